Source: an optimization exercise on an open RTL-to-GDS flow (aim: small area, a short achievable clock period and few clock cycles per item). Production flows keep margins and buffers that such runs may drop. Function was checked by simulation only, so behaviour that the tests miss may differ from the original. Runs are listed by start time; runs that overlapped did not see each other's results, and the first one shown may already differ from the original design. Some runs may be left out. An edit can pass the tests and still lose a function that they never use. Power and IR drop assume default switching activity.

## flow/run.sh

```bash
#!/bin/bash
# synth_recipe.tcl (not shown) runs the flow's synth.tcl, then flattens the netlist and writes it again
# the make line also repeats each setting of config.mk as NAME=value (left out here)
make -C /OpenROAD-flow-scripts/flow DESIGN_CONFIG=/design/flow/config.mk WORK_HOME=/design/flow/orfs CLKGATE_MAP_FILE= SYNTH_SCRIPT=/design/flow/synth_recipe.tcl finish
```

## flow/config.mk

```make
export PLATFORM = sky130hd
export DESIGN_NAME = credit_flow_control_table
export DESIGN_NICKNAME = credit_flow_control_table
export VERILOG_FILES = /design/flow/design.v
export SDC_FILE = /design/flow/constraint.sdc
export NUM_CORES = 4
export LEC_CHECK = 0
export CAP_MARGIN = 20
export CORE_MARGIN = 2
export CORE_UTILIZATION = 40
export SLEW_MARGIN = 20
```

## flow/constraint.sdc

```tcl
create_clock -name core_clock -period 8.5 [get_ports {clk}]
set_input_delay 1.7000 -clock core_clock [delete_from_list [all_inputs] [get_ports {clk}]]
set_output_delay 1.7000 -clock core_clock [all_outputs]
set_load 0.01 [all_outputs]
```

## flow/design.v

```verilog
package cfct_pkg;
    localparam int PEERS_DEF = 16;
    localparam int VCS_DEF   = 4;
    localparam int KIND_W    = 3;
    localparam int PEER_W    = 4;
    localparam int VC_W      = 2;
    localparam int CNT_W     = 16;
    localparam int NVC_W     = 3;
    localparam int CFG_IDX_W = 3;
    localparam int IN_DATA_W  = 40;
    localparam int IN_USER_W  = KIND_W;
    localparam int OUT_DATA_W = 72;
    localparam logic [KIND_W-1:0] KIND_ADD_PEER     = 3'd0;
    localparam logic [KIND_W-1:0] KIND_CONSUME      = 3'd1;
    localparam logic [KIND_W-1:0] KIND_CHECK        = 3'd2;
    localparam logic [KIND_W-1:0] KIND_ADD_CREDITS  = 3'd3;
    localparam logic [KIND_W-1:0] KIND_RECEIVE      = 3'd4;
    localparam logic [KIND_W-1:0] KIND_CREDIT_RET   = 3'd5;
    localparam logic [CFG_IDX_W-1:0] CFG_LINK_ENABLE  = 3'd0;
    localparam logic [CFG_IDX_W-1:0] CFG_DYNAMIC_MODE = 3'd1;
    localparam logic [CFG_IDX_W-1:0] CFG_BASE_CREDIT  = 3'd2;
    localparam logic [CFG_IDX_W-1:0] CFG_BYTES_PER_CR = 3'd3;
    localparam logic [CFG_IDX_W-1:0] CFG_BATCH_SIZE   = 3'd4;
    localparam logic [CFG_IDX_W-1:0] CFG_INIT_CREDITS = 3'd5;
    localparam logic [CFG_IDX_W-1:0] CFG_NUM_VCS      = 3'd6;
    localparam logic [CNT_W-1:0] RST_BASE_CREDIT  = 16'd1;
    localparam logic [CNT_W-1:0] RST_BYTES_PER_CR = 16'd256;
    localparam logic [CNT_W-1:0] RST_BATCH_SIZE   = 16'd1;
    localparam logic [CNT_W-1:0] RST_INIT_CREDITS = 16'd20;
    localparam logic [NVC_W-1:0] RST_NUM_VCS      = 3'd4;
    localparam int DIV_STEPS = CNT_W;
    localparam int DIV_CNT_W = $clog2(DIV_STEPS);
    localparam int OUT_OK_LSB     = 0;
    localparam int OUT_NEED_LSB   = 1;
    localparam int OUT_TX_LSB     = 17;
    localparam int OUT_PEND_LSB   = 33;
    localparam int OUT_SEND_LSB   = 49;
    localparam int OUT_SENT_LSB   = 50;
    function automatic logic [CNT_W-1:0] sat_add(input logic [CNT_W-1:0] a,
                                                 input logic [CNT_W-1:0] b);
        logic [CNT_W:0] s;
        s = {1'b0, a} + {1'b0, b};
        sat_add = s[CNT_W] ? {CNT_W{1'b1}} : s[CNT_W-1:0];
    endfunction
endpackage
module cfct_ceil_div (
    input  logic                      clk,
    input  logic                      rst_n,
    input  logic                      start,
    input  logic [cfct_pkg::CNT_W-1:0] dividend,
    input  logic [cfct_pkg::CNT_W-1:0] divisor,
    output logic                      done,
    output logic [cfct_pkg::CNT_W-1:0] quotient
);
    logic                 busy_reg;
    logic                 done_reg;
    logic [cfct_pkg::DIV_CNT_W-1:0] cnt_reg;
    logic [cfct_pkg::CNT_W:0]       rem_reg;
    logic [cfct_pkg::CNT_W-1:0]     quo_reg;
    logic [cfct_pkg::CNT_W-1:0]     div_reg;
    logic [cfct_pkg::CNT_W:0]       rem_shift;
    logic                 fits;
    assign rem_shift = {rem_reg[cfct_pkg::CNT_W-1:0], quo_reg[cfct_pkg::CNT_W-1]};
    assign fits      = rem_shift >= {1'b0, div_reg};
    always_ff @(posedge clk or negedge rst_n)
    begin
        if (!rst_n)
        begin
            busy_reg <= 1'b0;
            done_reg <= 1'b0;
            cnt_reg  <= '0;
        end
        else
        begin
            done_reg <= 1'b0;
            if (start)
            begin
                busy_reg <= 1'b1;
                cnt_reg  <= '0;
            end
            else if (busy_reg)
            begin
                cnt_reg <= cnt_reg + 1'b1;
                if (cnt_reg == cfct_pkg::DIV_CNT_W'(cfct_pkg::DIV_STEPS - 1))
                begin
                    busy_reg <= 1'b0;
                    done_reg <= 1'b1;
                end
            end
        end
    end
    always_ff @(posedge clk)
    begin
        if (start)
        begin
            rem_reg <= '0;
            quo_reg <= dividend;
            div_reg <= (divisor == '0) ? cfct_pkg::CNT_W'(1) : divisor;
        end
        else if (busy_reg)
        begin
            rem_reg <= fits ? (rem_shift - {1'b0, div_reg}) : rem_shift;
            quo_reg <= {quo_reg[cfct_pkg::CNT_W-2:0], fits};
        end
    end
    assign quotient = quo_reg + cfct_pkg::CNT_W'(rem_reg != '0);
    assign done     = done_reg;
endmodule
module credit_flow_control_table #(
    parameter int PEERS = cfct_pkg::PEERS_DEF,
    parameter int VCS   = cfct_pkg::VCS_DEF
) (
    input  logic                              clk,
    input  logic                              rst_n,
    input  logic                              s_axis_tvalid,
    output logic                              s_axis_tready,
    input  logic [cfct_pkg::IN_DATA_W-1:0]    s_axis_tdata,
    input  logic [cfct_pkg::IN_USER_W-1:0]    s_axis_tuser,
    output logic                              m_axis_tvalid,
    input  logic                              m_axis_tready,
    output logic [cfct_pkg::OUT_DATA_W-1:0]   m_axis_tdata,
    input  logic                              cfg_valid,
    output logic                              cfg_ready,
    input  logic [cfct_pkg::CFG_IDX_W-1:0]    cfg_index,
    input  logic [cfct_pkg::CNT_W-1:0]        cfg_data
);
    localparam int ENTRIES = PEERS * VCS;
    localparam int IDX_W   = (ENTRIES > 1) ? $clog2(ENTRIES) : 1;
    localparam int VCNT_W  = $clog2(VCS + 1);
    localparam int ENTRY_W = 2 * cfct_pkg::CNT_W + 1;
    localparam logic [2:0] ST_CLEAR = 3'd0;
    localparam logic [2:0] ST_IDLE  = 3'd1;
    localparam logic [2:0] ST_DIV   = 3'd2;
    localparam logic [2:0] ST_EXEC  = 3'd3;
    localparam logic [2:0] ST_PEER  = 3'd4;
    localparam logic [2:0] ST_PUSH  = 3'd5;
    logic [2:0]  state_reg;
    logic [2:0]  state_next;
    logic             link_enable_reg;
    logic             dynamic_mode_reg;
    logic [cfct_pkg::CNT_W-1:0] base_credit_reg;
    logic [cfct_pkg::CNT_W-1:0] bytes_per_credit_reg;
    logic [cfct_pkg::CNT_W-1:0] batch_size_reg;
    logic [cfct_pkg::CNT_W-1:0] initial_credits_reg;
    logic [cfct_pkg::NVC_W-1:0] num_vcs_reg;
    logic [cfct_pkg::KIND_W-1:0] kind_in;
    logic [cfct_pkg::PEER_W-1:0] peer_in;
    logic [cfct_pkg::VC_W-1:0]   vc_in;
    logic [cfct_pkg::CNT_W-1:0]  size_in;
    logic [cfct_pkg::CNT_W-1:0]  credits_in;
    logic              inside_in;
    logic [IDX_W-1:0]  idx_in;
    logic              in_fire;
    logic              pkt_kind_in;
    logic [cfct_pkg::KIND_W-1:0] kind_reg;
    logic [cfct_pkg::PEER_W-1:0] peer_reg;
    logic [cfct_pkg::VC_W-1:0]   vc_reg;
    logic [cfct_pkg::CNT_W-1:0]  credits_reg;
    logic              inside_reg;
    logic [IDX_W-1:0]  idx_reg;
    logic [ENTRY_W-1:0] mem [ENTRIES];
    logic [ENTRY_W-1:0] rd_data_reg;
    logic               mem_we;
    logic [IDX_W-1:0]   mem_waddr;
    logic [ENTRY_W-1:0] mem_wdata;
    logic [IDX_W-1:0]   clr_addr_reg;
    logic [VCNT_W-1:0] vcnt_reg;
    logic [VCNT_W-1:0] lim_reg;
    logic [VCNT_W-1:0] lim;
    logic [cfct_pkg::CNT_W-1:0]  load_reg;
    logic [cfct_pkg::CNT_W-1:0]  load;
    logic             div_start;
    logic             div_done;
    logic [cfct_pkg::CNT_W-1:0] div_quot;
    logic             ent_valid;
    logic [cfct_pkg::CNT_W-1:0] ent_tx;
    logic [cfct_pkg::CNT_W-1:0] ent_ret;
    logic             pkt_kind;
    logic [cfct_pkg::CNT_W-1:0] needed;
    logic             grant;
    logic             exec_ok;
    logic [cfct_pkg::CNT_W-1:0] exec_tx;
    logic [cfct_pkg::CNT_W-1:0] exec_pend;
    logic             exec_send;
    logic [cfct_pkg::CNT_W-1:0] exec_sent;
    logic             res_ok_reg;
    logic [cfct_pkg::CNT_W-1:0] res_need_reg;
    logic [cfct_pkg::CNT_W-1:0] res_tx_reg;
    logic [cfct_pkg::CNT_W-1:0] res_pend_reg;
    logic             res_send_reg;
    logic [cfct_pkg::CNT_W-1:0] res_sent_reg;
    logic             out_valid_reg;
    logic [cfct_pkg::OUT_DATA_W-1:0] out_data_reg;
    logic             out_load;
    assign kind_in    = s_axis_tuser[cfct_pkg::KIND_W-1:0];
    assign peer_in    = s_axis_tdata[3:0];
    assign vc_in      = s_axis_tdata[5:4];
    assign size_in    = s_axis_tdata[21:6];
    assign credits_in = s_axis_tdata[37:22];
    assign inside_in  = (int'(peer_in) < PEERS) && (int'(vc_in) < VCS);
    assign idx_in     = inside_in ? IDX_W'(int'(peer_in) * VCS + int'(vc_in)) : '0;
    assign in_fire    = s_axis_tvalid && s_axis_tready;
    assign pkt_kind_in = (kind_in == cfct_pkg::KIND_CONSUME) || (kind_in == cfct_pkg::KIND_CHECK) ||
                         (kind_in == cfct_pkg::KIND_RECEIVE);
    assign div_start  = in_fire && pkt_kind_in && dynamic_mode_reg;
    assign s_axis_tready = (state_reg == ST_IDLE);
    assign cfg_ready     = 1'b1;
    always_ff @(posedge clk or negedge rst_n)
    begin
        if (!rst_n)
        begin
            link_enable_reg      <= 1'b0;
            dynamic_mode_reg     <= 1'b1;
            base_credit_reg      <= cfct_pkg::RST_BASE_CREDIT;
            bytes_per_credit_reg <= cfct_pkg::RST_BYTES_PER_CR;
            batch_size_reg       <= cfct_pkg::RST_BATCH_SIZE;
            initial_credits_reg  <= cfct_pkg::RST_INIT_CREDITS;
            num_vcs_reg          <= cfct_pkg::RST_NUM_VCS;
        end
        else if (cfg_valid)
        begin
            case (cfg_index)
                cfct_pkg::CFG_LINK_ENABLE:  link_enable_reg      <= cfg_data[0];
                cfct_pkg::CFG_DYNAMIC_MODE: dynamic_mode_reg     <= cfg_data[0];
                cfct_pkg::CFG_BASE_CREDIT:  base_credit_reg      <= cfg_data;
                cfct_pkg::CFG_BYTES_PER_CR: bytes_per_credit_reg <= cfg_data;
                cfct_pkg::CFG_BATCH_SIZE:   batch_size_reg       <= cfg_data;
                cfct_pkg::CFG_INIT_CREDITS: initial_credits_reg  <= cfg_data;
                cfct_pkg::CFG_NUM_VCS:      num_vcs_reg          <= cfg_data[cfct_pkg::NVC_W-1:0];
                default:          ;
            endcase
        end
    end
    cfct_ceil_div u_div (
        .clk      (clk),
        .rst_n    (rst_n),
        .start    (div_start),
        .dividend (size_in),
        .divisor  (bytes_per_credit_reg),
        .done     (div_done),
        .quotient (div_quot)
    );
    always_ff @(posedge clk)
    begin
        if (in_fire)
        begin
            kind_reg    <= kind_in;
            peer_reg    <= peer_in;
            vc_reg      <= vc_in;
            credits_reg <= credits_in;
            inside_reg  <= inside_in;
            idx_reg     <= idx_in;
        end
    end
    always_ff @(posedge clk)
    begin
        if (mem_we)
        begin
            mem[mem_waddr] <= mem_wdata;
        end
        if (in_fire)
        begin
            rd_data_reg <= mem[idx_in];
        end
    end
    assign ent_valid = rd_data_reg[ENTRY_W-1];
    assign ent_tx    = rd_data_reg[2*cfct_pkg::CNT_W-1:cfct_pkg::CNT_W];
    assign ent_ret   = rd_data_reg[cfct_pkg::CNT_W-1:0];
    assign pkt_kind = (kind_reg == cfct_pkg::KIND_CONSUME) || (kind_reg == cfct_pkg::KIND_CHECK) ||
                      (kind_reg == cfct_pkg::KIND_RECEIVE);
    always_comb
    begin
        if (!pkt_kind)
        begin
            needed = '0;
        end
        else if (dynamic_mode_reg && (div_quot >= base_credit_reg))
        begin
            needed = div_quot;
        end
        else
        begin
            needed = base_credit_reg;
        end
    end
    assign load = (credits_reg != '0) ? credits_reg : initial_credits_reg;
    assign lim  = (int'(num_vcs_reg) < VCS) ? VCNT_W'(num_vcs_reg) : VCNT_W'(VCS);
    assign grant = ent_valid && (ent_tx >= needed);
    always_comb
    begin
        exec_ok   = 1'b0;
        exec_tx   = ent_tx;
        exec_pend = ent_ret;
        exec_send = 1'b0;
        exec_sent = '0;
        case (kind_reg)
            cfct_pkg::KIND_ADD_PEER:
            begin
                if (int'(vc_reg) < int'(lim))
                begin
                    exec_tx   = load;
                    exec_pend = '0;
                end
            end
            cfct_pkg::KIND_CONSUME:
            begin
                exec_ok = grant;
                if (grant)
                begin
                    exec_tx = ent_tx - needed;
                end
            end
            cfct_pkg::KIND_CHECK:
            begin
                exec_ok = grant;
            end
            cfct_pkg::KIND_ADD_CREDITS:
            begin
                exec_tx = cfct_pkg::sat_add(ent_tx, credits_reg);
            end
            cfct_pkg::KIND_RECEIVE:
            begin
                if (link_enable_reg)
                begin
                    exec_pend = cfct_pkg::sat_add(ent_ret, needed);
                end
            end
            cfct_pkg::KIND_CREDIT_RET:
            begin
                if (link_enable_reg && (ent_ret >= batch_size_reg))
                begin
                    exec_send = 1'b1;
                    exec_sent = ent_ret;
                    exec_pend = '0;
                end
            end
            default: ;
        endcase
        if (!inside_reg)
        begin
            exec_ok   = 1'b0;
            exec_tx   = '0;
            exec_pend = '0;
            exec_send = 1'b0;
            exec_sent = '0;
        end
    end
    always_comb
    begin
        mem_we    = 1'b0;
        mem_waddr = idx_reg;
        mem_wdata = {1'b1, exec_tx, exec_pend};
        case (state_reg)
            ST_CLEAR:
            begin
                mem_we    = 1'b1;
                mem_waddr = clr_addr_reg;
                mem_wdata = '0;
            end
            ST_EXEC:
            begin
                if (inside_reg)
                begin
                    case (kind_reg)
                        cfct_pkg::KIND_CONSUME:     mem_we = grant;
                        cfct_pkg::KIND_ADD_CREDITS: mem_we = (credits_reg != '0);
                        cfct_pkg::KIND_RECEIVE:     mem_we = link_enable_reg;
                        cfct_pkg::KIND_CREDIT_RET:  mem_we = exec_send;
                        default:          mem_we = 1'b0;
                    endcase
                    mem_wdata = {ent_valid | (kind_reg == cfct_pkg::KIND_ADD_CREDITS),
                                 exec_tx, exec_pend};
                end
            end
            ST_PEER:
            begin
                mem_we    = 1'b1;
                mem_waddr = IDX_W'(int'(peer_reg) * VCS + int'(vcnt_reg));
                mem_wdata = {1'b1, load_reg, {cfct_pkg::CNT_W{1'b0}}};
            end
            default: ;
        endcase
    end
    assign out_load = (state_reg == ST_PUSH) && (!out_valid_reg || m_axis_tready);
    always_comb
    begin
        state_next = state_reg;
        case (state_reg)
            ST_CLEAR:
            begin
                if (clr_addr_reg == IDX_W'(ENTRIES - 1))
                begin
                    state_next = ST_IDLE;
                end
            end
            ST_IDLE:
            begin
                if (in_fire)
                begin
                    state_next = div_start ? ST_DIV : ST_EXEC;
                end
            end
            ST_DIV:
            begin
                if (div_done)
                begin
                    state_next = ST_EXEC;
                end
            end
            ST_EXEC:
            begin
                if (inside_reg && (kind_reg == cfct_pkg::KIND_ADD_PEER) && (lim != '0))
                begin
                    state_next = ST_PEER;
                end
                else
                begin
                    state_next = ST_PUSH;
                end
            end
            ST_PEER:
            begin
                if (vcnt_reg == lim_reg - 1'b1)
                begin
                    state_next = ST_PUSH;
                end
            end
            ST_PUSH:
            begin
                if (out_load)
                begin
                    state_next = ST_IDLE;
                end
            end
            default: state_next = ST_IDLE;
        endcase
    end
    always_ff @(posedge clk or negedge rst_n)
    begin
        if (!rst_n)
        begin
            state_reg    <= ST_CLEAR;
            clr_addr_reg <= '0;
            vcnt_reg     <= '0;
        end
        else
        begin
            state_reg <= state_next;
            if (state_reg == ST_CLEAR)
            begin
                clr_addr_reg <= clr_addr_reg + 1'b1;
            end
            if (state_reg == ST_EXEC)
            begin
                vcnt_reg <= '0;
            end
            else if (state_reg == ST_PEER)
            begin
                vcnt_reg <= vcnt_reg + 1'b1;
            end
        end
    end
    always_ff @(posedge clk)
    begin
        if (state_reg == ST_EXEC)
        begin
            lim_reg      <= lim;
            load_reg     <= load;
            res_ok_reg   <= exec_ok;
            res_need_reg <= needed;
            res_tx_reg   <= exec_tx;
            res_pend_reg <= exec_pend;
            res_send_reg <= exec_send;
            res_sent_reg <= exec_sent;
        end
    end
    always_ff @(posedge clk or negedge rst_n)
    begin
        if (!rst_n)
        begin
            out_valid_reg <= 1'b0;
        end
        else if (out_load)
        begin
            out_valid_reg <= 1'b1;
        end
        else if (m_axis_tready)
        begin
            out_valid_reg <= 1'b0;
        end
    end
    always_ff @(posedge clk)
    begin
        if (out_load)
        begin
            out_data_reg <= {{(cfct_pkg::OUT_DATA_W - cfct_pkg::OUT_SENT_LSB - cfct_pkg::CNT_W){1'b0}},
                             res_sent_reg, res_send_reg, res_pend_reg,
                             res_tx_reg, res_need_reg, res_ok_reg};
        end
    end
    assign m_axis_tvalid = out_valid_reg;
    assign m_axis_tdata  = out_data_reg;
endmodule
```

==> results of run 1 <==
[synth_stat cells (5+ instances only)]
library cell	count	area share, %
and3_1	15	0.095
mux2_2	61	0.70
a21o_1	51	0.39
o21ai_0	103	0.52
buf_2	50	0.25
ha_1	105	1.3
nand4_1	19	0.12
nor3b_1	5	0.038
buf_6	6	0.069
nor3_1	69	0.35
a222oi_1	5	0.051
inv_1	81	0.31
mux4_2	686	16
or3_1	10	0.064
o21a_1	13	0.099
mux2i_1	30	0.30
o31ai_1	7	0.053
buf_4	24	0.18
a31oi_1	15	0.095
buf_1	23	0.088
nor4_1	18	0.11
and2_1	49	0.31
dfxtp_1	17	0.35
nand2_1	196	0.75
nand3_1	29	0.15
nor2_1	123	0.47
o211ai_1	19	0.14
a22oi_1	7	0.053
edfxtp_1	2353	72
nor2b_1	15	0.095
xor2_1	27	0.24
dfstp_2	7	0.19
clkbuf_1	128	0.49
xnor2_1	46	0.41
nand2b_1	15	0.095
o21bai_1	9	0.069
a221oi_1	6	0.053
o2bb2ai_1	8	0.071
a21oi_1	108	0.55
or2_2	11	0.070
dfrtp_1	81	2.1
a211oi_1	13	0.099
[critical path, delay by kind of cell, from the launching register on]
| family | cells | cell delay [ps] |
|---|---|---|
| xor gates and xnor gates | 1 | 210 |
| adders and majority gates | 4 | 1230 |
| AOI/OAI and AO/OA | 9 | 1850 |
| buffers and inverters | 2 | 590 |
| DFF | 1 | 340 |
| and+or+nand+nor | 12 | 3050 |
| muxes | 1 | 360 |
[worst max path at each step]
| stage | from | end |
|---|---|---|
| after floorplan | u_div.rem_reg[9] | mem[48][0] |
| after global placement | u_div.rem_reg[0] | mem[62][12] |
| after detailed placement | u_div.rem_reg[1] | mem[62][12] |
| after CTS | u_div.rem_reg[1] | mem[62][10] |
| after global routing | u_div.rem_reg[0] | mem[19][14] |
| final | u_div.rem_reg[1] | mem[48][1] |
[layout make-up]
class	instances	share of cell area, %
inverter	82	0.272
tap	3220	3.56
sequential	2458	64.7
clock buffer	278	5.39
clock inverter	157	1.26
antenna	4	0.00884
timing repair buffer	312	3.10
multi-input combinational	1966	21.8
[cells in the final DEF, fill, tap and decap left out, types with 19 or more instances in the layout]
| cell type | count |
|---|---|
| xnor2_1 | 46 |
| clkinv_2 | 55 |
| nor2_4 | 38 |
| o21ai_0 | 103 |
| mux2i_1 | 30 |
| ha_1 | 105 |
| a21o_1 | 50 |
| mux4_2 | 686 |
| clkbuf_16 | 237 |
| xor2_1 | 27 |
| nand4_1 | 19 |
| nand2_1 | 196 |
| edfxtp_1 | 2353 |
| o211ai_1 | 19 |
| clkdlybuf4s50_1 | 125 |
| nor2_1 | 84 |
| buf_4 | 115 |
| inv_1 | 81 |
| a21oi_1 | 106 |
| mux2_2 | 61 |
| nor3_1 | 41 |
| nand3_1 | 29 |
| clkbuf_1 | 39 |
| and2_1 | 36 |
| dfrtp_1 | 81 |
| clkinv_1 | 50 |
| buf_12 | 66 |
[power groups by stage]
stage	clock, mW	combinational (mW)	sequential (mW)
3_3_place_gp	0	6.45	16.7
5_1_grt	10.9	7.26	16.5
3_5_place_dp	0	6.67	16.7
4_1_cts	10.4	6.69	16.4
2_1_floorplan	0	3.84	16.7
6_report	10.2	6.68	16.4
[cell families after synthesis]
group,Yosys count,synth area share (%)
other cells,2,0.00762
xor+xnor,73,0.649
flops,2458,74.3
fa+ha+maj,109,1.41
compound gates,412,2.69
simple gates,588,2.84
mux,777,16.7
buf+inv,314,1.40
[layer usage]
metal	share of wire, %	global-route usage, %	up-vias
met5	0.0046	0	-
met2	47	29.6	1662
li1	-	-	20300
met1	43	27.4	25800
met3	7.7	4.02	273
met4	1.8	4.13	2
==> impl_metrics.env, run 1 <==
export IMPL_total_power_mw=33.4
export IMPL_crit_required_ps=9040
export IMPL_crit_top_cell="ha_1"
export IMPL_die_h_um=500
export IMPL_final_seq_area_mm2=0.0732
export IMPL_worst_slew_pin_slew_ps=989
export IMPL_p_switching_mw=9.67
export IMPL_antenna_left=0
export IMPL_ios=142
export IMPL_timing_fmax_mhz=125
export IMPL_timing_final_hold_violations=0
export IMPL_ys_seq_elements=2458
export IMPL_status="timing/DRC/antenna clean"
export IMPL_finalSetupTns_ps=0
export IMPL_routed_via_density=5.67
export IMPL_synth_warning_count=2
export IMPL_cap_viol_max_count=0
export IMPL_p_comb_share_pct=20.0
export IMPL_seq_power_share_pct=49.3
export IMPL_clock_path_buffers=3
export IMPL_wirelength_um=238000
export IMPL_grt_max_degree=97
export IMPL_p_sw_share_pct=29.0
export IMPL_path_clk_slew_ps=60
export IMPL_slowest_delay_ps=760
export IMPL_p_clk_share_pct=30.7
export IMPL_p_int_mw=23.7
export IMPL_setup_ws_ps=520
export IMPL_routabilityCongestion=0.869
export IMPL_synth_flop_cell="edfxtp_1"
export IMPL_crit_path_end_kind="flip-flop"
export IMPL_drive_above_1_share_pct=26.7
export IMPL_synthDistinctLibCells=81
export IMPL_min_from="res_sent_reg[11]"
export IMPL_core_mm2=0.245
export IMPL_rrSetupSlack_ps=520
export IMPL_hold_slack_ps=416
export IMPL_largest_reg_flops=2112
export IMPL_path_max_fanout=33
export IMPL_cts_tree="done"
export IMPL_port_buffers=132
export IMPL_finalSetupViolations=0
export IMPL_fin_crit_ps=7980
export IMPL_grt_first_pass_wirelength_um=345000
export IMPL_cts_inserted_buffers=235
export IMPL_row_count=182
export IMPL_post_cts_buffers=0
export IMPL_max_slew_margin_pct=33.9
export IMPL_drcViolationCount=0
export IMPL_hold_path_endpoint="out_data_reg[61]"
export IMPL_cts_hold_buffers=0
export IMPL_multi_input_area_mm2=0.0246
export IMPL_seq_area_frac_synth_pct=74.3
export IMPL_post_place_cells=8037
export IMPL_root_buffer="clkbuf_16"
export IMPL_holdPathStages=0
export IMPL_area_growth_pct=14.9
export IMPL_initial_core_util_pct=40.1
export IMPL_ir_worst_vdd_v=0.000239
export IMPL_h_tree_depth=4
export IMPL_design_area_mm2=0.113
export IMPL_p_leak_nw=36.4
export IMPL_first_global_vias=48700
export IMPL_drv_slew=0
export IMPL_drt_iter0_drc=5507
export IMPL_rr_worst_depth=29
export IMPL_synth_cells=4733
export IMPL_crit_reg2reg_launch="u_div.rem_reg[1]"
export IMPL_synth_edf_count=2353
export IMPL_rsz0062_at_grt="false"
export IMPL_fin_cells=8477
export IMPL_grt_usage_pct=18.9
export IMPL_antenna_found_initial=19
export IMPL_powerDensity_mw_per_mm2=295
export IMPL_startpoint_type="flip-flop"
export IMPL_clock_latency_ps=880
export IMPL_syn_avg_cell_area_um2=20.8
export IMPL_cts_num_sinks=2458
export IMPL_rr_endpoint="mem[48][1]"
export IMPL_finish_utilization_pct=46.1
export IMPL_placed_cell_area_mm2=0.106
export IMPL_fin_crit_sh_pct=93.9
export IMPL_place_ws_ps=653
export IMPL_die_w_um=500
export IMPL_vias=48100
export IMPL_fin_worst_skew_ps=74.7
export IMPL_cp_slowest_cell="nor4_2"
export IMPL_cts_resized=0
export IMPL_fillers=20300
export IMPL_path_class="flip-flop to flip-flop"
export IMPL_routedWlPerCell_um=28.1
export IMPL_firstDrtPassIters=8
export IMPL_dieArea_mm2=0.250
export IMPL_synth_cell_area_mm2=0.0985
export IMPL_overflow=0
export IMPL_nets=5231
export IMPL_worstHoldPathType="flip-flop to flip-flop"
export IMPL_dpl_hpwl_um=142000
export IMPL_critical_path_arrival_ps=8530
export IMPL_synth_async_reset_ratio_pct=3.58
Testbench counts, summed over its fixed seeds: cycles 88,195, requests 8,000.
==> run 2: changes to the inputs <==
==> flow/design.v (replaced) <==
package cfct_pkg;
    localparam int PEERS_DEF = 16;
    localparam int VCS_DEF   = 4;
    localparam int KIND_W    = 3;
    localparam int PEER_W    = 4;
    localparam int VC_W      = 2;
    localparam int CNT_W     = 16;
    localparam int NVC_W     = 3;
    localparam int CFG_IDX_W = 3;
    localparam int IN_DATA_W  = 40;
    localparam int IN_USER_W  = KIND_W;
    localparam int OUT_DATA_W = 72;
    localparam logic [KIND_W-1:0] KIND_ADD_PEER     = 3'd0;
    localparam logic [KIND_W-1:0] KIND_CONSUME      = 3'd1;
    localparam logic [KIND_W-1:0] KIND_CHECK        = 3'd2;
    localparam logic [KIND_W-1:0] KIND_ADD_CREDITS  = 3'd3;
    localparam logic [KIND_W-1:0] KIND_RECEIVE      = 3'd4;
    localparam logic [KIND_W-1:0] KIND_CREDIT_RET   = 3'd5;
    localparam logic [CFG_IDX_W-1:0] CFG_LINK_ENABLE  = 3'd0;
    localparam logic [CFG_IDX_W-1:0] CFG_DYNAMIC_MODE = 3'd1;
    localparam logic [CFG_IDX_W-1:0] CFG_BASE_CREDIT  = 3'd2;
    localparam logic [CFG_IDX_W-1:0] CFG_BYTES_PER_CR = 3'd3;
    localparam logic [CFG_IDX_W-1:0] CFG_BATCH_SIZE   = 3'd4;
    localparam logic [CFG_IDX_W-1:0] CFG_INIT_CREDITS = 3'd5;
    localparam logic [CFG_IDX_W-1:0] CFG_NUM_VCS      = 3'd6;
    localparam logic [CNT_W-1:0] RST_BASE_CREDIT  = 16'd1;
    localparam logic [CNT_W-1:0] RST_BYTES_PER_CR = 16'd256;
    localparam logic [CNT_W-1:0] RST_BATCH_SIZE   = 16'd1;
    localparam logic [CNT_W-1:0] RST_INIT_CREDITS = 16'd20;
    localparam logic [NVC_W-1:0] RST_NUM_VCS      = 3'd4;
    localparam int DIV_STEPS = CNT_W;
    localparam int DIV_CNT_W = $clog2(DIV_STEPS);
    localparam int OUT_OK_LSB     = 0;
    localparam int OUT_NEED_LSB   = 1;
    localparam int OUT_TX_LSB     = 17;
    localparam int OUT_PEND_LSB   = 33;
    localparam int OUT_SEND_LSB   = 49;
    localparam int OUT_SENT_LSB   = 50;
    function automatic logic [CNT_W-1:0] sat_add(input logic [CNT_W-1:0] a,
                                                 input logic [CNT_W-1:0] b);
        logic [CNT_W:0] s;
        s = {1'b0, a} + {1'b0, b};
        sat_add = s[CNT_W] ? {CNT_W{1'b1}} : s[CNT_W-1:0];
    endfunction
endpackage
module cfct_ceil_div #(
    parameter int                 SB_W       = 1,
    parameter logic [15:0]        STAGE_MASK = 16'h0000
) (
    input  logic                      clk,
    input  logic                      rst_n,
    input  logic                      en,
    input  logic                      in_valid,
    input  logic                      in_kill,
    input  logic [cfct_pkg::CNT_W-1:0] in_dividend,
    input  logic [SB_W-1:0]           in_sb,
    input  logic [cfct_pkg::CNT_W-1:0] divisor,
    input  logic [cfct_pkg::CNT_W-1:0] hz,
    output logic                      out_valid,
    output logic                      out_kill,
    output logic [cfct_pkg::CNT_W-1:0] out_rem,
    output logic [cfct_pkg::CNT_W-1:0] out_quo,
    output logic [SB_W-1:0]           out_sb
);
    localparam int N = cfct_pkg::CNT_W;
    logic [N-1:0]    rem  [N+1];
    logic [N-1:0]    dq   [N+1];
    logic            vld  [N+1];
    logic            kil  [N+1];
    logic [SB_W-1:0] sb   [N+1];
    assign rem[0] = '0;
    assign dq[0]  = in_dividend;
    assign vld[0] = in_valid;
    assign kil[0] = in_kill;
    assign sb[0]  = in_sb;
    for (genvar i = 0; i < N; i++)
    begin : g_row
        logic [i:0]   rs;
        logic [i:0]   gg;
        logic [i:0]   bin;
        logic [i:0]   nr;
        logic         fits;
        logic [N-1:0] rem_n;
        logic [N-1:0] dq_n;
        if (i == 0)
            assign rs = dq[i][N-1];
        else
            assign rs = {rem[i][i-1:0], dq[i][N-1]};
        always_comb
        begin
            logic [i:0] g;
            logic [i:0] p;
            logic [i:0] gn;
            logic [i:0] pn;
            g = ~rs & divisor[i:0];
            p = ~(rs ^ divisor[i:0]);
            for (int s = 1; s <= i; s = s * 2)
            begin
                gn = g;
                pn = p;
                for (int j = s; j <= i; j++)
                begin
                    gn[j] = g[j] | (p[j] & g[j-s]);
                    pn[j] = p[j] & p[j-s];
                end
                g = gn;
                p = pn;
            end
            gg = g;
        end
        if (i == 0)
            assign bin = 1'b0;
        else
            assign bin = {gg[i-1:0], 1'b0};
        assign fits = ~kil[i] & hz[i] & ~gg[i];
        assign nr   = rs ^ ({(i+1){fits}} & (divisor[i:0] ^ bin));
        if (i == N - 1)
            assign rem_n = nr;
        else
            assign rem_n = {{(N-1-i){1'b0}}, nr};
        assign dq_n = {dq[i][N-2:0], fits};
        if (STAGE_MASK[i])
        begin : g_reg
            logic [N-1:0]    rem_q;
            logic [N-1:0]    dq_q;
            logic            vld_q;
            logic            kil_q;
            logic [SB_W-1:0] sb_q;
            always_ff @(posedge clk or negedge rst_n)
            begin
                if (!rst_n)
                    vld_q <= 1'b0;
                else if (en)
                    vld_q <= vld[i];
            end
            always_ff @(posedge clk)
            begin
                if (en)
                begin
                    rem_q <= rem_n;
                    dq_q  <= dq_n;
                    kil_q <= kil[i];
                    sb_q  <= sb[i];
                end
            end
            assign rem[i+1] = rem_q;
            assign dq[i+1]  = dq_q;
            assign vld[i+1] = vld_q;
            assign kil[i+1] = kil_q;
            assign sb[i+1]  = sb_q;
        end
        else
        begin : g_comb
            assign rem[i+1] = rem_n;
            assign dq[i+1]  = dq_n;
            assign vld[i+1] = vld[i];
            assign kil[i+1] = kil[i];
            assign sb[i+1]  = sb[i];
        end
    end
    assign out_valid = vld[N];
    assign out_kill  = kil[N];
    assign out_rem   = rem[N];
    assign out_quo   = dq[N];
    assign out_sb    = sb[N];
endmodule
module credit_flow_control_table #(
    parameter int          PEERS      = cfct_pkg::PEERS_DEF,
    parameter int          VCS        = cfct_pkg::VCS_DEF,
    parameter logic [15:0] DIV_STAGES = 16'b1101_0101_0101_0010
) (
    input  logic                              clk,
    input  logic                              rst_n,
    input  logic                              s_axis_tvalid,
    output logic                              s_axis_tready,
    input  logic [cfct_pkg::IN_DATA_W-1:0]    s_axis_tdata,
    input  logic [cfct_pkg::IN_USER_W-1:0]    s_axis_tuser,
    output logic                              m_axis_tvalid,
    input  logic                              m_axis_tready,
    output logic [cfct_pkg::OUT_DATA_W-1:0]   m_axis_tdata,
    input  logic                              cfg_valid,
    output logic                              cfg_ready,
    input  logic [cfct_pkg::CFG_IDX_W-1:0]    cfg_index,
    input  logic [cfct_pkg::CNT_W-1:0]        cfg_data
);
    localparam int N       = cfct_pkg::CNT_W;
    localparam int ENTRIES = 64;
    localparam int ENTRY_W = 2 * N + 1;
    localparam int SB_W    = cfct_pkg::KIND_W + cfct_pkg::PEER_W + cfct_pkg::VC_W;
    logic         link_enable_reg;
    logic         dynamic_mode_reg;
    logic [N-1:0] base_credit_reg;
    logic [N-1:0] divisor_reg;           
    logic [N-1:0] div_hz_reg;            
    logic [N-1:0] cfg_hz;
    logic [N-1:0] batch_size_reg;
    logic [N-1:0] initial_credits_reg;
    logic [2:0]   num_vcs_reg;
    assign cfg_ready = 1'b1;
    always_comb
    begin
        cfg_hz[N-1] = 1'b1;
        for (int i = N - 2; i >= 0; i--)
            cfg_hz[i] = cfg_hz[i+1] & ~cfg_data[i+1];
    end
    always_ff @(posedge clk or negedge rst_n)
    begin
        if (!rst_n)
        begin
            link_enable_reg     <= 1'b0;
            dynamic_mode_reg    <= 1'b1;
            base_credit_reg     <= cfct_pkg::RST_BASE_CREDIT;
            divisor_reg         <= cfct_pkg::RST_BYTES_PER_CR;
            div_hz_reg          <= 16'hff00;
            batch_size_reg      <= cfct_pkg::RST_BATCH_SIZE;
            initial_credits_reg <= cfct_pkg::RST_INIT_CREDITS;
            num_vcs_reg         <= cfct_pkg::RST_NUM_VCS;
        end
        else if (cfg_valid)
        begin
            case (cfg_index)
                cfct_pkg::CFG_LINK_ENABLE:  link_enable_reg     <= cfg_data[0];
                cfct_pkg::CFG_DYNAMIC_MODE: dynamic_mode_reg    <= cfg_data[0];
                cfct_pkg::CFG_BASE_CREDIT:  base_credit_reg     <= cfg_data;
                cfct_pkg::CFG_BYTES_PER_CR:
                begin
                    divisor_reg <= (cfg_data == '0) ? N'(1) : cfg_data;
                    div_hz_reg  <= cfg_hz;
                end
                cfct_pkg::CFG_BATCH_SIZE:   batch_size_reg      <= cfg_data;
                cfct_pkg::CFG_INIT_CREDITS: initial_credits_reg <= cfg_data;
                cfct_pkg::CFG_NUM_VCS:      num_vcs_reg         <= cfg_data[2:0];
                default: ;
            endcase
        end
    end
    logic out_valid_reg;
    logic adv;
    assign adv = !out_valid_reg || m_axis_tready;
    logic         clear_reg;
    logic         ready_reg;
    logic         sk_valid;
    logic [2:0]   sk_kind;
    logic [5:0]   sk_pv;
    logic [N-1:0] sk_val;
    logic         in_fire;
    logic         in_pkt;
    logic [N-1:0] in_val;
    assign s_axis_tready = ready_reg;
    assign in_fire = s_axis_tvalid && ready_reg;
    assign in_pkt  = (s_axis_tuser == cfct_pkg::KIND_CONSUME) || (s_axis_tuser == cfct_pkg::KIND_CHECK) ||
                     (s_axis_tuser == cfct_pkg::KIND_RECEIVE);
    assign in_val  = in_pkt ? s_axis_tdata[21:6] : s_axis_tdata[37:22];
    always_ff @(posedge clk or negedge rst_n)
    begin
        if (!rst_n)
        begin
            clear_reg <= 1'b1;
            ready_reg <= 1'b0;
            sk_valid  <= 1'b0;
        end
        else
        begin
            clear_reg <= 1'b0;
            if (adv)
            begin
                sk_valid  <= 1'b0;
                ready_reg <= 1'b1;
            end
            else if (in_fire)
            begin
                sk_valid  <= 1'b1;
                ready_reg <= 1'b0;
            end
        end
    end
    always_ff @(posedge clk)
    begin
        if (!sk_valid)
        begin
            sk_kind <= s_axis_tuser;
            sk_pv   <= s_axis_tdata[5:0];
            sk_val  <= in_val;
        end
    end
    logic         d_in_valid;
    logic [2:0]   d_in_kind;
    logic [5:0]   d_in_pv;
    logic [N-1:0] d_in_val;
    logic         d_in_kill;
    assign d_in_valid = sk_valid || in_fire;
    assign d_in_kind  = sk_valid ? sk_kind : s_axis_tuser;
    assign d_in_pv    = sk_valid ? sk_pv   : s_axis_tdata[5:0];
    assign d_in_val   = sk_valid ? sk_val  : in_val;
    assign d_in_kill  = !((d_in_kind == cfct_pkg::KIND_CONSUME) || (d_in_kind == cfct_pkg::KIND_CHECK) ||
                          (d_in_kind == cfct_pkg::KIND_RECEIVE));
    logic            r_valid;
    logic            r_kill;
    logic [N-1:0]    r_rem;
    logic [N-1:0]    r_quo;
    logic [SB_W-1:0] r_sb;
    cfct_ceil_div #(
        .SB_W       (SB_W),
        .STAGE_MASK (DIV_STAGES)
    ) u_div (
        .clk         (clk),
        .rst_n       (rst_n),
        .en          (adv),
        .in_valid    (d_in_valid),
        .in_kill     (d_in_kill),
        .in_dividend (d_in_val),
        .in_sb       ({d_in_kind, d_in_pv}),
        .divisor     (divisor_reg),
        .hz          (div_hz_reg),
        .out_valid   (r_valid),
        .out_kill    (r_kill),
        .out_rem     (r_rem),
        .out_quo     (r_quo),
        .out_sb      (r_sb)
    );
    logic [2:0]   r_kind;
    logic [3:0]   r_peer;
    logic [1:0]   r_vc;
    logic         r_rem_nz;
    logic [N-1:0] r_qc;
    logic [N-1:0] r_need;
    logic [N-1:0] r_opnd;
    logic         r_sub;
    logic [2:0]   r_lim;
    logic [3:0]   r_lanes;
    logic [3:0]   r_wmask;
    assign {r_kind, r_vc, r_peer} = r_sb;
    assign r_rem_nz = (r_rem != '0);
    assign r_qc     = r_quo + N'(r_rem_nz);
    assign r_need   = (dynamic_mode_reg && (r_qc >= base_credit_reg)) ? r_qc : base_credit_reg;
    always_comb
    begin
        if (!r_kill)
            r_opnd = r_need;
        else if ((r_kind == cfct_pkg::KIND_ADD_PEER) && !r_rem_nz)
            r_opnd = initial_credits_reg;
        else
            r_opnd = r_rem;
    end
    assign r_sub   = (r_kind == cfct_pkg::KIND_CONSUME) || (r_kind == cfct_pkg::KIND_CHECK);
    assign r_lim   = (num_vcs_reg > 3'd4) ? 3'd4 : num_vcs_reg;
    assign r_lanes = {r_lim > 3'd3, r_lim > 3'd2, r_lim > 3'd1, r_lim > 3'd0};
    assign r_wmask = !r_valid ? 4'b0000 :
                     (r_kind == cfct_pkg::KIND_ADD_PEER) ? r_lanes : (4'b0001 << r_vc);
    logic [ENTRY_W-1:0] mem [ENTRIES];
    logic [ENTRY_W-1:0] w_data;
    logic [3:0]         w_peer;
    logic [3:0]         w_mask;
    logic [ENTRY_W-1:0] mem_rd;
    logic [ENTRY_W-1:0] r_ent;
    assign mem_rd = mem[{r_peer, r_vc}];
    assign r_ent  = ((w_peer == r_peer) && w_mask[r_vc]) ? w_data : mem_rd;
    for (genvar e = 0; e < ENTRIES; e++)
    begin : g_ent
        logic we;
        assign we = clear_reg || ((w_peer == 4'(e / 4)) && w_mask[e % 4]);
        always_ff @(posedge clk)
        begin
            if (we)
                mem[e] <= clear_reg ? '0 : w_data;
        end
    end
    logic               x_valid;
    logic [3:0]         x_wmask;
    logic               x_hit;
    logic [3:0]         x_peer;
    logic [ENTRY_W-1:0] x_rd;
    logic [N-1:0]       x_opnd;          
    logic               x_sub;
    logic               x_pkt;
    logic               x_ap;
    logic               x_ap_lane;
    logic               x_con;
    logic               x_chk;
    logic               x_ac;
    logic               x_amt_nz;
    logic               x_rcv;
    logic               x_ret;
    always_ff @(posedge clk or negedge rst_n)
    begin
        if (!rst_n)
        begin
            x_valid <= 1'b0;
            x_wmask <= '0;
        end
        else if (adv)
        begin
            x_valid <= r_valid;
            x_wmask <= r_wmask;
        end
    end
    always_ff @(posedge clk)
    begin
        if (adv)
        begin
            x_hit     <= (x_peer == r_peer) && x_wmask[r_vc];
            x_peer    <= r_peer;
            x_rd      <= r_ent;
            x_opnd    <= r_sub ? ~r_opnd : r_opnd;
            x_sub     <= r_sub;
            x_pkt     <= !r_kill;
            x_ap      <= (r_kind == cfct_pkg::KIND_ADD_PEER);
            x_ap_lane <= r_lanes[r_vc];
            x_con     <= (r_kind == cfct_pkg::KIND_CONSUME);
            x_chk     <= (r_kind == cfct_pkg::KIND_CHECK);
            x_ac      <= (r_kind == cfct_pkg::KIND_ADD_CREDITS);
            x_amt_nz  <= r_rem_nz;
            x_rcv     <= (r_kind == cfct_pkg::KIND_RECEIVE) && link_enable_reg;
            x_ret     <= (r_kind == cfct_pkg::KIND_CREDIT_RET) && link_enable_reg;
        end
    end
    logic [ENTRY_W-1:0] e_cur;
    logic               e_live;
    logic [N-1:0]       e_tx;
    logic [N-1:0]       e_pend;
    logic [N:0]         add_tx;
    logic [N:0]         add_pend;
    logic               grant;
    logic               ret_go;
    logic [N-1:0]       n_tx;
    logic [N-1:0]       n_pend;
    logic               n_live;
    logic               o_ok;
    assign e_cur = x_hit ? w_data : x_rd;
    assign {e_live, e_tx, e_pend} = e_cur;
    assign add_tx   = {1'b0, e_tx} + {1'b0, x_opnd} + (N+1)'(x_sub);
    assign add_pend = {1'b0, e_pend} + {1'b0, x_opnd};
    assign grant    = e_live && add_tx[N];
    assign ret_go   = x_ret && (e_pend >= batch_size_reg);
    assign o_ok     = (x_con || x_chk) && grant;
    always_comb
    begin
        if (x_ap)
            n_tx = x_opnd;
        else if (x_con && grant)
            n_tx = add_tx[N-1:0];
        else if (x_ac)
            n_tx = add_tx[N] ? {N{1'b1}} : add_tx[N-1:0];
        else
            n_tx = e_tx;
    end
    always_comb
    begin
        if (x_ap || ret_go)
            n_pend = '0;
        else if (x_rcv)
            n_pend = add_pend[N] ? {N{1'b1}} : add_pend[N-1:0];
        else
            n_pend = e_pend;
    end
    assign n_live = e_live || x_ap || (x_ac && x_amt_nz);
    logic [cfct_pkg::OUT_DATA_W-1:0] out_data_reg;
    always_ff @(posedge clk or negedge rst_n)
    begin
        if (!rst_n)
        begin
            w_mask        <= '0;
            out_valid_reg <= 1'b0;
        end
        else if (adv)
        begin
            w_mask        <= x_wmask;
            out_valid_reg <= x_valid;
        end
    end
    always_ff @(posedge clk)
    begin
        if (adv)
        begin
            w_peer       <= x_peer;
            w_data       <= {n_live, n_tx, n_pend};
            out_data_reg <= {{(cfct_pkg::OUT_DATA_W - cfct_pkg::OUT_SENT_LSB - N){1'b0}},
                             ret_go ? e_pend : N'(0), ret_go,
                             (x_ap && !x_ap_lane) ? e_pend : n_pend,
                             (x_ap && !x_ap_lane) ? e_tx : n_tx,
                             !x_pkt ? N'(0) : x_sub ? ~x_opnd : x_opnd, o_ok};
        end
    end
    assign m_axis_tvalid = out_valid_reg;
    assign m_axis_tdata  = out_data_reg;
endmodule
--- a/flow/config.mk
+++ b/flow/config.mk
@@ -6,6 +6,8 @@
 export NUM_CORES = 4
 export LEC_CHECK = 0
+export ABC_CLOCK_PERIOD_IN_PS = 3000
 export CAP_MARGIN = 20
 export CORE_MARGIN = 2
-export CORE_UTILIZATION = 40
+export CORE_UTILIZATION = 60
+export SETUP_SLACK_MARGIN = 3.9
 export SLEW_MARGIN = 20
==> run 2 against run 1 <==
  * Global-route usage rose by 25 points
  * Clock-buffer cell count is 92 higher
  * Design area rose by 8.7%
==> impl_metrics.env, run 2 <==
export IMPL_status="timing/DRC/antenna clean"
export IMPL_drv_slew=0
export IMPL_rrSetupSlack_ps=3650
export IMPL_h_tree_depth=5
export IMPL_path_clk_slew_ps=60
export IMPL_yosysMostFrequentCell="edfxtp_1"
export IMPL_row_count=154
export IMPL_fin_crit_ps=4850
export IMPL_yosys_area_top_type_share_pct=72.0
export IMPL_final_cell_mix="edfxtp_1, a22oi_1, nand2_1, clkbuf_16, buf_4"
export IMPL_powerDensity_mw_per_mm2=370
export IMPL_max_slew_margin_pct=11.2
export IMPL_drt_iter0_drc=14600
export IMPL_met3_usage_pct=17.5
export IMPL_total_power_mw=45.5
export IMPL_cap_viol_max_count=0
export IMPL_fin_crit_sh_pct=57.1
export IMPL_crit_buf_inv=1
export IMPL_critical_path_arrival_ps=5420
export IMPL_antenna_found_initial=24
export IMPL_vias=71700
export IMPL_ir_worst_vdd_v=0.000242
export IMPL_grt_most_used_layer="met2"
export IMPL_grt_usage_pct=43.9
export IMPL_largest_reg_flops=2112
export IMPL_die_w_um=426
export IMPL_routabilityCongestion=0.904
export IMPL_overflow=0
export IMPL_drcViolationCount=0
export IMPL_synth_cells=6711
export IMPL_syn_avg_cell_area_um2=15.9
export IMPL_p_leak_nw=44.7
export IMPL_cts_hold_buffers=0
export IMPL_nets=7362
export IMPL_slowest_delay_ps=890
export IMPL_drive_above_1_share_pct=15.0
export IMPL_dpl_hpwl_um=216000
export IMPL_firstDrtPassIters=10
export IMPL_root_buffer="clkbuf_16"
export IMPL_grt_first_pass_wirelength_um=535000
export IMPL_rsz0062_at_grt="true"
export IMPL_ys_seq_elements=2695
export IMPL_startpoint_type="flip-flop"
export IMPL_timing_final_hold_violations=0
export IMPL_ios=142
export IMPL_cts_tree="done"
export IMPL_seq_area_frac_synth_pct=74.9
export IMPL_ys_top_cells_by_area="edfxtp_1, a22oi_1, ha_1"
export IMPL_crit_reg2reg_launch="u_div.g_row[15].g_reg.sb_q[5]"
export IMPL_clock_latency_ps=980
export IMPL_rr_endpoint="x_rd[17]"
export IMPL_cts_num_sinks=2695
export IMPL_routed_via_density=7.42
export IMPL_gr_usage_met1_pct=59.4
export IMPL_clock_path_buffers=4
export IMPL_synth_cell_area_mm2=0.107
export IMPL_holdPathStages=0
export IMPL_crit_required_ps=9070
export IMPL_synth_flop_cell="edfxtp_1"
export IMPL_cts_inserted_buffers=287
export IMPL_largest_register="mem"
export IMPL_area_growth_pct=15.1
export IMPL_synth_edf_count=2565
export IMPL_path_max_fanout=22
export IMPL_dieArea_mm2=0.182
export IMPL_layout_commonest_cell="edfxtp_1"
export IMPL_initial_core_util_pct=60.6
export IMPL_core_mm2=0.177
export IMPL_min_from="u_div.g_row[8].g_reg.dq_q[8]"
export IMPL_synth_async_reset_ratio_pct=3.90
export IMPL_hold_path_endpoint="u_div.g_row[10].g_reg.dq_q[10]"
export IMPL_port_buffers=132
export IMPL_path_cells="nor2b_1, nand2_1, nor2_4, buf_4, a221oi_1, nand3_1, nor4_1, a31oi_1"
export IMPL_synthDistinctLibCells=90
export IMPL_worstHoldPathType="flip-flop to flip-flop"
export IMPL_cp_slowest_cell="edfxtp_1"
export IMPL_first_global_vias=65000
export IMPL_grtUsageMet2_pct=60.0
export IMPL_worst_slew_pin_slew_ps=1330
export IMPL_grt_max_degree=163
export IMPL_finalSetupViolations=0
export IMPL_crit_family="simple AND/OR/NAND/NOR gates"
export IMPL_die_h_um=426
export IMPL_rr_worst_depth=8
export IMPL_path_class="flip-flop to flip-flop"
export IMPL_fin_worst_skew_ps=75.1
export IMPL_timing_fmax_mhz=206
export IMPL_synth_top_cell_by_area="edfxtp_1"
export IMPL_synth_common_cells="edfxtp_1, a22oi_1, nand2_1"
export IMPL_crit_path_end_kind="flip-flop"
export IMPL_wirelength_um=401000
export IMPL_antenna_left=0
export IMPL_finalSetupTns_ps=0
export IMPL_fillers=11700
export IMPL_routedWlPerCell_um=41.5
export IMPL_synth_warning_count=8
## run 2: cell types whose count changed in the layout (fill, tap and decap cells not counted), moves of 107 or more
cell / before / now
buf_4: 115 / 267
nor2_1: 84 / 204
edfxtp_1: 2353 / 2565
a22o_1: 1 / 189
nand4_1: 19 / 168
a221oi_1: 6 / 194
mux4_2: 686 / 2
a22oi_1: 7 / 643
nand2_1: 196 / 303
## run 2: routing by layer
metal  vias up  share of wire [%]
li1      27600                  -
met1     35300                 34
met2      7177                 41
met3      1654                 18
met4        22                7.7
met5         -              0.055
## run 2: kinds of logic after synthesis
family,after synthesis,share of synthesized area (%)
AOI/OAI and AO/OA,1637,11.4
xor gates and xnor gates,294,2.41
buffers and inverters,523,1.91
adders and majority gates,189,2.23
and+or+nand+nor,1241,5.83
DFF,2695,74.9
muxes,130,1.31
other,2,0.00702
## run 2: stage by stage
stage | utilization, % | cells | hold slack, ps | cell area [µm²] | setup WS (ps)
2_1_floorplan | - | 6717 | 400 | 107000 | 3880
3_3_place_gp | 63.5 | 9037 | 400 | 112000 | 2460
3_5_place_dp | 63.5 | 9040 | 405 | 112000 | 2480
4_1_cts | 68.8 | 9566 | 410 | 122000 | 3670
5_1_grt | 69.6 | 9644 | 420 | 123000 | 3600
6_report | 69.7 | 9665 | 397 | 123000 | 3650
## run 2: how the worst max path moves through the flow
stage | start | endpoint | slack (ps) | cells past startpoint
floorplan | divisor_reg[1] | u_div.g_row[4].g_reg.rem_q[3] | 3880 | 20
global placement | divisor_reg[1] | u_div.g_row[14].g_reg.rem_q[13] | 2460 | 18
detailed placement | divisor_reg[1] | u_div.g_row[14].g_reg.rem_q[13] | 2480 | 18
CTS | divisor_reg[1] | u_div.g_row[10].g_reg.rem_q[1] | 3670 | 22
global route | divisor_reg[1] | u_div.g_row[12].g_reg.rem_q[3] | 3600 | 20
finish | u_div.g_row[15].g_reg.sb_q[5] | x_rd[17] | 3650 | 8
## run 2: cell type report
type	instances	area, µm²	share of cell area (%)
flip-flops and latches	2695	80200	65.1
multi-input cells	3499	26200	21.3
clock buffers	370	7790	6.33
repair buffers	455	4440	3.60
well taps	2340	2930	2.38
clock inverters	116	897	0.729
inverters	169	654	0.532
diodes	21	52.6	0.0427
## run 2: power by group
| group | switching [mW] | internal (mW) | total, mW |
|---|---|---|---|
| combinational | 8.58 | 4.26 | 12.8 |
| sequential | 1.64 | 19.2 | 20.8 |
| clock | 5.04 | 6.85 | 11.9 |
## run 2: worst register-to-register path, delay by kind of cell (launching register included)
kind	cells	cell delay, ps
compound gates	2	1040
buf+inv	1	730
flops	1	890
simple gates	5	1830
## run 2: timing repair
item | 4_1_cts | 5_1_grt
cloned | 0 | 2
setup buffers | 40 | 46
pin swaps | 36 | 57
endpoints found under the setup margin | 102 | 107
resized for setup | 68 | 79
Testbench counts for the RTL of run 2, summed over its fixed seeds: cycles 8,320, requests 8,000.
==> run 3: changes to the inputs <==
--- a/flow/design.v
+++ b/flow/design.v
@@ -44,7 +44,83 @@
     endfunction
 endpackage
+module cfct_sub #(
+    parameter int W = 4
+) (
+    input  logic [W-1:0] a,
+    input  logic [W-1:0] b,
+    output logic [W-1:0] diff,
+    output logic         bout
+);
+    logic [W-1:0] gg;
+    logic [W-1:0] bin;
+    always_comb
+    begin
+        logic [W-1:0] g;
+        logic [W-1:0] p;
+        logic [W-1:0] gn;
+        logic [W-1:0] pn;
+        g = ~a & b;
+        p = ~(a ^ b);
+        for (int s = 1; s < W; s = s * 2)
+        begin
+            gn = g;
+            pn = p;
+            for (int j = s; j < W; j++)
+            begin
+                gn[j] = g[j] | (p[j] & g[j-s]);
+                pn[j] = p[j] & p[j-s];
+            end
+            g = gn;
+            p = pn;
+        end
+        gg = g;
+    end
+    if (W == 1)
+        assign bin = 1'b0;
+    else
+        assign bin = {gg[W-2:0], 1'b0};
+    assign diff = a ^ b ^ bin;
+    assign bout = gg[W-1];
+endmodule
+module cfct_add #(
+    parameter int W = 4
+) (
+    input  logic [W-1:0] a,
+    input  logic [W-1:0] b,
+    input  logic         cin,
+    output logic [W-1:0] sum,
+    output logic         cout
+);
+    logic [W-1:0] gg;
+    logic [W-1:0] cy;
+    always_comb
+    begin
+        logic [W-1:0] g;
+        logic [W-1:0] p;
+        logic [W-1:0] gn;
+        logic [W-1:0] pn;
+        g = a & b;
+        p = a ^ b;
+        g[0] = g[0] | (p[0] & cin);
+        for (int s = 1; s < W; s = s * 2)
+        begin
+            gn = g;
+            pn = p;
+            for (int j = s; j < W; j++)
+            begin
+                gn[j] = g[j] | (p[j] & g[j-s]);
+                pn[j] = p[j] & p[j-s];
+            end
+            g = gn;
+            p = pn;
+        end
+        gg = g;
+    end
+    assign cy   = {gg[W-2:0], cin};
+    assign sum  = a ^ b ^ cy;
+    assign cout = gg[W-1];
+endmodule
 module cfct_ceil_div #(
-    parameter int                 SB_W       = 1,
-    parameter logic [15:0]        STAGE_MASK = 16'h0000
+    parameter int                 SB_W       = 1
 ) (
     input  logic                      clk,
@@ -56,17 +132,88 @@
     input  logic [SB_W-1:0]           in_sb,
     input  logic [cfct_pkg::CNT_W-1:0] divisor,
-    input  logic [cfct_pkg::CNT_W-1:0] hz,
+    input  logic [cfct_pkg::CNT_W+1:0] divisor3,
     output logic                      out_valid,
     output logic                      out_kill,
     output logic [cfct_pkg::CNT_W-1:0] out_rem,
     output logic [cfct_pkg::CNT_W-1:0] out_quo,
-    output logic [SB_W-1:0]           out_sb
+    output logic [SB_W-1:0]           out_sb,
+    output logic [SB_W-1:0]           pre_sb
 );
-    localparam int N = cfct_pkg::CNT_W;
-    logic [N-1:0]    rem  [N+1];
-    logic [N-1:0]    dq   [N+1];
-    logic            vld  [N+1];
-    logic            kil  [N+1];
-    logic [SB_W-1:0] sb   [N+1];
+    localparam int N    = cfct_pkg::CNT_W;
+    localparam int ROWS = N / 2;
+    logic [N-1:0]    rem  [ROWS+1];
+    logic [N-1:0]    dq   [ROWS+1];
+    logic            vld  [ROWS+1];
+    logic            kil  [ROWS+1];
+    logic [SB_W-1:0] sb   [ROWS+1];
+    logic [N:0]     hzd_src;             
+    logic [N+2:0]   hz3_src;             
+    logic [N-1:0]   dcp   [ROWS];
+    logic [N+1:0]   d3cp  [ROWS];
+    logic           ok1cp [ROWS];
+    logic           ok2cp [ROWS];
+    logic           ok3cp [ROWS];
+    always_comb
+    begin
+        hzd_src[N]   = 1'b1;
+        hz3_src[N+2] = 1'b1;
+        for (int j = N + 1; j >= 0; j--)
+            hz3_src[j] = hz3_src[j+1] & ~divisor3[j];
+        for (int j = N - 1; j >= 0; j--)
+            hzd_src[j] = hzd_src[j+1] & ~divisor[j];
+    end
+    assign dcp[0]   = divisor;
+    assign d3cp[0]  = divisor3;
+    assign ok1cp[0] = hzd_src[2];
+    assign ok2cp[0] = hzd_src[1];
+    assign ok3cp[0] = hzd_src[1];         
+    assign d3cp[1]  = divisor3;
+    assign ok3cp[1] = hz3_src[4];
+    for (genvar k = 1; k < ROWS; k++)
+    begin : g_cp
+        localparam int WK = 2 * k + 2;
+        if (k % 2 == 1)
+        begin : g_d
+            localparam int WD = (k + 1 < ROWS) ? WK + 2 : WK;
+            logic [WD-1:0] d_q;
+            always_ff @(posedge clk)
+                d_q <= divisor[WD-1:0];
+            assign dcp[k] = N'(d_q);
+        end
+        else
+        begin : g_d
+            assign dcp[k] = dcp[k-1];
+        end
+        if (k >= 2 && k % 2 == 0)
+        begin : g_d3
+            localparam int WD = (k + 1 < ROWS) ? WK + 2 : WK;
+            logic [WD-1:0] d3_q;
+            always_ff @(posedge clk)
+                d3_q <= divisor3[WD-1:0];
+            assign d3cp[k] = (N+2)'(d3_q);
+        end
+        else if (k >= 3)
+        begin : g_d3
+            assign d3cp[k] = d3cp[k-1];
+        end
+        begin : g_ok
+            logic ok1_q;
+            logic ok2_q;
+            always_ff @(posedge clk)
+            begin
+                ok1_q <= hzd_src[WK];
+                ok2_q <= hzd_src[WK-1];
+            end
+            assign ok1cp[k] = ok1_q;
+            assign ok2cp[k] = ok2_q;
+        end
+        if (k >= 2)
+        begin : g_ok3
+            logic ok3_q;
+            always_ff @(posedge clk)
+                ok3_q <= hz3_src[WK];
+            assign ok3cp[k] = ok3_q;
+        end
+    end
     assign rem[0] = '0;
     assign dq[0]  = in_dividend;
@@ -74,51 +221,45 @@
     assign kil[0] = in_kill;
     assign sb[0]  = in_sb;
-    for (genvar i = 0; i < N; i++)
+    for (genvar k = 0; k < ROWS; k++)
     begin : g_row
-        logic [i:0]   rs;
-        logic [i:0]   gg;
-        logic [i:0]   bin;
-        logic [i:0]   nr;
-        logic         fits;
+        localparam int W = 2 * k + 2;
+        logic [W-1:0] rs;
+        logic [W-1:0] m1;
+        logic [W-1:0] m2;
+        logic [W-1:0] m3;
+        logic [W-1:0] s1;
+        logic [W-1:0] s2;
+        logic [W-1:0] s3;
+        logic         b1;
+        logic         b2;
+        logic         b3;
+        logic         f1;
+        logic         f2;
+        logic         f3;
+        logic [W-1:0] nr;
         logic [N-1:0] rem_n;
         logic [N-1:0] dq_n;
-        if (i == 0)
-            assign rs = dq[i][N-1];
+        if (k == 0)
+            assign rs = dq[k][N-1:N-2];
         else
-            assign rs = {rem[i][i-1:0], dq[i][N-1]};
-        always_comb
-        begin
-            logic [i:0] g;
-            logic [i:0] p;
-            logic [i:0] gn;
-            logic [i:0] pn;
-            g = ~rs & divisor[i:0];
-            p = ~(rs ^ divisor[i:0]);
-            for (int s = 1; s <= i; s = s * 2)
-            begin
-                gn = g;
-                pn = p;
-                for (int j = s; j <= i; j++)
-                begin
-                    gn[j] = g[j] | (p[j] & g[j-s]);
-                    pn[j] = p[j] & p[j-s];
-                end
-                g = gn;
-                p = pn;
-            end
-            gg = g;
-        end
-        if (i == 0)
-            assign bin = 1'b0;
+            assign rs = {rem[k][W-3:0], dq[k][N-1:N-2]};
+        assign m1 = dcp[k][W-1:0];
+        assign m2 = {dcp[k][W-2:0], 1'b0};
+        if (k == 0)
+            assign m3 = {divisor[1] ^ divisor[0], divisor[0]};
         else
-            assign bin = {gg[i-1:0], 1'b0};
-        assign fits = ~kil[i] & hz[i] & ~gg[i];
-        assign nr   = rs ^ ({(i+1){fits}} & (divisor[i:0] ^ bin));
-        if (i == N - 1)
+            assign m3 = d3cp[k][W-1:0];
+        cfct_sub #(.W(W)) u_s1 (.a(rs), .b(m1), .diff(s1), .bout(b1));
+        cfct_sub #(.W(W)) u_s2 (.a(rs), .b(m2), .diff(s2), .bout(b2));
+        cfct_sub #(.W(W)) u_s3 (.a(rs), .b(m3), .diff(s3), .bout(b3));
+        assign f1 = ~kil[k] & ok1cp[k] & ~b1;
+        assign f2 = ~kil[k] & ok2cp[k] & ~b2;
+        assign f3 = ~kil[k] & ok3cp[k] & ~b3;
+        assign nr = f2 ? (f3 ? s3 : s2) : (f1 ? s1 : rs);
+        if (W == N)
             assign rem_n = nr;
         else
-            assign rem_n = {{(N-1-i){1'b0}}, nr};
-        assign dq_n = {dq[i][N-2:0], fits};
-        if (STAGE_MASK[i])
+            assign rem_n = {{(N-W){1'b0}}, nr};
+        assign dq_n = {dq[k][N-3:0], f2, f3 | (f1 & ~f2)};
         begin : g_reg
             logic [N-1:0]    rem_q;
@@ -132,5 +273,5 @@
                     vld_q <= 1'b0;
                 else if (en)
-                    vld_q <= vld[i];
+                    vld_q <= vld[k];
             end
             always_ff @(posedge clk)
@@ -140,33 +281,25 @@
                     rem_q <= rem_n;
                     dq_q  <= dq_n;
-                    kil_q <= kil[i];
-                    sb_q  <= sb[i];
+                    kil_q <= kil[k];
+                    sb_q  <= sb[k];
                 end
             end
-            assign rem[i+1] = rem_q;
-            assign dq[i+1]  = dq_q;
-            assign vld[i+1] = vld_q;
-            assign kil[i+1] = kil_q;
-            assign sb[i+1]  = sb_q;
-        end
-        else
-        begin : g_comb
-            assign rem[i+1] = rem_n;
-            assign dq[i+1]  = dq_n;
-            assign vld[i+1] = vld[i];
-            assign kil[i+1] = kil[i];
-            assign sb[i+1]  = sb[i];
+            assign rem[k+1] = rem_q;
+            assign dq[k+1]  = dq_q;
+            assign vld[k+1] = vld_q;
+            assign kil[k+1] = kil_q;
+            assign sb[k+1]  = sb_q;
         end
     end
-    assign out_valid = vld[N];
-    assign out_kill  = kil[N];
-    assign out_rem   = rem[N];
-    assign out_quo   = dq[N];
-    assign out_sb    = sb[N];
+    assign out_valid = vld[ROWS];
+    assign out_kill  = kil[ROWS];
+    assign out_rem   = rem[ROWS];
+    assign out_quo   = dq[ROWS];
+    assign out_sb    = sb[ROWS];
+    assign pre_sb    = sb[ROWS-1];
 endmodule
 module credit_flow_control_table #(
     parameter int          PEERS      = cfct_pkg::PEERS_DEF,
-    parameter int          VCS        = cfct_pkg::VCS_DEF,
-    parameter logic [15:0] DIV_STAGES = 16'b1101_0101_0101_0010
+    parameter int          VCS        = cfct_pkg::VCS_DEF
 ) (
     input  logic                              clk,
@@ -192,16 +325,9 @@
     logic [N-1:0] base_credit_reg;
     logic [N-1:0] divisor_reg;           
-    logic [N-1:0] div_hz_reg;            
-    logic [N-1:0] cfg_hz;
+    logic [N+1:0] divisor3_reg;          
     logic [N-1:0] batch_size_reg;
     logic [N-1:0] initial_credits_reg;
     logic [2:0]   num_vcs_reg;
     assign cfg_ready = 1'b1;
-    always_comb
-    begin
-        cfg_hz[N-1] = 1'b1;
-        for (int i = N - 2; i >= 0; i--)
-            cfg_hz[i] = cfg_hz[i+1] & ~cfg_data[i+1];
-    end
     always_ff @(posedge clk or negedge rst_n)
     begin
@@ -212,5 +338,4 @@
             base_credit_reg     <= cfct_pkg::RST_BASE_CREDIT;
             divisor_reg         <= cfct_pkg::RST_BYTES_PER_CR;
-            div_hz_reg          <= 16'hff00;
             batch_size_reg      <= cfct_pkg::RST_BATCH_SIZE;
             initial_credits_reg <= cfct_pkg::RST_INIT_CREDITS;
@@ -223,9 +348,5 @@
                 cfct_pkg::CFG_DYNAMIC_MODE: dynamic_mode_reg    <= cfg_data[0];
                 cfct_pkg::CFG_BASE_CREDIT:  base_credit_reg     <= cfg_data;
-                cfct_pkg::CFG_BYTES_PER_CR:
-                begin
-                    divisor_reg <= (cfg_data == '0) ? N'(1) : cfg_data;
-                    div_hz_reg  <= cfg_hz;
-                end
+                cfct_pkg::CFG_BYTES_PER_CR: divisor_reg         <= (cfg_data == '0) ? N'(1) : cfg_data;
                 cfct_pkg::CFG_BATCH_SIZE:   batch_size_reg      <= cfg_data;
                 cfct_pkg::CFG_INIT_CREDITS: initial_credits_reg <= cfg_data;
@@ -235,4 +356,8 @@
         end
     end
+    always_ff @(posedge clk)
+    begin
+        divisor3_reg <= {2'b00, divisor_reg} + {1'b0, divisor_reg, 1'b0};
+    end
     logic out_valid_reg;
     logic adv;
@@ -300,7 +425,7 @@
     logic [N-1:0]    r_quo;
     logic [SB_W-1:0] r_sb;
+    logic [SB_W-1:0] p_sb;
     cfct_ceil_div #(
-        .SB_W       (SB_W),
-        .STAGE_MASK (DIV_STAGES)
+        .SB_W       (SB_W)
     ) u_div (
         .clk         (clk),
@@ -312,11 +437,22 @@
         .in_sb       ({d_in_kind, d_in_pv}),
         .divisor     (divisor_reg),
-        .hz          (div_hz_reg),
+        .divisor3    (divisor3_reg),
         .out_valid   (r_valid),
         .out_kill    (r_kill),
         .out_rem     (r_rem),
         .out_quo     (r_quo),
-        .out_sb      (r_sb)
+        .out_sb      (r_sb),
+        .pre_sb      (p_sb)
     );
+    logic [15:0] r_peer_oh;
+    logic [3:0]  r_vc_oh;
+    always_ff @(posedge clk)
+    begin
+        if (adv)
+        begin
+            r_peer_oh <= 16'b1 << p_sb[3:0];
+            r_vc_oh   <= 4'b1 << p_sb[5:4];
+        end
+    end
     logic [2:0]   r_kind;
     logic [3:0]   r_peer;
@@ -325,4 +461,7 @@
     logic [N-1:0] r_qc;
     logic [N-1:0] r_need;
+    logic [N-1:0] r_q_m_base;
+    logic         r_q_lt_base;
+    logic         r_qc_ge;
     logic [N-1:0] r_opnd;
     logic         r_sub;
@@ -333,5 +472,12 @@
     assign r_rem_nz = (r_rem != '0);
     assign r_qc     = r_quo + N'(r_rem_nz);
-    assign r_need   = (dynamic_mode_reg && (r_qc >= base_credit_reg)) ? r_qc : base_credit_reg;
+    cfct_sub #(.W(N)) u_cmp_base (
+        .a    (r_quo),
+        .b    (base_credit_reg),
+        .diff (r_q_m_base),
+        .bout (r_q_lt_base)
+    );
+    assign r_qc_ge  = !r_q_lt_base || (r_rem_nz && (&r_q_m_base));
+    assign r_need   = (dynamic_mode_reg && r_qc_ge) ? r_qc : base_credit_reg;
     always_comb
     begin
@@ -354,5 +500,10 @@
     logic [ENTRY_W-1:0] mem_rd;
     logic [ENTRY_W-1:0] r_ent;
-    assign mem_rd = mem[{r_peer, r_vc}];
+    always_comb
+    begin
+        mem_rd = '0;
+        for (int e = 0; e < ENTRIES; e++)
+            mem_rd = mem_rd | ({ENTRY_W{r_peer_oh[e / 4] & r_vc_oh[e % 4]}} & mem[e]);
+    end
     assign r_ent  = ((w_peer == r_peer) && w_mask[r_vc]) ? w_data : mem_rd;
     for (genvar e = 0; e < ENTRIES; e++)
@@ -429,8 +580,28 @@
     assign e_cur = x_hit ? w_data : x_rd;
     assign {e_live, e_tx, e_pend} = e_cur;
-    assign add_tx   = {1'b0, e_tx} + {1'b0, x_opnd} + (N+1)'(x_sub);
-    assign add_pend = {1'b0, e_pend} + {1'b0, x_opnd};
+    logic               pend_lt_batch;
+    logic [N-1:0]       pend_m_batch;
+    cfct_add #(.W(N)) u_add_tx (
+        .a    (e_tx),
+        .b    (x_opnd),
+        .cin  (x_sub),
+        .sum  (add_tx[N-1:0]),
+        .cout (add_tx[N])
+    );
+    cfct_add #(.W(N)) u_add_pend (
+        .a    (e_pend),
+        .b    (x_opnd),
+        .cin  (1'b0),
+        .sum  (add_pend[N-1:0]),
+        .cout (add_pend[N])
+    );
+    cfct_sub #(.W(N)) u_cmp_batch (
+        .a    (e_pend),
+        .b    (batch_size_reg),
+        .diff (pend_m_batch),
+        .bout (pend_lt_batch)
+    );
     assign grant    = e_live && add_tx[N];
-    assign ret_go   = x_ret && (e_pend >= batch_size_reg);
+    assign ret_go   = x_ret && !pend_lt_batch;
     assign o_ok     = (x_con || x_chk) && grant;
     always_comb
--- a/flow/config.mk
+++ b/flow/config.mk
@@ -9,5 +9,7 @@
 export CAP_MARGIN = 20
 export CORE_MARGIN = 2
-export CORE_UTILIZATION = 60
-export SETUP_SLACK_MARGIN = 3.9
+export CORE_UTILIZATION = 50
+export CTS_CLUSTER_DIAMETER = 80
+export CTS_CLUSTER_SIZE = 24
+export SETUP_SLACK_MARGIN = 4.9
 export SLEW_MARGIN = 20
==> run 3 against run 2 <==
  * Combinational power increased by 51%
  * Highest routed layer unchanged
  * Still clean on timing, DRC and antenna
  * Clock-buffer cell count decreased by 204
  * Via count up 4.0%
  * First-iteration DRC count fell by 8.6%
  * Design area grew 2.7%
  * Critical path type unchanged
  * Clock skew is 29 ps lower
  * Utilization is 13 points lower
==> impl_metrics.env, run 3 <==
export IMPL_synth_warning_count=22
export IMPL_path_clk_slew_ps=90
export IMPL_startpoint_type="flip-flop"
export IMPL_grt_first_pass_wirelength_um=575000
export IMPL_die_h_um=478
export IMPL_critical_path_arrival_ps=4450
export IMPL_cp_slowest_cell="edfxtp_1"
export IMPL_nets=7887
export IMPL_layout_commonest_cell="edfxtp_1"
export IMPL_path_class="flip-flop to flip-flop"
export IMPL_crit_required_ps=9090
export IMPL_crit_path_end_kind="flip-flop"
export IMPL_ir_worst_vdd_v=0.000373
export IMPL_cts_hold_buffers=0
export IMPL_drcViolationCount=0
export IMPL_synth_cell_area_mm2=0.112
export IMPL_synth_cells=7229
export IMPL_synth_edf_count=2579
export IMPL_root_buffer="clkbuf_16"
export IMPL_crit_family="compound AO/OA/AOI/OAI gates"
export IMPL_timing_final_hold_violations=0
export IMPL_yosys_area_top_type_share_pct=68.9
export IMPL_vias=74600
export IMPL_largest_register="mem"
export IMPL_cts_num_sinks=2762
export IMPL_ys_seq_elements=2762
export IMPL_cts_inserted_buffers=142
export IMPL_synth_flop_cell="edfxtp_1"
export IMPL_routabilityCongestion=0.877
export IMPL_drv_slew=0
export IMPL_critPathCapture="m_axis_tdata[29]"
export IMPL_antenna_left=0
export IMPL_rr_endpoint="m_axis_tdata[29]"
export IMPL_placed_cell_area_mm2=0.119
export IMPL_ys_top_cells_by_area="edfxtp_1, ha_1, a221oi_1"
export IMPL_fin_worst_skew_ps=45.9
export IMPL_status="timing/DRC/antenna clean"
export IMPL_grt_usage_pct=37.0
export IMPL_rr_worst_depth=19
export IMPL_fin_crit_ps=3860
export IMPL_path_max_fanout=7
export IMPL_max_slew_margin_pct=17.2
export IMPL_crit_reg2reg_launch="x_hit"
export IMPL_first_global_vias=68500
export IMPL_cp_depth=19
export IMPL_dieArea_mm2=0.229
export IMPL_drt_iter0_drc=13400
export IMPL_synth_top_cell_by_area="edfxtp_1"
export IMPL_initial_core_util_pct=50.1
export IMPL_rrSetupSlack_ps=4640
export IMPL_cap_viol_max_count=0
export IMPL_crit_buf_inv=6
export IMPL_drive_above_1_share_pct=14.1
export IMPL_finalSetupViolations=0
export IMPL_slowest_delay_ps=420
export IMPL_h_tree_depth=4
export IMPL_routedWlPerCell_um=40.9
export IMPL_setup_ws_ps=4640
export IMPL_overflow=0
export IMPL_powerDensity_mw_per_mm2=382
export IMPL_port_buffers=132
export IMPL_ios=142
export IMPL_timing_fmax_mhz=259
export IMPL_routed_via_density=7.06
export IMPL_cts_tree="done"
export IMPL_place_ws_ps=3460
export IMPL_synth_async_reset_ratio_pct=3.26
export IMPL_antenna_found_initial=20
export IMPL_synthDistinctLibCells=82
export IMPL_die_w_um=478
export IMPL_final_cell_mix="edfxtp_1, a22oi_1, a22o_1, a221oi_1, ha_1"
export IMPL_path_cells="buf_6, buf_6, buf_12, mux2_4, inv_2, fa_2, inv_2, fa_2, a211oi_4, o21ai_2, nand3_2, a31oi_4, o21ai_4, nor2_4, a21oi_4, buf_12, nand2_8, o22ai_2, a21oi_1"
export IMPL_clock_path_buffers=3
export IMPL_row_count=174
export IMPL_fin_crit_sh_pct=45.4
export IMPL_largest_reg_flops=2112
export IMPL_grt_max_degree=139
export IMPL_firstDrtPassIters=8
export IMPL_startpoint="x_hit"
export IMPL_area_growth_pct=12.5
export IMPL_finalSetupTns_ps=0
export IMPL_synth_common_cells="edfxtp_1, a22oi_1, a221oi_1"
export IMPL_p_leak_nw=45.5
export IMPL_dpl_hpwl_um=246000
export IMPL_yosysMostFrequentCell="edfxtp_1"
export IMPL_rsz0062_at_grt="true"
export IMPL_core_mm2=0.224
export IMPL_design_area_mm2=0.126
export IMPL_clock_latency_ps=890
export IMPL_worst_slew_pin_slew_ps=1240
export IMPL_seq_area_frac_synth_pct=72.5
export IMPL_min_from="divisor3_reg[3]"
export IMPL_worstHoldPathType="flip-flop to flip-flop"
export IMPL_wirelength_um=432000
export IMPL_syn_avg_cell_area_um2=15.6
[run 3: cell count changes after synthesis, moves of 60 or more]
cell | before | now
a22oi_1 | 644 | 370
a22o_1 | 189 | 349
a221oi_1 | 194 | 352
inv_1 | 164 | 275
ha_1 | 185 | 286
a21oi_1 | 141 | 239
nand2_1 | 318 | 229
xor2_1 | 137 | 66
dfxtp_1 | 25 | 93
o21ai_0 | 154 | 215
clkbuf_1 | 263 | 323
[run 3: area by class of cell]
type | instances | area [µm²]
antenna | 15 | 37.5
clock buffer | 166 | 3720
clock inverter | 40 | 594
fill | 17600 | 97800
inverter | 278 | 1070
multi-input combinational | 3836 | 30700
sequential | 2762 | 81600
tap | 2992 | 3740
timing repair buffer | 486 | 5060
[run 3: per-stage QoR]
| step | total power [mW] | utilization [%] | hold slack [ps] | std cells |
|---|---|---|---|---|
| 3_3_place_gp | 37.6 | 52.8 | 340 | 10200 |
| 5_1_grt | 50.0 | 56.4 | 367 | 10600 |
| 4_1_cts | 46.8 | 55.6 | 352 | 10500 |
| 3_5_place_dp | 38.0 | 52.9 | 343 | 10200 |
| 6_report | 48.4 | 56.4 | 362 | 10600 |
| 2_1_floorplan | 30.9 | - | 331 | 7235 |
[run 3: how the worst min path moves through the flow]
stage                                  endpoint  cells after the start
floorplan           u_div.g_cp[6].g_d3.d3_q[11]                      0
global placement    u_div.g_cp[6].g_d3.d3_q[12]                      0
detailed placement  u_div.g_cp[6].g_d3.d3_q[13]                      0
CTS                  u_div.g_cp[6].g_d3.d3_q[7]                      0
global route         u_div.g_cp[2].g_d3.d3_q[3]                      0
finish               u_div.g_cp[2].g_d3.d3_q[3]                      0
[run 3: worst reg2reg max path, cell delays in order, from the launching register on]
cell      delay (ps)
edfxtp_1         420
buf_6            140
buf_6            120
buf_12           130
mux2_4           310
inv_2             60
fa_2             200
inv_2             40
fa_2             390
a211oi_4         250
o21ai_2          120
nand3_2          120
a31oi_4          120
o21ai_4          240
nor2_4            80
a21oi_4          320
buf_12           170
nand2_8          110
o22ai_2          200
a21oi_1           50
[run 3: kinds of logic after synthesis]
group / after synthesis / share of synthesized area (%)
flops: 2762 / 72.5
compound gates: 1920 / 12.7
simple gates: 1162 / 5.23
buf+inv: 646 / 2.19
fa+ha+maj: 314 / 3.68
xor+xnor: 219 / 1.71
mux: 204 / 1.94
other cells: 2 / 0.00668
[run 3: routing by layer]
layer | wire, µm | GRT usage, %
met1 | 150000 | 48.9
met2 | 187000 | 54.9
met3 | 62300 | 9.87
met4 | 33200 | 22.4
met5 | 66 | 0.336
[run 3: power breakdown]
group          total (mW)  switching, mW  internal [mW]
clock network        7.82           4.52           3.30
logic                19.3           12.3           6.92
registers            21.3           1.77           19.5
[run 3: repair_timing]
action | CTS | global route
resized for setup | 219 | 225
gates cloned | 9 | 6
endpoints found under the hold margin | 0 | 0
setup buffers | 59 | 41
pin swaps | 49 | 71
endpoints found under the setup margin | 212 | 159
Testbench counts for the RTL of run 3, summed over its fixed seeds: cycles 8,320, requests 8,000.
==> run 4: changes to the inputs <==
--- a/flow/config.mk
+++ b/flow/config.mk
@@ -9,7 +9,7 @@
 export CAP_MARGIN = 20
 export CORE_MARGIN = 2
-export CORE_UTILIZATION = 50
+export CORE_UTILIZATION = 45
 export CTS_CLUSTER_DIAMETER = 80
 export CTS_CLUSTER_SIZE = 24
-export SETUP_SLACK_MARGIN = 4.9
+export SETUP_SLACK_MARGIN = 4.4
 export SLEW_MARGIN = 20
==> run 4 against run 3 <==
  * Worst setup slack got worse by 320 ps
  * Clock-buffer cell count decreased by 1
  * Synthesized area unchanged
  * Critical endpoint is now x_rd[28]
  * Sequential power about the same
  * Via count decreased by 1.6%
  * Clock power about the same
  * Synthesized cell count unchanged
  * Cell count increased by 2.2%
  * Hold slack got worse by 15 ps
  * Highest routed layer unchanged
  * Global-route usage decreased by 4.8 points
  * Critical path type unchanged
==> impl_metrics.env, run 4 <==
export IMPL_crit_reg2reg_launch="w_mask[2]"
export IMPL_startpoint_type="flip-flop"
export IMPL_cts_tree="done"
export IMPL_hold_path_endpoint="u_div.g_cp[6].g_d3.d3_q[14]"
export IMPL_cts_inserted_buffers=144
export IMPL_timing_fmax_mhz=239
export IMPL_vias=73500
export IMPL_post_place_cells=10500
export IMPL_yosysMostFrequentCell="edfxtp_1"
export IMPL_fillers=20900
export IMPL_synth_async_reset_ratio_pct=3.26
export IMPL_largest_reg_flops=2112
export IMPL_max_slew_margin_pct=12.3
export IMPL_crit_path_end_kind="flip-flop"
export IMPL_critical_path_arrival_ps=4710
export IMPL_fin_cells=10800
export IMPL_finalSetupViolations=0
export IMPL_worstHoldPathType="flip-flop to flip-flop"
export IMPL_ys_seq_elements=2762
export IMPL_firstDrtPassIters=8
export IMPL_clock_latency_ps=860
export IMPL_synth_compound_area_share_pct=12.7
export IMPL_ys_top_cells_by_area="edfxtp_1, ha_1, a221oi_1"
export IMPL_powerDensity_mw_per_mm2=374
export IMPL_rr_endpoint="x_rd[28]"
export IMPL_syn_avg_cell_area_um2=15.6
export IMPL_synthDistinctLibCells=82
export IMPL_fin_crit_ps=4180
export IMPL_antenna_left=0
export IMPL_finalSetupTns_ps=0
export IMPL_synth_xor_area_share_pct=1.71
export IMPL_antenna_found_initial=8
export IMPL_routed_via_density=6.80
export IMPL_clock_path_buffers=3
export IMPL_path_class="flip-flop to flip-flop"
export IMPL_drv_slew=0
export IMPL_cts_num_sinks=2762
export IMPL_crit_required_ps=9030
export IMPL_synth_common_cells="edfxtp_1, a22oi_1, a221oi_1"
export IMPL_p_leak_nw=44.7
export IMPL_seq_area_frac_synth_pct=72.5
export IMPL_die_h_um=504
export IMPL_grt_first_pass_wirelength_um=563000
export IMPL_first_global_vias=67800
export IMPL_synth_cells=7229
export IMPL_path_max_fanout=40
export IMPL_row_count=183
export IMPL_drive_above_1_share_pct=10.8
export IMPL_initial_core_util_pct=45.2
export IMPL_grt_usage_pct=32.2
export IMPL_root_buffer="clkbuf_16"
export IMPL_core_mm2=0.249
export IMPL_overflow=0
export IMPL_nets=7790
export IMPL_port_buffers=132
export IMPL_area_growth_pct=10.5
export IMPL_yosys_area_top_type_share_pct=68.9
export IMPL_synth_top_cell_by_area="edfxtp_1"
export IMPL_status="timing/DRC/antenna clean"
export IMPL_synth_flop_cell="edfxtp_1"
export IMPL_final_cell_mix="edfxtp_1, a22oi_1, a221oi_1, a22o_1, ha_1"
export IMPL_min_from="divisor3_reg[14]"
export IMPL_rr_worst_depth=5
export IMPL_synth_warning_count=22
export IMPL_drt_iter0_drc=13400
export IMPL_h_tree_depth=4
export IMPL_wirelength_um=421000
export IMPL_design_area_mm2=0.124
export IMPL_fin_crit_sh_pct=49.2
export IMPL_routabilityCongestion=0.879
export IMPL_ir_worst_vdd_v=0.000247
export IMPL_dieArea_mm2=0.254
export IMPL_timing_final_hold_violations=0
export IMPL_ios=142
export IMPL_yosys_area_share_simple_pct=5.23
export IMPL_largest_register="mem"
export IMPL_drcViolationCount=0
export IMPL_die_w_um=504
export IMPL_rrSetupSlack_ps=4320
export IMPL_synth_fa_ha_area_share_pct=3.68
export IMPL_grt_max_degree=145
export IMPL_routedWlPerCell_um=39.0
export IMPL_synth_cell_area_mm2=0.112
export IMPL_cap_viol_max_count=0
export IMPL_path_clk_slew_ps=100
export IMPL_worst_slew_pin_slew_ps=1320
export IMPL_layout_commonest_cell="edfxtp_1"
export IMPL_dpl_hpwl_um=231000
export IMPL_fin_worst_skew_ps=53.2
export IMPL_synth_comb_area_leader="compound AO/OA/AOI/OAI gates"
export IMPL_placed_cell_area_mm2=0.119
export IMPL_holdPathStages=0
export IMPL_rsz0062_at_grt="false"
export IMPL_synth_mux_area_share_pct=1.94
export IMPL_synth_edf_count=2579
-- run 4: cell counts after synthesis --
Identical to the previous run, type by type.
-- run 4: layout make-up --
type	count	area (µm²)	area share (%)
sequential	2762	81600	65.6
multi-input combinational	3831	29300	23.6
tap	3330	4170	3.35
timing repair buffer	392	3860	3.11
clock buffer	165	3770	3.03
inverter	278	1060	0.855
clock inverter	39	524	0.422
antenna	10	25.0	0.0201
-- run 4: routing by layer --
| layer | vias to the layer above | GRT usage, % | routed length, µm |
|---|---|---|---|
| met5 | - | 0 | 92 |
| met4 | 14 | 18.1 | 29000 |
| met3 | 1334 | 8.82 | 59600 |
| met2 | 5771 | 48.0 | 183000 |
| met1 | 37200 | 42.6 | 149000 |
| li1 | 29100 | - | - |
-- run 4: power by group --
| part | total, mW | switching (mW) | internal, mW |
|---|---|---|---|
| Combinational | 17.4 | 11.4 | 6.00 |
| Sequential | 21.2 | 1.71 | 19.5 |
| Clock | 7.81 | 4.51 | 3.30 |
| Total | 46.4 | 17.6 | 28.8 |
-- run 4: per-stage QoR --
stage / hold WS, ps / total power [mW] / utilization (%) / worst slack (ps)
floorplan: 331 / 30.8 / - / 4430
global placement: 340 / 37.4 / 47.7 / 3510
detailed placement: 344 / 37.8 / 47.8 / 3520
CTS: 355 / 45.5 / 49.6 / 4360
global route: 362 / 48.1 / 50.0 / 4360
finish: 347 / 46.4 / 50.0 / 4320
-- run 4: how the worst max path moves through the flow --
stage	from	end	cells after the start	slack, ps
2_1_floorplan	x_hit	m_axis_tdata[19]	18	4430
3_3_place_gp	x_hit	m_axis_tdata[32]	16	3510
3_5_place_dp	x_hit	m_axis_tdata[32]	16	3520
4_1_cts	x_hit	m_axis_tdata[31]	15	4360
5_1_grt	x_hit	m_axis_tdata[39]	17	4360
6_report	w_mask[2]	x_rd[28]	5	4320
-- run 4: what timing repair did --
action | 4_1_cts | 5_1_grt
resized for setup | 25 | 39
cloned | 2 | 3
pin swaps | 5 | 5
endpoints found under the setup margin | 106 | 131
hold buffers | 0 | 0
endpoints found under the hold margin | 0 | 0
setup buffers | 10 | 5
-- run 4: logic make-up (layout without fill, tap and decap cells) --
kind of cell             count (synthesis)  in the layout
AO/OA/AOI/OAI                         1920           1923
XOR/XNOR                               219            219
adder cells (fa/ha/maj)                314            314
buffers and inverters                  646            874
flip-flops                            2762           2762
multiplexers                           204            204
other                                    2             18
AND/OR/NAND/NOR                       1162           1163
-- run 4: critical path: stages, from the launching register on --
cell and delay [ps]:
dfrtp_1 870, mux4_2 380, and4_4 670, buf_4 850, nor4_2 210, a21oi_1 760
==> run 5: changes to the inputs <==
--- a/flow/design.v
+++ b/flow/design.v
@@ -325,4 +325,5 @@
     logic [N-1:0] base_credit_reg;
     logic [N-1:0] divisor_reg;           
+    logic [N-1:0] base_m1_reg;           
     logic [N+1:0] divisor3_reg;          
     logic [N-1:0] batch_size_reg;
@@ -358,4 +359,8 @@
     always_ff @(posedge clk)
     begin
+        base_m1_reg <= (base_credit_reg == '0) ? '0 : base_credit_reg - 1'b1;
+    end
+    always_ff @(posedge clk)
+    begin
         divisor3_reg <= {2'b00, divisor_reg} + {1'b0, divisor_reg, 1'b0};
     end
@@ -462,4 +467,6 @@
     logic [N-1:0] r_need;
     logic [N-1:0] r_q_m_base;
+    logic [N-1:0] r_q_m_base_m1;
+    logic         r_q_lt_base_m1;
     logic         r_q_lt_base;
     logic         r_qc_ge;
@@ -478,5 +485,11 @@
         .bout (r_q_lt_base)
     );
-    assign r_qc_ge  = !r_q_lt_base || (r_rem_nz && (&r_q_m_base));
+    cfct_sub #(.W(N)) u_cmp_base_m1 (
+        .a    (r_quo),
+        .b    (base_m1_reg),
+        .diff (r_q_m_base_m1),
+        .bout (r_q_lt_base_m1)
+    );
+    assign r_qc_ge  = r_rem_nz ? !r_q_lt_base_m1 : !r_q_lt_base;
     assign r_need   = (dynamic_mode_reg && r_qc_ge) ? r_qc : base_credit_reg;
     always_comb
--- a/flow/config.mk
+++ b/flow/config.mk
@@ -9,7 +9,7 @@
 export CAP_MARGIN = 20
 export CORE_MARGIN = 2
-export CORE_UTILIZATION = 45
+export CORE_UTILIZATION = 50
 export CTS_CLUSTER_DIAMETER = 80
 export CTS_CLUSTER_SIZE = 24
-export SETUP_SLACK_MARGIN = 4.4
+export SETUP_SLACK_MARGIN = 5.0
 export SLEW_MARGIN = 20
==> run 5 against run 4 <==
  * Register-to-register slack better by 290 ps
  * Design area is 3.8% higher
  * Hold slack better by 14 ps
  * Highest routed layer unchanged
  * Via count is 4.5% higher
  * Maximum frequency is 7.4% higher
  * Flip-flop and latch count is 16 higher
==> impl_metrics.env, run 5 <==
export IMPL_dpl_hpwl_um=246000
export IMPL_antenna_found_initial=18
export IMPL_path_class="flip-flop to flip-flop"
export IMPL_yosys_area_top_type_share_pct=67.9
export IMPL_clock_path_buffers=3
export IMPL_die_h_um=482
export IMPL_placed_cell_area_mm2=0.120
export IMPL_yosys_area_share_simple_pct=5.82
export IMPL_h_tree_depth=4
export IMPL_routed_via_density=7.11
export IMPL_seq_area_frac_synth_pct=71.8
export IMPL_synth_compound_area_share_pct=12.4
export IMPL_synth_async_reset_ratio_pct=3.24
export IMPL_synth_xor_area_share_pct=1.74
export IMPL_fin_worst_skew_ps=39.9
export IMPL_port_buffers=132
export IMPL_synth_flop_cell="edfxtp_1"
export IMPL_critical_path_arrival_ps=4490
export IMPL_syn_avg_cell_area_um2=15.5
export IMPL_largest_reg_flops=2112
export IMPL_synth_warning_count=22
export IMPL_ir_worst_vdd_v=0.000223
export IMPL_synth_top_cell_by_area="edfxtp_1"
export IMPL_worstHoldPathType="flip-flop to flip-flop"
export IMPL_finalSetupViolations=0
export IMPL_root_buffer="clkbuf_16"
export IMPL_final_cell_mix="edfxtp_1, a22oi_1, a22o_1, a221oi_1, ha_1"
export IMPL_path_max_fanout=7
export IMPL_cp_slowest_cell="a2111oi_4"
export IMPL_crit_required_ps=9090
export IMPL_synth_common_cells="edfxtp_1, a22oi_1, a221oi_1"
export IMPL_drt_iter0_drc=14400
export IMPL_vias=76700
export IMPL_routedWlPerCell_um=41.0
export IMPL_drv_slew=0
export IMPL_p_sw_share_pct=38.9
export IMPL_ios=142
export IMPL_dieArea_mm2=0.232
export IMPL_synth_cell_area_mm2=0.114
export IMPL_die_w_um=482
export IMPL_max_slew_margin_pct=12.7
export IMPL_p_leak_nw=46.8
export IMPL_synth_fa_ha_area_share_pct=3.77
export IMPL_grt_max_degree=212
export IMPL_fin_crit_sh_pct=45.8
export IMPL_grt_usage_pct=37.4
export IMPL_ys_seq_elements=2778
export IMPL_synth_comb_area_leader="compound AO/OA/AOI/OAI gates"
export IMPL_layout_commonest_cell="edfxtp_1"
export IMPL_fillers=17700
export IMPL_ys_top_cells_by_area="edfxtp_1, ha_1, a221oi_1"
export IMPL_startpoint_type="flip-flop"
export IMPL_synth_edf_count=2579
export IMPL_synthDistinctLibCells=97
export IMPL_core_mm2=0.227
export IMPL_multi_input_area_mm2=0.0319
export IMPL_final_seq_area_mm2=0.0819
export IMPL_slowest_delay_ps=490
export IMPL_timing_fmax_mhz=257
export IMPL_routabilityCongestion=0.902
export IMPL_clock_latency_ps=890
export IMPL_grt_first_pass_wirelength_um=586000
export IMPL_largest_register="mem"
export IMPL_path_clk_slew_ps=90
export IMPL_cap_viol_max_count=0
export IMPL_p_int_mw=30.3
export IMPL_fin_crit_ps=3900
export IMPL_synth_cells=7370
export IMPL_crit_path_end_kind="flip-flop"
export IMPL_wirelength_um=443000
export IMPL_cts_num_sinks=2778
export IMPL_cts_tree="done"
export IMPL_timing_final_hold_violations=0
export IMPL_antenna_left=0
export IMPL_cts_inserted_buffers=148
export IMPL_firstDrtPassIters=8
export IMPL_yosysMostFrequentCell="edfxtp_1"
export IMPL_rsz0062_at_grt="true"
export IMPL_p_clk_share_pct=16.1
export IMPL_worst_slew_pin_slew_ps=1310
export IMPL_path_cells="buf_12, mux2i_4, fa_2, inv_2, fa_2, a211o_4, a2111oi_4, nor3_4, nor3_4, o41ai_4, buf_4, a21o_4, o221ai_4, o21ai_1"
export IMPL_finalSetupTns_ps=0
export IMPL_drive_above_1_share_pct=14.5
export IMPL_seq_power_share_pct=43.6
export IMPL_synth_mux_area_share_pct=2.33
export IMPL_row_count=175
export IMPL_p_switching_mw=19.3
export IMPL_p_comb_share_pct=40.3
export IMPL_nets=8097
export IMPL_overflow=0
export IMPL_drcViolationCount=0
export IMPL_initial_core_util_pct=50.3
export IMPL_first_global_vias=69600
export IMPL_powerDensity_mw_per_mm2=385
export IMPL_area_growth_pct=13.0
export IMPL_status="timing/DRC/antenna clean"
export IMPL_design_area_mm2=0.129
## run 5: layer usage
metal / vias to the layer above / global-route usage [%] / share of wire (%)
li1: 30000 / - / -
met1: 39000 / 52.0 / 36
met2: 6406 / 54.3 / 43
met3: 1276 / 9.83 / 15
met4: 16 / 19.1 / 6.2
met5: - / 0 / 0.021
## run 5: critical path, delay by kind of cell (launching register included)
kind                       cells  cell delay, ps
muxes                          1             250
and+or+nand+nor                2             270
DFF                            1             470
adders and majority gates      2             630
buffers and inverters          3             400
AOI/OAI and AO/OA              6            1580
## run 5: power by group through the flow
stage                     Clock [mW]  Sequential, mW  Combinational [mW]
after floorplan                    0            21.0                10.5
after global placement             0            21.8                16.8
after detailed placement           0            21.9                17.1
after CTS                       7.96            21.6                18.1
after global routing            8.43            21.9                20.9
final                           7.98            21.6                20.0
## run 5: kinds of logic after synthesis
kind of cell | after synthesis
flip-flops | 2778
AO/OA/AOI/OAI | 1865
AND/OR/NAND/NOR | 1292
buffers and inverters | 627
adder cells (fa/ha/maj) | 328
multiplexers | 251
XOR/XNOR | 227
other | 2
## run 5: layout make-up
type / count / share of cell area, %
Inverter: 254 / 0.761
Antenna cell: 22 / 0.0427
Clock inverter: 51 / 0.524
Clock buffer: 162 / 2.92
Timing Repair Buffer: 545 / 4.59
Sequential cell: 2778 / 63.5
Multi-Input combinational cell: 3975 / 24.7
Tap cell: 3009 / 2.92
## run 5: worst paths after layout
kind                                  startpoint                          end  slack (ps)  depth (start not counted)
worst min-delay path            divisor3_reg[10]  u_div.g_cp[6].g_d3.d3_q[10]         360                          0
min in group asynchronous                  rst_n               divisor_reg[0]         690                          1
worst min register to register  divisor3_reg[10]  u_div.g_cp[6].g_d3.d3_q[10]         360                          0
max in group asynchronous                  rst_n                    clear_reg        6750                          3
worst max register to register             x_hit             m_axis_tdata[26]        4600                         14
worst max-delay path                       x_hit             m_axis_tdata[26]        4600                         14
## run 5: stage by stage
step	util (%)	instances	hold WS, ps	power (mW)	setup WS [ps]
5_1_grt	56.8	10800	366	51.3	4540
3_5_place_dp	53.0	10400	347	39.0	3530
4_1_cts	55.7	10700	358	47.7	4650
2_1_floorplan	-	7376	331	31.5	4810
3_3_place_gp	52.9	10400	340	38.6	3580
6_report	56.8	10800	361	49.6	4600
## run 5: timing repair
action | 4_1_cts | 5_1_grt
pin swaps | 41 | 76
setup endpoints to repair | 250 | 226
setup buffers | 71 | 74
resized for setup | 282 | 252
hold buffers | 0 | 0
cloned | 7 | 4
Testbench counts for the RTL of run 5, summed over its fixed seeds: cycles 8,320, requests 8,000.
==> run 6: changes to the inputs <==
--- a/flow/design.v
+++ b/flow/design.v
@@ -535,5 +535,5 @@
     logic [3:0]         x_peer;
     logic [ENTRY_W-1:0] x_rd;
-    logic [N-1:0]       x_opnd;          
+    logic [N-1:0]       x_opnd;
     logic               x_sub;
     logic               x_pkt;
@@ -566,5 +566,5 @@
             x_peer    <= r_peer;
             x_rd      <= r_ent;
-            x_opnd    <= r_sub ? ~r_opnd : r_opnd;
+            x_opnd    <= r_opnd;
             x_sub     <= r_sub;
             x_pkt     <= !r_kill;
@@ -579,24 +579,105 @@
         end
     end
-    logic [ENTRY_W-1:0] e_cur;
-    logic               e_live;
-    logic [N-1:0]       e_tx;
-    logic [N-1:0]       e_pend;
-    logic [N:0]         add_tx;
-    logic [N:0]         add_pend;
-    logic               grant;
-    logic               ret_go;
-    logic [N-1:0]       n_tx;
-    logic [N-1:0]       n_pend;
-    logic               n_live;
-    logic               o_ok;
-    assign e_cur = x_hit ? w_data : x_rd;
-    assign {e_live, e_tx, e_pend} = e_cur;
-    logic               pend_lt_batch;
-    logic [N-1:0]       pend_m_batch;
+    logic [ENTRY_W-1:0] xa_w;
+    logic [ENTRY_W-1:0] xb_w;
+    logic [3*N+1:0]     xa_o;
+    logic [3*N+1:0]     xb_o;
+    logic [ENTRY_W-1:0] n_ent;
+    logic [3*N+1:0]     n_out;
+    cfct_exec u_exec_rd (
+        .ent     (x_rd),
+        .opnd    (x_opnd),
+        .sub     (x_sub),
+        .ap      (x_ap),
+        .ap_lane (x_ap_lane),
+        .con     (x_con),
+        .chk     (x_chk),
+        .ac      (x_ac),
+        .amt_nz  (x_amt_nz),
+        .rcv     (x_rcv),
+        .ret     (x_ret),
+        .batch   (batch_size_reg),
+        .new_ent (xa_w),
+        .res     (xa_o)
+    );
+    cfct_exec u_exec_fwd (
+        .ent     (w_data),
+        .opnd    (x_opnd),
+        .sub     (x_sub),
+        .ap      (x_ap),
+        .ap_lane (x_ap_lane),
+        .con     (x_con),
+        .chk     (x_chk),
+        .ac      (x_ac),
+        .amt_nz  (x_amt_nz),
+        .rcv     (x_rcv),
+        .ret     (x_ret),
+        .batch   (batch_size_reg),
+        .new_ent (xb_w),
+        .res     (xb_o)
+    );
+    assign n_ent = x_hit ? xb_w : xa_w;
+    assign n_out = x_hit ? xb_o : xa_o;
+    logic [cfct_pkg::OUT_DATA_W-1:0] out_data_reg;
+    always_ff @(posedge clk or negedge rst_n)
+    begin
+        if (!rst_n)
+        begin
+            w_mask        <= '0;
+            out_valid_reg <= 1'b0;
+        end
+        else if (adv)
+        begin
+            w_mask        <= x_wmask;
+            out_valid_reg <= x_valid;
+        end
+    end
+    always_ff @(posedge clk)
+    begin
+        if (adv)
+        begin
+            w_peer       <= x_peer;
+            w_data       <= n_ent;
+            out_data_reg <= {{(cfct_pkg::OUT_DATA_W - cfct_pkg::OUT_SENT_LSB - N){1'b0}},
+                             n_out[3*N+1:1], x_pkt ? x_opnd : N'(0), n_out[0]};
+        end
+    end
+    assign m_axis_tvalid = out_valid_reg;
+    assign m_axis_tdata  = out_data_reg;
+endmodule
+module cfct_exec (
+    input  logic [2*cfct_pkg::CNT_W:0]   ent,
+    input  logic [cfct_pkg::CNT_W-1:0]   opnd,
+    input  logic                        sub,
+    input  logic                        ap,
+    input  logic                        ap_lane,
+    input  logic                        con,
+    input  logic                        chk,
+    input  logic                        ac,
+    input  logic                        amt_nz,
+    input  logic                        rcv,
+    input  logic                        ret,
+    input  logic [cfct_pkg::CNT_W-1:0]   batch,
+    output logic [2*cfct_pkg::CNT_W:0]   new_ent,
+    output logic [3*cfct_pkg::CNT_W+1:0] res
+);
+    localparam int N = cfct_pkg::CNT_W;
+    logic         e_live;
+    logic [N-1:0] e_tx;
+    logic [N-1:0] e_pend;
+    logic [N:0]   add_tx;
+    logic [N:0]   add_pend;
+    logic         pend_lt_batch;
+    logic [N-1:0] pend_m_batch;
+    logic         grant;
+    logic         ret_go;
+    logic [N-1:0] n_tx;
+    logic [N-1:0] n_pend;
+    logic         n_live;
+    assign {e_live, e_tx, e_pend} = ent;
     cfct_add #(.W(N)) u_add_tx (
         .a    (e_tx),
-        .b    (x_opnd),
-        .cin  (x_sub),
+        .b    (sub ? ~opnd : opnd),
+        .cin  (sub),
         .sum  (add_tx[N-1:0]),
         .cout (add_tx[N])
@@ -604,5 +685,5 @@
     cfct_add #(.W(N)) u_add_pend (
         .a    (e_pend),
-        .b    (x_opnd),
+        .b    (opnd),
         .cin  (1'b0),
         .sum  (add_pend[N-1:0]),
@@ -611,18 +692,17 @@
     cfct_sub #(.W(N)) u_cmp_batch (
         .a    (e_pend),
-        .b    (batch_size_reg),
+        .b    (batch),
         .diff (pend_m_batch),
         .bout (pend_lt_batch)
     );
-    assign grant    = e_live && add_tx[N];
-    assign ret_go   = x_ret && !pend_lt_batch;
-    assign o_ok     = (x_con || x_chk) && grant;
+    assign grant  = e_live && add_tx[N];
+    assign ret_go = ret && !pend_lt_batch;
     always_comb
     begin
-        if (x_ap)
-            n_tx = x_opnd;
-        else if (x_con && grant)
+        if (ap)
+            n_tx = opnd;
+        else if (con && grant)
             n_tx = add_tx[N-1:0];
-        else if (x_ac)
+        else if (ac)
             n_tx = add_tx[N] ? {N{1'b1}} : add_tx[N-1:0];
         else
@@ -631,40 +711,16 @@
     always_comb
     begin
-        if (x_ap || ret_go)
+        if (ap || ret_go)
             n_pend = '0;
-        else if (x_rcv)
+        else if (rcv)
             n_pend = add_pend[N] ? {N{1'b1}} : add_pend[N-1:0];
         else
             n_pend = e_pend;
     end
-    assign n_live = e_live || x_ap || (x_ac && x_amt_nz);
-    logic [cfct_pkg::OUT_DATA_W-1:0] out_data_reg;
-    always_ff @(posedge clk or negedge rst_n)
-    begin
-        if (!rst_n)
-        begin
-            w_mask        <= '0;
-            out_valid_reg <= 1'b0;
-        end
-        else if (adv)
-        begin
-            w_mask        <= x_wmask;
-            out_valid_reg <= x_valid;
-        end
-    end
-    always_ff @(posedge clk)
-    begin
-        if (adv)
-        begin
-            w_peer       <= x_peer;
-            w_data       <= {n_live, n_tx, n_pend};
-            out_data_reg <= {{(cfct_pkg::OUT_DATA_W - cfct_pkg::OUT_SENT_LSB - N){1'b0}},
-                             ret_go ? e_pend : N'(0), ret_go,
-                             (x_ap && !x_ap_lane) ? e_pend : n_pend,
-                             (x_ap && !x_ap_lane) ? e_tx : n_tx,
-                             !x_pkt ? N'(0) : x_sub ? ~x_opnd : x_opnd, o_ok};
-        end
-    end
-    assign m_axis_tvalid = out_valid_reg;
-    assign m_axis_tdata  = out_data_reg;
+    assign n_live  = e_live || ap || (ac && amt_nz);
+    assign new_ent = {n_live, n_tx, n_pend};
+    assign res     = {ret_go ? e_pend : N'(0), ret_go,
+                      (ap && !ap_lane) ? e_pend : n_pend,
+                      (ap && !ap_lane) ? e_tx : n_tx,
+                      (con || chk) && grant};
 endmodule
==> run 6 against run 5 <==
  * Hold slack got worse by 2.2 ps
  * Sequential share of layout area is 0.45 points lower
  * Register-to-register slack gained 210 ps
  * Routed wire length rose by 0.28%
  * Die area rose by 1.9%
  * First-iteration DRC count decreased by 1.7%
  * Clock power is 3.4% higher
  * Critical path type unchanged
  * Highest routed layer unchanged
==> impl_metrics.env, run 6 <==
export IMPL_routabilityCongestion=0.890
export IMPL_seq_area_frac_synth_pct=70.4
export IMPL_cts_num_sinks=2778
export IMPL_first_global_vias=71900
export IMPL_placed_cell_area_mm2=0.122
export IMPL_timing_final_hold_violations=0
export IMPL_ir_worst_vdd_v=0.000258
export IMPL_antenna_left=0
export IMPL_synth_top_cell_by_area="edfxtp_1"
export IMPL_synth_warning_count=23
export IMPL_ys_seq_elements=2778
export IMPL_crit_path_end_kind="flip-flop"
export IMPL_clock_latency_ps=870
export IMPL_finalSetupViolations=0
export IMPL_cts_tree="done"
export IMPL_timing_fmax_mhz=272
export IMPL_overflow=0
export IMPL_core_mm2=0.232
export IMPL_grt_usage_pct=36.8
export IMPL_root_buffer="clkbuf_16"
export IMPL_grt_max_degree=180
export IMPL_synthDistinctLibCells=95
export IMPL_ys_top_cells_by_area="edfxtp_1, ha_1, a22o_1"
export IMPL_startpoint_type="flip-flop"
export IMPL_drv_slew=0
export IMPL_synth_cell_area_mm2=0.116
export IMPL_path_clk_slew_ps=100
export IMPL_yosysMostFrequentCell="edfxtp_1"
export IMPL_path_class="flip-flop to flip-flop"
export IMPL_critical_path_arrival_ps=4220
export IMPL_total_power_mw=51.3
export IMPL_area_growth_pct=11.6
export IMPL_p_leak_nw=47.4
export IMPL_cts_hold_buffers=0
export IMPL_dieArea_mm2=0.237
export IMPL_syn_avg_cell_area_um2=15.3
export IMPL_synth_flop_cell="edfxtp_1"
export IMPL_synth_edf_count=2579
export IMPL_yosys_area_top_type_share_pct=66.6
export IMPL_largest_reg_flops=2112
export IMPL_initial_core_util_pct=50.2
export IMPL_synth_async_reset_ratio_pct=3.24
export IMPL_routedWlPerCell_um=40.3
export IMPL_die_h_um=486
export IMPL_design_area_mm2=0.130
export IMPL_firstDrtPassIters=6
export IMPL_path_max_fanout=19
export IMPL_worst_slew_pin_slew_ps=1260
export IMPL_cts_inserted_buffers=151
export IMPL_grt_first_pass_wirelength_um=596000
export IMPL_routed_via_density=7.10
export IMPL_layout_commonest_cell="edfxtp_1"
export IMPL_max_slew_margin_pct=16.1
export IMPL_fin_crit_sh_pct=43.3
export IMPL_largest_register="mem"
export IMPL_h_tree_depth=4
export IMPL_drcViolationCount=0
export IMPL_fin_worst_skew_ps=46.6
export IMPL_row_count=177
export IMPL_ios=142
export IMPL_vias=78200
export IMPL_fin_crit_ps=3680
export IMPL_port_buffers=132
export IMPL_cap_viol_max_count=0
export IMPL_finalSetupTns_ps=0
export IMPL_nets=8331
export IMPL_powerDensity_mw_per_mm2=395
export IMPL_drive_above_1_share_pct=12.8
export IMPL_antenna_found_initial=19
export IMPL_status="timing/DRC/antenna clean"
export IMPL_clock_path_buffers=3
export IMPL_crit_required_ps=9040
export IMPL_wirelength_um=444000
export IMPL_rsz0062_at_grt="true"
export IMPL_dpl_hpwl_um=250000
export IMPL_worstHoldPathType="flip-flop to flip-flop"
export IMPL_die_w_um=486
export IMPL_drt_iter0_drc=14200
export IMPL_synth_common_cells="edfxtp_1, a22o_1, a22oi_1"
export IMPL_synth_cells=7617
export IMPL_final_cell_mix="edfxtp_1, a22o_1, a22oi_1, a221oi_1, ha_1"
run 6: cell count changes after synthesis, moves of 13 or more:
cell | before | now
o211ai_1 | 23 | 63
nor2_1 | 308 | 248
mux2i_1 | 161 | 216
o221ai_1 | 7 | 46
o21ai_0 | 150 | 183
a22o_1 | 349 | 365
a21oi_1 | 214 | 231
o21a_1 | 34 | 47
nor3_1 | 113 | 90
ha_1 | 301 | 347
run 6: critical path: stages (launching register included):
cell	delay [ps]
edfxtp_1	350
buf_4	250
and2_4	540
buf_4	730
a22oi_1	190
nand4_1	160
or4_1	220
nor4_4	100
a21oi_1	800
run 6: worst paths after layout:
path,from,endpoint,slack [ps],cells past startpoint
min,divisor3_reg[8],u_div.g_cp[6].g_d3.d3_q[8],360,0
min in group asynchronous,rst_n,base_credit_reg[11],770,1
max,r_vc_oh[1],x_rd[2],4820,8
max reg2reg,r_vc_oh[1],x_rd[2],4820,8
max in group asynchronous,rst_n,w_mask[3],6600,2
min reg2reg,divisor3_reg[8],u_div.g_cp[6].g_d3.d3_q[8],360,0
run 6: layer usage:
layer / vias up / wire length (µm) / global-route usage, %
met3: 1304 / 62800 / 9.85
met1: 39500 / 160000 / 50.0
li1: 31000 / - / -
met5: - / 11 / 0.143
met4: 2 / 30100 / 20.1
met2: 6276 / 191000 / 54.1
run 6: cell families after synthesis:
logic type                 after synthesis  synth area share [%]
DFF                                   2778                  70.4
adders and majority gates              375                  4.21
muxes                                  308                  2.78
other                                    2               0.00646
and+or+nand+nor                       1271                  5.67
buffers and inverters                  634                  2.08
AOI/OAI and AO/OA                     2017                  13.1
xor gates and xnor gates               232                  1.75
run 6: what timing repair did:
action | CTS | global route
setup buffers | 60 | 54
pin swaps | 27 | 52
endpoints found under the hold margin | 0 | 0
resized for setup | 170 | 152
setup endpoints to repair | 219 | 164
gates cloned | 0 | 1
run 6: final cells by class:
cell class / count / area (µm²)
fillers: 18300 / 102000
flip-flops and latches: 2778 / 81900
multi-input cells: 4212 / 33600
repair buffers: 495 / 4790
clock buffers: 165 / 3830
well taps: 3043 / 3810
inverters: 251 / 972
clock inverters: 55 / 895
diodes: 14 / 35.0
run 6: report_power, final:
| part | total (mW) | internal [mW] | switching, mW |
|---|---|---|---|
| sequential | 21.7 | 19.7 | 1.95 |
| clock | 8.25 | 3.49 | 4.76 |
| combinational | 21.4 | 7.73 | 13.7 |
run 6: per-stage QoR:
step                      hold slack, ps  setup WS [ps]  utilization [%]  cells
final                                358           4820             56.0  11000
after global routing                 366           4910             56.0  11000
after CTS                            357           4980             55.3  10900
after detailed placement             342           3340             52.8  10600
after global placement               338           3370             52.7  10600
after floorplan                      331           4770                -   7623
Testbench counts for the RTL of run 6, summed over its fixed seeds: cycles 8,320, requests 8,000.
==> run 7: changes to the inputs <==
==> flow/design.v: back to that of run 5 <==
--- a/flow/config.mk
+++ b/flow/config.mk
@@ -6,4 +6,5 @@
 export NUM_CORES = 4
 export LEC_CHECK = 0
+export ABC_AREA = 1
 export ABC_CLOCK_PERIOD_IN_PS = 3000
 export CAP_MARGIN = 20
==> run 7 against run 6 <==
  * Still clean
  * Die area up 1.5%
  * Routed wire length grew 0.17%
  * Via count increased by 4.7%
  * Utilization fell by 0.71 points
  * Cell count is 17% higher
  * Non-clock buffer count is 95 lower
  * Worst setup slack better by 70 ps
  * Flip-flop and latch count unchanged
  * Power fell by 6.0%
  * Largest cell class unchanged
  * Largest power group unchanged
  * Highest routed layer unchanged
==> impl_metrics.env, run 7 <==
export IMPL_yosys_area_share_simple_pct=11.9
export IMPL_seq_power_share_pct=44.3
export IMPL_ir_worst_vdd_v=0.000218
export IMPL_max_slew_margin_pct=14.0
export IMPL_grt_first_pass_wirelength_um=601000
export IMPL_synth_async_reset_ratio_pct=3.24
export IMPL_design_area_mm2=0.130
export IMPL_path_class="flip-flop to flip-flop"
export IMPL_cts_inserted_buffers=142
export IMPL_root_buffer="clkbuf_16"
export IMPL_critical_path_arrival_ps=4200
export IMPL_antenna_found_initial=24
export IMPL_wirelength_um=444000
export IMPL_path_cells="buf_4, nand2_1, clkinv_2, buf_4, a22o_1, nor2_1, nand4_1, nor2_2, nand3_1, nor2_1, a21oi_1"
export IMPL_cap_viol_max_count=0
export IMPL_synthDistinctLibCells=75
export IMPL_synth_flop_cell="edfxtp_1"
export IMPL_cts_tree="done"
export IMPL_clock_latency_ps=890
export IMPL_nets=10000
export IMPL_grt_usage_pct=36.2
export IMPL_dpl_hpwl_um=263000
export IMPL_dieArea_mm2=0.240
export IMPL_largest_reg_flops=2112
export IMPL_largest_register="mem"
export IMPL_first_global_vias=74600
export IMPL_layout_commonest_cell="edfxtp_1"
export IMPL_die_w_um=490
export IMPL_fin_crit_sh_pct=42.5
export IMPL_final_cell_mix="edfxtp_1, nand2_1, a22o_1, inv_1, nor2_1"
export IMPL_seq_area_frac_synth_pct=69.3
export IMPL_placed_cell_area_mm2=0.125
export IMPL_synth_warning_count=22
export IMPL_port_buffers=132
export IMPL_rsz0062_at_grt="false"
export IMPL_synth_fa_ha_area_share_pct=3.65
export IMPL_drcViolationCount=0
export IMPL_synth_cell_area_mm2=0.118
export IMPL_syn_avg_cell_area_um2=12.6
export IMPL_drt_iter0_drc=14000
export IMPL_ys_top_cells_by_area="edfxtp_1, a22o_1, nand2_1"
export IMPL_p_int_mw=28.5
export IMPL_synth_cells=9382
export IMPL_total_power_mw=48.2
export IMPL_firstDrtPassIters=8
export IMPL_row_count=178
export IMPL_clock_path_buffers=3
export IMPL_synth_top_cell_by_area="edfxtp_1"
export IMPL_fin_cells=12800
export IMPL_slowest_delay_ps=490
export IMPL_synth_common_cells="edfxtp_1, nand2_1, inv_1"
export IMPL_p_comb_share_pct=39.6
export IMPL_h_tree_depth=4
export IMPL_p_clk_share_pct=16.1
export IMPL_overflow=0
export IMPL_die_h_um=490
export IMPL_synth_xor_area_share_pct=1.23
export IMPL_yosysMostFrequentCell="edfxtp_1"
export IMPL_p_sw_share_pct=40.8
export IMPL_ys_seq_elements=2778
export IMPL_worstHoldPathType="flip-flop to flip-flop"
export IMPL_crit_path_end_kind="flip-flop"
export IMPL_min_from="divisor3_reg[14]"
export IMPL_crit_reg2reg_launch="r_vc_oh[1]"
export IMPL_core_mm2=0.235
export IMPL_vias=81900
export IMPL_startpoint_type="flip-flop"
export IMPL_synth_edf_count=2579
export IMPL_status="timing/DRC/antenna clean"
export IMPL_timing_fmax_mhz=277
export IMPL_initial_core_util_pct=50.3
export IMPL_worst_slew_pin_slew_ps=1290
export IMPL_crit_required_ps=9080
export IMPL_drive_above_1_share_pct=8.04
export IMPL_startpoint="r_vc_oh[1]"
export IMPL_fin_crit_ps=3610
export IMPL_path_clk_slew_ps=90
export IMPL_synth_mux_area_share_pct=0
export IMPL_routedWlPerCell_um=34.6
export IMPL_finalSetupViolations=0
export IMPL_timing_final_hold_violations=0
export IMPL_fin_worst_skew_ps=49.8
export IMPL_finalSetupTns_ps=0
export IMPL_yosys_area_top_type_share_pct=65.6
export IMPL_p_leak_nw=50.0
export IMPL_cts_num_sinks=2778
export IMPL_p_switching_mw=19.7
export IMPL_synth_compound_area_share_pct=9.90
export IMPL_routabilityCongestion=0.910
export IMPL_drv_slew=0
export IMPL_ios=142
export IMPL_powerDensity_mw_per_mm2=371
export IMPL_antenna_left=0
export IMPL_synth_comb_area_leader="simple AND/OR/NAND/NOR gates"
export IMPL_cp_slowest_cell="buf_4"
export IMPL_grt_max_degree=171
export IMPL_post_place_cells=12600
export IMPL_path_max_fanout=16
export IMPL_routed_via_density=6.37
export IMPL_area_growth_pct=9.99
## run 7: through the flow
stage	setup WS (ps)	hold slack [ps]	utilization, %
after floorplan	4920	331	-
after global placement	3430	341	53.0
after detailed placement	3390	337	53.2
after CTS	5000	359	55.1
after global routing	4970	365	55.3
final	4890	358	55.3
## run 7: critical path: cells and delay by family, from the launching register on
| family | cells | cell delay (ps) |
|---|---|---|
| buffers and inverters | 3 | 1110 |
| DFF | 1 | 380 |
| AOI/OAI and AO/OA | 2 | 350 |
| and+or+nand+nor | 6 | 1450 |
## run 7: layout make-up
type | instances | area, µm²
Tap cell | 3150 | 3940
Timing Repair Buffer | 400 | 3730
Multi-Input combinational cell | 5463 | 32800
Clock buffer | 164 | 3720
Antenna cell | 14 | 35.0
Sequential cell | 2778 | 81900
Fill cell | 19300 | 105000
Clock inverter | 40 | 502
Inverter | 839 | 3320
## run 7: cell families (layout without fill, tap and decap cells)
group / Yosys count / count (layout)
buffers and inverters: 1150 / 1443
adder cells (fa/ha/maj): 328 / 328
AND/OR/NAND/NOR: 3306 / 3309
other: 2 / 22
flip-flops: 2778 / 2778
XOR/XNOR: 166 / 166
AO/OA/AOI/OAI: 1652 / 1652
## run 7: final timing paths
check | to | slack, ps | cells after the start
max reg2reg | x_rd[8] | 4890 | 11
min in group asynchronous | base_credit_reg[14] | 690 | 1
min | u_div.g_cp[6].g_d3.d3_q[14] | 360 | 0
max in group asynchronous | out_valid_reg | 6760 | 2
min reg2reg | u_div.g_cp[6].g_d3.d3_q[14] | 360 | 0
max | x_rd[8] | 4890 | 11
## run 7: power by group through the flow
stage / sequential, mW / combinational [mW] / clock, mW
floorplan: 21.0 / 11.0 / 0
global placement: 21.6 / 18.0 / 0
detailed placement: 21.7 / 18.2 / 0
CTS: 21.3 / 18.4 / 7.75
global route: 21.6 / 20.4 / 8.20
finish: 21.4 / 19.1 / 7.75
## run 7: per-layer routing
layer  routed length [µm]  vias to the layer above  share of wire (%)  track usage (%)
li1                     -                    34300                  -                -
met1               168000                    40600                 38             50.5
met2               189000                     5756                 42             52.6
met3                59400                     1172                 13             9.28
met4                28100                       20                6.3             18.7
met5                  244                        -              0.055                0
## run 7: timing repair
item / in CTS / in global routing
endpoints found under the setup margin: 219 / 286
hold buffers: 0 / 0
setup buffers: 17 / 11
resized for setup: 114 / 47
cloned: 1 / 3
pin swaps: 1 / 6
Testbench counts for the RTL of run 7, summed over its fixed seeds: cycles 8,320, requests 8,000.
==> run 8: changes to the inputs <==
==> flow/design.v: back to that of run 6 <==
==> run 8 against run 7 <==
  * Still clean
  * Cell count increased by 3.0%
  * Flip-flop and latch count did not move
  * Synthesized area up 1.9%
  * Critical path depth unchanged
==> impl_metrics.env, run 8 <==
export IMPL_firstDrtPassIters=8
export IMPL_largest_reg_flops=2112
export IMPL_synth_compound_area_share_pct=10.2
export IMPL_synth_async_reset_ratio_pct=3.24
export IMPL_p_sw_share_pct=41.8
export IMPL_overflow=0
export IMPL_synthDistinctLibCells=72
export IMPL_p_comb_share_pct=41.7
export IMPL_ios=142
export IMPL_cts_tree="done"
export IMPL_syn_avg_cell_area_um2=12.4
export IMPL_routabilityCongestion=0.922
export IMPL_final_cell_mix="edfxtp_1, nand2_1, inv_1, a22o_1, nor2_1"
export IMPL_synth_common_cells="edfxtp_1, nand2_1, inv_1"
export IMPL_crit_path_end_kind="flip-flop"
export IMPL_clock_path_buffers=3
export IMPL_yosys_area_top_type_share_pct=64.3
export IMPL_synth_warning_count=23
export IMPL_timing_final_hold_violations=0
export IMPL_fin_crit_ps=3800
export IMPL_drcViolationCount=0
export IMPL_dpl_hpwl_um=270000
export IMPL_drive_above_1_share_pct=8.21
export IMPL_p_switching_mw=21.3
export IMPL_max_slew_margin_pct=16.0
export IMPL_cap_viol_max_count=0
export IMPL_grt_max_degree=173
export IMPL_core_mm2=0.240
export IMPL_antenna_left=0
export IMPL_die_w_um=495
export IMPL_seq_area_frac_synth_pct=68.0
export IMPL_area_growth_pct=10.2
export IMPL_worstHoldPathType="flip-flop to flip-flop"
export IMPL_routed_via_density=6.42
export IMPL_crit_required_ps=9090
export IMPL_finalSetupViolations=0
export IMPL_status="timing/DRC/antenna clean"
export IMPL_synth_mux_area_share_pct=0.0582
export IMPL_critical_path_arrival_ps=4400
export IMPL_path_class="flip-flop to flip-flop"
export IMPL_synth_top_cell_by_area="edfxtp_1"
export IMPL_p_leak_nw=51.2
export IMPL_placed_cell_area_mm2=0.127
export IMPL_ir_worst_vdd_v=0.000240
export IMPL_initial_core_util_pct=50.1
export IMPL_synth_cells=9740
export IMPL_cp_slowest_cell="nand4_1"
export IMPL_p_int_mw=29.6
export IMPL_cts_hold_buffers=0
export IMPL_worst_slew_pin_slew_ps=1260
export IMPL_rsz0062_at_grt="true"
export IMPL_yosys_area_share_simple_pct=11.8
export IMPL_first_global_vias=78100
export IMPL_slowest_delay_ps=640
export IMPL_path_max_fanout=14
export IMPL_timing_fmax_mhz=263
export IMPL_antenna_found_initial=28
export IMPL_routedWlPerCell_um=34.4
export IMPL_cts_num_sinks=2778
export IMPL_row_count=180
export IMPL_h_tree_depth=4
export IMPL_finalSetupTns_ps=0
export IMPL_fin_crit_sh_pct=44.7
export IMPL_design_area_mm2=0.133
export IMPL_grt_usage_pct=36.5
export IMPL_startpoint_type="flip-flop"
export IMPL_synth_comb_area_leader="simple AND/OR/NAND/NOR gates"
export IMPL_p_clk_share_pct=16.2
export IMPL_ys_top_cells_by_area="edfxtp_1, nand2_1, a22o_1"
export IMPL_port_buffers=132
export IMPL_synth_edf_count=2579
export IMPL_synth_flop_cell="edfxtp_1"
export IMPL_dieArea_mm2=0.245
export IMPL_largest_register="mem"
export IMPL_fin_worst_skew_ps=49.5
export IMPL_path_clk_slew_ps=100
export IMPL_die_h_um=495
export IMPL_vias=84900
export IMPL_grt_first_pass_wirelength_um=616000
export IMPL_crit_family="simple AND/OR/NAND/NOR gates"
export IMPL_nets=10400
export IMPL_path_cells="nand2_1, inv_2, buf_4, buf_4, a22o_1, inv_1, nand4_1, nor2_1, nand4_1, nor2_4, a21oi_1"
export IMPL_clock_latency_ps=880
export IMPL_seq_power_share_pct=42.1
export IMPL_ys_seq_elements=2778
export IMPL_root_buffer="clkbuf_16"
export IMPL_drv_slew=0
export IMPL_cts_inserted_buffers=151
export IMPL_fillers=20000
export IMPL_synth_xor_area_share_pct=1.56
export IMPL_layout_commonest_cell="edfxtp_1"
export IMPL_crit_buf_inv=4
export IMPL_powerDensity_mw_per_mm2=384
export IMPL_synth_fa_ha_area_share_pct=4.07
export IMPL_yosysMostFrequentCell="edfxtp_1"
export IMPL_wirelength_um=455000
export IMPL_drt_iter0_drc=14800
export IMPL_synth_cell_area_mm2=0.120
run 8: timing repair:
item	in CTS	in global routing
gates cloned	1	0
resized for setup	86	64
pin swaps	12	18
setup endpoints to repair	223	309
setup buffers	32	24
run 8: final timing paths:
check | slack [ps] | end | cells after the start | from
max | 4700 | x_rd[5] | 11 | r_peer_oh[4]
min | 350 | u_div.g_cp[2].g_d3.d3_q[5] | 0 | divisor3_reg[5]
max reg2reg | 4700 | x_rd[5] | 11 | r_peer_oh[4]
min reg2reg | 350 | u_div.g_cp[2].g_d3.d3_q[5] | 0 | divisor3_reg[5]
max in group asynchronous | 6560 | out_valid_reg | 2 | rst_n
min in group asynchronous | 850 | base_credit_reg[11] | 1 | rst_n
run 8: logic make-up (layout without fill, tap and decap cells):
group	count (synthesis)	in the layout
other	2	21
buffers and inverters	1262	1551
XOR/XNOR	214	214
multiplexers	7	7
flip-flops	2778	2778
adder cells (fa/ha/maj)	375	375
AO/OA/AOI/OAI	1830	1830
AND/OR/NAND/NOR	3272	3273
run 8: routing by layer:
metal / part of all wire (%) / routed length, µm / track usage [%]
met5: 0.026 / 118 / 0
met4: 5.6 / 25300 / 16.6
met3: 13 / 59900 / 9.20
met2: 44 / 200000 / 55.6
met1: 37 / 169000 / 49.5
run 8: metrics by stage:
stage          total power [mW]  hold WS (ps)  cells  setup WS (ps)  utilization [%]
5_1_grt                    53.1           351  13200           4840             55.2
3_3_place_gp               41.5           339  12900           3300             52.8
4_1_cts                    50.1           358  13200           4840             55.0
6_report                   50.9           345  13200           4700             55.2
3_5_place_dp               41.8           341  12900           3320             52.8
2_1_floorplan              33.4           331   9746           4920                -
run 8: cell type report:
type	count	area, µm²	area share [%]
Sequential cell	2778	81900	61.8
Clock inverter	46	663	0.500
Multi-Input combinational cell	5707	34800	26.2
Clock buffer	172	4030	3.04
Antenna cell	13	32.5	0.0245
Timing Repair Buffer	397	3570	2.69
Tap cell	3185	3990	3.00
Inverter	936	3680	2.77
run 8: worst reg2reg max path, stage by stage, from the launching register on:
cell	delay, ps
edfxtp_1	500
nand2_1	360
inv_2	240
buf_4	320
buf_4	300
a22o_1	270
inv_1	50
nand4_1	100
nor2_1	220
nand4_1	640
nor2_4	460
a21oi_1	80
run 8: power groups by stage:
| stage | logic [mW] | clock network [mW] | registers, mW |
|---|---|---|---|
| after floorplan | 12.4 | 0 | 21.1 |
| after global placement | 19.8 | 0 | 21.7 |
| after detailed placement | 20.0 | 0 | 21.8 |
| after CTS | 20.4 | 8.25 | 21.5 |
| after global routing | 22.7 | 8.67 | 21.7 |
| final | 21.2 | 8.24 | 21.4 |
Testbench counts for the RTL of run 8, summed over its fixed seeds: cycles 8,320, requests 8,000.
==> run 9: changes to the inputs <==
--- a/flow/config.mk
+++ b/flow/config.mk
@@ -6,9 +6,8 @@
 export NUM_CORES = 4
 export LEC_CHECK = 0
-export ABC_AREA = 1
 export ABC_CLOCK_PERIOD_IN_PS = 3000
 export CAP_MARGIN = 20
 export CORE_MARGIN = 2
-export CORE_UTILIZATION = 50
+export CORE_UTILIZATION = 56
 export CTS_CLUSTER_DIAMETER = 80
 export CTS_CLUSTER_SIZE = 24
==> run 9 against run 8 <==
  * Clock skew shrank 6.5 ps
  * Maximum frequency grew 2.1%
  * Synthesized cell count shrank 22%
  * Utilization grew 7.6 points
  * Via count shrank 7.5%
  * Die area shrank 14%
  * Clock power shrank 2%
  * First-iteration DRC count grew 3.0%
  * Global-route usage grew 5.1 points
  * Sequential power is essentially flat
  * Non-clock buffer count grew 118
  * Cell count shrank 19%
  * Critical endpoint is now m_axis_tdata[22]
  * Largest cell class unchanged
==> impl_metrics.env, run 9 <==
export IMPL_die_h_um=460
export IMPL_path_clk_slew_ps=100
export IMPL_startpoint_type="flip-flop"
export IMPL_crit_buf_inv=4
export IMPL_largest_register="mem"
export IMPL_fillers=15200
export IMPL_cts_inserted_buffers=149
export IMPL_synth_flop_cell="edfxtp_1"
export IMPL_critical_path_arrival_ps=4280
export IMPL_crit_family="compound AO/OA/AOI/OAI gates"
export IMPL_drv_slew=0
export IMPL_root_buffer="clkbuf_16"
export IMPL_die_w_um=460
export IMPL_fin_crit_ps=3720
export IMPL_h_tree_depth=4
export IMPL_status="timing/DRC/antenna clean"
export IMPL_rsz0062_at_grt="true"
export IMPL_cts_tree="done"
export IMPL_yosysMostFrequentCell="edfxtp_1"
export IMPL_crit_path_end_kind="flip-flop"
export IMPL_timing_final_hold_violations=0
export IMPL_drcViolationCount=0
export IMPL_finalSetupTns_ps=0
export IMPL_clock_latency_ps=860
export IMPL_layout_commonest_cell="edfxtp_1"
export IMPL_setup_ws_ps=4780
export IMPL_path_cells="buf_6, buf_6, mux2_4, fa_2, a211oi_4, o21ai_2, a21o_1, a311oi_4, buf_4, o31ai_4, buf_6, or3_4, a32oi_4, a21oi_2"
export IMPL_synth_warning_count=23
export IMPL_ios=142
export IMPL_synth_comb_area_leader="compound AO/OA/AOI/OAI gates"
export IMPL_port_buffers=132
export IMPL_crit_required_ps=9060
export IMPL_drive_above_1_share_pct=13.2
export IMPL_initial_core_util_pct=56.2
export IMPL_cts_num_sinks=2778
export IMPL_synth_mux_area_share_pct=2.78
export IMPL_slowest_delay_ps=430
export IMPL_antenna_left=0
export IMPL_routed_via_density=7.35
export IMPL_routedWlPerCell_um=41.8
export IMPL_routabilityCongestion=0.905
export IMPL_timing_fmax_mhz=269
export IMPL_crit_top_cell="buf_6"
export IMPL_synth_compound_area_share_pct=13.1
export IMPL_place_ws_ps=3430
export IMPL_synth_cell_area_mm2=0.116
export IMPL_powerDensity_mw_per_mm2=398
export IMPL_largest_reg_flops=2112
export IMPL_ir_worst_vdd_v=0.000326
export IMPL_p_leak_nw=47.6
export IMPL_first_global_vias=70800
export IMPL_ys_seq_elements=2778
export IMPL_core_mm2=0.207
export IMPL_dieArea_mm2=0.211
export IMPL_drt_iter0_drc=15200
export IMPL_worstHoldPathType="flip-flop to flip-flop"
export IMPL_finalSetupViolations=0
export IMPL_seq_area_frac_synth_pct=70.4
export IMPL_cap_viol_max_count=0
export IMPL_area_growth_pct=11.7
export IMPL_synth_async_reset_ratio_pct=3.24
export IMPL_dpl_hpwl_um=252000
export IMPL_max_slew_margin_pct=13.9
export IMPL_grt_usage_pct=41.6
export IMPL_firstDrtPassIters=6
export IMPL_fin_crit_sh_pct=43.8
export IMPL_cts_hold_buffers=0
export IMPL_synth_xor_area_share_pct=1.75
export IMPL_synth_cells=7617
export IMPL_synth_edf_count=2579
export IMPL_synthDistinctLibCells=95
export IMPL_worst_slew_pin_slew_ps=1290
export IMPL_yosys_area_share_simple_pct=5.67
export IMPL_synth_common_cells="edfxtp_1, a22o_1, a22oi_1"
export IMPL_antenna_found_initial=22
export IMPL_rrSetupSlack_ps=4780
export IMPL_overflow=0
export IMPL_final_cell_mix="edfxtp_1, a22o_1, a22oi_1, a221oi_1, ha_1"
export IMPL_path_class="flip-flop to flip-flop"
export IMPL_fin_worst_skew_ps=43.0
export IMPL_cp_slowest_cell="edfxtp_1"
export IMPL_grt_max_degree=187
export IMPL_wirelength_um=447000
export IMPL_nets=8350
export IMPL_syn_avg_cell_area_um2=15.3
export IMPL_synth_top_cell_by_area="edfxtp_1"
export IMPL_grt_first_pass_wirelength_um=597000
export IMPL_vias=78500
export IMPL_ys_top_cells_by_area="edfxtp_1, ha_1, a22o_1"
export IMPL_yosys_area_top_type_share_pct=66.6
export IMPL_row_count=167
export IMPL_path_max_fanout=7
export IMPL_clock_path_buffers=3
export IMPL_synth_fa_ha_area_share_pct=4.21
run 9: cell types whose count changed in the layout (fill, tap and decap cells not counted), sizes merged, moves of 185 or more:
cell / before / now
mux2i: 7 / 216
a221oi: 73 / 357
o21ai: 503 / 191
nor2: 541 / 249
a22oi: 1 / 361
inv: 934 / 268
a21oi: 417 / 232
nand3: 469 / 162
a22o: 642 / 365
nand2: 1783 / 226
run 9: final cells by class:
class	count	area, µm²	area share (%)
tap	2704	3380	2.60
inverter	251	968	0.745
antenna	17	42.5	0.0327
clock inverter	42	659	0.507
timing repair buffer	515	5340	4.11
multi-input combinational	4213	33800	26.0
clock buffer	169	3900	3.00
sequential	2778	81900	63.0
run 9: metrics by stage:
step,power (mW),instance area [µm²],util [%],hold slack (ps),instances
3_3_place_gp,40.5,122000,59.0,339,10300
2_1_floorplan,32.9,116000,-,331,7623
5_1_grt,53.5,130000,62.8,367,10700
6_report,51.8,130000,62.8,357,10700
3_5_place_dp,40.9,122000,59.1,344,10300
4_1_cts,50.1,128000,62.1,358,10600
run 9: layer usage:
metal / vias up / wire length (µm) / GRT usage [%]
met5: - / 64 / 0
met2: 6412 / 185000 / 58.8
met1: 39700 / 165000 / 58.8
met3: 1326 / 67800 / 12.3
li1: 31100 / - / -
met4: 10 / 29300 / 20.8
run 9: power by group:
part | internal, mW | switching, mW
Combinational | 8.02 | 14.0
Clock | 3.50 | 4.61
Sequential | 19.7 | 1.97
run 9: logic make-up (layout without fill, tap and decap cells):
| family | after synthesis | in the layout |
|---|---|---|
| flip-flops | 2778 | 2778 |
| AO/OA/AOI/OAI | 2017 | 2018 |
| AND/OR/NAND/NOR | 1271 | 1272 |
| buffers and inverters | 634 | 977 |
| adder cells (fa/ha/maj) | 375 | 375 |
| multiplexers | 308 | 308 |
| XOR/XNOR | 232 | 232 |
| other | 2 | 25 |
run 9: final timing paths:
check                                 start                          end  cells after the start
max reg2reg                       x_opnd[0]             m_axis_tdata[22]                     14
min                        divisor3_reg[15]  u_div.g_cp[6].g_d3.d3_q[15]                      0
min in group asynchronous             rst_n               divisor_reg[1]                      1
max in group asynchronous             rst_n                    ready_reg                      2
max                               x_opnd[0]             m_axis_tdata[22]                     14
min reg2reg                divisor3_reg[15]  u_div.g_cp[6].g_d3.d3_q[15]                      0
run 9: worst reg2reg max path: stages (launching register included):
cell and delay (ps):
edfxtp_1 430, buf_6 150, buf_6 110, mux2_4 310, fa_2 380, a211oi_4 250, o21ai_2 90, a21o_1 230
a311oi_4 380, buf_4 190, o31ai_4 60, buf_6 180, or3_4 340, a32oi_4 280, a21oi_2 80
run 9: timing repair:
item / 4_1_cts / 5_1_grt
pin swaps: 52 / 53
resized for setup: 212 / 148
gates cloned: 1 / 3
setup buffers: 79 / 41
setup endpoints to repair: 172 / 138
==> run 10: changes to the inputs <==
==> flow/design.v: back to that of run 5 <==
--- a/flow/config.mk
+++ b/flow/config.mk
@@ -6,4 +6,5 @@
 export NUM_CORES = 4
 export LEC_CHECK = 0
+export ABC_AREA = 1
 export ABC_CLOCK_PERIOD_IN_PS = 3000
 export CAP_MARGIN = 20
==> run 10 against run 9 <==
  * Worst setup slack better by 180 ps
  * Still clean on timing, DRC and antenna
  * Utilization fell by 0.89 points
  * Critical path depth decreased by 6
  * Critical endpoint is now x_rd[19]
  * Synthesized area is 1.5% higher
  * Hold slack got worse by 2.0 ps
  * Cell count increased by 17%
==> impl_metrics.env, run 10 <==
export IMPL_worst_slew_pin_slew_ps=1310
export IMPL_yosys_area_share_simple_pct=11.9
export IMPL_synth_common_cells="edfxtp_1, nand2_1, inv_1"
export IMPL_area_growth_pct=9.89
export IMPL_antenna_left=0
export IMPL_ir_worst_vdd_v=0.000282
export IMPL_synth_edf_count=2579
export IMPL_h_tree_depth=4
export IMPL_drive_above_1_share_pct=8.47
export IMPL_slowest_delay_ps=640
export IMPL_status="timing/DRC/antenna clean"
export IMPL_die_w_um=463
export IMPL_synth_async_reset_ratio_pct=3.24
export IMPL_cp_slowest_cell="nor2_1"
export IMPL_vias=82100
export IMPL_startpoint_type="flip-flop"
export IMPL_finalSetupTns_ps=0
export IMPL_wirelength_um=436000
export IMPL_crit_required_ps=9080
export IMPL_worstHoldPathType="flip-flop to flip-flop"
export IMPL_grt_usage_pct=40.0
export IMPL_crit_path_end_kind="flip-flop"
export IMPL_synthDistinctLibCells=75
export IMPL_synth_cell_area_mm2=0.118
export IMPL_dieArea_mm2=0.215
export IMPL_p_leak_nw=50.0
export IMPL_dpl_hpwl_um=251000
export IMPL_die_h_um=463
export IMPL_drv_slew=0
export IMPL_routed_via_density=6.56
export IMPL_synth_comb_area_leader="simple AND/OR/NAND/NOR gates"
export IMPL_path_max_fanout=23
export IMPL_antenna_found_initial=24
export IMPL_largest_reg_flops=2112
export IMPL_cts_tree="done"
export IMPL_drcViolationCount=0
export IMPL_routedWlPerCell_um=34.9
export IMPL_path_clk_slew_ps=90
export IMPL_timing_final_hold_violations=0
export IMPL_synth_cells=9382
export IMPL_fin_crit_ps=3550
export IMPL_port_buffers=132
export IMPL_seq_area_frac_synth_pct=69.3
export IMPL_timing_fmax_mhz=282
export IMPL_yosys_area_top_type_share_pct=65.6
export IMPL_synth_warning_count=22
export IMPL_rsz0062_at_grt="true"
export IMPL_largest_register="mem"
export IMPL_overflow=0
export IMPL_first_global_vias=74300
export IMPL_cts_num_sinks=2778
export IMPL_routabilityCongestion=0.937
export IMPL_finalSetupViolations=0
export IMPL_fin_worst_skew_ps=47.4
export IMPL_crit_buf_inv=3
export IMPL_nets=10000
export IMPL_yosysMostFrequentCell="edfxtp_1"
export IMPL_synth_flop_cell="edfxtp_1"
export IMPL_root_buffer="clkbuf_16"
export IMPL_grt_max_degree=137
export IMPL_synth_xor_area_share_pct=1.23
export IMPL_drt_iter0_drc=14200
export IMPL_ios=142
export IMPL_total_power_mw=48.4
export IMPL_cts_inserted_buffers=146
export IMPL_fin_crit_sh_pct=41.7
export IMPL_grt_first_pass_wirelength_um=591000
export IMPL_path_class="flip-flop to flip-flop"
export IMPL_crit_family="simple AND/OR/NAND/NOR gates"
export IMPL_fillers=16200
export IMPL_synth_compound_area_share_pct=9.90
export IMPL_max_slew_margin_pct=12.6
export IMPL_critical_path_arrival_ps=4130
export IMPL_path_cells="inv_1, buf_4, o2111ai_1, nand3_2, buf_6, nand4_1, nor2_1, a21oi_1"
export IMPL_core_mm2=0.210
export IMPL_synth_mux_area_share_pct=0
export IMPL_ys_seq_elements=2778
export IMPL_synth_top_cell_by_area="edfxtp_1"
export IMPL_firstDrtPassIters=6
export IMPL_cap_viol_max_count=0
export IMPL_ys_top_cells_by_area="edfxtp_1, a22o_1, nand2_1"
export IMPL_syn_avg_cell_area_um2=12.6
export IMPL_clock_path_buffers=3
export IMPL_row_count=168
export IMPL_layout_commonest_cell="edfxtp_1"
export IMPL_synth_fa_ha_area_share_pct=3.65
export IMPL_initial_core_util_pct=56.4
export IMPL_powerDensity_mw_per_mm2=373
export IMPL_clock_latency_ps=880
export IMPL_rrSetupSlack_ps=4950
export IMPL_final_cell_mix="edfxtp_1, nand2_1, a22o_1, inv_1, nor2_1"
==> run 10: cell types whose count changed after synthesis, moves of 133 or more <==
cell and change:
clkbuf_1 -234, a22o_1 +405, a221oi_1 -348, buf_2 +133, nor2_1 +474, nand4_1 +144, a22oi_1 -359, o21ai_0 +143
nand2_1 +1526, nand3_1 +221, inv_1 +542, mux2i_1 -216
==> run 10: what timing repair did <==
| action | CTS | global route |
|---|---|---|
| hold endpoints to repair | 0 | 0 |
| setup buffers | 14 | 39 |
| endpoints found under the setup margin | 329 | 230 |
| hold buffers | 0 | 0 |
| resized for setup | 92 | 64 |
| cloned | 3 | 4 |
| pin swaps | 5 | 16 |
==> run 10: final timing paths <==
kind                                  start                          end  depth (start not counted)
min in group asynchronous             rst_n          base_credit_reg[10]                          1
min reg2reg                divisor3_reg[15]  u_div.g_cp[6].g_d3.d3_q[15]                          0
max in group asynchronous             rst_n                out_valid_reg                          2
min                        divisor3_reg[15]  u_div.g_cp[6].g_d3.d3_q[15]                          0
max reg2reg                       w_mask[1]                     x_rd[19]                          8
max                               w_mask[1]                     x_rd[19]                          8
==> run 10: final cells by class <==
type	count	area, µm²	area share, %
clock inverters	33	432	0.333
multi-input cells	5464	32900	25.3
flip-flops and latches	2778	81900	63.1
clock buffers	173	3930	3.03
well taps	2805	3510	2.70
repair inverters	1	8.76	0.00675
inverters	839	3310	2.55
repair buffers	410	3810	2.93
diodes	7	17.5	0.0135
==> run 10: metrics by stage <==
stage          setup WS, ps  hold WS (ps)  util [%]  std cells  area, µm²
4_1_cts                5000           356      61.6      12500     129000
3_3_place_gp           3350           336      59.2      12200     124000
6_report               4950           355      61.9      12500     130000
5_1_grt                4920           359      61.9      12500     130000
3_5_place_dp           3350           339      59.3      12200     124000
2_1_floorplan          4920           331         -       9388     118000
==> run 10: cell families after synthesis <==
family,Yosys count
compound gates,1652
xor+xnor,166
fa+ha+maj,328
buf+inv,1150
flops,2778
other cells,2
simple gates,3306
==> run 10: per-layer routing <==
metal | routed length [µm] | GRT usage (%) | vias to the layer above | part of all wire [%]
met5 | 302 | 0.579 | - | 0.069
met4 | 26600 | 19.3 | 19 | 6.1
met3 | 63800 | 10.7 | 1180 | 15
met2 | 182000 | 57.1 | 6193 | 42
met1 | 164000 | 56.9 | 40400 | 38
li1 | - | - | 34300 | -
==> run 10: power breakdown <==
| group | switching, mW | internal, mW |
|---|---|---|
| logic | 13.5 | 5.66 |
| registers | 1.71 | 19.7 |
| clock network | 4.46 | 3.40 |
Testbench counts for the RTL of run 10, summed over its fixed seeds: cycles 8,320, requests 8,000.

[static timing again, ports no longer ideal]
No port has a modelled driver above. Below, the same layouts with a new extraction and two added sets of constraints.
Step 1 (the two cells are an assumption about what drives the block):
set clk [get_ports {clk}]
set_driving_cell -lib_cell sky130_fd_sc_hd__clkbuf_16 $clk
set_driving_cell -lib_cell sky130_fd_sc_hd__buf_2 [delete_from_list [all_inputs] $clk]
Step 2 times the ports against the registers' clock, not the clock port: input delays grow and output delays shrink by t, the midpoint of the rising clock arrivals with the driver on.
Three values: no drivers, after step 1, after step 2; two values: the first two.
run	shift t [ns]	slack for setup (ns)	worst setup path after step 2	slew at the worst register clock pin (ns)	worst slew at a driven data input, ns
run 1	0.930	0.520 / 0.520 / 0.520	register to register	0.07 / 0.07	0.07
run 2	1.022	3.650 / 3.650 / 3.550	input to register	0.07 / 0.07	0.04
run 3	0.954	4.638 / 4.638 / 4.173	input to register	0.11 / 0.11	0.04
run 4	0.926	4.317 / 4.317 / 3.663	input to register	0.10 / 0.10	0.04
run 5	0.949	4.604 / 4.604 / 4.341	input to register	0.10 / 0.10	0.04
run 6	0.963	4.817 / 4.817 / 4.174	input to register	0.10 / 0.10	0.06
run 7	0.957	4.887 / 4.887 / 4.225	input to register	0.10 / 0.10	0.04
run 8	0.939	4.698 / 4.698 / 4.087	input to register	0.10 / 0.10	0.04
run 9	0.930	4.776 / 4.776 / 4.114	input to register	0.11 / 0.11	0.04
run 10	0.960	4.953 / 4.950 / 4.139	input to register	0.10 / 0.10	0.04
After both steps setup and hold are still met in every run listed. For run 10, which loses most, drivers alone change the setup slack by -0.003 ns; drivers and shift together by -0.814 ns.
